Source: an optimization exercise on an open RTL-to-GDS flow (aim: small area, a short achievable clock period and few clock cycles). Production flows keep margins and buffers that such runs may drop. At most, simulation tests tie the RTL to the original design; equivalence was not proved. The runs stand in the order in which they began. Some may have run side by side, so a run need not build on the results above it, and the first need not be the original design. Not every run is shown, and edits may drop behaviour that the tests do not exercise. Function not checked in runs 2 to 6 and 10 to 16: the RTL went through the layout flow alone. No activity file was given, so power comes from the tool's default toggle rates.

==> flow/design.v <==
package msp_pkg;
  localparam int DATA_W    = 32;
  localparam int CFG_W     = 5;
  localparam int CFG_IDX_W = 1;
  localparam int COUNT_W   = 10;
  localparam int CFG_MAX   = 31;
  typedef enum logic [CFG_IDX_W-1:0] {
    REG_ROW_COUNT = 1'b0,
    REG_COL_COUNT = 1'b1
  } msp_reg_e;
  typedef enum logic [2:0] {
    ST_LOAD,
    ST_FETCH,
    ST_CMP,
    ST_DRAIN,
    ST_ACC,
    ST_EMIT
  } msp_state_e;
  typedef struct packed {
    logic load;
    logic start;
    logic fetch;
    logic compare;
    logic accum;
    logic emit;
  } msp_cmd_t;
  typedef struct packed {
    logic load_last;
    logic cmp_last;
    logic elem_last;
  } msp_status_t;
endpackage
module matrix_saddle_point_count #(
  parameter int MAX_ROWS = 16,
  parameter int MAX_COLS = 16
) (
  input  logic                              clk_i,
  input  logic                              rst_ni,
  input  logic                              elem_valid_i,
  output logic                              elem_ready_o,
  input  logic signed [msp_pkg::DATA_W-1:0] elem_value_i,
  output logic                              count_valid_o,
  input  logic                              count_ready_i,
  output logic [msp_pkg::COUNT_W-1:0]       count_o,
  input  logic                              cfg_we_i,
  input  logic [msp_pkg::CFG_IDX_W-1:0]     cfg_idx_i,
  input  logic [msp_pkg::CFG_W-1:0]         cfg_data_i
);
  localparam int DW = msp_pkg::DATA_W;
  typedef logic signed [DW-1:0] data_t;
  logic [4:0] row_cfg_q, col_cfg_q;
  logic [3:0] rows_m1, cols_m1;    
  logic [3:0] ring_m1;             
  function automatic logic [3:0] eff_m1(input logic [4:0] v);
    logic [4:0] t;
    t = v - 5'd1;
    if (v == 5'd0)       eff_m1 = 4'd0;
    else if (v > 5'd16)  eff_m1 = 4'd15;
    else                 eff_m1 = t[3:0];
  endfunction
  assign rows_m1 = eff_m1(row_cfg_q);
  assign cols_m1 = eff_m1(col_cfg_q);
  assign ring_m1 = (cols_m1 == 4'd0) ? 4'd1 : cols_m1;
  function automatic logic [3:0] inc_ring(input logic [3:0] v, input logic [3:0] m1);
    inc_ring = (v == m1) ? 4'd0 : v + 4'd1;
  endfunction
  logic       ready_q;
  logic       ld_first_q;       
  logic [3:0] ld_col_q;         
  logic [3:0] ld_row_q;         
  logic       ld_lastcol_q;     
  logic       ld_lastrow_q;     
  logic [3:0] ring_col_q;       
  logic       acc;
  data_t      x_q;
  logic       x_v_q, x_row0_q, x_last_q;
  logic       count_valid_q;
  logic [1:0] count_q;
  assign acc = elem_valid_i & ready_q;
  data_t h_min_q, h_max_q;
  data_t t_min_q, t_max_q;
  data_t s7_min_q [7];
  data_t s7_max_q [7];
  data_t s4_min_q [4];
  data_t s4_max_q [4];
  data_t s2_min_q [2];
  data_t s2_max_q [2];
  data_t s1_min_q, s1_max_q;
  data_t m7_min, m7_max, m4_min, m4_max, m2_min, m2_max, m1_min, m1_max;
  logic  use7, use4, use2, use1;
  logic [3:0] seg_len;    
  logic [2:0] seg_rem;
  assign seg_len = ring_m1 - 4'd1;
  assign use7    = (seg_len >= 4'd7);
  assign seg_rem = use7 ? seg_len[2:0] + 3'd1 : seg_len[2:0];
  assign use4    = seg_rem[2];
  assign use2    = seg_rem[1];
  assign use1    = seg_rem[0];
  assign m7_min = use7 ? s7_min_q[6] : t_min_q;
  assign m7_max = use7 ? s7_max_q[6] : t_max_q;
  assign m4_min = use4 ? s4_min_q[3] : m7_min;
  assign m4_max = use4 ? s4_max_q[3] : m7_max;
  assign m2_min = use2 ? s2_min_q[1] : m4_min;
  assign m2_max = use2 ? s2_max_q[1] : m4_max;
  assign m1_min = use1 ? s1_min_q : m2_min;
  assign m1_max = use1 ? s1_max_q : m2_max;
  logic       lt_min, eq_min, gt_max, eq_max;
  logic       gt_rmax, eq_rmax, lt_rmin, eq_rmin;
  logic       take_min, take_max;
  data_t      rmax_q, rmin_q;
  logic [3:0] rmax_idx_q, rmin_idx_q;
  logic       rmax_ok_q, rmin_ok_q;       
  logic [3:0] c1_idx_q, c2_idx_q;
  logic       c1_ok_q, c2_ok_q;
  logic       x_c0, x_lastcol;
  logic       up_rmax, up_rmin;
  logic       rmax_ok_d, rmin_ok_d;
  logic [3:0] rmax_idx_d, rmin_idx_d;
  logic       hit1, hit2;
  logic       c1_ok_d, c2_ok_d;
  assign lt_min = x_q < h_min_q;
  assign eq_min = x_q == h_min_q;
  assign gt_max = x_q > h_max_q;
  assign eq_max = x_q == h_max_q;
  assign gt_rmax = x_q > rmax_q;
  assign eq_rmax = x_q == rmax_q;
  assign lt_rmin = x_q < rmin_q;
  assign eq_rmin = x_q == rmin_q;
  assign x_c0      = (ring_col_q == 4'd0);
  assign x_lastcol = (ring_col_q == cols_m1);
  assign take_min = x_v_q & (x_row0_q | lt_min);
  assign take_max = x_v_q & (x_row0_q | gt_max);
  assign up_rmax = x_c0 | gt_rmax;
  assign up_rmin = x_c0 | lt_rmin;
  always_comb begin
    if (up_rmax) begin
      rmax_ok_d  = x_row0_q | lt_min;
      rmax_idx_d = ring_col_q;
    end else begin
      rmax_ok_d  = rmax_ok_q & ~eq_rmax;
      rmax_idx_d = rmax_idx_q;
    end
    if (up_rmin) begin
      rmin_ok_d  = x_row0_q | gt_max;
      rmin_idx_d = ring_col_q;
    end else begin
      rmin_ok_d  = rmin_ok_q & ~eq_rmin;
      rmin_idx_d = rmin_idx_q;
    end
  end
  assign hit1 = (ring_col_q == c1_idx_q) & (lt_min | eq_min);
  assign hit2 = (ring_col_q == c2_idx_q) & (gt_max | eq_max);
  assign c1_ok_d = x_lastcol ? (rmax_ok_d | (~x_row0_q & c1_ok_q & ~hit1)) : (c1_ok_q & ~hit1);
  assign c2_ok_d = x_lastcol ? (rmin_ok_d | (~x_row0_q & c2_ok_q & ~hit2)) : (c2_ok_q & ~hit2);
  always_ff @(posedge clk_i) begin
    x_q <= elem_value_i;
    h_min_q <= m1_min;
    h_max_q <= m1_max;
    t_min_q <= take_min ? x_q : h_min_q;
    t_max_q <= take_max ? x_q : h_max_q;
    s7_min_q[0] <= t_min_q;
    s7_max_q[0] <= t_max_q;
    for (int k = 1; k < 7; k++) begin
      s7_min_q[k] <= s7_min_q[k-1];
      s7_max_q[k] <= s7_max_q[k-1];
    end
    s4_min_q[0] <= m7_min;
    s4_max_q[0] <= m7_max;
    for (int k = 1; k < 4; k++) begin
      s4_min_q[k] <= s4_min_q[k-1];
      s4_max_q[k] <= s4_max_q[k-1];
    end
    s2_min_q[0] <= m4_min;
    s2_max_q[0] <= m4_max;
    s2_min_q[1] <= s2_min_q[0];
    s2_max_q[1] <= s2_max_q[0];
    s1_min_q <= m2_min;
    s1_max_q <= m2_max;
    if (x_v_q) begin
      if (up_rmax) rmax_q <= x_q;
      if (up_rmin) rmin_q <= x_q;
      rmax_idx_q <= rmax_idx_d;
      rmin_idx_q <= rmin_idx_d;
      rmax_ok_q  <= rmax_ok_d;
      rmin_ok_q  <= rmin_ok_d;
      c1_ok_q    <= c1_ok_d;
      c2_ok_q    <= c2_ok_d;
      if (x_lastcol) begin
        if (rmax_ok_d) c1_idx_q <= rmax_idx_d;
        if (rmin_ok_d) c2_idx_q <= rmin_idx_d;
      end
    end
  end
  logic [4:0] row_cfg_d, col_cfg_d;
  logic       ld_first_d, ld_lastcol_d, ld_lastrow_d;
  logic [3:0] ld_col_d, ld_row_d, ring_col_d;
  logic       count_valid_d, ready_d;
  logic       done;
  assign done = x_v_q & x_last_q;
  always_comb begin
    row_cfg_d    = row_cfg_q;
    col_cfg_d    = col_cfg_q;
    ld_first_d   = ld_first_q;
    ld_col_d     = ld_col_q;
    ld_row_d     = ld_row_q;
    ld_lastcol_d = ld_lastcol_q;
    ld_lastrow_d = ld_lastrow_q;
    ring_col_d   = (acc & ld_first_q) ? 4'd0 : inc_ring(ring_col_q, ring_m1);
    if (cfg_we_i) begin
      if (cfg_idx_i == 1'b0) row_cfg_d = cfg_data_i;
      else                   col_cfg_d = cfg_data_i;
      ld_first_d   = 1'b1;
      ld_col_d     = 4'd0;
      ld_row_d     = 4'd0;
      ld_lastcol_d = (col_cfg_d[4:1] == 4'd0);
      ld_lastrow_d = (row_cfg_d[4:1] == 4'd0);
    end else if (acc) begin
      ld_first_d = ld_lastcol_q & ld_lastrow_q;
      if (ld_lastcol_q) begin
        ld_col_d     = 4'd0;
        ld_lastcol_d = (cols_m1 == 4'd0);
        if (ld_lastrow_q) begin
          ld_row_d     = 4'd0;
          ld_lastrow_d = (rows_m1 == 4'd0);
        end else begin
          ld_row_d     = ld_row_q + 4'd1;
          ld_lastrow_d = (ld_row_q + 4'd1 == rows_m1);
        end
      end else begin
        ld_col_d     = ld_col_q + 4'd1;
        ld_lastcol_d = (ld_col_q + 4'd1 == cols_m1);
      end
    end
    count_valid_d = done | (count_valid_q & ~count_ready_i);
    ready_d = (ld_first_d | (inc_ring(ring_col_d, ring_m1) == ld_col_d))
              & ~(ld_lastcol_d & ld_lastrow_d & (count_valid_d | (acc & ld_lastcol_q & ld_lastrow_q)));
  end
  always_ff @(posedge clk_i or negedge rst_ni) begin
    if (!rst_ni) begin
      row_cfg_q     <= 5'd4;
      col_cfg_q     <= 5'd4;
      ld_first_q    <= 1'b1;
      ld_col_q      <= 4'd0;
      ld_row_q      <= 4'd0;
      ld_lastcol_q  <= 1'b0;
      ld_lastrow_q  <= 1'b0;
      ring_col_q    <= 4'd0;
      ready_q       <= 1'b0;
      x_v_q         <= 1'b0;
      x_row0_q      <= 1'b0;
      x_last_q      <= 1'b0;
      count_valid_q <= 1'b0;
      count_q       <= 2'd0;
    end else begin
      row_cfg_q     <= row_cfg_d;
      col_cfg_q     <= col_cfg_d;
      ld_first_q    <= ld_first_d;
      ld_col_q      <= ld_col_d;
      ld_row_q      <= ld_row_d;
      ld_lastcol_q  <= ld_lastcol_d;
      ld_lastrow_q  <= ld_lastrow_d;
      ring_col_q    <= ring_col_d;
      ready_q       <= ready_d;
      x_v_q         <= acc;
      x_row0_q      <= (ld_row_q == 4'd0);
      x_last_q      <= ld_lastcol_q & ld_lastrow_q;
      count_valid_q <= count_valid_d;
      if (done) count_q <= {c1_ok_d & c2_ok_d, c1_ok_d ^ c2_ok_d};
    end
  end
  assign elem_ready_o  = ready_q;
  assign count_valid_o = count_valid_q;
  assign count_o       = {{(msp_pkg::COUNT_W-2){1'b0}}, count_q};
endmodule
==> flow/run.sh <==
#!/bin/bash
# synth_recipe.tcl (not shown) runs the flow's synth.tcl, then flattens the netlist and writes it again
# the make line also repeats each setting of config.mk as NAME=value (left out here)
make -C /OpenROAD-flow-scripts/flow DESIGN_CONFIG=/design/flow/config.mk WORK_HOME=/design/flow/orfs CLKGATE_MAP_FILE= SYNTH_SCRIPT=/design/flow/synth_recipe.tcl finish
==> flow/config.mk <==
export PLATFORM = sky130hd
export DESIGN_NAME = matrix_saddle_point_count
export DESIGN_NICKNAME = matrix_saddle_point_count
export VERILOG_FILES = /design/flow/design.v
export SDC_FILE = /design/flow/constraint.sdc
export NUM_CORES = 4
export LEC_CHECK = 0
export CAP_MARGIN = 20
export CORE_MARGIN = 2
export CORE_UTILIZATION = 22
export PLACE_DENSITY = 0.32
export SLEW_MARGIN = 20
export SYNTH_MEMORY_MAX_BITS = 16384
==> flow/constraint.sdc <==
create_clock -name core_clock -period 8.0 [get_ports {clk_i}]
set_input_delay 1.6000 -clock core_clock [delete_from_list [all_inputs] [get_ports {clk_i}]]
set_output_delay 1.6000 -clock core_clock [all_outputs]
set_load 0.01 [all_outputs]
==> impl_results.md, run 1 <==
* RePlAce Congestion at 0.689
* All-Layer GR Usage at ~9%
* Top FF cell, synth: dfxtp_1
* Synth async-reset ratio at around 2.7%
* Max Slew Vio Count at 0
* Synth unique cells at 78
* Yosys warns at 7
* Fin crit share at between 60% and 70%
* Place WS at between 2 and 3 ns
* Status: no timing/DRC/antenna violations
* GRT overflow at 0
* Post-Layout Inst Area at around 41000 um2
* Die Width at approximately 400 um
* Worst hold-check path type: flip-flop to flip-flop
* Worst slew pin tran at just over 1 ns
* Number of synthesized flops with an enable pin at 84
* CTS max path bufs at 3
* Synth Cell Area at around 34000 um2
* Clock slew at reported path FFs at 0.06 ns
* Clock skew at 0.0322 ns
* Avg WL per Cell at around 15 um
* # nets final at between 2000 and 3000
* DRC at 0
* Most frequent cells in the layout: dfxtp_1, mux2_2, inv_1
* Worst r2r src: col_cfg_q[0]
* CP Data Arrival Time at between 5 and 6 ns
* Hold Path Origin: s4_min_q[2][2]
* Achievable Freq at 0.191 GHz
* Initial cell density of the core at 22.2%
* # setup viols final at 0
* Initial DRC count at approximately 600
* Total CTS buffers at 134
* Core box area at roughly 150000 um2
* Top Ports at 55
* Fin crit period at between 5 and 6 ns
* Commonest non-fill, non-tap cell in the layout: dfxtp_1
* Post-DP Area at approximately 37000 um2
* DIE AREA at between 150000 and 200000 um2
* PortBufs at between 40 and 50
* Synth Register Bits at approximately 1200
* Num rows at around 140
* Power Dens Cells at 461 nW/um2
* Total number of vias at between 15000 and 20000
* DRT Wirelength at approximately 69 mm
* CP Capture Type: flip-flop
* Peak VDD IR at ~0.00021 V
* Post-Syn Instances at between 2000 and 2500
* MaxCap Viol Count at 0
* Final setup TNS at 0 ns
* Clk Latency, worst-skew pair at around 0.75 ns
* Critical Path Source: col_cfg_q[0]
* Critical path peak fanout at 42
* Reg2Reg Depth at 14
* Final hold violations at 0
* Clock root buffer: clkbuf_16
* Layout area overhead at 21.9%
* Initial antenna violation count at 1
* Seq/Total Area, Yosys at 72.6%
* CTS tree: built
* First-pass GRT wire length at roughly 110 mm
* Pleak at between 15 and 20 nW
* Slew HR at slightly above 30%
* Largest net degree at the start of global routing at 43
* RSZ-0062 raised after global routing: false
* Die Y-Extent at approximately 400 um
* Critical path class: flip-flop to flip-flop
* Hold path cells at 0
* Final ANT Viol Nets at 0
* Clock Sinks at 1172
* CP required at around 8.6 ns
* Vias per inst at 3.57
* Fin util at between 20% and 30%
* Worst setup SP type: flip-flop
* H-tree lvl count at 4
* Final setup margin at between 2 and 3 ns
* Post-Syn Area per Cell at roughly 15 um2
* DP HPWL at approximately 42 mm
* Postcts setup bufs at 0
* Vias in the first global route at approximately 18000
* Pre-Repair DR Iteration Count at 4
* Hold_buf cts at 0
* Post-cts sizing count at 0
* Share of cells above drive strength 1 at roughly 23%
==> per-stage QoR <==
step	hold WS, ns	std cells	power, mW
finish	0.306	4534	18.9
global route	0.311	4533	20.1
CTS	0.309	4533	19.4
detailed placement	0.312	4293	13.1
global placement	0.310	4291	13.0
floorplan	0.310	2257	11.8
==> synth_stat cells, types with 5 or more instances <==
| master | n | area [um2] |
|---|---|---|
| inv_1 | 151 | 567 |
| ha_1 | 138 | 1730 |
| and2_1 | 6 | 37.5 |
| clkbuf_1 | 13 | 48.8 |
| dfxtp_1 | 1056 | 21100 |
| nand4_1 | 22 | 138 |
| nand2_1 | 34 | 128 |
| buf_4 | 9 | 67.6 |
| o21ai_0 | 36 | 180 |
| edfxtp_1 | 84 | 2520 |
| buf_1 | 9 | 33.8 |
| and4_1 | 7 | 61.3 |
| mux2_4 | 81 | 1220 |
| xor2_1 | 15 | 131 |
| mux2_2 | 247 | 2780 |
| a211oi_1 | 6 | 45.0 |
| nor2b_1 | 16 | 100 |
| buf_2 | 16 | 80.1 |
| a211o_1 | 5 | 43.8 |
| nand3_1 | 17 | 85.1 |
| a21o_1 | 18 | 135 |
| buf_6 | 5 | 56.3 |
| nor4_1 | 15 | 93.8 |
| dfrtp_1 | 29 | 726 |
| and3_1 | 6 | 37.5 |
| nor3_1 | 10 | 50.1 |
| o21a_1 | 6 | 45.0 |
| a21oi_1 | 42 | 210 |
| mux2_1 | 8 | 90.1 |
| nor2_1 | 34 | 128 |
| o211ai_1 | 5 | 37.5 |
| mux2i_1 | 6 | 60.1 |
| nand2b_1 | 6 | 37.5 |
| xnor2_1 | 17 | 149 |
==> power by group <==
part	internal, mW	leakage [nW]	switching (mW)	total [mW]
combinational	1.73	4.67	1.59	3.32
sequential	8.69	10.1	0.830	9.52
clock	3.67	2.22	2.42	6.10
total	14.1	17.0	4.84	18.9
==> logic make-up (layout without fill, tap and decap cells) <==
logic type               count (synthesis)  in the layout  share of synthesized area, %
adder cells (fa/ha/maj)                140            140                          5.18
XOR/XNOR                                33             33                         0.880
other                                    1              9                        0.0111
multiplexers                           342            342                          12.3
flip-flops                            1172           1172                          72.6
AND/OR/NAND/NOR                        197            197                          3.20
AO/OA/AOI/OAI                          161            161                          3.25
buffers and inverters                  204            450                          2.54
==> per-layer routing <==
| layer | track usage, % | up-vias | routed length [um] |
|---|---|---|---|
| met3 | 2.35 | 145 | 2720 |
| met1 | 12.0 | 7832 | 34100 |
| li1 | - | 7972 | - |
| met2 | 13.7 | 225 | 30100 |
| met5 | 0 | - | 0 |
| met4 | 3.80 | 0 | 1990 |
==> sequential cells by signal (all words and copies together), names as in the netlist, 5 cells and up <==
signal     flops
s7_max_q     224
s7_min_q     224
s4_max_q     128
s4_min_q     128
s2_max_q      64
s2_min_q      64
h_max_q       32
h_min_q       32
rmax_q        32
rmin_q        32
s1_max_q      32
s1_min_q      32
t_max_q       32
t_min_q       32
x_q           32
col_cfg_q      5
row_cfg_q      5
==> path summary, 6_finish.rpt <==
| path | to | slack, ns |
|---|---|---|
| max in group asynchronous | ld_first_q | 6.36 |
| min in group asynchronous | row_cfg_q[0] | 1.27 |
| max | h_min_q[22] | 2.77 |
| max reg2reg | h_min_q[22] | 2.77 |
| min reg2reg | s4_min_q[3][2] | 0.31 |
| min | s4_min_q[3][2] | 0.31 |
==> worst max-delay path: stages (launching register included) <==
cell     delay, ns
dfrtp_1       0.44
inv_1         0.08
ha_1          0.25
or2_2         0.31
a22o_1        0.27
nor2_1        0.32
o21ai_1       0.32
inv_1         0.13
ha_1          0.21
a22o_4        0.80
buf_4         0.67
mux2_2        0.42
mux2_2        0.27
mux2_2        0.27
mux2_2        0.26
==> cell type report <==
class / instances / area, um2
clock inverters: 43 / 543
fillers: 15500 / 111000
inverters: 152 / 571
repair buffers: 58 / 546
diodes: 1 / 2.50
well taps: 2030 / 2540
flip-flops and latches: 1172 / 24500
multi-input cells: 881 / 8440
clock buffers: 197 / 3950
Testbench counts, summed over its fixed seeds: cycles 13,850.
==> inputs of run 2 (changes only) <==
--- a/flow/design.v
+++ b/flow/design.v
@@ -48,9 +48,9 @@
 );
   localparam int DW = msp_pkg::DATA_W;
   typedef logic signed [DW-1:0] data_t;
-  logic [4:0] row_cfg_q, col_cfg_q;
   logic [3:0] rows_m1, cols_m1;    
-  logic [3:0] ring_m1;             
+  logic [3:0] ring_m1_q;           
+  logic [3:0] ring_m1_d;
   function automatic logic [3:0] eff_m1(input logic [4:0] v);
     logic [4:0] t;
     t = v - 5'd1;
@@ -58,9 +58,7 @@
     else if (v > 5'd16)  eff_m1 = 4'd15;
     else                 eff_m1 = t[3:0];
   endfunction
-  assign rows_m1 = eff_m1(row_cfg_q);
-  assign cols_m1 = eff_m1(col_cfg_q);
-  assign ring_m1 = (cols_m1 == 4'd0) ? 4'd1 : cols_m1;
+  assign ring_m1_d = (cols_m1 == 4'd0) ? 4'd1 : cols_m1;
   function automatic logic [3:0] inc_ring(input logic [3:0] v, input logic [3:0] m1);
     inc_ring = (v == m1) ? 4'd0 : v + 4'd1;
   endfunction
@@ -87,23 +85,24 @@
   data_t s2_max_q [2];
   data_t s1_min_q, s1_max_q;
   data_t m7_min, m7_max, m4_min, m4_max, m2_min, m2_max, m1_min, m1_max;
+  logic  use7_q, use4_q, use2_q, use1_q;
   logic  use7, use4, use2, use1;
   logic [3:0] seg_len;    
   logic [2:0] seg_rem;
-  assign seg_len = ring_m1 - 4'd1;
+  assign seg_len = ring_m1_d - 4'd1;
   assign use7    = (seg_len >= 4'd7);
   assign seg_rem = use7 ? seg_len[2:0] + 3'd1 : seg_len[2:0];
   assign use4    = seg_rem[2];
   assign use2    = seg_rem[1];
   assign use1    = seg_rem[0];
-  assign m7_min = use7 ? s7_min_q[6] : t_min_q;
-  assign m7_max = use7 ? s7_max_q[6] : t_max_q;
-  assign m4_min = use4 ? s4_min_q[3] : m7_min;
-  assign m4_max = use4 ? s4_max_q[3] : m7_max;
-  assign m2_min = use2 ? s2_min_q[1] : m4_min;
-  assign m2_max = use2 ? s2_max_q[1] : m4_max;
-  assign m1_min = use1 ? s1_min_q : m2_min;
-  assign m1_max = use1 ? s1_max_q : m2_max;
+  assign m7_min = use7_q ? s7_min_q[6] : t_min_q;
+  assign m7_max = use7_q ? s7_max_q[6] : t_max_q;
+  assign m4_min = use4_q ? s4_min_q[3] : m7_min;
+  assign m4_max = use4_q ? s4_max_q[3] : m7_max;
+  assign m2_min = use2_q ? s2_min_q[1] : m4_min;
+  assign m2_max = use2_q ? s2_max_q[1] : m4_max;
+  assign m1_min = use1_q ? s1_min_q : m2_min;
+  assign m1_max = use1_q ? s1_max_q : m2_max;
   logic       lt_min, eq_min, gt_max, eq_max;
   logic       gt_rmax, eq_rmax, lt_rmin, eq_rmin;
   logic       take_min, take_max;
@@ -191,29 +190,29 @@
       end
     end
   end
-  logic [4:0] row_cfg_d, col_cfg_d;
+  logic [3:0] rows_m1_d, cols_m1_d;
   logic       ld_first_d, ld_lastcol_d, ld_lastrow_d;
   logic [3:0] ld_col_d, ld_row_d, ring_col_d;
   logic       count_valid_d, ready_d;
   logic       done;
   assign done = x_v_q & x_last_q;
   always_comb begin
-    row_cfg_d    = row_cfg_q;
-    col_cfg_d    = col_cfg_q;
+    rows_m1_d    = rows_m1;
+    cols_m1_d    = cols_m1;
     ld_first_d   = ld_first_q;
     ld_col_d     = ld_col_q;
     ld_row_d     = ld_row_q;
     ld_lastcol_d = ld_lastcol_q;
     ld_lastrow_d = ld_lastrow_q;
-    ring_col_d   = (acc & ld_first_q) ? 4'd0 : inc_ring(ring_col_q, ring_m1);
+    ring_col_d   = (acc & ld_first_q) ? 4'd0 : inc_ring(ring_col_q, ring_m1_q);
     if (cfg_we_i) begin
-      if (cfg_idx_i == 1'b0) row_cfg_d = cfg_data_i;
-      else                   col_cfg_d = cfg_data_i;
+      if (cfg_idx_i == 1'b0) rows_m1_d = eff_m1(cfg_data_i);
+      else                   cols_m1_d = eff_m1(cfg_data_i);
       ld_first_d   = 1'b1;
       ld_col_d     = 4'd0;
       ld_row_d     = 4'd0;
-      ld_lastcol_d = (col_cfg_d[4:1] == 4'd0);
-      ld_lastrow_d = (row_cfg_d[4:1] == 4'd0);
+      ld_lastcol_d = (cols_m1_d == 4'd0);
+      ld_lastrow_d = (rows_m1_d == 4'd0);
     end else if (acc) begin
       ld_first_d = ld_lastcol_q & ld_lastrow_q;
       if (ld_lastcol_q) begin
@@ -232,28 +231,38 @@
       end
     end
     count_valid_d = done | (count_valid_q & ~count_ready_i);
-    ready_d = (ld_first_d | (inc_ring(ring_col_d, ring_m1) == ld_col_d))
+    ready_d = (ld_first_d | (inc_ring(ring_col_d, ring_m1_q) == ld_col_d))
               & ~(ld_lastcol_d & ld_lastrow_d & (count_valid_d | (acc & ld_lastcol_q & ld_lastrow_q)));
   end
   always_ff @(posedge clk_i or negedge rst_ni) begin
     if (!rst_ni) begin
-      row_cfg_q     <= 5'd4;
-      col_cfg_q     <= 5'd4;
+      rows_m1       <= 4'd3;
+      cols_m1       <= 4'd3;
+      ring_m1_q     <= 4'd3;
+      use7_q        <= 1'b0;
+      use4_q        <= 1'b0;
+      use2_q        <= 1'b1;
+      use1_q        <= 1'b0;
       ld_first_q    <= 1'b1;
       ld_col_q      <= 4'd0;
       ld_row_q      <= 4'd0;
       ld_lastcol_q  <= 1'b0;
       ld_lastrow_q  <= 1'b0;
       ring_col_q    <= 4'd0;
-      ready_q       <= 1'b0;
+      ready_q       <= 1'b1;
       x_v_q         <= 1'b0;
       x_row0_q      <= 1'b0;
       x_last_q      <= 1'b0;
       count_valid_q <= 1'b0;
       count_q       <= 2'd0;
     end else begin
-      row_cfg_q     <= row_cfg_d;
-      col_cfg_q     <= col_cfg_d;
+      rows_m1       <= rows_m1_d;
+      cols_m1       <= cols_m1_d;
+      ring_m1_q     <= ring_m1_d;
+      use7_q        <= use7;
+      use4_q        <= use4;
+      use2_q        <= use2;
+      use1_q        <= use1;
       ld_first_q    <= ld_first_d;
       ld_col_q      <= ld_col_d;
       ld_row_q      <= ld_row_d;
--- a/flow/config.mk
+++ b/flow/config.mk
@@ -7,7 +7,7 @@
 export LEC_CHECK = 0
 export CAP_MARGIN = 20
 export CORE_MARGIN = 2
-export CORE_UTILIZATION = 22
-export PLACE_DENSITY = 0.32
+export CORE_UTILIZATION = 50
+export PLACE_DENSITY = 0.6
 export SLEW_MARGIN = 20
 export SYNTH_MEMORY_MAX_BITS = 16384
==> run 2 against run 1 <==
Cell area decreased by 6.0%. Critical endpoint is now count_q[0]. Largest power group unchanged. Non-clock buffer count down 2. Critical path depth shrank 3. Via count down 1.7%. Worst setup slack better by 1.3 ns. Worst hold slack better by 0.0085 ns. Clock-buffer cell count is 40 lower. Synthesized cell count up 0.89%. Combinational power is about 20% lower.
==> impl_results.md, run 2 <==
* Status: no timing/DRC/antenna violations
* Fin crit period at between 3 and 4 ns
* Power Dens Cells at around 450 nW/um2
* Synth top area share at between 60 and 70%
* Share of cells above drive strength 1 at 17.6%
* Avg WL per Cell at approximately 17 um
* Number of synthesized flops with an enable pin at 84
* Post-Syn Instances at 2270
* Commonest non-fill, non-tap cell in the layout: dfxtp_1
* Clock slew at reported path FFs at approximately 0.06 ns
* Biggest area consumer among synthesized cells: dfxtp_1
* Fraction of the mapped netlist area in simple logic gates at 3.27%
* DRT Wirelength at 55.7 mm
* Critical path class: flip-flop to flip-flop
* Postcts setup bufs at 0
* First-pass GRT wire length at 89.7 mm
* Largest net degree at the start of global routing at a little over 60
* Final hold violations at 0
* Met2 Resource Use GR at between 20% and 30%
* Post-Layout Cell Count at ~3300
* Final ANT Viol Nets at 0
* Worst hold-check path type: flip-flop to flip-flop
* PortBufs at 46
* Pleak at between 15 and 20 nW
* Synth unique cells at 68
* Register area at around 25000 um2
* Vias in the first global route at between 15000 and 20000
* Core box area at roughly 66000 um2
* Total number of vias at about 16000
* Post-cts sizing count at 0
* # placed instances at 3140
* Hold_buf cts at 0
* Die Y-Extent at about 260 um
* Seq/Total Area, Yosys at about three quarters
* CP max stage delay at 0.64 ns
* Top Usage Layer GRT: met2
* MaxCap Viol Count at 0
* Pre-Repair DR Iteration Count at 8
* Final setup TNS at 0 ns
* Peak VDD IR at 0.000213 V
* Adder-cell area share of the yosys netlist at slightly above 5%
* Switching part of the total power at 24.5%
* DP HPWL at approximately 34 mm
* Met1 GRT Util at about a quarter
* CTS tree: built
* Synth Register Bits at 1178
* P_sw at roughly 4.3 mW
* Fill cells at 5224
* Fin crit share at 48.9%
* Most frequent cells in the layout: dfxtp_1, mux2_2, inv_1
* CTS max path bufs at 3
* Initial cell density of the core at approximately half
* Synth async-reset ratio at 3.23%
* CP dominant cell by count: ha_1
* Internal Power at about 13 mW
* DIE AREA at just under 70000 um2
* # setup viols final at 0
* Place WS at between 3 and 4 ns
* CP Capture Type: flip-flop
* Total CTS buffers at between 100 and 150
* Largest cells by area after synthesis: dfxtp_1, edfxtp_1, mux2_2
* H-tree lvl count at 3
* Achievable Freq at roughly 0.26 GHz
* Max Slew Vio Count at 0
* Synth Cell Area at roughly 34000 um2
* All-Layer GR Usage at 16.4%
* Vias per inst at 4.76
* CP cell instances: ha_1, nand4_1, nor3_1, a21boi_1, or4b_1, a221oi_1, mux2i_1, a21oi_1, o22ai_1, ha_1, mux2_2
* CP Data Arrival Time at about 4.5 ns
* # nets final at 2568
* Top-count cell post-synth: dfxtp_1
* Commonest cells in the netlist: dfxtp_1, mux2_2, inv_1, ha_1, mux2_1
* Clock Sinks at 1178
* Multi-input gate area at slightly above 8000 um2
* Yosys warns at 7
* Post-Syn Area per Cell at roughly 15 um2
* Slowest-stage cell, CP: or4b_1
* Initial DRC count at approximately 690
* Largest family of logic cells by synthesized area: multiplexers
* Post-synthesis xor/xnor area fraction at less than 1%
* Clock skew at between 0.015 and 0.02 ns
* Critical path peak fanout at 8
* Mux contribution to synthesized area at a little under an eighth
* Top Ports at 55
* Compound-Gate Fraction of Synth Area at ~3.2%
* Num rows at 94
* Clk Latency, worst-skew pair at roughly 0.66 ns
* Clock root buffer: clkbuf_16
* Worst slew pin tran at around 1.1 ns
* Final setup margin at between 4 and 5 ns
* Slew HR at about 25%
* DRC at 0
* CP required at roughly 8.5 ns
* GR Util met3 at just over 3%
* Top FF cell, synth: dfxtp_1
* Part of the power in combinational logic at between 15 and 20%
* Clock power frac at 30.0%
* Layout area overhead at 15.2%
* Part of the power in registers at 54.8%
* RePlAce Congestion at between 0.8 and 0.9
* ANT cells at 0
* Worst setup SP type: flip-flop
* Die Width at 263 um
* GRT overflow at 0
* Top flop regs: s7_max_q x224, s7_min_q x224
* Initial antenna violation count at 1
* RSZ-0062 raised after global routing: false
-- run 2: changes by cell type after synthesis, sizes merged, moves of 5 or more --
cell | previous run | this run
nor2b | 16 | 7
nor4 | 15 | 5
clkbuf | 13 | 29
mux2 | 336 | 326
a31oi | 2 | 8
dfstp | 3 | 9
nand2 | 34 | 58
a21oi | 42 | 74
a21o | 18 | 13
buf | 39 | 28
nand4 | 22 | 33
-- run 2: power by group through the flow --
| stage | logic, mW | clock network [mW] | registers [mW] |
|---|---|---|---|
| 2_1_floorplan | 2.09 | 0 | 9.23 |
| 3_3_place_gp | 2.59 | 0 | 9.59 |
| 3_5_place_dp | 2.65 | 0 | 9.66 |
| 4_1_cts | 2.68 | 5.36 | 9.59 |
| 5_1_grt | 2.96 | 5.61 | 9.82 |
| 6_report | 2.64 | 5.23 | 9.54 |
-- run 2: cells by family (layout without fill, tap and decap cells) --
kind of cell	after synthesis	in the layout
XOR/XNOR	33	33
buffers and inverters	208	405
flip-flops	1178	1178
adder cells (fa/ha/maj)	138	138
AO/OA/AOI/OAI	174	174
multiplexers	332	332
other	1	8
AND/OR/NAND/NOR	206	206
-- run 2: through the flow --
stage               utilization [%]  instance area, um2  hold slack, ns  power, mW
floorplan                         -               33500           0.310       11.3
global placement               52.8               34900           0.310       12.2
detailed placement             52.8               34900           0.312       12.3
CTS                            58.4               38600           0.316       17.6
global route                   58.4               38600           0.323       18.4
finish                         58.4               38600           0.314       17.4
-- run 2: worst max-delay path: cells and delay by family (launching register included) --
family	cells	cell delay, ns
multiplexers	2	0.42
AND/OR/NAND/NOR	3	0.83
AO/OA/AOI/OAI	4	1.28
adder cells (fa/ha/maj)	2	0.66
flip-flops	1	0.61
-- run 2: metal layers --
metal | part of all wire (%) | wire length, um
met1 | 51 | 28600
met2 | 43 | 23800
met3 | 4.0 | 2230
met4 | 1.9 | 1060
met5 | 0 | 0
-- run 2: path summary, 6_finish.rpt --
check,cells after the start,endpoint,startpoint,slack (ns)
max in group asynchronous,2,use7_q,rst_ni,6.23
hold reg to reg,0,s4_min_q[2][19],s4_min_q[1][19],0.31
min in group asynchronous,2,ld_row_q[2],rst_ni,1.38
setup reg to reg,11,count_q[0],x_q[7],4.09
hold / removal,0,s4_min_q[2][19],s4_min_q[1][19],0.31
setup / recovery,11,count_q[0],x_q[7],4.09
-- run 2: layout make-up --
| cell class | instances | share of cell area (%) |
|---|---|---|
| Clock buffer | 157 | 8.41 |
| Clock inverter | 41 | 1.25 |
| Inverter | 151 | 1.47 |
| Multi-Input combinational cell | 891 | 20.9 |
| Sequential cell | 1178 | 63.8 |
| Tap cell | 864 | 2.80 |
| Timing Repair Buffer | 56 | 1.39 |
==> inputs of run 3 (changes only) <==
--- a/flow/config.mk
+++ b/flow/config.mk
@@ -5,9 +5,11 @@
 export SDC_FILE = /design/flow/constraint.sdc
 export NUM_CORES = 4
 export LEC_CHECK = 0
+export ABC_CLOCK_PERIOD_IN_PS = 3000
 export CAP_MARGIN = 20
 export CORE_MARGIN = 2
 export CORE_UTILIZATION = 50
 export PLACE_DENSITY = 0.6
+export SETUP_SLACK_MARGIN = 5.0
 export SLEW_MARGIN = 20
 export SYNTH_MEMORY_MAX_BITS = 16384
==> run 3 against run 2 <==
Critical path depth increased by 1. Non-clock buffer count increased by 55. Maximum frequency increased by 21%. Largest cell class unchanged. Final cell count increased by 1.7%. Synthesized cell count unchanged. First-iteration DRC count unchanged. Critical path type unchanged. Global-route usage increased by 1.1 points. Critical endpoint unchanged. Total power increased by 2.5%. Synthesized area unchanged.
==> impl_results.md, run 3 <==
* Status: no timing/DRC/antenna violations
* Post-Syn Area per Cell at between 10 and 15 um2
* Initial DRC count at roughly 690
* Clk Latency, worst-skew pair at 0.65 ns
* Core box area at 66100 um2
* First-pass GRT wire length at ~94 mm
* Vias in the first global route at roughly 17000
* Synth top area share at around 63%
* Critical path class: flip-flop to flip-flop
* Seq/Total Area, Yosys at 73.5%
* Die Y-Extent at between 200 and 300 um
* Initial antenna violation count at 1
* GRT overflow at 0
* Top Ports at 55
* Share of cells above drive strength 1 at 25.3%
* DRC at 0
* CP required at around 8.5 ns
* Post-Layout Cell Count at roughly 3400
* Clock skew at between 0.015 and 0.02 ns
* Total CTS buffers at about 110
* Slew HR at between 20% and 30%
* All-Layer GR Usage at roughly 17%
* Top-count cell post-synth: dfxtp_1
* Place WS at between 3 and 4 ns
* Commonest cells in the netlist: dfxtp_1, mux2_2, inv_1, ha_1, mux2_1
* Synth Cell Area at about 34000 um2
* Num rows at 94
* Biggest area consumer among synthesized cells: dfxtp_1
* Largest net degree at the start of global routing at 42
* Clock root buffer: clkbuf_16
* Final setup TNS at 0 ns
* Fin crit period at between 3 and 4 ns
* Synth Register Bits at approximately 1200
* Worst slew pin tran at roughly 1.1 ns
* Top flop regs: s7_max_q x224, s7_min_q x224
* Pre-Repair DR Iteration Count at 5
* H-tree lvl count at 3
* DP HPWL at around 37 mm
* Final hold violations at 0
* Fill cells at approximately 5000
* Top FF cell, synth: dfxtp_1
* Slowest-stage cell, CP: or4b_4
* Die Width at between 200 and 300 um
* Total power draw at around 18 mW
* # nets final at between 2000 and 3000
* # setup viols final at 0
* Final ANT Viol Nets at 0
* Most frequent cells in the layout: dfxtp_1, mux2_2, inv_1
* # placed instances at about 3100
* Synth unique cells at around 70
* Fin crit share at 40.5%
* CP Data Arrival Time at 3.77 ns
* Number of synthesized flops with an enable pin at 84
* Critical path peak fanout at 2
* CP cell instances: inv_2, ha_4, nor2b_1, o211ai_1, a21boi_2, or4b_4, a221oi_4, mux2i_1, a21oi_2, o22ai_2, ha_1, mux2_2
* Power Dens Cells at ~440 nW/um2
* Worst hold-check path type: flip-flop to flip-flop
* Synth async-reset ratio at 3.23%
* Layout area overhead at 19.7%
* MaxCap Viol Count at 0
* Peak VDD IR at ~0.00028 V
* Initial cell density of the core at about half
* Worst setup SP type: flip-flop
* PortBufs at between 40 and 50
* Achievable Freq at around 0.31 GHz
* Avg WL per Cell at around 18 um
* CP Capture Type: flip-flop
* CTS max path bufs at 3
* RSZ-0062 raised after global routing: true
* Post-Syn Instances at 2270
* CP max stage delay at slightly below 0.6 ns
* DRT Wirelength at 60.9 mm
* Commonest non-fill, non-tap cell in the layout: dfxtp_1
* DIE AREA at 69100 um2
* Max Slew Vio Count at 0
* Pleak at around 17 nW
* Final setup margin at roughly 4.8 ns
* Largest cells by area after synthesis: dfxtp_1, edfxtp_1, mux2_2
* RePlAce Congestion at 0.842
* Clock slew at reported path FFs at roughly 0.060 ns
* Yosys warns at 7
* CTS tree: built
* Total number of vias at roughly 16000
* Vias per inst at around 4.8
* Clock Sinks at about 1200
## run 3: logic make-up (layout without fill, tap and decap cells)
logic type	Yosys count	count (layout)	synth area share [%]
AOI/OAI and AO/OA	174	174	3.21
xor gates and xnor gates	33	33	0.863
adders and majority gates	138	138	5.15
buffers and inverters	208	459	2.56
DFF	1178	1178	73.5
muxes	332	332	11.4
other	1	10	0.0112
and+or+nand+nor	206	208	3.27
## run 3: worst paths after layout
path | from | end | slack, ns | depth (start not counted)
worst max-delay path | rmax_q[1] | count_q[0] | 4.76 | 12
worst min-delay path | s4_max_q[2][26] | s4_max_q[3][26] | 0.32 | 0
worst max register to register | rmax_q[1] | count_q[0] | 4.76 | 12
worst min register to register | s4_max_q[2][26] | s4_max_q[3][26] | 0.32 | 0
max in group asynchronous | rst_ni | use7_q | 6.30 | 1
min in group asynchronous | rst_ni | count_valid_q | 1.06 | 1
## run 3: where the power goes
| group | leakage [nW] | internal (mW) | switching [mW] |
|---|---|---|---|
| sequential | 10.1 | 8.70 | 0.919 |
| clock | 1.81 | 3.04 | 2.11 |
| combinational | 5.05 | 1.61 | 1.46 |
| total | 17.0 | 13.4 | 4.49 |
## run 3: per-layer routing
layer	vias to the layer above	track usage, %	routed length [um]
met5	-	0	0
met4	0	5.95	1680
met3	113	3.31	2130
met2	255	28.7	28900
met1	7930	23.3	28300
li1	8049	-	-
## run 3: cell type report
type | count | area (um2) | share of cell area (%)
tap | 864 | 1080 | 2.70
multi-input combinational | 893 | 8880 | 22.1
clock buffer | 158 | 3240 | 8.08
clock inverter | 39 | 412 | 1.03
antenna | 2 | 5.00 | 0.0125
sequential | 1178 | 24700 | 61.6
inverter | 151 | 567 | 1.41
timing repair buffer | 111 | 1210 | 3.02
## run 3: per-stage QoR
stage	utilization (%)	hold WS, ns	area, um2
detailed placement	52.8	0.312	34900
floorplan	-	0.310	33600
global placement	52.8	0.309	34900
CTS	59.8	0.322	39500
global route	60.7	0.322	40100
finish	60.7	0.320	40100
## run 3: worst max-delay path: cells and delay by family, from the launching register on
| family | cells | cell delay [ns] |
|---|---|---|
| multiplexers | 2 | 0.54 |
| buffers and inverters | 1 | 0.09 |
| flip-flops | 1 | 0.39 |
| adder cells (fa/ha/maj) | 2 | 0.45 |
| AO/OA/AOI/OAI | 5 | 0.94 |
| AND/OR/NAND/NOR | 2 | 0.71 |
## run 3: what timing repair did
item	CTS	global route
endpoints found under the setup margin	159	144
hold endpoints to repair	0	0
cloned	5	3
hold buffers	0	0
setup buffers	38	15
pin swaps	27	33
resized for setup	131	101
==> inputs of run 4 (changes only) <==
--- a/flow/design.v
+++ b/flow/design.v
@@ -30,6 +30,41 @@
     logic elem_last;
   } msp_status_t;
 endpackage
+module msp_cmp (
+  input  logic [31:0] a_i,
+  input  logic [31:0] b_i,
+  output logic        gt_o,    
+  output logic        eq_o     
+);
+  logic [31:0] a, b;
+  logic [31:0] g0, e0;
+  logic [15:0] g1, e1;
+  logic [7:0]  g2, e2;
+  logic [3:0]  g3, e3;
+  logic [1:0]  g4, e4;
+  assign a = {~a_i[31], a_i[30:0]};
+  assign b = {~b_i[31], b_i[30:0]};
+  assign g0 = a & ~b;
+  assign e0 = ~(a ^ b);
+  for (genvar i = 0; i < 16; i++) begin : g_l1
+    assign g1[i] = g0[2*i+1] | (e0[2*i+1] & g0[2*i]);
+    assign e1[i] = e0[2*i+1] & e0[2*i];
+  end
+  for (genvar i = 0; i < 8; i++) begin : g_l2
+    assign g2[i] = g1[2*i+1] | (e1[2*i+1] & g1[2*i]);
+    assign e2[i] = e1[2*i+1] & e1[2*i];
+  end
+  for (genvar i = 0; i < 4; i++) begin : g_l3
+    assign g3[i] = g2[2*i+1] | (e2[2*i+1] & g2[2*i]);
+    assign e3[i] = e2[2*i+1] & e2[2*i];
+  end
+  for (genvar i = 0; i < 2; i++) begin : g_l4
+    assign g4[i] = g3[2*i+1] | (e3[2*i+1] & g3[2*i]);
+    assign e4[i] = e3[2*i+1] & e3[2*i];
+  end
+  assign gt_o = g4[1] | (e4[1] & g4[0]);
+  assign eq_o = e4[1] & e4[0];
+endmodule
 module matrix_saddle_point_count #(
   parameter int MAX_ROWS = 16,
   parameter int MAX_COLS = 16
@@ -117,14 +152,10 @@
   logic [3:0] rmax_idx_d, rmin_idx_d;
   logic       hit1, hit2;
   logic       c1_ok_d, c2_ok_d;
-  assign lt_min = x_q < h_min_q;
-  assign eq_min = x_q == h_min_q;
-  assign gt_max = x_q > h_max_q;
-  assign eq_max = x_q == h_max_q;
-  assign gt_rmax = x_q > rmax_q;
-  assign eq_rmax = x_q == rmax_q;
-  assign lt_rmin = x_q < rmin_q;
-  assign eq_rmin = x_q == rmin_q;
+  msp_cmp u_cmp_min  (.a_i(h_min_q), .b_i(x_q), .gt_o(lt_min),  .eq_o(eq_min));
+  msp_cmp u_cmp_max  (.a_i(x_q), .b_i(h_max_q), .gt_o(gt_max),  .eq_o(eq_max));
+  msp_cmp u_cmp_rmax (.a_i(x_q), .b_i(rmax_q),  .gt_o(gt_rmax), .eq_o(eq_rmax));
+  msp_cmp u_cmp_rmin (.a_i(rmin_q), .b_i(x_q),  .gt_o(lt_rmin), .eq_o(eq_rmin));
   assign x_c0      = (ring_col_q == 4'd0);
   assign x_lastcol = (ring_col_q == cols_m1);
   assign take_min = x_v_q & (x_row0_q | lt_min);
--- a/flow/config.mk
+++ b/flow/config.mk
@@ -5,11 +5,12 @@
 export SDC_FILE = /design/flow/constraint.sdc
 export NUM_CORES = 4
 export LEC_CHECK = 0
-export ABC_CLOCK_PERIOD_IN_PS = 3000
+export ABC_AREA = 1
 export CAP_MARGIN = 20
 export CORE_MARGIN = 2
-export CORE_UTILIZATION = 50
-export PLACE_DENSITY = 0.6
+export CORE_UTILIZATION = 65
+export CTS_BUF_LIST = sky130_fd_sc_hd__clkbuf_4 sky130_fd_sc_hd__clkbuf_8
+export PLACE_DENSITY = 0.75
 export SETUP_SLACK_MARGIN = 5.0
 export SLEW_MARGIN = 20
 export SYNTH_MEMORY_MAX_BITS = 16384
==> run 4 against run 3 <==
Synthesized area down 1.1%. Flip-flop and latch count is the same. Register-to-register slack better by 0.38 ns. Global-route usage is 7.0 points higher. Largest power group unchanged. Final cell count rose by 8.7%. Worst hold slack got worse by 0.019 ns. Clock-buffer cell count is 103 higher. Still clean on timing, DRC and antenna. Non-clock buffer count fell by 46. Total power is 4.0% lower.
==> impl_results.md, run 4 <==
* Power Dens Cells at 450 nW/um2
* Critical path class: flip-flop to output port
* DP HPWL at between 30 and 40 mm
* DRT Wirelength at between 60 and 70 mm
* P_sw at approximately 4.8 mW
* Clock power frac at 28.7%
* RSZ-0062 raised after global routing: true
* Top Ports at 55
* Avg WL per Cell at 17.0 um
* Core box area at slightly above 50000 um2
* Die Y-Extent at ~230 um
* CP required at 6.40 ns
* Clock skew at 0.0305 ns
* Max Slew Vio Count at 0
* MaxCap Viol Count at 0
* Clk Latency, worst-skew pair at just over 0.8 ns
* PortBufs at 46
* Synth unique cells at 48
* Most frequent cells in the layout: dfxtp_1, nand2_1, clkbuf_8
* CTS max path bufs at 3
* Hold_buf cts at 0
* Top-count cell post-synth: dfxtp_1
* Achievable Freq at between 0.3 and 0.4 GHz
* Total number of vias at approximately 19000
* Commonest non-fill, non-tap cell in the layout: dfxtp_1
* Initial antenna violation count at 2
* Final setup TNS at 0 ns
* CP Data Arrival Time at 1.46 ns
* Largest cells by area after synthesis: dfxtp_1, edfxtp_1, nand2_1
* Seq/Total Area, Yosys at about 74%
* Worst hold-check path type: flip-flop to flip-flop
* Vias per inst at around 5.1
* Fin crit share at 38.2%
* Peak VDD IR at between 0.0003 and 0.0004 V
* Part of the power in registers at 55.1%
* Top flop regs: s7_max_q x224, s7_min_q x224
* Clock root buffer: clkbuf_8
* Num rows at 82
* Number of synthesized flops with an enable pin at 84
* DIE AREA at roughly 53000 um2
* # nets final at 3074
* Final ANT Viol Nets at 0
* Place WS at roughly 4.3 ns
* DRC at 0
* Biggest area consumer among synthesized cells: dfxtp_1
* H-tree lvl count at 4
* CP max stage delay at between 0.5 and 0.6 ns
* Top FF cell, synth: dfxtp_1
* Post-Syn Instances at approximately 2700
* GRT overflow at 0
* # setup viols final at 0
* Synth top area share at 63.8%
* First-pass GRT wire length at ~100 mm
* Commonest cells in the netlist: dfxtp_1, nand2_1, inv_1, ha_1, nor2_1
* Final setup margin at 4.94 ns
* Status: no timing/DRC/antenna violations
* All-Layer GR Usage at between 20% and 30%
* Total CTS buffers at 167
* Pleak at about 17 nW
* CP cell instances: buf_6
* Largest net degree at the start of global routing at a little under 90
* Worst slew pin tran at about 1 ns
* Fill cells at roughly 3200
* ANT cells at 0
* Synth Cell Area at 33100 um2
* CP Capture Type: output port
* Initial DRC count at between 1000 and 1500
* Internal Power at 12.3 mW
* RePlAce Congestion at 0.876
* Slowest-stage cell, CP: dfstp_2
* Clock Sinks at around 1200
* CTS tree: built
* Critical path peak fanout at 2
* Slew HR at between 30% and 40%
* Die Width at approximately 230 um
* Clock slew at reported path FFs at 0.06 ns
* Pre-Repair DR Iteration Count at 8
* Yosys warns at 7
* Switching part of the total power at 28.1%
* Fin crit period at ~3 ns
* Final hold slack at 0.301 ns
* Initial cell density of the core at between 60% and 70%
* Delay-heaviest family, CP: flip-flops
* Synth async-reset ratio at under 10%
* Layout area overhead at 14.9%
* Final hold violations at 0
* WP buf/inv at 1
* Share of cells above drive strength 1 at 15.7%
* Part of the power in combinational logic at roughly 16%
* Synth Register Bits at approximately 1200
* Vias in the first global route at between 15000 and 20000
* Worst setup SP type: flip-flop
* Post-Syn Area per Cell at roughly 12 um2
==> run 4: cell types whose count changed after synthesis, moves of 12 or more <==
cell | before | now
nand4_1 | 33 | 21
mux2_1 | 99 | 0
mux2_4 | 28 | 0
nand2_2 | 0 | 13
xnor2_1 | 18 | 4
nand2_1 | 58 | 598
mux2_2 | 199 | 66
a31oi_1 | 8 | 65
buf_2 | 4 | 17
o21ai_0 | 30 | 72
nor2_1 | 32 | 102
nand3_1 | 18 | 31
o21ai_1 | 6 | 43
a21o_1 | 13 | 0
==> run 4: layer usage <==
metal / part of all wire (%) / GRT usage [%]
met3: 4.6 / 5.58
met1: 45 / 31.5
met4: 3.0 / 11.5
met5: 0 / 0
met2: 47 / 39.6
==> run 4: logic make-up (layout without fill, tap and decap cells) <==
family          count (synthesis)  after routing  synth area share [%]
compound gates                272            272                  4.53
xor+xnor                       27             27                 0.714
fa+ha+maj                     138            138                  5.21
buf+inv                       246            526                  3.09
flops                        1178           1178                  74.3
mux                            66             66                  2.24
other cells                     1              8                0.0113
simple gates                  801            803                  9.88
==> run 4: cell type report <==
type / count / area, um2 / share of cell area (%)
flip-flops and latches: 1178 / 24600 / 64.8
well taps: 672 / 841 / 2.21
repair buffers: 65 / 632 / 1.66
clock buffers: 261 / 3260 / 8.57
multi-input cells: 1314 / 7670 / 20.1
inverters: 167 / 654 / 1.72
clock inverters: 33 / 364 / 0.956
==> run 4: per-stage QoR <==
stage                     utilization [%]  instance area, um2  std cells  power (mW)
after floorplan                         -               33200       2736        11.1
after global placement               68.0               34200       3385        11.9
after detailed placement             68.0               34200       3385        12.2
after CTS                            75.5               38000       3686        17.2
after global routing                 75.7               38100       3690        18.1
final                                75.7               38100       3690        17.1
==> run 4: final timing paths <==
path,start,end,slack [ns],cells past startpoint
worst max-delay path,ready_q,elem_ready_o,4.94,1
max in group asynchronous,rst_ni,use7_q,6.47,1
min in group asynchronous,rst_ni,ring_col_q[3],0.91,1
worst min-delay path,s7_min_q[3][28],s7_min_q[4][28],0.30,0
worst min register to register,s7_min_q[3][28],s7_min_q[4][28],0.30,0
worst max register to register,x_q[3],rmin_q[30],5.14,12
==> run 4: worst reg2reg max path, cell delays in order (launching register included) <==
cell	delay, ns
dfxtp_2	0.40
inv_1	0.13
ha_1	0.33
nand2_1	0.12
o21a_1	0.24
o21bai_1	0.14
nand2_1	0.07
nand2_1	0.10
nand2_1	0.06
nand2_1	0.13
clkinv_4	0.06
buf_4	0.17
nor2_4	0.52
==> run 4: what timing repair did <==
item / 4_1_cts / 5_1_grt
setup buffers: 5 / 4
pin swaps: 3 / 4
resized for setup: 32 / 32
endpoints found under the setup margin: 120 / 120
cloned: 2 / 0
==> run 4: power by group through the flow <==
stage	clock (mW)	combinational (mW)	sequential, mW
floorplan	0	1.97	9.12
global placement	0	2.53	9.42
detailed placement	0	2.64	9.52
CTS	5.00	2.75	9.46
global route	5.27	3.14	9.66
finish	4.91	2.78	9.44
==> inputs of run 5 (changes only) <==
--- a/flow/config.mk
+++ b/flow/config.mk
@@ -5,7 +5,7 @@
 export SDC_FILE = /design/flow/constraint.sdc
 export NUM_CORES = 4
 export LEC_CHECK = 0
-export ABC_AREA = 1
+export ABC_CLOCK_PERIOD_IN_PS = 2500
 export CAP_MARGIN = 20
 export CORE_MARGIN = 2
 export CORE_UTILIZATION = 65
==> run 5 against run 4 <==
Still clean on timing, DRC and antenna. First-iteration DRC count shrank 24%. Synthesized area grew 0.17%. Critical path depth grew 10. Wire length shrank 8.4%.
==> impl_results.md, run 5 <==
* Status: no timing/DRC/antenna violations
* CP Data Arrival Time at 3.70 ns
* Number of synthesized flops with an enable pin at 84
* Fill cells at 3040
* Top FF cell, synth: dfxtp_1
* # setup viols final at 0
* Biggest area consumer among synthesized cells: dfxtp_1
* Clock power frac at between 20% and 30%
* Initial antenna violation count at 0
* Total CTS buffers at 166
* Synth top area share at between 60% and 70%
* Synth Cell Area at around 33000 um2
* Total number of vias at 16400
* Die Width at 230 um
* PortBufs at 46
* Commonest cells in the netlist: dfxtp_1, mux2_2, ha_1, inv_1, edfxtp_1
* Avg WL per Cell at 17.9 um
* Synth async-reset ratio at 3.23%
* RePlAce Congestion at 0.892
* RSZ-0062 raised after global routing: true
* Clk Latency, worst-skew pair at between 0.7 and 0.8 ns
* P_sw at 4.38 mW
* Post-Syn Area per Cell at between 10 and 15 um2
* ANT cells at 0
* CP cell instances: inv_1, ha_1, a211oi_2, nor3b_1, o311ai_1, o211ai_1, nand4b_1, mux2_4, o2bb2ai_2, ha_1, mux2_2
* Power Dens Cells at 448 nW/um2
* Clock slew at reported path FFs at ~0.070 ns
* Place WS at between 4 and 5 ns
* Max Slew Vio Count at 0
* Most frequent cells in the layout: dfxtp_1, mux2_2, clkbuf_8
* CTS tree: built
* Top Ports at 55
* CP Capture Type: flip-flop
* DRC at 0
* Part of the power in combinational logic at between 10% and 20%
* Achievable Freq at roughly 0.33 GHz
* Worst setup SP type: flip-flop
* Synth Register Bits at 1178
* All-Layer GR Usage at between 20% and 30%
* Internal Power at 12.9 mW
* Share of cells above drive strength 1 at between 20 and 30%
* Final ANT Viol Nets at 0
* Pleak at roughly 16 nW
* Synth unique cells at 72
* Critical path class: flip-flop to flip-flop
* Worst hold-check path type: flip-flop to flip-flop
* Total power draw at around 17 mW
* Largest net degree at the start of global routing at 65
* Slowest-stage cell, CP: mux2_4
* Peak VDD IR at approximately 0.00028 V
* Post-Syn Instances at approximately 2200
* Die Y-Extent at 230 um
* First-pass GRT wire length at ~93 mm
* Top-count cell post-synth: dfxtp_1
* CP max stage delay at 0.36 ns
* Num rows at roughly 80
* Vias in the first global route at 17700
* H-tree lvl count at 4
* Final setup margin at approximately 5 ns
* Clock Sinks at ~1200
* Yosys warns at 7
* Core box area at 50300 um2
* Layout area overhead at 16.1%
* Final setup TNS at 0 ns
* CP dominant cell by count: ha_1
* Slew HR at between 30% and 40%
* CTS max path bufs at 3
* Switching part of the total power at about a quarter
* Final hold violations at 0
* DIE AREA at around 53000 um2
* Clock root buffer: clkbuf_8
* Initial DRC count at around 900
* Seq/Total Area, Yosys at about three quarters
* Fin crit period at 3.04 ns
* GRT overflow at 0
* CP required at 8.67 ns
* Clock skew at ~0.022 ns
* Largest cells by area after synthesis: dfxtp_1, mux2_2, edfxtp_1
* MaxCap Viol Count at 0
* # nets final at 2591
* Pre-Repair DR Iteration Count at 5
* DP HPWL at about 34 mm
* Critical path peak fanout at 2
* Vias per inst at roughly 5.1
* DRT Wirelength at 57.4 mm
* Initial cell density of the core at ~66%
* Commonest non-fill, non-tap cell in the layout: dfxtp_1
* Worst slew pin tran at 1.02 ns
* Fin crit share at between 30 and 40%
* Top flop regs: s7_max_q x224, s7_min_q x224
* Part of the power in registers at ~56%
[run 5: worst paths after layout]
check                           startpoint              end  slack, ns  cells after the start
hold reg to reg            s7_min_q[0][13]  s7_min_q[1][13]       0.32                      0
hold / removal             s7_min_q[0][13]  s7_min_q[1][13]       0.32                      0
min in group asynchronous           rst_ni      ld_col_q[3]       0.92                      1
max in group asynchronous           rst_ni           use4_q       6.46                      1
setup / recovery               h_max_q[27]       count_q[0]       4.96                     11
setup reg to reg               h_max_q[27]       count_q[0]       4.96                     11
[run 5: cells by family (layout without fill, tap and decap cells)]
group	Yosys count	count (layout)	share of synthesized area (%)
flip-flops	1178	1178	74.2
multiplexers	337	337	11.3
AND/OR/NAND/NOR	195	197	2.99
buffers and inverters	172	489	2.11
AO/OA/AOI/OAI	154	154	3.11
adder cells (fa/ha/maj)	138	138	5.20
XOR/XNOR	39	39	1.07
other	1	8	0.0113
[run 5: critical path, delay by kind of cell (launching register included)]
kind	cells	cell delay (ns)
muxes	2	0.62
and+or+nand+nor	2	0.40
adders and majority gates	2	0.58
DFF	1	0.33
AOI/OAI and AO/OA	4	0.89
buffers and inverters	1	0.08
[run 5: routing by layer]
metal | global-route usage (%) | vias to the layer above | routed length, um
met5 | 0 | - | 0
met4 | 10.1 | 0 | 1580
met3 | 5.03 | 111 | 2570
met2 | 34.4 | 368 | 25700
met1 | 31.0 | 7991 | 27600
li1 | - | 7972 | -
[run 5: power by group through the flow]
stage | logic (mW) | registers, mW | clock network, mW
floorplan | 2.03 | 9.25 | 0
global placement | 2.42 | 9.68 | 0
detailed placement | 2.49 | 9.79 | 0
CTS | 2.60 | 9.75 | 4.99
global route | 2.93 | 9.98 | 5.26
finish | 2.67 | 9.71 | 4.88
[run 5: cell type report]
cell class / instances / area, um2 / share of cell area, %
Sequential cell: 1178 / 24700 / 64.1
Clock inverter: 49 / 425 / 1.10
Tap cell: 672 / 841 / 2.18
Multi-Input combinational cell: 873 / 8260 / 21.4
Inverter: 118 / 448 / 1.16
Timing Repair Buffer: 73 / 671 / 1.74
Clock buffer: 249 / 3190 / 8.28
[run 5: per-stage QoR]
stage	area, um2	instances	hold slack (ns)	utilization (%)
after global routing	38500	3212	0.319	76.7
after CTS	38300	3199	0.312	76.2
after floorplan	33300	2221	0.310	-
final	38500	3212	0.315	76.7
after global placement	34400	2890	0.310	68.3
after detailed placement	34400	2890	0.312	68.3
[run 5: repair_timing]
item,4_1_cts,5_1_grt
pin swaps,12,11
cloned,1,1
setup buffers,10,12
gates resized for setup,90,30
setup endpoints to repair,136,102
hold buffers,0,0
==> inputs of run 6 (changes only) <==
--- a/flow/design.v
+++ b/flow/design.v
@@ -37,33 +37,36 @@
   output logic        eq_o     
 );
   logic [31:0] a, b;
-  logic [31:0] g0, e0;
-  logic [15:0] g1, e1;
-  logic [7:0]  g2, e2;
-  logic [3:0]  g3, e3;
-  logic [1:0]  g4, e4;
+  logic [31:0] g0, l0;
+  logic [15:0] g1, l1;
+  logic [7:0]  g2, l2;
+  logic [3:0]  g3, l3;
+  logic [1:0]  g4, l4;
+  logic        g5, l5;
   assign a = {~a_i[31], a_i[30:0]};
   assign b = {~b_i[31], b_i[30:0]};
   assign g0 = a & ~b;
-  assign e0 = ~(a ^ b);
+  assign l0 = ~a & b;
   for (genvar i = 0; i < 16; i++) begin : g_l1
-    assign g1[i] = g0[2*i+1] | (e0[2*i+1] & g0[2*i]);
-    assign e1[i] = e0[2*i+1] & e0[2*i];
+    assign g1[i] = g0[2*i+1] | (~l0[2*i+1] & g0[2*i]);
+    assign l1[i] = l0[2*i+1] | (~g0[2*i+1] & l0[2*i]);
   end
   for (genvar i = 0; i < 8; i++) begin : g_l2
-    assign g2[i] = g1[2*i+1] | (e1[2*i+1] & g1[2*i]);
-    assign e2[i] = e1[2*i+1] & e1[2*i];
+    assign g2[i] = g1[2*i+1] | (~l1[2*i+1] & g1[2*i]);
+    assign l2[i] = l1[2*i+1] | (~g1[2*i+1] & l1[2*i]);
   end
   for (genvar i = 0; i < 4; i++) begin : g_l3
-    assign g3[i] = g2[2*i+1] | (e2[2*i+1] & g2[2*i]);
-    assign e3[i] = e2[2*i+1] & e2[2*i];
+    assign g3[i] = g2[2*i+1] | (~l2[2*i+1] & g2[2*i]);
+    assign l3[i] = l2[2*i+1] | (~g2[2*i+1] & l2[2*i]);
   end
   for (genvar i = 0; i < 2; i++) begin : g_l4
-    assign g4[i] = g3[2*i+1] | (e3[2*i+1] & g3[2*i]);
-    assign e4[i] = e3[2*i+1] & e3[2*i];
+    assign g4[i] = g3[2*i+1] | (~l3[2*i+1] & g3[2*i]);
+    assign l4[i] = l3[2*i+1] | (~g3[2*i+1] & l3[2*i]);
   end
-  assign gt_o = g4[1] | (e4[1] & g4[0]);
-  assign eq_o = e4[1] & e4[0];
+  assign g5 = g4[1] | (~l4[1] & g4[0]);
+  assign l5 = l4[1] | (~g4[1] & l4[0]);
+  assign gt_o = g5;
+  assign eq_o = ~g5 & ~l5;
 endmodule
 module matrix_saddle_point_count #(
   parameter int MAX_ROWS = 16,
@@ -227,6 +230,24 @@
   logic       count_valid_d, ready_d;
   logic       done;
   assign done = x_v_q & x_last_q;
+  logic       cv_next;
+  logic       ready_cfg, ready_acc, ready_hold;
+  logic [3:0] ring_col_p2, ld_col_p1;
+  logic       cfg_last, acc_last, acc_match;
+  assign cv_next     = done | (count_valid_q & ~count_ready_i);
+  assign ring_col_p2 = inc_ring(inc_ring(ring_col_q, ring_m1_q), ring_m1_q);
+  assign ld_col_p1   = ld_lastcol_q ? 4'd0 : ld_col_q + 4'd1;
+  assign cfg_last    = (cfg_data_i[4:1] == 4'd0)
+                       & (cfg_idx_i ? (rows_m1 == 4'd0) : (cols_m1 == 4'd0));
+  assign ready_cfg   = ~(cfg_last & cv_next);
+  assign acc_last    = ld_lastcol_q ? ((cols_m1 == 4'd0) & (ld_lastrow_q ? (rows_m1 == 4'd0)
+                                                                           : (ld_row_q + 4'd1 == rows_m1)))
+                                    : ((ld_col_q + 4'd1 == cols_m1) & ld_lastrow_q);
+  assign acc_match   = ld_first_q ? (ld_col_p1 == 4'd1) : (ring_col_p2 == ld_col_p1);
+  assign ready_acc   = ((ld_lastcol_q & ld_lastrow_q) | acc_match)
+                       & ~(acc_last & (cv_next | (ld_lastcol_q & ld_lastrow_q)));
+  assign ready_hold  = (ld_first_q | (ring_col_p2 == ld_col_q))
+                       & ~(ld_lastcol_q & ld_lastrow_q & cv_next);
   always_comb begin
     rows_m1_d    = rows_m1;
     cols_m1_d    = cols_m1;
@@ -262,8 +283,7 @@
       end
     end
     count_valid_d = done | (count_valid_q & ~count_ready_i);
-    ready_d = (ld_first_d | (inc_ring(ring_col_d, ring_m1_q) == ld_col_d))
-              & ~(ld_lastcol_d & ld_lastrow_d & (count_valid_d | (acc & ld_lastcol_q & ld_lastrow_q)));
+    ready_d = cfg_we_i ? ready_cfg : (acc ? ready_acc : ready_hold);
   end
   always_ff @(posedge clk_i or negedge rst_ni) begin
     if (!rst_ni) begin
--- a/flow/config.mk
+++ b/flow/config.mk
@@ -5,7 +5,7 @@
 export SDC_FILE = /design/flow/constraint.sdc
 export NUM_CORES = 4
 export LEC_CHECK = 0
-export ABC_CLOCK_PERIOD_IN_PS = 2500
+export ABC_AREA = 1
 export CAP_MARGIN = 20
 export CORE_MARGIN = 2
 export CORE_UTILIZATION = 65
==> run 6 against run 5 <==
Still clean. Worst setup slack gained 0.0052 ns. Total power shrank 3.6%. Cell area shrank 2.0%. Die area shrank 0.36%.
==> impl_results.md, run 6 <==
* RSZ-0062 raised after global routing: true
* Clock slew at reported path FFs at roughly 0.060 ns
* Vias per inst at roughly 5.1
* Achievable Freq at roughly 0.33 GHz
* Fin crit share at 37.9%
* Critical path peak fanout at 2
* Post-Layout Inst Area at roughly 38000 um2
* Post-Syn Area per Cell at around 11 um2
* All-Layer GR Usage at around 24%
* Initial DRC count at roughly 1200
* Largest cells by area after synthesis: dfxtp_1, nand2_1, edfxtp_1
* Synth async-reset ratio at roughly 3.2%
* Top Ports at 55
* Peak VDD IR at between 0.0002 and 0.0003 V
* Slew HR at 29.9%
* Top flop regs: s7_max_q x224, s7_min_q x224
* Max Slew Vio Count at 0
* Hold_buf cts at 0
* Final setup TNS at 0 ns
* Post-Syn Instances at between 2000 and 3000
* H-tree lvl count at 4
* Synth Cell Area at 33100 um2
* Clk Latency, worst-skew pair at ~0.81 ns
* CP Data Arrival Time at 1.43 ns
* Commonest cells in the netlist: dfxtp_1, nand2_1, nor2_1, inv_1, a31oi_1
* Layout area overhead at 14.2%
* Commonest non-fill, non-tap cell in the layout: dfxtp_1
* Seq/Total Area, Yosys at 74.5%
* Worst hold-check path type: flip-flop to flip-flop
* Final hold violations at 0
* CP max stage delay at around 0.54 ns
* Die Y-Extent at 230 um
* Power Dens Cells at roughly 440 nW/um2
* WP buf/inv at 1
* Total number of vias at between 15000 and 20000
* Top FF cell, synth: dfxtp_1
* Largest net degree at the start of global routing at 85
* First-pass GRT wire length at approximately 100 mm
* Synth top area share at a little under two thirds
* Status: no timing/DRC/antenna violations
* Total CTS buffers at ~170
* Initial antenna violation count at 0
* CP required at 6.40 ns
* Number of synthesized flops with an enable pin at 84
* Core box area at approximately 50000 um2
* RePlAce Congestion at approximately 0.86
* Die Width at between 200 and 250 um
* Critical path class: flip-flop to output port
* Post-DP Area at 34100 um2
* DRT Wirelength at ~62 mm
* Place WS at roughly 4.6 ns
* Clock skew at 0.0309 ns
* Synth Register Bits at around 1200
* DRC at 0
* Final setup margin at just under 5 ns
* Fin crit period at just over 3 ns
* Clock Sinks at roughly 1200
* CP cell instances: buf_6
* Worst slew pin tran at ~1.1 ns
* Yosys warns at 7
* Avg WL per Cell at roughly 16 um
* Pleak at about 17 nW
* Top-count cell post-synth: dfxtp_1
* CP Capture Type: output port
* Worst setup SP type: flip-flop
* Final hold slack at 0.312 ns
* Slowest-stage cell, CP: dfstp_2
* Delay-heaviest family, CP: flip-flops
* Vias in the first global route at around 20000
* Initial cell density of the core at between 60% and 70%
* Share of cells above drive strength 1 at approximately 16%
* MaxCap Viol Count at 0
* GRT overflow at 0
* CTS max path bufs at 3
* Most frequent cells in the layout: dfxtp_1, nand2_1, clkbuf_8
* Pre-Repair DR Iteration Count at 7
* ANT cells at 0
* # setup viols final at 0
* DP HPWL at between 30 and 40 mm
* Synth unique cells at 50
* PortBufs at 46
* CTS tree: built
* # nets final at around 3100
* Clock root buffer: clkbuf_8
* Num rows at about 80
* DIE AREA at about 53000 um2
* Final ANT Viol Nets at 0
* Biggest area consumer among synthesized cells: dfxtp_1
-- run 6: cell types whose count changed in the layout (fill, tap and decap cells not counted), sizes merged, moves of 101 or more --
cell   previous run  this run
a31oi             6       107
ha              138        10
mux2            303        66
nand2            54       769
nor2             35       172
o21ai            32       142
-- run 6: where the power goes --
group | internal, mW | total (mW) | switching, mW
clock | 2.65 | 4.75 | 2.10
sequential | 8.41 | 9.23 | 0.815
combinational | 0.931 | 2.65 | 1.72
total | 12.0 | 16.6 | 4.63
-- run 6: kinds of logic after synthesis --
group,after synthesis,share of synthesized area (%)
buffers and inverters,249,3.27
xor gates and xnor gates,26,0.689
and+or+nand+nor,1044,12.5
adders and majority gates,10,0.378
DFF,1178,74.5
muxes,66,2.25
AOI/OAI and AO/OA,347,6.39
other,1,0.0113
-- run 6: final timing paths --
| check | from | end | slack (ns) | cells after the start |
|---|---|---|---|---|
| setup reg to reg | x_q[29] | count_q[0] | 5.16 | 14 |
| max in group asynchronous | rst_ni | use7_q | 6.37 | 2 |
| setup / recovery | ready_q | elem_ready_o | 4.97 | 1 |
| hold reg to reg | s7_max_q[5][20] | s7_max_q[6][20] | 0.31 | 0 |
| min in group asynchronous | rst_ni | cols_m1[3] | 1.25 | 2 |
| hold / removal | s7_max_q[5][20] | s7_max_q[6][20] | 0.31 | 0 |
-- run 6: final cells by class --
cell class,count,area (um2)
Timing Repair Buffer,65,638
Clock buffer,271,3360
Fill cell,3261,12400
Clock inverter,26,159
Tap cell,672,841
Multi-Input combinational cell,1502,7480
Sequential cell,1178,24600
Inverter,166,638
-- run 6: through the flow --
stage / power, mW / instances / utilization, %
floorplan: 10.9 / 2928 / -
global placement: 11.7 / 3571 / 67.8
detailed placement: 11.9 / 3572 / 67.9
CTS: 16.7 / 3871 / 74.9
global route: 17.6 / 3880 / 75.3
finish: 16.6 / 3880 / 75.3
-- run 6: layer usage --
layer / routed length [um] / GRT usage, %
met2: 29100 / 39.3
met3: 2950 / 5.62
met4: 1640 / 10.1
met1: 28400 / 31.4
met5: 0 / 0
-- run 6: what timing repair did --
item | CTS | global route
endpoints found under the hold margin | 0 | 0
pin swaps | 1 | 2
setup buffers | 1 | 9
gates cloned | 1 | 0
gates resized for setup | 19 | 28
setup endpoints to repair | 58 | 107
==> inputs of run 7 (changes only) <==
--- a/flow/design.v
+++ b/flow/design.v
@@ -300,7 +300,7 @@
       ld_lastcol_q  <= 1'b0;
       ld_lastrow_q  <= 1'b0;
       ring_col_q    <= 4'd0;
-      ready_q       <= 1'b1;
+      ready_q       <= 1'b0;
       x_v_q         <= 1'b0;
       x_row0_q      <= 1'b0;
       x_last_q      <= 1'b0;
--- a/flow/config.mk
+++ b/flow/config.mk
@@ -9,7 +9,9 @@
 export CAP_MARGIN = 20
 export CORE_MARGIN = 2
 export CORE_UTILIZATION = 65
-export CTS_BUF_LIST = sky130_fd_sc_hd__clkbuf_4 sky130_fd_sc_hd__clkbuf_8
+export CTS_BUF_LIST = sky130_fd_sc_hd__clkbuf_8 sky130_fd_sc_hd__clkbuf_16
+export CTS_CLUSTER_DIAMETER = 60
+export CTS_CLUSTER_SIZE = 20
 export PLACE_DENSITY = 0.75
 export SETUP_SLACK_MARGIN = 5.0
 export SLEW_MARGIN = 20
==> run 7 against run 6 <==
Highest routed layer unchanged. Final cell count shrank 5.0%. Still clean. Sequential power about the same. Sequential share of layout area grew 2.7 points. Clock-buffer cell count shrank 197. Utilization is 3.0 points lower. Wire length down 3.9%. Global-route usage decreased by 1.2 points. First-iteration DRC count rose by 16%. Critical path type unchanged. Clock skew is 0.0093 ns lower.
==> impl_results.md, run 7 <==
* Synth Cell Area at approximately 33000 um2
* Fin crit share at 35.9%
* Clk Latency, worst-skew pair at roughly 0.62 ns
* P_sw at around 4.3 mW
* Yosys warns at 7
* Part of the power in combinational logic at 17.0%
* CTS tree: built
* DRT Wirelength at roughly 60 mm
* # setup viols final at 0
* Part of the power in registers at around three fifths
* Total number of vias at ~19000
* Share of cells above drive strength 1 at around 10%
* Initial cell density of the core at between 60% and 70%
* Core box area at 50200 um2
* Achievable Freq at roughly 0.35 GHz
* Vias per inst at 5.17
* Synth unique cells at 50
* Pre-Repair DR Iteration Count at 7
* Seq/Total Area, Yosys at between 70% and 80%
* CP Data Arrival Time at 1.27 ns
* Synth async-reset ratio at between 3 and 4%
* Max Slew Vio Count at 0
* CP required at 6.40 ns
* Hold_buf cts at 0
* Total CTS buffers at 70
* Die Y-Extent at ~230 um
* Peak VDD IR at around 0.00023 V
* Final setup margin at roughly 5.1 ns
* Slew HR at 29.1%
* Critical path class: flip-flop to output port
* Commonest non-fill, non-tap cell in the layout: dfxtp_1
* Initial antenna violation count at 0
* Largest net degree at the start of global routing at just under 90
* Clock skew at 0.0216 ns
* Power Dens Cells at between 400 and 500 nW/um2
* DIE AREA at approximately 53000 um2
* Slowest-stage cell, CP: dfrtp_1
* Register area at roughly 25000 um2
* Largest family of logic cells by synthesized area: simple AND/OR/NAND/NOR gates
* Worst setup SP type: flip-flop
* CTS max path bufs at 3
* Top flop regs: s7_max_q x224, s7_min_q x224
* CP Capture Type: output port
* Clock power frac at around 23%
* Post-synthesis xor/xnor area fraction at less than 1%
* Biggest area consumer among synthesized cells: dfxtp_1
* Synth top area share at 63.9%
* Top Ports at 55
* Final hold violations at 0
* Die Width at between 200 and 250 um
* Total power draw at about 15 mW
* Largest cells by area after synthesis: dfxtp_1, nand2_1, edfxtp_1
* Avg WL per Cell at between 15 and 20 um
* ANT cells at 0
* Top-count cell post-synth: dfxtp_1
* Final ANT Viol Nets at 0
* Pleak at between 15 and 20 nW
* Num rows at roughly 80
* Post-Syn Area per Cell at between 10 and 15 um2
* Place WS at around 4.6 ns
* MaxCap Viol Count at 0
* Multi-input gate area at 7520 um2
* Adder-cell area share of the yosys netlist at less than 1%
* Top FF cell, synth: dfxtp_1
* Status: no timing/DRC/antenna violations
* DRC at 0
* First-pass GRT wire length at roughly 97 mm
* # nets final at between 3000 and 4000
* Worst hold-check path type: flip-flop to flip-flop
* Fill cells at 3422
* Mux contribution to synthesized area at under 10%
* CP cell instances: dlygate4sd2_1
* Synth Register Bits at 1178
* Number of synthesized flops with an enable pin at between 80 and 90
* Critical path peak fanout at 2
* Compound-Gate Fraction of Synth Area at 6.39%
* PortBufs at between 40 and 50
* H-tree lvl count at 3
* Final setup TNS at 0 ns
* Delay-heaviest family, CP: flip-flops
* RSZ-0062 raised after global routing: true
* CP max stage delay at 0.38 ns
* Fin util at between 70% and 80%
* Most frequent cells in the layout: dfxtp_1, nand2_1, nor2_1
* Initial DRC count at 1438
* Clock Sinks at roughly 1200
* Post-Syn Instances at about 2900
* WP buf/inv at 1
* DP HPWL at ~36 mm
* GRT overflow at 0
* Internal Power at 11.0 mW
* Fraction of the mapped netlist area in simple logic gates at between 10% and 20%
* Clock slew at reported path FFs at 0.08 ns
* Worst slew pin tran at approximately 1.1 ns
* All-Layer GR Usage at 23.0%
* Clock root buffer: clkbuf_16
* Switching part of the total power at between 20% and 30%
* Fin crit period at 2.87 ns
* Commonest cells in the netlist: dfxtp_1, nand2_1, nor2_1, inv_1, a31oi_1
* Vias in the first global route at 18900
* Layout area overhead at 9.68%
* RePlAce Congestion at between 0.8 and 0.9
[run 7: area by class of cell]
class | instances | share of cell area, %
Clock buffer | 74 | 5.07
Clock inverter | 29 | 0.428
Inverter | 166 | 1.75
Multi-Input combinational cell | 1503 | 20.7
Sequential cell | 1178 | 68.0
Tap cell | 672 | 2.32
Timing Repair Buffer | 64 | 1.74
[run 7: what timing repair did]
item	4_1_cts	5_1_grt
gates cloned	2	0
pin swaps	1	3
setup buffers	1	9
setup endpoints to repair	86	91
gates resized for setup	8	42
[run 7: worst paths after layout]
kind	from	end	slack, ns	depth (start not counted)
max	ready_q	elem_ready_o	5.13	1
min	s4_min_q[1][3]	s4_min_q[2][3]	0.32	0
max reg2reg	x_q[31]	count_q[0]	5.15	15
min reg2reg	s4_min_q[1][3]	s4_min_q[2][3]	0.32	0
max in group asynchronous	rst_ni	ring_m1_q[1]	6.23	2
min in group asynchronous	rst_ni	use7_q	1.41	2
[run 7: per-layer routing]
metal  vias to the layer above  routed length (um)  GRT usage (%)
li1                       9508                   -              -
met5                         -                   0              0
met1                      9051               27500           31.2
met4                         0                1400           7.10
met3                        98                2530           3.41
met2                       410               28200           38.5
[run 7: cells by family after synthesis]
logic type | count (synthesis)
flops | 1178
compound gates | 347
mux | 66
fa+ha+maj | 10
simple gates | 1044
buf+inv | 249
xor+xnor | 26
other cells | 1
[run 7: power by group through the flow]
stage	Clock, mW	Combinational (mW)	Sequential [mW]
floorplan	0	1.95	8.96
global placement	0	2.41	9.23
detailed placement	0	2.51	9.33
CTS	3.54	2.57	9.25
global route	3.77	2.95	9.46
finish	3.47	2.61	9.23
[run 7: through the flow]
step	hold WS, ns	area [um2]	std cells
4_1_cts	0.313	36100	3677
3_5_place_dp	0.312	34000	3571
5_1_grt	0.317	36300	3686
3_3_place_gp	0.310	34000	3571
6_report	0.319	36300	3686
2_1_floorplan	0.310	33100	2928
Testbench counts for the RTL of run 7, summed over its fixed seeds: cycles 13,850.
==> inputs of run 8 (changes only) <==
==> flow/flow/run.sh (new file) <==
#!/bin/bash
# Standard layout, with timing repair aimed below the clock period: the repair steps
# work towards a setup slack of SETUP_SLACK_MARGIN ns at the design's clock period.
set -euo pipefail
bash standard.sh SETUP_SLACK_MARGIN=5.4 finish > standard_flow.log 2>&1
==> flow/standard.sh (new file) <==
#!/bin/bash
# synth_recipe.tcl (not shown) runs the flow's synth.tcl, then flattens the netlist and writes it again
# the make line also repeats each setting of config.mk as NAME=value (left out here)
make -C /OpenROAD-flow-scripts/flow DESIGN_CONFIG=/design/flow/config.mk WORK_HOME=/design/flow/orfs CLKGATE_MAP_FILE= SYNTH_SCRIPT=/design/flow/synth_recipe.tcl "${@:-finish}"
--- a/flow/config.mk
+++ b/flow/config.mk
@@ -9,10 +9,9 @@
 export CAP_MARGIN = 20
 export CORE_MARGIN = 2
 export CORE_UTILIZATION = 65
-export CTS_BUF_LIST = sky130_fd_sc_hd__clkbuf_8 sky130_fd_sc_hd__clkbuf_16
-export CTS_CLUSTER_DIAMETER = 60
-export CTS_CLUSTER_SIZE = 20
+export CTS_BUF_LIST = sky130_fd_sc_hd__clkbuf_4 sky130_fd_sc_hd__clkbuf_8
+export CTS_CLUSTER_DIAMETER = 50
+export CTS_CLUSTER_SIZE = 16
 export PLACE_DENSITY = 0.75
-export SETUP_SLACK_MARGIN = 5.0
 export SLEW_MARGIN = 20
 export SYNTH_MEMORY_MAX_BITS = 16384
removed: flow/run.sh
==> run 8 against run 7 <==
Register-to-register slack improved by 0.24 ns. Maximum frequency increased by 1.4%. Worst hold slack lost 0.0016 ns. Still clean on timing, DRC and antenna. Largest cell class unchanged. Clock-buffer cell count up 35. Cell area grew 1.1%. Die area unchanged. Non-clock buffer count up 24.
==> impl_results.md, run 8 <==
* CP Data Arrival Time at approximately 1.2 ns
* # setup viols final at 0
* Post-Syn Instances at 2921
* Initial DRC count at about 1300
* H-tree lvl count at 3
* Synth async-reset ratio at between 3 and 4%
* Adder-cell area share of the yosys netlist at less than 1%
* Commonest cells in the netlist: dfxtp_1, nand2_1, nor2_1, inv_1, a31oi_1
* Avg WL per Cell at 16.6 um
* Core box area at 50200 um2
* Peak VDD IR at approximately 0.00027 V
* Largest cells by area after synthesis: dfxtp_1, nand2_1, edfxtp_1
* Achievable Freq at between 0.3 and 0.4 GHz
* CP cell instances: buf_2
* Slowest-stage cell, CP: dfrtp_1
* Post-synthesis xor/xnor area fraction at 0.689%
* Number of synthesized flops with an enable pin at 84
* Commonest non-fill, non-tap cell in the layout: dfxtp_1
* PortBufs at 46
* Final hold slack at ~0.32 ns
* Critical path class: flip-flop to output port
* CP Capture Type: output port
* Largest family of logic cells by synthesized area: simple AND/OR/NAND/NOR gates
* ANT cells at 0
* Synth Register Bits at about 1200
* Pleak at about 16 nW
* Top-count cell post-synth: dfxtp_1
* Vias per inst at around 5.2
* Post-Layout Cell Count at between 3000 and 4000
* R2R setup slack at 5.39 ns
* Place WS at between 4 and 5 ns
* Final setup TNS at 0 ns
* CP required at between 6 and 7 ns
* RSZ-0062 raised after global routing: true
* Max Slew Vio Count at 0
* Worst setup SP type: flip-flop
* Largest net degree at the start of global routing at 87
* DP HPWL at approximately 36 mm
* Clock Sinks at between 1000 and 1500
* Clock slew at reported path FFs at around 0.1 ns
* Hold_buf cts at 0
* DIE AREA at 52700 um2
* Post-DP Area at about 34000 um2
* Initial antenna violation count at 0
* Most frequent cells in the layout: dfxtp_1, nand2_1, nor2_1
* Die Y-Extent at ~230 um
* Mux contribution to synthesized area at under 10%
* MaxCap Viol Count at 0
* RePlAce Congestion at between 0.8 and 0.9
* CTS max path bufs at 3
* GRT overflow at 0
* Share of cells above drive strength 1 at approximately 16%
* Compound-Gate Fraction of Synth Area at around 6.4%
* Total number of vias at 19300
* Top Ports at between 50 and 60
* Total CTS buffers at 90
* DRC at 0
* CTS tree: built
* Fin crit share at 35.4%
* Die Width at 230 um
* Synth Cell Area at ~33000 um2
* Vias in the first global route at roughly 19000
* All-Layer GR Usage at ~23%
* Reg2Reg Capture Point: count_q[0]
* Yosys warns at 7
* Clk Latency, worst-skew pair at 0.71 ns
* Seq/Total Area, Yosys at ~74%
* Final ANT Viol Nets at 0
* Reg2Reg Depth at 14
* # nets final at just over 3000
* DRT Wirelength at approximately 62 mm
* Num rows at ~80
* Critical Path Source: count_q[0]
* WP buf/inv at 1
* Clock root buffer: clkbuf_8
* Top FF cell, synth: dfxtp_1
* Delay-heaviest family, CP: flip-flops
* Top flop regs: s7_max_q x224, s7_min_q x224
* Worst hold-check path type: flip-flop to flip-flop
* # placed instances at around 3600
* Power Dens Cells at ~410 nW/um2
* Worst r2r src: x_q[15]
* Initial cell density of the core at 65.9%
* Layout area overhead at 10.9%
* Pre-Repair DR Iteration Count at 5
* Final setup margin at approximately 5.2 ns
* Hold Path Origin: s4_max_q[2][29]
* Clock skew at between 0.03 and 0.04 ns
* Critical path peak fanout at 2
* Slew HR at 29.9%
* Post-Syn Area per Cell at ~11 um2
* CP max stage delay at a little under 0.4 ns
* Biggest area consumer among synthesized cells: dfxtp_1
* Post-Layout Inst Area at around 37000 um2
* Final hold violations at 0
* WP depth at 1
* Fraction of the mapped netlist area in simple logic gates at between 10 and 15%
* Synth top area share at 63.9%
* First-pass GRT wire length at around 97 mm
* Synth unique cells at 50
* Fin crit period at 2.83 ns
* Crit path to: count_o[0]
* Status: no timing/DRC/antenna violations
* Worst slew pin tran at about 1.1 ns
## run 8: changes by cell type in the layout (fill, tap and decap cells not counted), sizes merged, moves of 3 or more
cell	delta
inv	-25
clkbuf	+36
bufinv	+3
nand2	+3
clkinv	+16
dlygate4sd2	-3
clkinvlp	+5
buf	+27
## run 8: power breakdown
group	switching (mW)	leakage, nW	total [mW]	internal, mW
clock network	1.81	0.866	3.08	1.27
registers	0.838	10.1	9.23	8.40
logic	1.76	4.95	2.78	1.03
total	4.41	15.9	15.1	10.7
## run 8: final cells by class
cell class / count / area (um2)
multi-input cells: 1506 / 7900
well taps: 672 / 841
repair buffers: 88 / 885
inverters: 166 / 689
clock inverters: 28 / 280
fillers: 3377 / 13500
flip-flops and latches: 1178 / 24700
clock buffers: 109 / 1390
## run 8: worst min path at each step
stage / cells after the start / to / slack, ns
floorplan: 0 / s2_max_q[1][0] / 0.31
global placement: 0 / s4_min_q[3][31] / 0.31
detailed placement: 0 / s2_max_q[1][0] / 0.31
CTS: 0 / s7_max_q[3][31] / 0.33
global route: 0 / s2_max_q[1][31] / 0.32
finish: 0 / s4_max_q[3][29] / 0.32
## run 8: cells by family (layout without fill, tap and decap cells)
family / after synthesis / in the layout
DFF: 1178 / 1178
and+or+nand+nor: 1044 / 1049
AOI/OAI and AO/OA: 347 / 347
buffers and inverters: 249 / 391
muxes: 66 / 66
xor gates and xnor gates: 26 / 26
adders and majority gates: 10 / 10
other: 1 / 8
## run 8: repair_timing
action | in CTS | in global routing
cloned | 2 | 4
setup buffers | 19 | 14
gates resized for setup | 108 | 83
pin swaps | 12 | 21
endpoints found under the setup margin | 146 | 153
## run 8: metrics by stage
step | utilization [%] | total power [mW]
2_1_floorplan | - | 10.9
3_3_place_gp | 67.9 | 11.6
3_5_place_dp | 67.9 | 11.9
4_1_cts | 72.2 | 15.0
5_1_grt | 73.1 | 16.0
6_report | 73.1 | 15.1
## run 8: per-layer routing
layer,track usage [%],routed length (um),vias up
li1,-,-,9590
met1,30.9,28200,9165
met2,38.1,29000,448
met3,3.91,2860,137
met4,8.16,1950,0
met5,0,0,-
==> inputs of run 9 (changes only) <==
==> flow/run.sh (new file) <==
#!/bin/bash
# synth_recipe.tcl (not shown) runs the flow's synth.tcl, then flattens the netlist and writes it again
# the make line also repeats each setting of config.mk as NAME=value (left out here)
make -C /OpenROAD-flow-scripts/flow DESIGN_CONFIG=/design/flow/config.mk WORK_HOME=/design/flow/orfs CLKGATE_MAP_FILE= SYNTH_SCRIPT=/design/flow/synth_recipe.tcl finish
--- a/flow/config.mk
+++ b/flow/config.mk
@@ -13,5 +13,6 @@
 export CTS_CLUSTER_DIAMETER = 50
 export CTS_CLUSTER_SIZE = 16
 export PLACE_DENSITY = 0.75
+export SETUP_SLACK_MARGIN = 5.0
 export SLEW_MARGIN = 20
 export SYNTH_MEMORY_MAX_BITS = 16384
removed: flow/flow/run.sh
removed: flow/standard.sh
==> run 9 against run 8 <==
Still clean. Non-clock buffer count shrank 25. Synthesized area stayed put. Sequential share of layout area grew 1.5 points. Cell area shrank 2.3%. Clock power is 3% lower. Die area unchanged. Largest power group unchanged. Highest routed layer unchanged.
==> impl_results.md, run 9 <==
* Synth top area share at a little under two thirds
* Die Y-Extent at about 230 um
* Final setup TNS at 0 ns
* Worst r2r src: x_q[15]
* Switching part of the total power at between 20% and 30%
* CP cell instances: clkdlybuf4s15_1
* DP HPWL at roughly 36 mm
* First-pass GRT wire length at approximately 96 mm
* Vias per inst at between 5 and 6
* CP max stage delay at between 0.3 and 0.4 ns
* Hold Path Origin: s7_max_q[0][21]
* Max Slew Vio Count at 0
* Status: no timing/DRC/antenna violations
* Reg2Reg Depth at 15
* RSZ-0062 raised after global routing: false
* Clk Latency, worst-skew pair at ~0.7 ns
* Total CTS buffers at 87
* Top-count cell post-synth: dfxtp_1
* Post-Syn Instances at just under 3000
* PortBufs at 46
* Hold path cells at 0
* Synth async-reset ratio at around 3.2%
* P_sw at approximately 4.2 mW
* Synth Register Bits at about 1200
* GRT overflow at 0
* CP Data Arrival Time at roughly 1.3 ns
* Die Width at ~230 um
* Top flop regs: s7_max_q x224, s7_min_q x224
* CP required at between 6 and 7 ns
* Num rows at 82
* All-Layer GR Usage at between 20% and 30%
* Final hold slack at roughly 0.32 ns
* WP buf/inv at 1
* Worst setup SP type: flip-flop
* Critical path class: flip-flop to output port
* Power Dens Cells at roughly 410 nW/um2
* Largest net degree at the start of global routing at slightly below 90
* Delay-heaviest family, CP: flip-flops
* Clock skew at 0.0227 ns
* Peak VDD IR at between 0.0002 and 0.00025 V
* Share of cells above drive strength 1 at between 10% and 20%
* Initial DRC count at 1302
* Slew HR at 29.0%
* Total power draw at 14.8 mW
* Clock power frac at roughly 20%
* Fill cells at between 3000 and 4000
* Layout area overhead at 8.35%
* Reg2Reg Capture Point: count_q[0]
* # setup viols final at 0
* Part of the power in combinational logic at between 10% and 20%
* MaxCap Viol Count at 0
* Final hold violations at 0
* Avg WL per Cell at roughly 16 um
* Fin crit period at around 2.9 ns
* Clock slew at reported path FFs at approximately 0.09 ns
* DIE AREA at ~53000 um2
* Multi-input gate area at 7490 um2
* Commonest non-fill, non-tap cell in the layout: dfxtp_1
* R2R setup slack at a little over 5 ns
* Largest cells by area after synthesis: dfxtp_1, nand2_1, edfxtp_1
* CTS tree: built
* Worst slew pin tran at around 1.1 ns
* Total number of vias at around 19000
* Core box area at ~50000 um2
* Biggest area consumer among synthesized cells: dfxtp_1
* Worst hold-check path type: flip-flop to flip-flop
* H-tree lvl count at 3
* DRT Wirelength at slightly below 60 mm
* Final ANT Viol Nets at 0
* Most frequent cells in the layout: dfxtp_1, nand2_1, nor2_1
* Clock root buffer: clkbuf_8
* Synth Cell Area at 33100 um2
* Fin crit share at between 30 and 40%
* DRC at 0
* Number of synthesized flops with an enable pin at between 80 and 90
* Register area at 24600 um2
* CTS max path bufs at 3
* Initial antenna violation count at 0
* Top FF cell, synth: dfxtp_1
* Internal Power at roughly 11 mW
* ANT cells at 0
* Vias in the first global route at between 15000 and 20000
* End of the worst hold path: s7_max_q[1][21]
* Initial cell density of the core at 65.9%
* CP Capture Type: output port
* Pre-Repair DR Iteration Count at 5
* Pleak at ~16 nW
* Slowest-stage cell, CP: dfrtp_1
* Achievable Freq at 0.341 GHz
* Yosys warns at 7
* Post-Syn Area per Cell at roughly 11 um2
* RePlAce Congestion at between 0.8 and 0.9
* Critical path peak fanout at 2
* Synth unique cells at 50
* Commonest cells in the netlist: dfxtp_1, nand2_1, nor2_1, inv_1, a31oi_1
* Clock Sinks at roughly 1200
* Seq/Total Area, Yosys at between 70% and 80%
* Top Ports at 55
* Part of the power in registers at just over 60%
* # nets final at 3053
run 9: worst max-delay path by stage:
stage	from	to	cells past startpoint
floorplan	x_q[27]	rmax_q[0]	14
global placement	cfg_data_i[0]	ld_lastcol_q	13
detailed placement	cfg_data_i[0]	ld_lastrow_q	11
CTS	count_q[0]	count_o[0]	1
global route	x_q[15]	count_q[0]	16
finish	ready_q	elem_ready_o	1
run 9: layout make-up:
type,instances,share of cell area [%]
tap,672,2.35
multi-input combinational,1503,20.9
sequential,1178,68.8
timing repair inverter,1,0.0210
timing repair buffer,63,1.74
clock buffer,111,3.93
inverter,166,1.77
clock inverter,15,0.510
run 9: per-layer routing:
layer,vias up,global-route usage (%),wire (um)
li1,9534,-,-
met1,9019,30.8,27400
met2,445,37.6,27600
met3,111,3.37,2900
met4,0,8.24,1490
met5,-,0,0
run 9: power groups by stage:
stage | combinational, mW | sequential, mW | clock, mW
after floorplan | 1.95 | 8.96 | 0
after global placement | 2.41 | 9.23 | 0
after detailed placement | 2.51 | 9.33 | 0
after CTS | 2.56 | 9.24 | 3.08
after global routing | 2.94 | 9.45 | 3.30
final | 2.59 | 9.22 | 3.00
run 9: logic make-up (layout without fill, tap and decap cells):
kind of cell,count (synthesis),count (layout),share of synthesized area [%]
AND/OR/NAND/NOR,1044,1046,12.5
XOR/XNOR,26,26,0.689
AO/OA/AOI/OAI,347,347,6.39
multiplexers,66,66,2.25
buffers and inverters,249,356,3.27
flip-flops,1178,1178,74.5
adder cells (fa/ha/maj),10,10,0.378
other,1,8,0.0113
run 9: repair_timing:
item | 4_1_cts | 5_1_grt
cloned | 2 | 1
endpoints found under the setup margin | 88 | 71
hold buffers | 0 | 0
gates resized for setup | 12 | 34
setup buffers | 1 | 8
pin swaps | 1 | 3
run 9: stage by stage:
stage / cells / setup slack, ns / utilization (%) / instance area, um2
global placement: 3571 / 4.71 / 67.8 / 34000
finish: 3709 / 5.07 / 71.4 / 35800
global route: 3709 / 4.98 / 71.4 / 35800
floorplan: 2928 / 5.27 / - / 33100
CTS: 3700 / 4.97 / 71.1 / 35700
detailed placement: 3571 / 4.56 / 67.8 / 34000
==> inputs of run 10 (changes only) <==
--- a/flow/design.v
+++ b/flow/design.v
@@ -263,8 +263,8 @@
       ld_first_d   = 1'b1;
       ld_col_d     = 4'd0;
       ld_row_d     = 4'd0;
-      ld_lastcol_d = (cols_m1_d == 4'd0);
-      ld_lastrow_d = (rows_m1_d == 4'd0);
+      ld_lastcol_d = cfg_idx_i ? (cfg_data_i[4:1] == 4'd0) : (cols_m1 == 4'd0);
+      ld_lastrow_d = cfg_idx_i ? (rows_m1 == 4'd0) : (cfg_data_i[4:1] == 4'd0);
     end else if (acc) begin
       ld_first_d = ld_lastcol_q & ld_lastrow_q;
       if (ld_lastcol_q) begin
==> flow/flow/run.sh (new file) <==
#!/bin/bash
# Standard layout, with timing repair aimed below the clock period: the repair steps
# work towards a setup slack of SETUP_SLACK_MARGIN ns at the design's clock period.
set -euo pipefail
bash standard.sh SETUP_SLACK_MARGIN=5.7 finish > standard_flow.log 2>&1
==> flow/standard.sh (new file) <==
#!/bin/bash
# synth_recipe.tcl (not shown) runs the flow's synth.tcl, then flattens the netlist and writes it again
# the make line also repeats each setting of config.mk as NAME=value (left out here)
make -C /OpenROAD-flow-scripts/flow DESIGN_CONFIG=/design/flow/config.mk WORK_HOME=/design/flow/orfs CLKGATE_MAP_FILE= SYNTH_SCRIPT=/design/flow/synth_recipe.tcl "${@:-finish}"
--- a/flow/config.mk
+++ b/flow/config.mk
@@ -13,6 +13,5 @@
 export CTS_CLUSTER_DIAMETER = 50
 export CTS_CLUSTER_SIZE = 16
 export PLACE_DENSITY = 0.75
-export SETUP_SLACK_MARGIN = 5.0
 export SLEW_MARGIN = 20
 export SYNTH_MEMORY_MAX_BITS = 16384
removed: flow/run.sh
==> run 10 against run 9 <==
Flip-flop and latch count unchanged. Highest routed layer unchanged. Still clean. Sequential power up 2%. Largest power group unchanged. Via count up 7.1%. Clock-buffer cell count unchanged.
==> impl_results.md, run 10 <==
* Final setup TNS at 0 ns
* Number of synthesized flops with an enable pin at 84
* PortBufs at 46
* MaxCap Viol Count at 0
* Synth top area share at between 60% and 70%
* Largest cells by area after synthesis: dfxtp_1, nand2_1, edfxtp_1
* CP Capture Type: output port
* Biggest area consumer among synthesized cells: dfxtp_1
* CTS max path bufs at 3
* Synth async-reset ratio at approximately 3.2%
* Total number of vias at about 20000
* Initial cell density of the core at around two thirds
* Vias in the first global route at roughly 20000
* Met2 routed WL at ~33 mm
* Yosys warns at 7
* RSZ-0062 raised after global routing: true
* Final ANT Viol Nets at 0
* RePlAce Congestion at approximately 0.86
* Synth Register Bits at between 1000 and 1500
* All-Layer GR Usage at around 25%
* DIE AREA at about 52000 um2
* Clk Latency, worst-skew pair at around 0.73 ns
* Layout area overhead at 18.0%
* Initial DRC count at 1557
* Pre-Repair DR Iteration Count at 6
* CP required at roughly 6.4 ns
* Core box area at ~50000 um2
* # setup viols final at 0
* Achievable Freq at between 0.3 and 0.4 GHz
* CP cell instances: buf_6
* Largest net degree at the start of global routing at a little over 90
* Clock root buffer: clkbuf_8
* Met1 Wirelength at around 30 mm
* Worst setup SP type: flip-flop
* H-tree lvl count at 3
* Top flop regs: s7_max_q x224, s7_min_q x224
* Top Ports at 55
* DP HPWL at 35.6 mm
* Clock Sinks at 1178
* Num rows at just over 80
* Critical path peak fanout at 2
* Commonest cells in the netlist: dfxtp_1, nand2_1, nor2_1, inv_1, a31oi_1
* Die Y-Extent at around 230 um
* # nets final at ~3200
* Clock slew at reported path FFs at ~0.090 ns
* WP buf/inv at 1
* Hold_buf cts at 0
* Clock skew at ~0.042 ns
* Met3 wire len at ~4.3 mm
* Status: no timing/DRC/antenna violations
* Fill cells at 3017
* CP max stage delay at 0.43 ns
* Max Slew Vio Count at 0
* CP Data Arrival Time at roughly 1.3 ns
* Fin crit share at 35.9%
* Post-synthesis xor/xnor area fraction at less than 1%
* Final hold violations at 0
* DRT Wirelength at between 70 and 80 mm
* Total CTS buffers at a little over 90
* Max layer used: met4
* Compound-Gate Fraction of Synth Area at under 10%
* Slew HR at around 31%
* Critical path class: flip-flop to output port
* First-pass GRT wire length at just over 100 mm
* Post-Syn Area per Cell at around 11 um2
* Fin crit period at between 2 and 3 ns
* Worst hold-check path type: flip-flop to flip-flop
* Commonest non-fill, non-tap cell in the layout: dfxtp_1
* Avg WL per Cell at roughly 18 um
* Share of cells above drive strength 1 at ~25%
* Post-Syn Instances at 2900
* DRC at 0
* Total power draw at 16.2 mW
* CTS tree: built
* Power Dens Cells at 416 nW/um2
* Seq/Total Area, Yosys at 74.8%
* Top FF cell, synth: dfxtp_1
* Adder-cell area share of the yosys netlist at less than 1%
* Initial antenna violation count at 2
* Delay-heaviest family, CP: flip-flops
* Die Width at ~230 um
* GRT overflow at 0
* Mux contribution to synthesized area at approximately 2.3%
* Most frequent cells in the layout: dfxtp_1, nand2_1, nor2_1
* Slowest-stage cell, CP: dfrtp_1
* Vias per inst at roughly 5.4
* Synth unique cells at 54
* Largest family of logic cells by synthesized area: simple AND/OR/NAND/NOR gates
* Worst slew pin tran at 1.03 ns
* Synth Cell Area at between 30000 and 40000 um2
* Top-count cell post-synth: dfxtp_1
* Fraction of the mapped netlist area in simple logic gates at 12.6%
* Pleak at around 17 nW
* Peak VDD IR at about 0.00029 V
run 10: cell types whose count changed after synthesis, sizes merged, moves of 3 or more:
cell   before  now
nand2     769  760
inv       163  156
nor2      171  166
a31oi     107  104
run 10: area by class of cell:
cell class	instances	area [um2]	share of cell area, %
multi-input cells	1496	8930	23.0
flip-flops and latches	1178	24700	63.7
clock buffers	111	1430	3.68
repair buffers	169	1850	4.77
diodes	2	5.00	0.0129
inverters	161	709	1.83
well taps	672	841	2.16
clock inverters	26	354	0.912
run 10: power by group:
part,internal (mW),switching [mW]
Combinational,1.39,2.19
Clock,1.39,1.83
Sequential,8.42,0.936
run 10: worst paths after layout:
| check | startpoint | to | slack (ns) | depth (start not counted) |
|---|---|---|---|---|
| max | count_q[0] | count_o[0] | 5.13 | 1 |
| min | s7_min_q[2][16] | s7_min_q[3][16] | 0.31 | 0 |
| max reg2reg | x_q[29] | count_q[0] | 5.42 | 14 |
| min reg2reg | s7_min_q[2][16] | s7_min_q[3][16] | 0.31 | 0 |
| max in group asynchronous | rst_ni | use7_q | 6.35 | 1 |
| min in group asynchronous | rst_ni | ring_col_q[0] | 0.99 | 1 |
run 10: through the flow:
stage	std cells	hold slack (ns)	instance area [um2]	setup slack (ns)	utilization, %
2_1_floorplan	2907	0.310	33000	5.61	-
3_3_place_gp	3550	0.310	34000	4.90	67.8
3_5_place_dp	3550	0.312	34000	4.77	67.8
4_1_cts	3749	0.321	37000	5.08	73.9
5_1_grt	3815	0.323	38800	5.06	77.6
6_report	3815	0.308	38800	5.13	77.6
run 10: kinds of logic (layout without fill, tap and decap cells):
kind of cell	count (synthesis)	count (layout)
muxes	66	66
buffers and inverters	243	467
DFF	1178	1178
adders and majority gates	10	10
other	1	10
AOI/OAI and AO/OA	343	343
and+or+nand+nor	1031	1041
xor gates and xnor gates	28	28
run 10: repair_timing:
action                                  CTS  global route
setup buffers                            50            56
gates resized for setup                 202           353
cloned                                   12             8
pin swaps                                51            77
endpoints found under the hold margin     0             0
endpoints found under the setup margin  216           216
run 10: routing by layer:
| metal | vias to the layer above | GRT usage, % |
|---|---|---|
| li1 | 9740 | - |
| met1 | 9794 | 33.8 |
| met2 | 704 | 39.8 |
| met3 | 225 | 4.43 |
| met4 | 0 | 10.0 |
| met5 | - | 0 |
==> inputs of run 11 (changes only) <==
==> flow/flow/run.sh (replaced) <==
#!/bin/bash
# Standard layout, with timing repair aimed below the clock period: the repair steps
# work towards a setup slack of SETUP_SLACK_MARGIN ns at the design's clock period.
set -euo pipefail
bash standard.sh SETUP_SLACK_MARGIN=5.25 finish > standard_flow.log 2>&1
==> run 11 against run 10 <==
Total power is 6.4% lower. Critical endpoint unchanged. Largest power group unchanged. Critical path depth stayed put. Utilization is 5.6 points lower. Highest routed layer unchanged. Maximum frequency is 1.7% higher. Sequential share of layout area is 4.8 points higher.
==> impl_results.md, run 11 <==
* Avg WL per Cell at around 16 um
* Fin crit share at a little over a third
* Place WS at 4.70 ns
* Clock Sinks at 1178
* Final ANT Viol Nets at 0
* Pleak at ~16 nW
* Core box area at between 50000 and 60000 um2
* Share of cells above drive strength 1 at between 10 and 15%
* Largest net degree at the start of global routing at between 70 and 80
* PortBufs at 46
* Synth top area share at between 60% and 70%
* # nets final at 3044
* Biggest area consumer among synthesized cells: dfxtp_1
* Total CTS buffers at a little under 90
* CP Data Arrival Time at around 1.2 ns
* MaxCap Viol Count at 0
* Slowest-stage cell, CP: dfrtp_1
* Top-count cell post-synth: dfxtp_1
* Clock skew at about 0.030 ns
* Delay-heaviest family, CP: flip-flops
* Slew HR at 35.1%
* Post-Syn Area per Cell at 11.4 um2
* P_sw at 4.38 mW
* Top FF cell, synth: dfxtp_1
* Register area at ~25000 um2
* Clk Latency, worst-skew pair at 0.71 ns
* Synth Cell Area at between 30000 and 40000 um2
* Achievable Freq at roughly 0.35 GHz
* Peak VDD IR at about 0.00027 V
* Clock power frac at roughly a fifth
* Number of synthesized flops with an enable pin at 84
* CP max stage delay at 0.39 ns
* Initial cell density of the core at about two thirds
* Synth unique cells at 54
* Layout area overhead at 9.54%
* Die Width at 229 um
* Vias per inst at 5.14
* ANT cells at 0
* Worst slew pin tran at a little under 1 ns
* Clock root buffer: clkbuf_8
* Worst hold-check path type: flip-flop to flip-flop
* Fin util at between 70% and 80%
* Status: no timing/DRC/antenna violations
* Seq/Total Area, Yosys at approximately 75%
* Top flop regs: s7_max_q x224, s7_min_q x224
* Internal Power at roughly 11 mW
* Final setup TNS at 0 ns
* Largest cells by area after synthesis: dfxtp_1, nand2_1, edfxtp_1
* RSZ-0062 raised after global routing: true
* Initial DRC count at between 1000 and 1500
* Part of the power in combinational logic at 18.2%
* RePlAce Congestion at 0.851
* Synth async-reset ratio at roughly 3.2%
* CTS tree: built
* Final hold violations at 0
* Power Dens Cells at between 400 and 500 nW/um2
* # setup viols final at 0
* Yosys warns at 7
* DIE AREA at roughly 52000 um2
* Part of the power in registers at about 60%
* Die Y-Extent at between 200 and 250 um
* Vias in the first global route at 18800
* Critical path peak fanout at 2
* Post-Syn Instances at 2900
* Fill cells at 3481
* CTS max path bufs at 3
* DP HPWL at between 30 and 40 mm
* Clock slew at reported path FFs at around 0.1 ns
* Max Slew Vio Count at 0
* Fin crit period at about 2.8 ns
* Synth Register Bits at 1178
* Critical path class: flip-flop to output port
* Num rows at 82
* Worst setup SP type: flip-flop
* CP required at 6.40 ns
* GRT overflow at 0
* Switching part of the total power at 29.0%
* Hold_buf cts at 0
* Multi-input gate area at roughly 7500 um2
* First-pass GRT wire length at 95.6 mm
* WP buf/inv at 1
* Commonest non-fill, non-tap cell in the layout: dfxtp_1
* Total number of vias at ~19000
* Pre-Repair DR Iteration Count at 7
* DRT Wirelength at approximately 59 mm
* CP cell instances: buf_2
* DRC at 0
* H-tree lvl count at 3
* Commonest cells in the netlist: dfxtp_1, nand2_1, nor2_1, inv_1, a31oi_1
* Most frequent cells in the layout: dfxtp_1, nand2_1, nor2_1
* Top Ports at between 50 and 60
* All-Layer GR Usage at 22.6%
* Final setup margin at approximately 5.2 ns
* Initial antenna violation count at 0
* CP Capture Type: output port
run 11: power groups by stage:
stage | logic [mW] | registers [mW] | clock network, mW
after floorplan | 2.03 | 8.98 | 0
after global placement | 2.49 | 9.29 | 0
after detailed placement | 2.60 | 9.38 | 0
after CTS | 2.69 | 9.28 | 3.18
after global routing | 3.10 | 9.50 | 3.40
final | 2.75 | 9.27 | 3.10
run 11: final timing paths:
kind,from,to,slack [ns],depth (start not counted)
worst max-delay path,count_q[0],count_o[0],5.17,1
worst min-delay path,s4_max_q[2][7],s4_max_q[3][7],0.32,0
worst max register to register,x_q[12],count_q[0],5.22,17
worst min register to register,s4_max_q[2][7],s4_max_q[3][7],0.32,0
max in group asynchronous,rst_ni,rows_m1[0],6.31,2
min in group asynchronous,rst_ni,ld_col_q[1],1.32,2
run 11: kinds of logic (layout without fill, tap and decap cells):
family	count (synthesis)	count (layout)	synth area share, %
other	1	8	0.0114
AO/OA/AOI/OAI	343	343	6.02
XOR/XNOR	28	28	0.745
AND/OR/NAND/NOR	1031	1033	12.6
buffers and inverters	243	366	3.21
adder cells (fa/ha/maj)	10	10	0.380
multiplexers	66	66	2.26
flip-flops	1178	1178	74.8
run 11: metal layers:
metal  part of all wire, %  GRT usage, %  vias to the layer above  wire (um)
li1                      -             -                     9495          -
met1                    47          31.1                     8959      27600
met2                    46          37.0                      473      27500
met3                   4.9          3.51                       95       2880
met4                   2.2          7.63                        0       1320
met5                     0             0                        -          0
run 11: per-stage QoR:
stage          std cells  hold slack [ns]  power, mW  area, um2
2_1_floorplan       2907            0.310       11.0      33000
3_3_place_gp        3551            0.310       11.8      33900
3_5_place_dp        3551            0.312       12.0      33900
4_1_cts             3696            0.320       15.1      35800
5_1_grt             3704            0.311       16.0      36100
6_report            3704            0.319       15.1      36100
run 11: what timing repair did:
item                                   in CTS  in global routing
pin swaps                                  11                  4
setup endpoints to repair                 101                121
endpoints found under the hold margin       0                  0
resized for setup                          61                 52
gates cloned                                2                  0
setup buffers                              12                  8
run 11: cell type report:
type | instances | share of cell area [%]
clock inverters | 15 | 0.586
flip-flops and latches | 1178 | 68.4
well taps | 672 | 2.33
inverters | 161 | 1.77
clock buffers | 116 | 4.12
multi-input cells | 1488 | 20.8
repair buffers | 74 | 1.95
==> inputs of run 12 (changes only) <==
==> flow/flow/run.sh (replaced) <==
#!/bin/bash
# Standard layout, with timing repair aimed below the clock period: the repair steps
# work towards a setup slack of SETUP_SLACK_MARGIN ns at the design's clock period.
set -euo pipefail
bash standard.sh SETUP_SLACK_MARGIN=5.4 finish > standard_flow.log 2>&1
--- a/flow/config.mk
+++ b/flow/config.mk
@@ -8,10 +8,10 @@
 export ABC_AREA = 1
 export CAP_MARGIN = 20
 export CORE_MARGIN = 2
-export CORE_UTILIZATION = 65
+export CORE_UTILIZATION = 80
 export CTS_BUF_LIST = sky130_fd_sc_hd__clkbuf_4 sky130_fd_sc_hd__clkbuf_8
 export CTS_CLUSTER_DIAMETER = 50
 export CTS_CLUSTER_SIZE = 16
-export PLACE_DENSITY = 0.75
+export PLACE_DENSITY = 0.86
 export SLEW_MARGIN = 20
 export SYNTH_MEMORY_MAX_BITS = 16384
==> run 12 against run 11 <==
Still clean on timing, DRC and antenna. Maximum frequency fell by 1.2%. Sequential power grew 1%. Die area fell by 18%. Clock power shrank 5%. Synthesized cell count did not move. Cell area grew 0.40%. Worst setup slack worse by 0.034 ns. Non-clock buffer count increased by 26. Combinational power rose by 13%. Clock skew up 0.0095 ns. Clock-buffer cell count shrank 5. Final cell count decreased by 3.3%. Critical path type unchanged. Highest routed layer unchanged.
==> impl_results.md, run 12 <==
* # nets final at 3068
* Yosys warns at 7
* Final hold violations at 0
* RePlAce Congestion at 0.910
* Slew HR at 25.1%
* MaxCap Viol Count at 0
* Fill cells at roughly 1800
* Largest cells by area after synthesis: dfxtp_1, nand2_1, edfxtp_1
* Top-count cell post-synth: dfxtp_1
* Share of cells above drive strength 1 at about 15%
* DRC at 0
* Final ANT Viol Nets at 0
* Post-Syn Instances at a little under 3000
* Top FF cell, synth: dfxtp_1
* Synth Cell Area at between 30000 and 40000 um2
* Synth async-reset ratio at about 3.2%
* CP cell instances: buf_2
* Mux contribution to synthesized area at roughly 2.3%
* Post-Syn Area per Cell at 11.4 um2
* PortBufs at 46
* Total number of vias at slightly above 20000
* # setup viols final at 0
* Synth Register Bits at between 1000 and 1500
* Worst setup SP type: flip-flop
* Avg WL per Cell at a little under 20 um
* CTS max path bufs at 3
* Vias in the first global route at 20300
* Pleak at 15.8 nW
* Hold_buf cts at 0
* Max Slew Vio Count at 0
* Slowest-stage cell, CP: dfrtp_1
* GRT overflow at 0
* Clock root buffer: clkbuf_8
* Fin crit share at 35.7%
* Critical path peak fanout at 2
* Fin util at between 80% and 90%
* Final setup TNS at 0 ns
* Total power draw at 15.4 mW
* Clock Sinks at roughly 1200
* Largest family of logic cells by synthesized area: simple AND/OR/NAND/NOR gates
* Fraction of the mapped netlist area in simple logic gates at around an eighth
* First-pass GRT wire length at approximately 100 mm
* CP Capture Type: output port
* Critical path class: flip-flop to output port
* WP buf/inv at 1
* CP required at around 6.4 ns
* DRT Wirelength at about 70 mm
* Synth top area share at 64.2%
* Top Ports at 55
* Layout area overhead at 9.98%
* Largest net degree at the start of global routing at 91
* DIE AREA at 42800 um2
* CP max stage delay at roughly 0.4 ns
* H-tree lvl count at 3
* Delay-heaviest family, CP: flip-flops
* Seq/Total Area, Yosys at between 70% and 80%
* Pre-Repair DR Iteration Count at 6
* Commonest cells in the netlist: dfxtp_1, nand2_1, nor2_1, inv_1, a31oi_1
* CP Data Arrival Time at ~1.3 ns
* Adder-cell area share of the yosys netlist at less than 1%
* Fin crit period at approximately 2.9 ns
* Commonest non-fill, non-tap cell in the layout: dfxtp_1
* Power Dens Cells at 426 nW/um2
* Vias per inst at 5.68
* Initial cell density of the core at roughly four fifths
* Initial antenna violation count at 0
* Most frequent cells in the layout: dfxtp_1, nand2_1, nor2_1
* Die Y-Extent at approximately 210 um
* Clock slew at reported path FFs at 0.10 ns
* RSZ-0062 raised after global routing: true
* Synth unique cells at 54
* Worst hold-check path type: flip-flop to flip-flop
* CTS tree: built
* Achievable Freq at about 0.35 GHz
* Biggest area consumer among synthesized cells: dfxtp_1
* Core box area at 40700 um2
* Num rows at between 70 and 80
* DP HPWL at 39.8 mm
* Top flop regs: s7_max_q x224, s7_min_q x224
* Number of synthesized flops with an enable pin at 84
* Multi-input gate area at 7750 um2
* Die Width at between 200 and 250 um
* Register area at approximately 25000 um2
* Peak VDD IR at approximately 0.00030 V
* All-Layer GR Usage at between 30% and 40%
* Worst slew pin tran at 1.12 ns
* ANT cells at 0
* Status: no timing/DRC/antenna violations
* Compound-Gate Fraction of Synth Area at between 6 and 7%
* Clock skew at 0.0395 ns
* Clk Latency, worst-skew pair at 0.72 ns
* Initial DRC count at 2014
* Total CTS buffers at between 80 and 90
* Post-synthesis xor/xnor area fraction at less than 1%
[run 12: cell types whose count changed in the layout (fill, tap and decap cells not counted), sizes merged]
cell / delta
buf: +26
bufinv: -2
clkbuf: -4
clkinv: -1
clkinvlp: +2
dlymetal6s2s: -1
inv: -4
nand2: +2
[run 12: through the flow]
stage,hold WS (ns),setup slack (ns),instance area (um2),cells
6_report,0.317,5.14,36200,3582
5_1_grt,0.319,5.10,36200,3582
4_1_cts,0.315,5.11,35600,3556
3_5_place_dp,0.312,4.77,33700,3411
3_3_place_gp,0.309,4.88,33700,3411
2_1_floorplan,0.310,5.48,33000,2907
[run 12: metal layers]
layer  global-route usage, %  wire length, um
met3                    5.15             4130
met4                    13.5             2750
met2                    54.1            35100
met5                       0                0
met1                    40.5            28600
[run 12: area by class of cell]
| type | count | area share, % |
|---|---|---|
| clock buffer | 111 | 3.79 |
| clock inverter | 10 | 0.321 |
| inverter | 161 | 1.83 |
| multi-input combinational | 1490 | 21.4 |
| sequential | 1178 | 68.2 |
| tap | 532 | 1.84 |
| timing repair buffer | 100 | 2.59 |
[run 12: kinds of logic after synthesis]
kind of cell               after synthesis
buffers and inverters                  243
AOI/OAI and AO/OA                      343
other                                    1
muxes                                   66
xor gates and xnor gates                28
DFF                                   1178
and+or+nand+nor                       1031
adders and majority gates               10
[run 12: power by group]
part,internal (mW),switching [mW]
logic,1.06,2.06
registers,8.42,0.947
clock network,1.18,1.75
[run 12: repair_timing]
action                                  in CTS  in global routing
pin swaps                                   13                 26
cloned                                       2                  2
endpoints found under the setup margin     134                135
endpoints found under the hold margin        0                  0
setup buffers                               22                 24
gates resized for setup                     84                114
[run 12: final timing paths]
check	from	endpoint	slack, ns	cells past startpoint
max in group asynchronous	rst_ni	use7_q	6.30	2
max reg2reg	x_q[23]	count_q[0]	5.25	16
min	s4_max_q[1][25]	s4_max_q[2][25]	0.32	0
min in group asynchronous	rst_ni	count_valid_q	1.32	2
min reg2reg	s4_max_q[1][25]	s4_max_q[2][25]	0.32	0
max	count_q[0]	count_o[0]	5.14	1
[run 12: worst reg2reg max path, cell delays in order (launching register included)]
cell and delay (ns):
dfxtp_4 0.39, buf_4 0.16, nor2_2 0.06, nor3_1 0.26, a21oi_1 0.13, a31oi_1 0.23, nand2_1 0.11, a21oi_2 0.14
nor2_2 0.08, nand2_1 0.11, nand3_4 0.15, nand2_2 0.12, nand2_4 0.06, nand2_4 0.08, nand2_4 0.07, ha_4 0.23
mux2_2 0.26
==> inputs of run 13 (changes only) <==
--- a/flow/design.v
+++ b/flow/design.v
@@ -96,7 +96,7 @@
     else if (v > 5'd16)  eff_m1 = 4'd15;
     else                 eff_m1 = t[3:0];
   endfunction
-  assign ring_m1_d = (cols_m1 == 4'd0) ? 4'd1 : cols_m1;
+  assign ring_m1_d = cols_m1 | 4'd1;
   function automatic logic [3:0] inc_ring(input logic [3:0] v, input logic [3:0] m1);
     inc_ring = (v == m1) ? 4'd0 : v + 4'd1;
   endfunction
@@ -115,32 +115,24 @@
   assign acc = elem_valid_i & ready_q;
   data_t h_min_q, h_max_q;
   data_t t_min_q, t_max_q;
-  data_t s7_min_q [7];
-  data_t s7_max_q [7];
+  data_t s8_min_q [8];
+  data_t s8_max_q [8];
   data_t s4_min_q [4];
   data_t s4_max_q [4];
   data_t s2_min_q [2];
   data_t s2_max_q [2];
-  data_t s1_min_q, s1_max_q;
-  data_t m7_min, m7_max, m4_min, m4_max, m2_min, m2_max, m1_min, m1_max;
-  logic  use7_q, use4_q, use2_q, use1_q;
-  logic  use7, use4, use2, use1;
-  logic [3:0] seg_len;    
-  logic [2:0] seg_rem;
-  assign seg_len = ring_m1_d - 4'd1;
-  assign use7    = (seg_len >= 4'd7);
-  assign seg_rem = use7 ? seg_len[2:0] + 3'd1 : seg_len[2:0];
-  assign use4    = seg_rem[2];
-  assign use2    = seg_rem[1];
-  assign use1    = seg_rem[0];
-  assign m7_min = use7_q ? s7_min_q[6] : t_min_q;
-  assign m7_max = use7_q ? s7_max_q[6] : t_max_q;
-  assign m4_min = use4_q ? s4_min_q[3] : m7_min;
-  assign m4_max = use4_q ? s4_max_q[3] : m7_max;
+  data_t m8_min, m8_max, m4_min, m4_max, m2_min, m2_max;
+  logic  use8_q, use4_q, use2_q;
+  logic  use8, use4, use2;
+  assign use8 = cols_m1[3];
+  assign use4 = cols_m1[2];
+  assign use2 = cols_m1[1];
+  assign m8_min = use8_q ? s8_min_q[7] : t_min_q;
+  assign m8_max = use8_q ? s8_max_q[7] : t_max_q;
+  assign m4_min = use4_q ? s4_min_q[3] : m8_min;
+  assign m4_max = use4_q ? s4_max_q[3] : m8_max;
   assign m2_min = use2_q ? s2_min_q[1] : m4_min;
   assign m2_max = use2_q ? s2_max_q[1] : m4_max;
-  assign m1_min = use1_q ? s1_min_q : m2_min;
-  assign m1_max = use1_q ? s1_max_q : m2_max;
   logic       lt_min, eq_min, gt_max, eq_max;
   logic       gt_rmax, eq_rmax, lt_rmin, eq_rmin;
   logic       take_min, take_max;
@@ -187,18 +179,18 @@
   assign c2_ok_d = x_lastcol ? (rmin_ok_d | (~x_row0_q & c2_ok_q & ~hit2)) : (c2_ok_q & ~hit2);
   always_ff @(posedge clk_i) begin
     x_q <= elem_value_i;
-    h_min_q <= m1_min;
-    h_max_q <= m1_max;
+    h_min_q <= m2_min;
+    h_max_q <= m2_max;
     t_min_q <= take_min ? x_q : h_min_q;
     t_max_q <= take_max ? x_q : h_max_q;
-    s7_min_q[0] <= t_min_q;
-    s7_max_q[0] <= t_max_q;
-    for (int k = 1; k < 7; k++) begin
-      s7_min_q[k] <= s7_min_q[k-1];
-      s7_max_q[k] <= s7_max_q[k-1];
+    s8_min_q[0] <= t_min_q;
+    s8_max_q[0] <= t_max_q;
+    for (int k = 1; k < 8; k++) begin
+      s8_min_q[k] <= s8_min_q[k-1];
+      s8_max_q[k] <= s8_max_q[k-1];
     end
-    s4_min_q[0] <= m7_min;
-    s4_max_q[0] <= m7_max;
+    s4_min_q[0] <= m8_min;
+    s4_max_q[0] <= m8_max;
     for (int k = 1; k < 4; k++) begin
       s4_min_q[k] <= s4_min_q[k-1];
       s4_max_q[k] <= s4_max_q[k-1];
@@ -207,8 +199,6 @@
     s2_max_q[0] <= m4_max;
     s2_min_q[1] <= s2_min_q[0];
     s2_max_q[1] <= s2_max_q[0];
-    s1_min_q <= m2_min;
-    s1_max_q <= m2_max;
     if (x_v_q) begin
       if (up_rmax) rmax_q <= x_q;
       if (up_rmin) rmin_q <= x_q;
@@ -290,10 +280,9 @@
       rows_m1       <= 4'd3;
       cols_m1       <= 4'd3;
       ring_m1_q     <= 4'd3;
-      use7_q        <= 1'b0;
+      use8_q        <= 1'b0;
       use4_q        <= 1'b0;
       use2_q        <= 1'b1;
-      use1_q        <= 1'b0;
       ld_first_q    <= 1'b1;
       ld_col_q      <= 4'd0;
       ld_row_q      <= 4'd0;
@@ -310,10 +299,9 @@
       rows_m1       <= rows_m1_d;
       cols_m1       <= cols_m1_d;
       ring_m1_q     <= ring_m1_d;
-      use7_q        <= use7;
+      use8_q        <= use8;
       use4_q        <= use4;
       use2_q        <= use2;
-      use1_q        <= use1;
       ld_first_q    <= ld_first_d;
       ld_col_q      <= ld_col_d;
       ld_row_q      <= ld_row_d;
==> flow/flow/run.sh (replaced) <==
#!/bin/bash
# Standard layout, with timing repair aimed below the clock period: the repair steps
# work towards a setup slack of SETUP_SLACK_MARGIN ns at the design's clock period.
set -euo pipefail
bash standard.sh SETUP_SLACK_MARGIN=5.3 finish > standard_flow.log 2>&1
--- a/flow/config.mk
+++ b/flow/config.mk
@@ -8,10 +8,10 @@
 export ABC_AREA = 1
 export CAP_MARGIN = 20
 export CORE_MARGIN = 2
-export CORE_UTILIZATION = 80
+export CORE_UTILIZATION = 65
 export CTS_BUF_LIST = sky130_fd_sc_hd__clkbuf_4 sky130_fd_sc_hd__clkbuf_8
 export CTS_CLUSTER_DIAMETER = 50
 export CTS_CLUSTER_SIZE = 16
-export PLACE_DENSITY = 0.86
+export PLACE_DENSITY = 0.75
 export SLEW_MARGIN = 20
 export SYNTH_MEMORY_MAX_BITS = 16384
==> run 13 against run 12 <==
Non-clock buffer count is 16 lower. Register-to-register slack hardly changed. Global-route usage is 9.5 points lower. Maximum frequency is 0.34% higher. Total power is 16% lower. Sequential share of layout area is 1.5 points higher. Clock skew is 0.010 ns lower. Critical path type unchanged. Largest cell class unchanged. Largest power group unchanged.
==> impl_results.md, run 13 <==
* Delay-heaviest family, CP: flip-flops
* Avg WL per Cell at about 17 um
* CP Data Arrival Time at 1.25 ns
* Post-Syn Instances at 2786
* Post-DP Area at 32700 um2
* Worst setup SP type: flip-flop
* Post-Layout Inst Area at 35200 um2
* Synth Register Bits at roughly 1200
* Worst hold-check path type: flip-flop to flip-flop
* Commonest cells in the netlist: dfxtp_1, nand2_1, nor2_1, inv_1, o21ai_0
* RSZ-0062 raised after global routing: true
* Commonest non-fill, non-tap cell in the layout: dfxtp_1
* Fin util at 73.5%
* Met2 Resource Use GR at between 30% and 40%
* Pleak at ~15 nW
* # setup viols final at 0
* DP HPWL at between 30 and 40 mm
* Number of synthesized flops with an enable pin at 84
* Final hold slack at ~0.32 ns
* Hold_buf cts at 0
* DRC at 0
* Slowest-stage cell, CP: dfrtp_1
* # nets final at about 3000
* Power Dens Cells at roughly 370 nW/um2
* Worst slew pin tran at ~1.1 ns
* Yosys warns at 7
* Layout area overhead at 11.0%
* Top Ports at 55
* CP cell instances: buf_6
* Clock Sinks at ~1200
* Clk Latency, worst-skew pair at between 0.7 and 0.8 ns
* WP buf/inv at 1
* GRT overflow at 0
* Fin crit period at around 2.9 ns
* DIE AREA at between 50000 and 60000 um2
* Critical path class: flip-flop to output port
* Peak VDD IR at roughly 0.00026 V
* Largest cells by area after synthesis: dfxtp_1, nand2_1, edfxtp_1
* MaxCap Viol Count at 0
* Top-count cell post-synth: dfxtp_1
* First-pass GRT wire length at 89.2 mm
* Clock root buffer: clkbuf_8
* Synth async-reset ratio at 2.81%
* Seq/Total Area, Yosys at between 70% and 80%
* DRT Wirelength at a little under 60 mm
* Num rows at 80
* Final setup TNS at 0 ns
* Most frequent cells in the layout: dfxtp_1, nand2_1, nor2_1
* GR Util met3 at 4.30%
* Initial antenna violation count at 1
* H-tree lvl count at 3
* # placed instances at 3393
* Total number of vias at around 19000
* Clock slew at reported path FFs at approximately 0.090 ns
* Max Slew Vio Count at 0
* Achievable Freq at ~0.35 GHz
* Post-Syn Area per Cell at approximately 11 um2
* Status: no timing/DRC/antenna violations
* CP max stage delay at 0.42 ns
* Top FF cell, synth: dfxtp_1
* Synth top area share at roughly two thirds
* Initial DRC count at ~1400
* Die Width at 225 um
* Top Usage Layer GRT: met2
* Fin crit share at a little over a third
* Fill cells at between 3000 and 4000
* Pre-Repair DR Iteration Count at 6
* PortBufs at 46
* CP Capture Type: output port
* RePlAce Congestion at between 0.8 and 0.9
* Core box area at approximately 48000 um2
* Synth unique cells at 45
* Vias in the first global route at between 15000 and 20000
* Synth Cell Area at 31700 um2
* Initial cell density of the core at around 66%
* Met1 GRT Util at a little under a third
* Final ANT Viol Nets at 0
* All-Layer GR Usage at between 20% and 30%
* ANT cells at 0
* Biggest area consumer among synthesized cells: dfxtp_1
* Clock skew at slightly below 0.03 ns
* Top flop regs: s8_max_q x256, s8_min_q x256
* CTS tree: built
* Final hold violations at 0
* Post-Layout Cell Count at roughly 3600
* Die Y-Extent at between 200 and 250 um
* CP required at roughly 6.4 ns
* CTS max path bufs at 3
* Share of cells above drive strength 1 at a little under an eighth
* Largest net degree at the start of global routing at 91
* Critical path peak fanout at 2
* Vias per inst at approximately 5.2
* Slew HR at 27.9%
* Total CTS buffers at 87
[run 13: final timing paths]
check	from	to	slack (ns)	cells after the start
max	count_q[1]	count_o[1]	5.15	1
min	s8_max_q[1][22]	s8_max_q[2][22]	0.32	0
max reg2reg	ring_m1_q[1]	ready_q	5.24	20
min reg2reg	s8_max_q[1][22]	s8_max_q[2][22]	0.32	0
max in group asynchronous	rst_ni	cols_m1[0]	6.36	2
min in group asynchronous	rst_ni	ld_lastcol_q	1.30	2
[run 13: worst register-to-register path: stages, from the launching register on]
cell     delay (ns)
dfstp_2        0.71
buf_16         0.23
inv_2          0.05
nand2_1        0.05
nand2_1        0.05
nor2_1         0.13
nand2_1        0.14
nand2_1        0.15
inv_1          0.06
ha_1           0.20
xnor2_2        0.26
nand2_1        0.09
nand2_1        0.06
nand2_1        0.05
nor2_1         0.11
nand2_1        0.06
nand2_1        0.06
nand2_1        0.05
nand2_1        0.07
nand2_1        0.05
nand2_1        0.07
[run 13: metal layers]
layer / vias up / wire, um / share of wire [%]
li1: 9145 / - / -
met1: 8843 / 26700 / 45
met2: 488 / 27300 / 46
met3: 134 / 3260 / 5.5
met4: 0 / 1920 / 3.2
met5: - / 0 / 0
[run 13: what timing repair did]
item                                    4_1_cts  5_1_grt
resized for setup                            54      149
setup buffers                                 7       19
endpoints found under the setup margin      143       97
pin swaps                                     6       35
cloned                                        2        6
[run 13: stage by stage]
| step | total power, mW | setup slack, ns |
|---|---|---|
| 6_report | 13.0 | 5.15 |
| 5_1_grt | 13.6 | 5.06 |
| 4_1_cts | 12.8 | 5.08 |
| 3_5_place_dp | 9.89 | 4.58 |
| 3_3_place_gp | 9.76 | 4.71 |
| 2_1_floorplan | 9.27 | 5.41 |
[run 13: area by class of cell]
class / count / area (um2) / share of cell area, %
flip-flops and latches: 1173 / 24600 / 69.8
multi-input cells: 1417 / 6820 / 19.4
clock buffers: 109 / 1400 / 3.98
repair buffers: 84 / 953 / 2.71
well taps: 615 / 769 / 2.18
inverters: 138 / 567 / 1.61
clock inverters: 14 / 143 / 0.405
[run 13: cell families (layout without fill, tap and decap cells)]
kind of cell / count (synthesis) / after routing / share of synthesized area, %
flops: 1173 / 1173 / 77.2
simple gates: 1037 / 1039 / 12.8
compound gates: 332 / 332 / 6.12
buf+inv: 205 / 345 / 2.68
xor+xnor: 28 / 28 / 0.773
fa+ha+maj: 8 / 8 / 0.315
mux: 2 / 2 / 0.0710
other cells: 1 / 8 / 0.0118
[run 13: power breakdown]
part | switching [mW] | total (mW) | internal, mW
clock | 1.72 | 2.91 | 1.18
combinational | 1.09 | 1.71 | 0.621
sequential | 0.634 | 8.35 | 7.71
==> inputs of run 14 (changes only) <==
==> flow/flow/run.sh (replaced) <==
#!/bin/bash
# Standard layout, with timing repair aimed below the clock period: the repair steps
# work towards a setup slack of SETUP_SLACK_MARGIN ns at the design's clock period.
set -euo pipefail
bash standard.sh SETUP_SLACK_MARGIN=5.3 RECOVER_POWER=100 finish > standard_flow.log 2>&1
==> run 14 against run 13 <==
Now fails the layout checks on capacitance limit, slew limit. Wire length decreased by 0.13%. Via count down 0.26%. Clock power about the same. Synthesized cell count stayed put. Register-to-register slack worse by 2.4 ns. Largest power group unchanged. Highest routed layer unchanged. Total power shrank 0.62%. Utilization is 0.87 points lower. Non-clock buffer count is the same. Clock-buffer cell count unchanged. Sequential power barely moved. Combinational power is 5% lower. Cell area is 1.2% lower.
==> impl_results.md, run 14 <==
* Synth top area share at roughly 67%
* Peak VDD IR at around 0.00026 V
* Most frequent cells in the layout: dfxtp_1, nand2_1, nor2_1
* Core box area at 47900 um2
* Synth Cell Area at around 32000 um2
* Critical path class: flip-flop to flip-flop
* Largest cells by area after synthesis: dfxtp_1, nand2_1, edfxtp_1
* Final setup TNS at 0 ns
* Final setup margin at ~2.8 ns
* Yosys warns at 7
* Place WS at 4.58 ns
* Post-Syn Instances at roughly 2800
* Die Width at about 220 um
* Post-Syn Area per Cell at 11.4 um2
* Seq/Total Area, Yosys at 77.2%
* Clock root buffer: clkbuf_8
* Final hold slack at 0.321 ns
* Top Ports at 55
* # setup viols final at 0
* Fin crit period at ~5.2 ns
* Fail Reasons: capacitance limit, slew limit
* Synth unique cells at 45
* Post-DP Area at between 30000 and 40000 um2
* Max Slew Vio Count at around 270
* Num rows at 80
* Number of synthesized flops with an enable pin at 84
* Top-count cell post-synth: dfxtp_1
* Hold Path Origin: s8_max_q[1][29]
* Achievable Freq at 0.193 GHz
* Slew HR at -61.8%
* DIE AREA at slightly above 50000 um2
* GRT overflow at 0
* Clock slew at reported path FFs at around 0.1 ns
* First-pass GRT wire length at around 89 mm
* Pleak at ~15 nW
* Initial antenna violation count at 1
* Vias in the first global route at roughly 18000
* CTS max path bufs at 3
* Total CTS buffers at 87
* RePlAce Congestion at ~0.83
* Top FF cell, synth: dfxtp_1
* Initial DRC count at approximately 1400
* ANT cells at 0
* Synth Register Bits at between 1000 and 1500
* Reg2Reg Depth at 21
* Commonest non-fill, non-tap cell in the layout: dfxtp_1
* Slowest-stage cell, CP: clkbuf_1
* # nets final at 2952
* Final hold violations at 0
* Hold_buf cts at 0
* DP HPWL at ~33 mm
* CP Capture Type: flip-flop
* End of the worst hold path: s8_max_q[2][29]
* CP dominant cell by count: nand2_1
* Commonest cells in the netlist: dfxtp_1, nand2_1, nor2_1, inv_1, o21ai_0
* Share of cells above drive strength 1 at a little under a tenth
* Total number of vias at approximately 19000
* Largest net degree at the start of global routing at about 90
* Clock skew at 0.0233 ns
* CP Data Arrival Time at approximately 5.8 ns
* Reg2Reg Capture Point: ready_q
* Biggest area consumer among synthesized cells: dfxtp_1
* Final ANT Viol Nets at 0
* Worst slew pin tran at approximately 2.4 ns
* Clk Latency, worst-skew pair at about 0.70 ns
* CP max stage delay at ~1.2 ns
* Worst setup SP type: flip-flop
* Pre-Repair DR Iteration Count at 7
* PortBufs at 46
* Layout area overhead at 9.69%
* Status: complete, but fails checks
* Worst hold-check path type: flip-flop to flip-flop
* Clock Sinks at roughly 1200
* Critical path peak fanout at 17
* Fill cells at about 3200
* CP required at 8.58 ns
* Critical Path Source: ring_m1_q[3]
* R2R setup slack at approximately 2.8 ns
* DRT Wirelength at approximately 59 mm
* Top flop regs: s8_max_q x256, s8_min_q x256
* Vias per inst at approximately 5.2
* Hold path cells at 0
* MaxCap Viol Count at 8
* Avg WL per Cell at between 15 and 20 um
* CTS tree: built
* Fin crit share at 64.7%
* H-tree lvl count at 3
* Post-Layout Inst Area at around 35000 um2
* RSZ-0062 raised after global routing: true
* CP cell instances: clkbuf_1, clkinvlp_2, clkbuf_1, nand2_1, nand2_1, nor2_1, nand2_1, nand2_1, nand2_1, nand2_1, nor2_1, nand2_1, nand2_1, o21ai_0, nor2_1, nand2_1, nand2_1, nand2_1, nand2_1, nand2_1, nand2_1
* All-Layer GR Usage at 22.2%
* Die Y-Extent at 225 um
* Power Dens Cells at between 300 and 400 nW/um2
* Worst r2r src: ring_m1_q[3]
* Initial cell density of the core at around two thirds
* DRC at 0
* Synth async-reset ratio at 2.81%
[run 14: logic make-up after synthesis]
group	share of synthesized area (%)
muxes	0.0710
AOI/OAI and AO/OA	6.12
and+or+nand+nor	12.8
buffers and inverters	2.68
adders and majority gates	0.315
DFF	77.2
other	0.0118
xor gates and xnor gates	0.773
[run 14: worst max path at each step]
| stage | slack [ns] | end |
|---|---|---|
| after CTS | 5.08 | count_o[1] |
| after global routing | 2.54 | ready_q |
| after detailed placement | 4.58 | ready_q |
| final | 2.82 | ready_q |
| after global placement | 4.71 | ready_q |
| after floorplan | 5.41 | rmax_q[0] |
[run 14: what timing repair did]
action | 4_1_cts | 5_1_grt
hold endpoints to repair | 0 | 0
endpoints found under the setup margin | 143 | 97
setup buffers | 7 | 19
cloned | 2 | 6
gates resized for setup | 54 | 149
pin swaps | 6 | 35
[run 14: per-layer routing]
layer | global-route usage (%) | wire length, um
met5 | 0 | 0
met4 | 8.59 | 1820
met3 | 4.30 | 3240
met2 | 35.4 | 27300
met1 | 30.3 | 26800
[run 14: critical path, delay by kind of cell, from the launching register on]
| family | cells | cell delay (ns) |
|---|---|---|
| AO/OA/AOI/OAI | 1 | 0.21 |
| flip-flops | 1 | 0.39 |
| buffers and inverters | 3 | 2.63 |
| AND/OR/NAND/NOR | 17 | 1.83 |
[run 14: layout make-up]
cell class              count  area (um2)  share of cell area (%)
flip-flops and latches   1173       24500                    70.4
multi-input cells        1417        6670                    19.2
clock buffers             109        1400                    4.02
well taps                 615         769                    2.21
repair buffers             84         764                    2.20
inverters                 138         558                    1.60
clock inverters            14         143                   0.410
[run 14: metrics by stage]
| step | utilization [%] | power [mW] | instances |
|---|---|---|---|
| after global routing | 72.6 | 13.5 | 3550 |
| after CTS | 71.8 | 12.8 | 3525 |
| final | 72.6 | 12.9 | 3550 |
| after floorplan | - | 9.27 | 2793 |
| after global placement | 68.2 | 9.76 | 3393 |
| after detailed placement | 68.2 | 9.89 | 3393 |
[run 14: power breakdown]
part / leakage (nW) / switching [mW] / total [mW] / internal, mW
Sequential: 10.1 / 0.628 / 8.34 / 7.72
Clock: 0.811 / 1.72 / 2.91 / 1.18
Combinational: 4.30 / 1.06 / 1.63 / 0.569
==> inputs of run 15 (changes only) <==
==> flow/design.v: back to that of run 10 <==
==> flow/flow/run.sh (replaced) <==
#!/bin/bash
# Standard layout (bash standard.sh), with two settings passed to ORFS's make:
#  - SETUP_SLACK_MARGIN: timing repair aims for this much setup slack at the design's
#    clock period, i.e. for a shorter period than the design's;
#  - BUFFER_PORTS_ARGS: every input and output port still gets its buffer, as a buf_1
#    (the repair steps may resize it) instead of the default delay-cell buffer.
set -euo pipefail
bash standard.sh SETUP_SLACK_MARGIN=5.3 "BUFFER_PORTS_ARGS=-buffer_cell sky130_fd_sc_hd__buf_1" finish > standard_flow.log 2>&1
==> run 15 against run 14 <==
Non-clock buffer count decreased by 13. Register-to-register slack gained 2.5 ns. Maximum frequency is 79% higher. Combinational power up 67%. Synthesized area increased by 3.7%. The run now finishes clean. Clock skew increased by 0.014 ns. Die area up 3.7%. Synthesized cell count up 4.1%. Clock-buffer cell count up 1.
==> impl_results.md, run 15 <==
* Status: no timing/DRC/antenna violations
* Most frequent cells in the layout: dfxtp_1, nand2_1, nor2_1
* Total CTS buffers at 87
* Initial cell density of the core at between 60 and 70%
* Layout area overhead at 7.92%
* Critical path peak fanout at 2
* Synth async-reset ratio at roughly 3.2%
* Slew HR at 34.4%
* CP required at between 6 and 7 ns
* Multi-input gate area at about 7400 um2
* Clk Latency, worst-skew pair at around 0.72 ns
* DRC at 0
* Pleak at 15.5 nW
* Final hold violations at 0
* Critical path class: flip-flop to output port
* Top Ports at 55
* Delay-heaviest family, CP: flip-flops
* MaxCap Viol Count at 0
* RSZ-0062 raised after global routing: true
* ANT cells at 0
* Fin crit share at 36.2%
* Final ANT Viol Nets at 0
* # setup viols final at 0
* Synth top area share at between 60% and 70%
* Share of cells above drive strength 1 at between 10% and 20%
* Post-Syn Instances at 2900
* Synth unique cells at 54
* Total number of vias at roughly 19000
* Reg2Reg Depth at 14
* Fill cells at 3573
* PortBufs at 46
* Synth Cell Area at around 33000 um2
* Largest cells by area after synthesis: dfxtp_1, nand2_1, edfxtp_1
* Final setup TNS at 0 ns
* Number of synthesized flops with an enable pin at 84
* Max Slew Vio Count at 0
* Fin crit period at roughly 2.9 ns
* Clock slew at reported path FFs at 0.10 ns
* RePlAce Congestion at 0.927
* Initial antenna violation count at 0
* Slowest-stage cell, CP: dfrtp_1
* Peak VDD IR at approximately 0.00026 V
* Hold path cells at 0
* Top FF cell, synth: dfxtp_1
* Post-DP Area at between 30000 and 40000 um2
* Biggest area consumer among synthesized cells: dfxtp_1
* Commonest cells in the netlist: dfxtp_1, nand2_1, nor2_1, inv_1, a31oi_1
* Achievable Freq at ~0.34 GHz
* Worst setup SP type: flip-flop
* CTS max path bufs at 3
* Top flop regs: s7_max_q x224, s7_min_q x224
* Vias per inst at 5.15
* First-pass GRT wire length at 95.9 mm
* Seq/Total Area, Yosys at 74.8%
* CTS tree: built
* All-Layer GR Usage at a little under a quarter
* # placed instances at between 3000 and 4000
* Vias in the first global route at roughly 19000
* Total power draw at ~15 mW
* CP Data Arrival Time at roughly 1.3 ns
* Die Y-Extent at ~230 um
* Pre-Repair DR Iteration Count at 5
* Num rows at between 80 and 90
* Final hold slack at roughly 0.32 ns
* Worst hold-check path type: flip-flop to flip-flop
* Power Dens Cells at 419 nW/um2
* Largest net degree at the start of global routing at 83
* Initial DRC count at approximately 1200
* Hold_buf cts at 0
* Core box area at roughly 50000 um2
* Die Width at about 230 um
* Top-count cell post-synth: dfxtp_1
* H-tree lvl count at 3
* DIE AREA at 52500 um2
* Clock Sinks at approximately 1200
* DP HPWL at roughly 37 mm
* CP Capture Type: output port
* Commonest non-fill, non-tap cell in the layout: dfxtp_1
* CP cell instances: buf_2
* Register area at 24700 um2
* Post-Syn Area per Cell at ~11 um2
* DRT Wirelength at 59.3 mm
* CP max stage delay at between 0.4 and 0.5 ns
* Post-Layout Cell Count at 3693
* Avg WL per Cell at 16.0 um
* GRT overflow at 0
* Clock root buffer: clkbuf_8
* Post-Layout Inst Area at 35500 um2
* Synth Register Bits at approximately 1200
* WP depth at 1
* Clock skew at about 0.037 ns
* Yosys warns at 7
* Worst slew pin tran at between 0.9 and 1 ns
* # nets final at slightly above 3000
* WP buf/inv at 1
run 15: final cells by class:
class / count / share of cell area, %
Multi-Input combinational cell: 1488 / 20.9
Tap cell: 672 / 2.37
Clock buffer: 110 / 3.94
Sequential cell: 1178 / 69.4
Inverter: 161 / 1.79
Timing Repair Buffer: 71 / 1.26
Clock inverter: 13 / 0.370
run 15: logic make-up (layout without fill, tap and decap cells):
family / Yosys count / in the layout / share of synthesized area (%)
xor+xnor: 28 / 28 / 0.745
mux: 66 / 66 / 2.26
flops: 1178 / 1178 / 74.8
compound gates: 343 / 343 / 6.02
other cells: 1 / 8 / 0.0114
buf+inv: 243 / 355 / 3.21
fa+ha+maj: 10 / 10 / 0.380
simple gates: 1031 / 1033 / 12.6
run 15: path summary, 6_finish.rpt:
path	startpoint	end	slack, ns
max	count_q[1]	count_o[1]	5.10
min	s7_max_q[5][26]	s7_max_q[6][26]	0.32
max reg2reg	x_q[22]	count_q[0]	5.28
min reg2reg	s7_max_q[5][26]	s7_max_q[6][26]	0.32
max in group asynchronous	rst_ni	use7_q	6.28
min in group asynchronous	rst_ni	use7_q	1.03
run 15: per-stage QoR:
| step | utilization (%) | worst slack, ns |
|---|---|---|
| after floorplan | - | 5.48 |
| after global placement | 67.1 | 4.99 |
| after detailed placement | 67.1 | 4.95 |
| after CTS | 70.5 | 5.04 |
| after global routing | 71.0 | 5.06 |
| final | 71.0 | 5.10 |
run 15: what timing repair did:
action	CTS	global route
setup buffers	8	10
gates cloned	2	0
endpoints found under the setup margin	101	119
pin swaps	4	4
gates resized for setup	11	58
run 15: power by group:
part           leakage [nW]  total (mW)  switching, mW  internal (mW)
Clock                 0.798        2.92           1.74           1.18
Combinational          4.59        2.72           1.76          0.956
Sequential             10.1        9.26          0.838           8.42
run 15: per-layer routing:
metal	GRT usage, %	wire [um]	up-vias
met1	31.7	27700	8956
met2	36.9	27200	450
met3	3.70	2740	114
li1	-	-	9490
met5	0	0	-
met4	7.81	1540	0
==> inputs of run 16 (changes only) <==
--- a/flow/config.mk
+++ b/flow/config.mk
@@ -10,8 +10,8 @@
 export CORE_MARGIN = 2
 export CORE_UTILIZATION = 65
 export CTS_BUF_LIST = sky130_fd_sc_hd__clkbuf_4 sky130_fd_sc_hd__clkbuf_8
-export CTS_CLUSTER_DIAMETER = 50
-export CTS_CLUSTER_SIZE = 16
+export CTS_CLUSTER_DIAMETER = 45
+export CTS_CLUSTER_SIZE = 22
 export PLACE_DENSITY = 0.75
 export SLEW_MARGIN = 20
 export SYNTH_MEMORY_MAX_BITS = 16384
==> run 16 against run 15 <==
Final cell count grew 0.79%. Cell area grew 1.3%. Critical endpoint unchanged. Total power grew 3.2%. Non-clock buffer count shrank 2. Maximum frequency shrank 0.66%. Wire length grew 0.21%. Highest routed layer unchanged.
==> impl_results.md, run 16 <==
* Status: no timing/DRC/antenna violations
* Synth async-reset ratio at under 10%
* P_sw at around 4.6 mW
* Top flop regs: s7_max_q x224, s7_min_q x224
* CP required at between 6 and 7 ns
* Switching part of the total power at 30.2%
* Critical path peak fanout at 2
* CP Data Arrival Time at between 1 and 1.5 ns
* Peak VDD IR at roughly 0.00027 V
* Total number of vias at about 19000
* DRC at 0
* Yosys warns at 7
* Num rows at 82
* Fill cells at 3504
* Largest cells by area after synthesis: dfxtp_1, nand2_1, edfxtp_1
* PortBufs at 46
* RSZ-0062 raised after global routing: true
* Clock slew at reported path FFs at about 0.12 ns
* Most frequent cells in the layout: dfxtp_1, nand2_1, nor2_1
* ANT cells at 0
* Fin util at 71.9%
* GRT overflow at 0
* All-Layer GR Usage at between 20% and 30%
* Clk Latency, worst-skew pair at between 0.7 and 0.8 ns
* Part of the power in combinational logic at between 10% and 20%
* Top FF cell, synth: dfxtp_1
* Initial DRC count at 1275
* Top Ports at 55
* Initial antenna violation count at 0
* Max Slew Vio Count at 0
* Final hold violations at 0
* Clock Sinks at about 1200
* Core box area at about 50000 um2
* Clock skew at about 0.04 ns
* Biggest area consumer among synthesized cells: dfxtp_1
* Synth unique cells at 54
* Worst setup SP type: flip-flop
* Largest net degree at the start of global routing at 83
* MaxCap Viol Count at 0
* Synth Cell Area at approximately 33000 um2
* Vias in the first global route at between 15000 and 20000
* Number of synthesized flops with an enable pin at 84
* Commonest cells in the netlist: dfxtp_1, nand2_1, nor2_1, inv_1, a31oi_1
* Place WS at just under 5 ns
* Final setup margin at 5.08 ns
* Post-Syn Instances at 2900
* # setup viols final at 0
* CP Capture Type: output port
* Final ANT Viol Nets at 0
* Vias per inst at about 5.1
* Share of cells above drive strength 1 at about an eighth
* Post-Syn Area per Cell at about 11 um2
* CP cell instances: buf_2
* Post-Layout Inst Area at 36000 um2
* Die Width at 229 um
* Fin crit period at between 2 and 3 ns
* WP buf/inv at 1
* DIE AREA at about 52000 um2
* Total power draw at 15.4 mW
* Slew HR at about 35%
* Layout area overhead at 9.34%
* Commonest non-fill, non-tap cell in the layout: dfxtp_1
* Worst slew pin tran at slightly below 1 ns
* Top-count cell post-synth: dfxtp_1
* DP HPWL at ~37 mm
* CTS max path bufs at 3
* Avg WL per Cell at between 15 and 20 um
* Synth Register Bits at roughly 1200
* Achievable Freq at about 0.34 GHz
* Clock power frac at roughly 22%
* Post-DP Area at 33600 um2
* Total CTS buffers at 86
* H-tree lvl count at 3
* Pre-Repair DR Iteration Count at 6
* Initial cell density of the core at between 60% and 70%
* # nets final at a little over 3000
* Clock root buffer: clkbuf_8
* Fin crit share at a little over a third
* Die Y-Extent at roughly 230 um
* Delay-heaviest family, CP: flip-flops
* Synth top area share at about 64%
* Part of the power in registers at 60.2%
* Hold_buf cts at 0
* DRT Wirelength at slightly below 60 mm
* RePlAce Congestion at a little over 0.9
* First-pass GRT wire length at 96.0 mm
* Critical path class: flip-flop to output port
* CP max stage delay at 0.44 ns
* Seq/Total Area, Yosys at 74.8%
* Worst hold-check path type: flip-flop to flip-flop
* Internal Power at 10.7 mW
* Power Dens Cells at approximately 430 nW/um2
* Pleak at roughly 16 nW
* Final setup TNS at 0 ns
* Slowest-stage cell, CP: dfrtp_1
* CTS tree: built
-- run 16: cell counts after synthesis --
Identical to the previous run, type by type.
-- run 16: timing repair --
action / in CTS / in global routing
gates resized for setup: 9 / 63
hold endpoints to repair: 0 / 0
pin swaps: 5 / 3
setup endpoints to repair: 110 / 141
cloned: 2 / 1
setup buffers: 9 / 7
-- run 16: cell families after synthesis --
group                    Yosys count  synth area share (%)
flip-flops                      1178                  74.8
AND/OR/NAND/NOR                 1031                  12.6
AO/OA/AOI/OAI                    343                  6.02
buffers and inverters            243                  3.21
multiplexers                      66                  2.26
XOR/XNOR                          28                 0.745
adder cells (fa/ha/maj)           10                 0.380
other                              1                0.0114
-- run 16: stage by stage --
stage	hold slack, ns	std cells
floorplan	0.310	2907
global route	0.320	3722
finish	0.315	3722
global placement	0.310	3550
detailed placement	0.312	3550
CTS	0.315	3714
-- run 16: power by group through the flow --
stage,Combinational (mW),Clock (mW),Sequential [mW]
2_1_floorplan,2.03,0,8.98
3_3_place_gp,2.52,0,9.27
3_5_place_dp,2.61,0,9.36
4_1_cts,2.68,3.47,9.26
5_1_grt,3.07,3.70,9.49
6_report,2.72,3.40,9.25
-- run 16: path summary, 6_finish.rpt --
check	startpoint	end	slack [ns]	depth (start not counted)
max	count_q[1]	count_o[1]	5.08	1
min	s7_max_q[1][5]	s7_max_q[2][5]	0.32	0
max reg2reg	x_q[15]	count_q[0]	5.28	18
min reg2reg	s7_max_q[1][5]	s7_max_q[2][5]	0.32	0
max in group asynchronous	rst_ni	use7_q	6.28	1
min in group asynchronous	rst_ni	count_valid_q	1.02	1
-- run 16: area by class of cell --
cell class	count	area [um2]	area share, %
clock inverter	55	708	1.97
tap	672	841	2.34
clock buffer	98	1290	3.59
sequential	1178	24700	68.5
inverter	161	638	1.77
multi-input combinational	1488	7410	20.6
timing repair buffer	69	433	1.20
timing repair inverter	1	5.00	0.0139
-- run 16: per-layer routing --
layer	global-route usage (%)	part of all wire, %	up-vias
met5	0	0	-
met4	7.75	2.7	0
met3	3.74	4.6	134
met2	36.8	45	496
met1	31.8	47	8998
li1	-	-	9528
==> inputs of run 17 (changes only) <==
--- a/flow/design.v
+++ b/flow/design.v
@@ -133,14 +133,14 @@
   assign use4    = seg_rem[2];
   assign use2    = seg_rem[1];
   assign use1    = seg_rem[0];
-  assign m7_min = use7_q ? s7_min_q[6] : t_min_q;
-  assign m7_max = use7_q ? s7_max_q[6] : t_max_q;
-  assign m4_min = use4_q ? s4_min_q[3] : m7_min;
-  assign m4_max = use4_q ? s4_max_q[3] : m7_max;
-  assign m2_min = use2_q ? s2_min_q[1] : m4_min;
-  assign m2_max = use2_q ? s2_max_q[1] : m4_max;
-  assign m1_min = use1_q ? s1_min_q : m2_min;
-  assign m1_max = use1_q ? s1_max_q : m2_max;
+  assign m7_min = ~(use7_q ? s7_min_q[6] : t_min_q);
+  assign m7_max = ~(use7_q ? s7_max_q[6] : t_max_q);
+  assign m4_min = ~(use4_q ? s4_min_q[3] : m7_min);
+  assign m4_max = ~(use4_q ? s4_max_q[3] : m7_max);
+  assign m2_min = ~(use2_q ? s2_min_q[1] : m4_min);
+  assign m2_max = ~(use2_q ? s2_max_q[1] : m4_max);
+  assign m1_min = ~(use1_q ? s1_min_q : m2_min);
+  assign m1_max = ~(use1_q ? s1_max_q : m2_max);
   logic       lt_min, eq_min, gt_max, eq_max;
   logic       gt_rmax, eq_rmax, lt_rmin, eq_rmin;
   logic       take_min, take_max;
--- a/flow/config.mk
+++ b/flow/config.mk
@@ -5,13 +5,12 @@
 export SDC_FILE = /design/flow/constraint.sdc
 export NUM_CORES = 4
 export LEC_CHECK = 0
-export ABC_AREA = 1
 export CAP_MARGIN = 20
 export CORE_MARGIN = 2
 export CORE_UTILIZATION = 65
 export CTS_BUF_LIST = sky130_fd_sc_hd__clkbuf_4 sky130_fd_sc_hd__clkbuf_8
-export CTS_CLUSTER_DIAMETER = 45
-export CTS_CLUSTER_SIZE = 22
+export CTS_CLUSTER_DIAMETER = 50
+export CTS_CLUSTER_SIZE = 16
 export PLACE_DENSITY = 0.75
 export SLEW_MARGIN = 20
 export SYNTH_MEMORY_MAX_BITS = 16384
==> run 17 against run 16 <==
Critical path type is now flip-flop to flip-flop. Register-to-register slack worse by 0.59 ns. Die area is 0.73% higher. Non-clock buffer count is 72 higher. Highest routed layer unchanged. Sequential share of layout area is 2.5 points lower. Worst hold slack hardly changed. Clock-buffer cell count is 15 higher. Utilization is 2.5 points higher. Critical endpoint is now count_q[0]. Via count is 14% lower.
==> impl_results.md, run 17 <==
* Top FF cell, synth: dfxtp_1
* Slowest-stage cell, CP: maj3_1
* Core box area at 50300 um2
* Seq/Total Area, Yosys at roughly 74%
* Multi-input gate area at 8510 um2
* Status: no timing/DRC/antenna violations
* CP required at 8.58 ns
* RSZ-0062 raised after global routing: true
* Largest net degree at the start of global routing at between 40 and 50
* Max Slew Vio Count at 0
* Biggest area consumer among synthesized cells: dfxtp_1
* Total CTS buffers at around 90
* Die Y-Extent at about 230 um
* PortBufs at 46
* P_sw at around 4.3 mW
* Pre-Repair DR Iteration Count at 5
* DP HPWL at around 34 mm
* Critical path peak fanout at 3
* Layout area overhead at 12.8%
* Slew HR at 29.1%
* Fill cells at approximately 3200
* Top flop regs: s7_max_q x224, s7_min_q x224
* Hold_buf cts at 0
* Total number of vias at about 17000
* Part of the power in registers at around 61%
* Vias in the first global route at about 17000
* Critical path class: flip-flop to flip-flop
* Synth async-reset ratio at ~3.2%
* DIE AREA at between 50000 and 60000 um2
* Largest cells by area after synthesis: dfxtp_1, mux2i_1, edfxtp_1
* Delay-heaviest family, CP: compound AO/OA/AOI/OAI gates
* Commonest non-fill, non-tap cell in the layout: dfxtp_1
* # setup viols final at 0
* Post-Syn Instances at approximately 2300
* Most frequent cells in the layout: dfxtp_1, mux2i_1, clkbuf_8
* MaxCap Viol Count at 0
* Worst setup SP type: flip-flop
* Initial DRC count at roughly 960
* All-Layer GR Usage at a little over a fifth
* Clk Latency, worst-skew pair at around 0.72 ns
* CTS tree: built
* Register area at 24700 um2
* # nets final at roughly 2500
* GRT overflow at 0
* Fin crit period at about 3.3 ns
* DRT Wirelength at about 57 mm
* Part of the power in combinational logic at 19.1%
* Die Width at 230 um
* Synth Cell Area at ~33000 um2
* CP Data Arrival Time at just under 4 ns
* Top-count cell post-synth: dfxtp_1
* CP cell instances: buf_6, nand2b_1, maj3_1, o211ai_1, buf_4, a221oi_4, a21boi_4, buf_4, o211a_1, a21boi_0, o21ai_0, a32o_2, ha_4, mux2_2
* Worst r2r src: x_q[28]
* Worst slew pin tran at 1.06 ns
* Power Dens Cells at between 400 and 500 nW/um2
* Initial antenna violation count at 1
* Clock skew at ~0.045 ns
* First-pass GRT wire length at around 92 mm
* Post-Syn Area per Cell at around 14 um2
* Number of synthesized flops with an enable pin at 84
* Num rows at between 80 and 90
* CP max stage delay at 0.40 ns
* CP dominant cell by count: buf_4
* CP Capture Type: flip-flop
* Internal Power at 11.5 mW
* CTS max path bufs at 3
* WP buf/inv at 3
* Hold Path Origin: s4_max_q[1][3]
* Clock Sinks at 1178
* Yosys warns at 7
* Vias per inst at between 5 and 6
* Synth Register Bits at approximately 1200
* Clock power frac at about a fifth
* Worst hold-check path type: flip-flop to flip-flop
* Clock slew at reported path FFs at 0.11 ns
* Pleak at approximately 16 nW
* Switching part of the total power at a little over a quarter
* Synth unique cells at 72
* DRC at 0
* Commonest cells in the netlist: dfxtp_1, mux2i_1, maj3_1, edfxtp_1, inv_1
* Fin crit share at 41.4%
* Critical Path Source: x_q[28]
* R2R setup slack at between 4 and 5 ns
* Initial cell density of the core at between 60% and 70%
* Peak VDD IR at approximately 0.00026 V
* Final setup TNS at 0 ns
* Fin util at between 70% and 80%
* H-tree lvl count at 3
* Top Ports at between 50 and 60
* Avg WL per Cell at ~18 um
* RePlAce Congestion at about 0.8
* Clock root buffer: clkbuf_8
* Synth top area share at between 60% and 70%
* Share of cells above drive strength 1 at approximately 17%
* Final hold violations at 0
* Final ANT Viol Nets at 0
* Achievable Freq at between 0.3 and 0.4 GHz
-- run 17: final cells by class --
type | instances | area share, %
Sequential cell | 1178 | 66.1
Multi-Input combinational cell | 983 | 22.7
Clock buffer | 113 | 3.82
Timing Repair Buffer | 141 | 3.53
Tap cell | 672 | 2.25
Inverter | 83 | 0.879
Clock inverter | 20 | 0.729
Antenna cell | 1 | 0.00669
-- run 17: metal layers --
metal	vias to the layer above	part of all wire (%)	GRT usage [%]
met1	8075	48	30.6
li1	8123	-	-
met5	-	0	0
met4	0	2.2	6.88
met3	93	3.7	4.45
met2	268	46	35.0
-- run 17: final timing paths --
path,cells after the start,endpoint
max,14,count_q[0]
min,0,s4_max_q[2][3]
max reg2reg,14,count_q[0]
min reg2reg,0,s4_max_q[2][3]
max in group asynchronous,1,use7_q
min in group asynchronous,1,ld_row_q[2]
-- run 17: power by group through the flow --
| stage | Sequential, mW | Clock [mW] | Combinational, mW |
|---|---|---|---|
| global route | 9.90 | 3.41 | 3.26 |
| detailed placement | 9.76 | 0 | 2.37 |
| floorplan | 9.24 | 0 | 1.97 |
| global placement | 9.64 | 0 | 2.29 |
| CTS | 9.67 | 3.18 | 2.76 |
| finish | 9.64 | 3.10 | 3.00 |
-- run 17: kinds of logic (layout without fill, tap and decap cells) --
kind of cell	count (synthesis)	in the layout	share of synthesized area, %
other	1	9	0.0113
DFF	1178	1178	74.2
xor gates and xnor gates	39	39	1.03
AOI/OAI and AO/OA	210	210	3.96
adders and majority gates	126	126	3.91
and+or+nand+nor	262	264	4.20
buffers and inverters	154	357	2.04
muxes	336	336	10.6
-- run 17: metrics by stage --
step	hold slack (ns)	std cells	worst slack, ns	power (mW)	cell area, um2
finish	0.315	3191	4.69	15.7	37400
global route	0.326	3191	4.63	16.6	37400
CTS	0.306	3165	4.77	15.6	36900
detailed placement	0.312	2966	3.95	12.1	34100
global placement	0.310	2966	3.91	11.9	34100
floorplan	0.310	2313	4.84	11.2	33400
-- run 17: what timing repair did --
action	in CTS	in global routing
hold endpoints to repair	0	0
setup buffers	58	23
gates cloned	8	2
resized for setup	120	64
pin swaps	15	27
setup endpoints to repair	161	162
Testbench counts for the RTL of run 17, summed over its fixed seeds: cycles 13,850.
==> inputs of run 18 (changes only) <==
--- a/flow/config.mk
+++ b/flow/config.mk
@@ -5,6 +5,7 @@
 export SDC_FILE = /design/flow/constraint.sdc
 export NUM_CORES = 4
 export LEC_CHECK = 0
+export ABC_AREA = 1
 export CAP_MARGIN = 20
 export CORE_MARGIN = 2
 export CORE_UTILIZATION = 65
==> run 18 against run 17 <==
Sequential power is 3.3% lower. Clock power is 4% lower. Combinational power is 23% lower. Sequential share of layout area is 3.5 points higher. Die area is 1.3% lower. Critical path depth is 13 lower. Flip-flop and latch count stayed put. Critical endpoint is now count_o[0]. Largest power group unchanged. Highest routed layer unchanged.
==> impl_results.md, run 18 <==
* H-tree lvl count at 3
* Achievable Freq at between 0.3 and 0.4 GHz
* Compound-Gate Fraction of Synth Area at under 10%
* Synth unique cells at between 50 and 60
* All-Layer GR Usage at between 20% and 30%
* Post-Syn Area per Cell at 12.8 um2
* Top FF cell, synth: dfxtp_1
* Yosys warns at 7
* Fraction of the mapped netlist area in simple logic gates at approximately 7.5%
* Post-synthesis xor/xnor area fraction at less than 1%
* First-pass GRT wire length at ~91 mm
* Pleak at 15.4 nW
* Final hold violations at 0
* Final ANT Viol Nets at 0
* ANT cells at 0
* Critical path class: flip-flop to output port
* # placed instances at approximately 3200
* Fin crit period at around 2.8 ns
* Total number of vias at roughly 17000
* Final setup margin at between 5 and 6 ns
* CTS max path bufs at 3
* Post-Syn Instances at between 2000 and 3000
* Slowest-stage cell, CP: dfrtp_1
* Number of synthesized flops with an enable pin at 84
* Part of the power in registers at a little under two thirds
* Part of the power in combinational logic at 15.9%
* Slew HR at 39.2%
* Top flop regs: s7_max_q x224, s7_min_q x224
* Total CTS buffers at about 90
* Initial cell density of the core at between 60% and 70%
* Peak VDD IR at between 0.0002 and 0.0003 V
* Clock skew at roughly 0.037 ns
* Worst setup SP type: flip-flop
* Synth async-reset ratio at 3.23%
* Clk Latency, worst-skew pair at ~0.7 ns
* Commonest non-fill, non-tap cell in the layout: dfxtp_1
* Biggest area consumer among synthesized cells: dfxtp_1
* Final setup TNS at 0 ns
* Synth top area share at 64.6%
* Pre-Repair DR Iteration Count at 5
* Post-Layout Cell Count at around 3400
* MaxCap Viol Count at 0
* Hold_buf cts at 0
* Largest family of logic cells by synthesized area: multiplexers
* Fin crit share at 35.5%
* Num rows at a little over 80
* Clock power frac at 20.3%
* Worst hold-check path type: flip-flop to flip-flop
* Vias per inst at 5.18
* DRC at 0
* DRT Wirelength at 57.4 mm
* Top-count cell post-synth: dfxtp_1
* Vias in the first global route at ~18000
* Post-Layout Inst Area at roughly 35000 um2
* RSZ-0062 raised after global routing: true
* Initial antenna violation count at 2
* Worst slew pin tran at about 0.91 ns
* Layout area overhead at 8.50%
* Max Slew Vio Count at 0
* Share of cells above drive strength 1 at a little under an eighth
* Synth Cell Area at ~33000 um2
* # nets final at 2720
* Critical path peak fanout at 2
* Initial DRC count at roughly 1200
* Adder-cell area share of the yosys netlist at less than 1%
* Top Ports at 55
* Clock Sinks at 1178
* Internal Power at approximately 11 mW
* PortBufs at 46
* Power Dens Cells at 412 nW/um2
* CP Capture Type: output port
* RePlAce Congestion at 0.874
* Place WS at slightly below 5 ns
* Die Y-Extent at between 200 and 250 um
* # setup viols final at 0
* Switching part of the total power at roughly 28%
* Largest net degree at the start of global routing at 65
* WP buf/inv at 1
* Clock root buffer: clkbuf_8
* CP required at roughly 6.4 ns
* CP max stage delay at 0.41 ns
* CTS tree: built
* Clock slew at reported path FFs at around 0.10 ns
* Most frequent cells in the layout: dfxtp_1, nand2_1, mux2i_1
* Mux contribution to synthesized area at 7.90%
* DP HPWL at about 36 mm
* P_sw at 4.07 mW
* Die Width at 228 um
* Largest cells by area after synthesis: dfxtp_1, mux2i_1, edfxtp_1
* Delay-heaviest family, CP: flip-flops
* Seq/Total Area, Yosys at about three quarters
* DIE AREA at between 50000 and 60000 um2
* Final hold slack at between 0.3 and 0.4 ns
* R2R setup slack at 5.30 ns
* Post-DP Area at approximately 33000 um2
* Core box area at ~50000 um2
* CP Data Arrival Time at between 1 and 1.5 ns
* GRT overflow at 0
* Avg WL per Cell at about 17 um
* Status: no timing/DRC/antenna violations
* Fill cells at between 3000 and 4000
* CP cell instances: buf_2
* Commonest cells in the netlist: dfxtp_1, nand2_1, mux2i_1, inv_1, nor2_1
* Synth Register Bits at between 1000 and 1500
-- run 18: cell families (layout without fill, tap and decap cells) --
family	after synthesis	count (layout)
muxes	258	258
AOI/OAI and AO/OA	280	280
adders and majority gates	10	10
buffers and inverters	221	357
xor gates and xnor gates	29	29
DFF	1178	1178
and+or+nand+nor	580	583
other	1	8
-- run 18: timing repair --
| action | in CTS | in global routing |
|---|---|---|
| pin swaps | 6 | 7 |
| resized for setup | 31 | 54 |
| endpoints found under the setup margin | 135 | 130 |
| setup buffers | 10 | 12 |
| cloned | 2 | 1 |
-- run 18: power groups by stage --
stage	Combinational, mW	Sequential, mW	Clock, mW
2_1_floorplan	1.88	8.88	0
5_1_grt	2.57	9.56	3.28
3_5_place_dp	2.21	9.44	0
4_1_cts	2.27	9.35	3.06
6_report	2.32	9.32	2.97
3_3_place_gp	2.12	9.34	0
-- run 18: per-layer routing --
layer,global-route usage [%],wire length (um),vias up,share of wire (%)
li1,-,-,8576,-
met1,30.9,27100,8353,47
met2,34.5,25800,440,45
met3,3.74,2560,124,4.5
met4,8.46,1900,0,3.3
met5,0,0,-,0
-- run 18: area by class of cell --
cell class	instances	area (um2)	share of cell area (%)
multi-input combinational	1168	7320	20.6
sequential	1178	24700	69.5
timing repair buffer	73	442	1.24
clock buffer	110	1430	4.04
inverter	158	633	1.78
tap	672	841	2.37
clock inverter	16	159	0.448
-- run 18: per-stage QoR --
step | total power [mW] | util [%]
detailed placement | 11.6 | 66.9
global route | 15.4 | 71.0
CTS | 14.7 | 70.5
finish | 14.6 | 71.0
floorplan | 10.8 | -
global placement | 11.5 | 66.9
-- run 18: path summary, 6_finish.rpt --
path,start,cells after the start,to
min in group asynchronous,rst_ni,1,count_valid_q
setup / recovery,count_q[0],1,count_o[0]
hold / removal,s4_min_q[1][17],0,s4_min_q[2][17]
hold reg to reg,s4_min_q[1][17],0,s4_min_q[2][17]
setup reg to reg,x_q[31],15,count_q[0]
max in group asynchronous,rst_ni,1,use1_q
==> inputs of run 19 (changes only) <==
--- a/flow/design.v
+++ b/flow/design.v
@@ -223,6 +223,7 @@
         if (rmin_ok_d) c2_idx_q <= rmin_idx_d;
       end
     end
+    if (done) count_q <= {c1_ok_d & c2_ok_d, c1_ok_d ^ c2_ok_d};
   end
   logic [3:0] rows_m1_d, cols_m1_d;
   logic       ld_first_d, ld_lastcol_d, ld_lastrow_d;
@@ -305,7 +306,6 @@
       x_row0_q      <= 1'b0;
       x_last_q      <= 1'b0;
       count_valid_q <= 1'b0;
-      count_q       <= 2'd0;
     end else begin
       rows_m1       <= rows_m1_d;
       cols_m1       <= cols_m1_d;
@@ -325,7 +325,6 @@
       x_row0_q      <= (ld_row_q == 4'd0);
       x_last_q      <= ld_lastcol_q & ld_lastrow_q;
       count_valid_q <= count_valid_d;
-      if (done) count_q <= {c1_ok_d & c2_ok_d, c1_ok_d ^ c2_ok_d};
     end
   end
   assign elem_ready_o  = ready_q;
==> run 19 against run 18 <==
The layout now fails its checks (capacitance limit, slew limit). Utilization grew 0.86 points. Worst setup slack got worse by 0.056 ns. Clock power hardly changed. Non-clock buffer count shrank 1. Synthesized area decreased by 0.57%. Largest cell class unchanged. Synthesized cell count is 0.20% higher. Maximum frequency is 1.9% lower. Cell area down 0.44%. Largest power group unchanged. Total power down 0.40%. Final cell count stayed put. Worst hold slack got worse by 0.0020 ns. Critical path type unchanged. Via count is 1.6% lower.
==> impl_results.md, run 19 <==
* Status: complete, but fails checks
* Fail Reasons: capacitance limit, slew limit
* GRT overflow at 0
* Clock root buffer: clkbuf_8
* RePlAce Congestion at ~0.81
* CP cell instances: clkbuf_2
* All-Layer GR Usage at a little over a fifth
* Post-Syn Instances at 2562
* CTS tree: built
* Initial cell density of the core at around 66%
* Fin crit share at about 36%
* MaxCap Viol Count at 1
* Final hold violations at 0
* Final ANT Viol Nets at 0
* Vias per inst at between 5 and 6
* Vias in the first global route at around 17000
* Achievable Freq at about 0.34 GHz
* Worst r2r src: x_q[19]
* Worst hold-check path type: flip-flop to flip-flop
* Synth unique cells at 50
* Synth async-reset ratio at under 10%
* Clock Sinks at 1178
* Layout area overhead at 8.65%
* Fin crit period at about 2.9 ns
* Clk Latency, worst-skew pair at around 0.7 ns
* Synth top area share at between 60% and 70%
* Commonest non-fill, non-tap cell in the layout: dfxtp_1
* # nets final at 2727
* ANT cells at 0
* Biggest area consumer among synthesized cells: dfxtp_1
* Avg WL per Cell at 17.1 um
* CP required at roughly 6.4 ns
* Die Width at 228 um
* Most frequent cells in the layout: dfxtp_1, nand2_1, mux2i_1
* Max Slew Vio Count at 24
* Slowest-stage cell, CP: edfxtp_1
* # setup viols final at 0
* Critical path peak fanout at 1
* Critical Path Source: count_q[1]
* Core box area at approximately 49000 um2
* Pre-Repair DR Iteration Count at 5
* PortBufs at 46
* CP Capture Type: output port
* CP max stage delay at roughly 0.45 ns
* Initial antenna violation count at 0
* Total CTS buffers at 86
* Synth Cell Area at 32500 um2
* Power Dens Cells at slightly above 400 nW/um2
* Peak VDD IR at ~0.00032 V
* Seq/Total Area, Yosys at 75.7%
* Synth Register Bits at ~1200
* DRC at 0
* Commonest cells in the netlist: dfxtp_1, nand2_1, mux2i_1, inv_1, nor2_1
* Pleak at around 15 nW
* Num rows at a little over 80
* Initial DRC count at about 1000
* WP buf/inv at 1
* Number of synthesized flops with an enable pin at between 80 and 90
* Delay-heaviest family, CP: flip-flops
* RSZ-0062 raised after global routing: true
* Share of cells above drive strength 1 at about a tenth
* First-pass GRT wire length at 88.7 mm
* DP HPWL at ~35 mm
* CP Data Arrival Time at between 1 and 1.5 ns
* Post-Syn Area per Cell at about 13 um2
* Largest cells by area after synthesis: dfxtp_1, edfxtp_1, mux2i_1
* Top FF cell, synth: dfxtp_1
* Slew HR at -10.6%
* CTS max path bufs at 3
* Hold Path Origin: s4_max_q[1][30]
* Yosys warns at 7
* Top Ports at 55
* Final setup TNS at 0 ns
* Largest net degree at the start of global routing at 65
* Post-Layout Inst Area at around 35000 um2
* Worst slew pin tran at ~1.7 ns
* Total number of vias at 17200
* Top-count cell post-synth: dfxtp_1
* DIE AREA at 51900 um2
* Die Y-Extent at approximately 230 um
* H-tree lvl count at 3
* DRT Wirelength at 57.6 mm
* Post-DP Area at about 33000 um2
* Critical path class: flip-flop to output port
* Worst setup SP type: flip-flop
* Clock slew at reported path FFs at 0.11 ns
* Top flop regs: s7_max_q x224, s7_min_q x224
* Clock skew at between 0.04 and 0.05 ns
[run 19: cells by family after synthesis]
kind of cell	share of synthesized area [%]
fa+ha+maj	0.385
simple gates	7.63
flops	75.7
xor+xnor	0.754
buf+inv	2.87
other cells	0.0115
mux	7.88
compound gates	4.75
[run 19: layout make-up]
cell class                 instances  area [um2]
clock buffer                     114        1430
clock inverter                    11         136
fill                            3338       13800
inverter                         151         606
multi-input combinational       1184        7210
sequential                      1178       24700
tap                              664         831
timing repair buffer              72         452
timing repair inverter             1        5.00
[run 19: power breakdown]
part | total [mW] | switching, mW | internal, mW
registers | 9.20 | 0.865 | 8.34
clock network | 2.95 | 1.73 | 1.22
logic | 2.41 | 1.44 | 0.969
total | 14.6 | 4.03 | 10.5
[run 19: metrics by stage]
step                      cells  utilization [%]  hold slack [ns]  worst slack, ns  power, mW
final                      3375             71.9            0.311             5.10       14.6
after global placement     3224             67.7            0.310             4.91       11.4
after CTS                  3352             71.0            0.327             5.03       14.6
after global routing       3375             71.9            0.328             5.04       15.4
after floorplan            2569                -            0.310             5.42       10.7
after detailed placement   3224             67.7            0.312             4.86       11.6
[run 19: path summary, 6_finish.rpt]
check                                  endpoint  slack (ns)  cells past startpoint
worst max-delay path                 count_o[1]        5.10                      1
min in group asynchronous            rows_m1[2]        1.01                      1
worst min register to register  s4_max_q[2][30]        0.31                      0
worst max register to register       count_q[0]        5.43                     15
worst min-delay path            s4_max_q[2][30]        0.31                      0
max in group asynchronous                use7_q        6.34                      1
[run 19: routing by layer]
metal  part of all wire [%]  wire length (um)  GRT usage (%)
met1                     49             28200           31.2
met2                     44             25500           33.0
met3                    4.2              2410           3.83
met4                    2.6              1480           6.60
met5                      0                 0              0
[run 19: timing repair]
action / in CTS / in global routing
setup buffers: 3 / 16
gates cloned: 0 / 7
setup endpoints to repair: 118 / 143
pin swaps: 0 / 4
resized for setup: 13 / 81
hold buffers: 0 / 0
Testbench counts for the RTL of run 19, summed over its fixed seeds: cycles 13,850.
==> inputs of run 20 (changes only) <==
--- a/flow/config.mk
+++ b/flow/config.mk
@@ -15,3 +15,4 @@
 export PLACE_DENSITY = 0.75
 export SLEW_MARGIN = 20
 export SYNTH_MEMORY_MAX_BITS = 16384
+export TNS_END_PERCENT = 10
==> run 20 against run 19 <==
The run now finishes clean. Synthesized area unchanged. Maximum frequency increased by 0.23%. Synthesized cell count unchanged. Clock skew decreased by 0.0013 ns. Register-to-register slack got worse by 0.16 ns. Non-clock buffer count decreased by 18. Clock power about the same. Via count decreased by 0.56%. Highest routed layer unchanged. Cell area decreased by 1.1%. First-iteration DRC count decreased by 1.4%. Flip-flop and latch count unchanged. Wire length decreased by 2.9%.
==> impl_results.md, run 20 <==
* Worst setup SP type: flip-flop
* Initial cell density of the core at between 60 and 70%
* Post-Layout Cell Count at 3353
* Adder-cell area share of the yosys netlist at 0.385%
* Post-Syn Instances at 2562
* Status: no timing/DRC/antenna violations
* Most frequent cells in the layout: dfxtp_1, nand2_1, mux2i_1
* Peak VDD IR at 0.000319 V
* Num rows at 81
* CP Data Arrival Time at approximately 1.3 ns
* Avg WL per Cell at around 17 um
* Fraction of the mapped netlist area in simple logic gates at around 7.6%
* Top flop regs: s7_max_q x224, s7_min_q x224
* Number of synthesized flops with an enable pin at 86
* Critical path class: flip-flop to output port
* Die Y-Extent at ~230 um
* H-tree lvl count at 3
* Fin crit share at between 30% and 40%
* Worst slew pin tran at ~1.4 ns
* Achievable Freq at ~0.35 GHz
* RePlAce Congestion at 0.806
* Clk Latency, worst-skew pair at about 0.70 ns
* PortBufs at 46
* Biggest area consumer among synthesized cells: dfxtp_1
* ANT cells at 0
* Top-count cell post-synth: dfxtp_1
* Clock Sinks at approximately 1200
* CP Capture Type: output port
* # placed instances at ~3200
* Final ANT Viol Nets at 0
* Hold_buf cts at 0
* Vias per inst at approximately 5.1
* CTS max path bufs at 3
* Synth async-reset ratio at 3.06%
* Share of cells above drive strength 1 at slightly above 8%
* CP cell instances: clkbuf_2
* GRT overflow at 0
* Post-Syn Area per Cell at 12.7 um2
* Largest family of logic cells by synthesized area: multiplexers
* Commonest non-fill, non-tap cell in the layout: dfxtp_1
* DP HPWL at about 35 mm
* Yosys warns at 7
* Slew HR at 7.25%
* # setup viols final at 0
* Final setup TNS at 0 ns
* Reg2Reg Depth at 17
* Die Width at 228 um
* Worst r2r src: ring_col_q[0]
* DRT Wirelength at approximately 56 mm
* Core box area at around 49000 um2
* Synth unique cells at 50
* Hold Path Origin: s4_max_q[1][30]
* MaxCap Viol Count at 0
* Top Ports at 55
* Synth Register Bits at between 1000 and 1500
* Synth Cell Area at ~33000 um2
* Reg2Reg Capture Point: ready_q
* Power Dens Cells at about 410 nW/um2
* Delay-heaviest family, CP: flip-flops
* Commonest cells in the netlist: dfxtp_1, nand2_1, mux2i_1, inv_1, nor2_1
* Place WS at 4.86 ns
* Hold path cells at 0
* R2R setup slack at about 5.3 ns
* Total power draw at between 10 and 15 mW
* Final hold violations at 0
* Max Slew Vio Count at 0
* Pleak at about 15 nW
* Initial DRC count at approximately 1000
* CP required at 6.40 ns
* Clock slew at reported path FFs at 0.11 ns
* Final setup margin at a little over 5 ns
* All-Layer GR Usage at 21.3%
* Vias in the first global route at between 15000 and 20000
* Critical path peak fanout at 1
* Slowest-stage cell, CP: edfxtp_1
* Clock root buffer: clkbuf_8
* RSZ-0062 raised after global routing: true
* Largest cells by area after synthesis: dfxtp_1, edfxtp_1, mux2i_1
* First-pass GRT wire length at a little under 90 mm
* Fin crit period at roughly 2.9 ns
* Clock skew at 0.0405 ns
* End of the worst hold path: s4_max_q[2][30]
* Total number of vias at between 15000 and 20000
* Total CTS buffers at 86
* Worst hold-check path type: flip-flop to flip-flop
* CP max stage delay at 0.44 ns
* Pre-Repair DR Iteration Count at 7
* DRC at 0
* Mux contribution to synthesized area at under 10%
* Initial antenna violation count at 0
* Top FF cell, synth: dfxtp_1
* Compound-Gate Fraction of Synth Area at under 10%
* Seq/Total Area, Yosys at between 70% and 80%
* WP buf/inv at 1
* Largest net degree at the start of global routing at 65
* Synth top area share at about 65%
* # nets final at 2705
* Layout area overhead at 7.50%
* DIE AREA at 51900 um2
* Post-synthesis xor/xnor area fraction at less than 1%
* CTS tree: built
-- run 20: cell counts after synthesis --
No cell type changed its count.
-- run 20: final cells by class --
type | instances | area [um2]
clock inverter | 11 | 136
inverter | 151 | 584
tap | 664 | 831
fill | 3413 | 14200
multi-input combinational | 1181 | 7090
timing repair buffer | 54 | 248
sequential | 1178 | 24700
clock buffer | 114 | 1430
-- run 20: worst max path at each step --
| stage | start | to | slack, ns | cells after the start |
|---|---|---|---|---|
| global route | count_q[1] | count_o[1] | 5.04 | 1 |
| finish | count_q[1] | count_o[1] | 5.11 | 1 |
| detailed placement | x_q[29] | rmax_q[3] | 4.86 | 13 |
| global placement | x_q[21] | rmax_q[2] | 4.91 | 13 |
| CTS | count_q[1] | count_o[1] | 5.03 | 1 |
| floorplan | x_q[31] | rmin_q[0] | 5.42 | 9 |
-- run 20: worst register-to-register path, stage by stage (launching register included) --
cell and delay [ns]:
dfrtp_1 0.61, nand2_1 0.14, inv_1 0.10, nor2_2 0.04, nor2_2 0.15, nand2_4 0.11, nand2_1 0.17, inv_1 0.10
ha_1 0.21, xnor2_1 0.29, nand2_1 0.11, xor2_1 0.16, nand3_1 0.09, nand2_1 0.07, nand2_1 0.07, nand2_1 0.05
nand2_1 0.06, nand2_1 0.06
-- run 20: kinds of logic after synthesis --
logic type               count (synthesis)
AO/OA/AOI/OAI                          274
XOR/XNOR                                28
adder cells (fa/ha/maj)                 10
buffers and inverters                  212
flip-flops                            1178
multiplexers                           256
other                                    1
AND/OR/NAND/NOR                        603
-- run 20: repair_timing --
item	4_1_cts	5_1_grt
hold endpoints to repair	0	0
endpoints found under the setup margin	118	173
pin swaps	0	0
setup buffers	1	1
resized for setup	5	33
cloned	0	2
-- run 20: routing by layer --
metal | GRT usage (%) | share of wire, %
met1 | 31.0 | 50
met2 | 32.7 | 44
met3 | 3.76 | 3.9
met4 | 6.60 | 2.6
met5 | 0 | 0
-- run 20: per-stage QoR --
| step | instance area (um2) | hold WS (ns) | util (%) |
|---|---|---|---|
| 6_report | 35000 | 0.315 | 71.1 |
| 5_1_grt | 35000 | 0.328 | 71.1 |
| 4_1_cts | 34800 | 0.327 | 70.9 |
| 3_5_place_dp | 33300 | 0.312 | 67.7 |
| 3_3_place_gp | 33300 | 0.310 | 67.7 |
| 2_1_floorplan | 32600 | 0.310 | - |
-- run 20: where the power goes --
group          switching [mW]  internal (mW)
logic                    1.38          0.920
clock network            1.72           1.22
registers               0.877           8.34
total                    3.98           10.5
==> inputs of run 21 (changes only) <==
--- a/flow/config.mk
+++ b/flow/config.mk
@@ -9,10 +9,9 @@
 export CAP_MARGIN = 20
 export CORE_MARGIN = 2
 export CORE_UTILIZATION = 65
-export CTS_BUF_LIST = sky130_fd_sc_hd__clkbuf_4 sky130_fd_sc_hd__clkbuf_8
-export CTS_CLUSTER_DIAMETER = 50
-export CTS_CLUSTER_SIZE = 16
+export CTS_BUF_LIST = sky130_fd_sc_hd__clkbuf_16
+export CTS_CLUSTER_DIAMETER = 80
+export CTS_CLUSTER_SIZE = 30
 export PLACE_DENSITY = 0.75
 export SLEW_MARGIN = 20
 export SYNTH_MEMORY_MAX_BITS = 16384
-export TNS_END_PERCENT = 10
==> run 21 against run 20 <==
Now fails the layout checks on capacitance limit, slew limit. Flip-flop and latch count is the same. Critical path depth is the same. Synthesized cell count is the same. Register-to-register slack gained 0.14 ns. Wire length grew 1.5%. Sequential power is essentially flat. Combinational power grew 5%. Global-route usage shrank 0.26 points. Worst setup slack gained 0.070 ns. Sequential share of layout area shrank 0.26 points. First-iteration DRC count grew 16%.
==> impl_results.md, run 21 <==
* Synth top area share at roughly 65%
* Die Y-Extent at ~230 um
* DRC at 0
* # setup viols final at 0
* CP Capture Type: output port
* Final ANT Viol Nets at 0
* Fin crit share at a little over a third
* Met1 GRT Util at a little under a third
* Total power draw at about 14 mW
* Clock skew at roughly 0.020 ns
* Slowest-stage cell, CP: edfxtp_1
* Slew HR at -3.79%
* Worst slew pin tran at about 1.6 ns
* Yosys warns at 7
* Part of the power in combinational logic at around 17%
* Worst setup SP type: flip-flop
* Register area at around 25000 um2
* Number of synthesized flops with an enable pin at between 80 and 90
* P_sw at roughly 4.0 mW
* Vias in the first global route at between 15000 and 20000
* R2R setup slack at 5.41 ns
* Internal Power at about 10 mW
* Achievable Freq at 0.354 GHz
* Worst hold-check path type: flip-flop to flip-flop
* Vias per inst at 5.11
* Top Ports at 55
* Clock slew at reported path FFs at roughly 0.10 ns
* CP cell instances: clkbuf_2
* Initial cell density of the core at between 60 and 70%
* Multi-input gate area at ~7200 um2
* Top Usage Layer GRT: met2
* Num rows at 81
* Total CTS buffers at 46
* Top flop regs: s7_max_q x224, s7_min_q x224
* WP buf/inv at 1
* DRT Wirelength at between 50 and 60 mm
* H-tree lvl count at 2
* Peak VDD IR at ~0.00033 V
* Clk Latency, worst-skew pair at roughly 0.62 ns
* Synth Cell Area at about 33000 um2
* Initial antenna violation count at 0
* Pre-Repair DR Iteration Count at 5
* Total number of vias at about 17000
* Core box area at 49200 um2
* Initial DRC count at 1178
* Critical path class: flip-flop to output port
* Power Dens Cells at around 410 nW/um2
* Top-count cell post-synth: dfxtp_1
* Pleak at ~15 nW
* GRT overflow at 0
* Share of cells above drive strength 1 at under 10%
* Biggest area consumer among synthesized cells: dfxtp_1
* DIE AREA at 51900 um2
* Fin crit period at between 2 and 3 ns
* Seq/Total Area, Yosys at about three quarters
* Avg WL per Cell at between 15 and 20 um
* Clock Sinks at 1178
* Part of the power in registers at between 60 and 70%
* # nets final at approximately 2700
* Commonest cells in the netlist: dfxtp_1, nand2_1, mux2i_1, inv_1, nor2_1
* Final hold violations at 0
* Fill cells at about 3400
* Max Slew Vio Count at 23
* RePlAce Congestion at around 0.8
* Final setup TNS at 0 ns
* CP max stage delay at between 0.4 and 0.5 ns
* Synth unique cells at 50
* CP Data Arrival Time at ~1.2 ns
* GR Util met3 at between 2 and 3%
* Post-Layout Cell Count at about 3300
* Status: complete, but fails checks
* Clock root buffer: clkbuf_16
* Met2 Resource Use GR at between 30% and 40%
* Synth async-reset ratio at roughly 3%
* Delay-heaviest family, CP: flip-flops
* All-Layer GR Usage at between 20% and 30%
* DP HPWL at about 35 mm
* Largest net degree at the start of global routing at 65
* CP required at 6.40 ns
* Commonest non-fill, non-tap cell in the layout: dfxtp_1
* Die Width at roughly 230 um
* PortBufs at 46
* Critical path peak fanout at 1
* Most frequent cells in the layout: dfxtp_1, nand2_1, mux2i_1
* Top FF cell, synth: dfxtp_1
* Post-Syn Instances at ~2600
* MaxCap Viol Count at 1
* Post-Syn Area per Cell at between 10 and 15 um2
* Switching part of the total power at ~28%
* Clock power frac at 19.3%
* First-pass GRT wire length at between 80 and 90 mm
* CTS max path bufs at 3
* # placed instances at roughly 3200
* CTS tree: built
* Synth Register Bits at about 1200
* Largest cells by area after synthesis: dfxtp_1, edfxtp_1, mux2i_1
* RSZ-0062 raised after global routing: true
* Fail Reasons: capacitance limit, slew limit
* Layout area overhead at 8.00%
==> run 21: worst paths after layout <==
kind	start	to	cells past startpoint
worst max register to register	x_q[19]	count_q[0]	15
min in group asynchronous	rst_ni	rows_m1[2]	1
max in group asynchronous	rst_ni	use1_q	1
worst min register to register	s7_max_q[5][21]	s7_max_q[6][21]	0
worst max-delay path	count_q[0]	count_o[0]	1
worst min-delay path	s7_max_q[5][21]	s7_max_q[6][21]	0
==> run 21: cell type report <==
class | count | area share [%]
well taps | 664 | 2.36
clock inverters | 20 | 0.385
flip-flops and latches | 1178 | 70.3
repair buffers | 77 | 1.41
clock buffers | 47 | 3.35
multi-input cells | 1183 | 20.5
diodes | 1 | 0.00712
inverters | 151 | 1.72
==> run 21: per-stage QoR <==
stage / utilization, % / hold WS, ns / area (um2) / setup slack, ns
finish: 71.5 / 0.319 / 35100 / 5.18
global route: 71.5 / 0.323 / 35100 / 5.13
CTS: 70.5 / 0.318 / 34700 / 5.12
detailed placement: 67.7 / 0.312 / 33300 / 4.86
global placement: 67.7 / 0.310 / 33300 / 4.91
floorplan: - / 0.310 / 32600 / 5.42
==> run 21: power by group through the flow <==
stage,combinational [mW],sequential [mW],clock (mW)
floorplan,1.83,8.88,0
CTS,2.30,9.24,2.84
global route,2.68,9.45,3.04
global placement,2.18,9.23,0
finish,2.41,9.21,2.78
detailed placement,2.25,9.33,0
==> run 21: layer usage <==
| metal | wire [um] | vias up | share of wire [%] |
|---|---|---|---|
| met2 | 25300 | 321 | 45 |
| met4 | 1140 | 0 | 2.0 |
| met5 | 0 | - | 0 |
| li1 | - | 8515 | - |
| met1 | 28200 | 8054 | 50 |
| met3 | 2210 | 70 | 3.9 |
==> run 21: timing repair <==
action,in CTS,in global routing
hold buffers,0,0
setup endpoints to repair,127,143
setup buffers,3,20
gates cloned,0,6
gates resized for setup,21,76
pin swaps,0,4
==> run 21: logic make-up (layout without fill, tap and decap cells) <==
logic type | after synthesis | in the layout | share of synthesized area [%]
flops | 1178 | 1178 | 75.7
simple gates | 603 | 607 | 7.63
compound gates | 274 | 274 | 4.75
mux | 256 | 256 | 7.88
buf+inv | 212 | 295 | 2.87
xor+xnor | 28 | 28 | 0.754
fa+ha+maj | 10 | 10 | 0.385
other cells | 1 | 9 | 0.0115
==> inputs of run 22 (changes only) <==
==> flow/flow/run.sh (replaced) <==
#!/bin/bash
# Standard layout (bash standard.sh), with settings passed to ORFS's make:
#  - SETUP_SLACK_MARGIN: timing repair aims for this much setup slack at the design's
#    clock period, i.e. for a shorter period than the design's;
#  - BUFFER_PORTS_ARGS: every input and output port still gets its buffer, as a buf_1
#    (the repair steps may resize it) instead of the default delay-cell buffer;
#  - SKIP_GATE_CLONING: timing repair does not clone gates.
set -euo pipefail
bash standard.sh SETUP_SLACK_MARGIN=5.3 "BUFFER_PORTS_ARGS=-buffer_cell sky130_fd_sc_hd__buf_1" SKIP_GATE_CLONING=1 finish > standard_flow.log 2>&1
==> run 22 against run 21 <==
The run now finishes clean. Critical path depth unchanged. Register-to-register slack worse by 0.06 ns. Highest routed layer unchanged. Synthesized cell count unchanged. Largest cell class unchanged. Clock-buffer cell count unchanged. Non-clock buffer count up 1.
==> impl_results.md, run 22 <==
* Status: no timing/DRC/antenna violations
* Vias in the first global route at 16600
* MaxCap Viol Count at 0
* RePlAce Congestion at 0.806
* Total number of vias at 16900
* Worst hold-check path type: flip-flop to flip-flop
* Final setup margin at just over 5 ns
* Largest net degree at the start of global routing at 65
* CP required at between 6 and 7 ns
* DP HPWL at 34.7 mm
* Max Slew Vio Count at 0
* Vias per inst at 5.10
* Reg2Reg Capture Point: count_q[0]
* Slowest-stage cell, CP: edfxtp_1
* CTS tree: built
* Initial antenna violation count at 0
* Fin crit share at 35.4%
* CTS max path bufs at 3
* DRT Wirelength at 57.3 mm
* Largest cells by area after synthesis: dfxtp_1, edfxtp_1, mux2i_1
* End of the worst hold path: s7_max_q[6][21]
* Post-Syn Instances at 2562
* Fin util at a little over 70%
* Top Ports at 55
* CP Data Arrival Time at between 1 and 1.5 ns
* Synth top area share at 65.0%
* Compound-Gate Fraction of Synth Area at approximately 4.8%
* CP Capture Type: output port
* Worst r2r src: x_q[29]
* CP max stage delay at about 0.46 ns
* Number of synthesized flops with an enable pin at 86
* R2R setup slack at 5.35 ns
* Post-Layout Cell Count at roughly 3300
* Commonest non-fill, non-tap cell in the layout: dfxtp_1
* RSZ-0062 raised after global routing: true
* Biggest area consumer among synthesized cells: dfxtp_1
* Post-Syn Area per Cell at ~13 um2
* Critical path peak fanout at 1
* Hold Path Origin: s7_max_q[5][21]
* Post-synthesis xor/xnor area fraction at less than 1%
* Final setup TNS at 0 ns
* Power Dens Cells at a little over 400 nW/um2
* DRC at 0
* Hold path cells at 0
* Avg WL per Cell at 17.3 um
* Total CTS buffers at 46
* Achievable Freq at 0.353 GHz
* Reg2Reg Depth at 15
* Commonest cells in the netlist: dfxtp_1, nand2_1, mux2i_1, inv_1, nor2_1
* CP cell instances: clkbuf_2
* First-pass GRT wire length at roughly 88 mm
* Top flop regs: s7_max_q x224, s7_min_q x224
* Slew HR at 24.1%
* Synth async-reset ratio at under 10%
* # placed instances at between 3000 and 4000
* Clk Latency, worst-skew pair at just over 0.6 ns
* Yosys warns at 7
* Adder-cell area share of the yosys netlist at less than 1%
* Place WS at roughly 5 ns
* WP buf/inv at 1
* Synth unique cells at 50
* Share of cells above drive strength 1 at under 10%
* Worst setup SP type: flip-flop
* Num rows at just over 80
* Post-DP Area at between 30000 and 40000 um2
* Seq/Total Area, Yosys at 75.7%
* Fin crit period at 2.83 ns
* Synth Cell Area at approximately 33000 um2
* Clock root buffer: clkbuf_16
* Final hold violations at 0
* Pleak at approximately 15 nW
* Final ANT Viol Nets at 0
* Core box area at about 50000 um2
* Hold_buf cts at 0
* Fraction of the mapped netlist area in simple logic gates at roughly 7.6%
* Clock Sinks at about 1200
* # nets final at ~2700
* # setup viols final at 0
* Mux contribution to synthesized area at under 10%
* Peak VDD IR at 0.000326 V
* Clock slew at reported path FFs at between 0.1 and 0.15 ns
* Most frequent cells in the layout: dfxtp_1, nand2_1, mux2i_1
* Initial cell density of the core at between 60% and 70%
* Largest family of logic cells by synthesized area: multiplexers
* Die Width at roughly 230 um
* Post-Layout Inst Area at between 30000 and 40000 um2
* Clock skew at 0.0193 ns
* DIE AREA at 51900 um2
* H-tree lvl count at 2
* Initial DRC count at ~1200
* GRT overflow at 0
* Delay-heaviest family, CP: flip-flops
* Pre-Repair DR Iteration Count at 5
* All-Layer GR Usage at 21.1%
* Top FF cell, synth: dfxtp_1
* Fill cells at 3361
* PortBufs at between 40 and 50
* Top-count cell post-synth: dfxtp_1
* Die Y-Extent at 228 um
* Critical path class: flip-flop to output port
* Synth Register Bits at roughly 1200
* Layout area overhead at 8.01%
* Worst slew pin tran at around 1.1 ns
==> run 22: cell counts after synthesis <==
Identical to the previous run, type by type.
==> run 22: logic make-up after synthesis <==
group | after synthesis
xor+xnor | 28
compound gates | 274
mux | 256
other cells | 1
simple gates | 603
buf+inv | 212
fa+ha+maj | 10
flops | 1178
==> run 22: layout make-up <==
type                       count  area, um2  share of cell area [%]
timing repair buffer          78        596                    1.69
antenna                        1       2.50                 0.00712
sequential                  1178      24700                    70.2
clock inverter                20        135                   0.385
inverter                     151        599                    1.71
tap                          664        831                    2.36
multi-input combinational   1179       7130                    20.3
clock buffer                  47       1180                    3.35
==> run 22: worst max-delay path by stage <==
| stage | startpoint | end | cells past startpoint | slack (ns) |
|---|---|---|---|---|
| after detailed placement | x_q[29] | rmax_q[3] | 13 | 4.86 |
| final | count_q[0] | count_o[0] | 1 | 5.17 |
| after global placement | x_q[21] | rmax_q[2] | 13 | 4.91 |
| after CTS | count_q[1] | count_o[1] | 1 | 5.12 |
| after floorplan | x_q[31] | rmin_q[0] | 9 | 5.42 |
| after global routing | count_q[1] | count_o[1] | 1 | 5.12 |
==> run 22: per-layer routing <==
layer	wire, um	track usage (%)
met4	1270	5.49
met3	2450	2.77
met1	28000	31.1
met2	25600	33.4
met5	0	0
==> run 22: where the power goes <==
part / internal [mW] / leakage [nW] / switching (mW)
Clock: 1.11 / 0.698 / 1.67
Combinational: 0.991 / 4.41 / 1.43
Sequential: 8.33 / 10.1 / 0.877
Total: 10.4 / 15.2 / 3.99
==> run 22: what timing repair did <==
item,4_1_cts,5_1_grt
gates resized for setup,23,55
setup endpoints to repair,127,143
setup buffers,4,22
pin swaps,0,1
==> run 22: stage by stage <==
step           power [mW]  hold WS, ns
2_1_floorplan        10.7        0.310
3_3_place_gp         11.4        0.310
3_5_place_dp         11.6        0.312
4_1_cts              14.4        0.318
5_1_grt              15.2        0.323
6_report             14.4        0.318
==> inputs of run 23 (changes only) <==
--- a/flow/config.mk
+++ b/flow/config.mk
@@ -15,3 +15,4 @@
 export PLACE_DENSITY = 0.75
 export SLEW_MARGIN = 20
 export SYNTH_MEMORY_MAX_BITS = 16384
+export TNS_END_PERCENT = 10
==> run 23 against run 22 <==
Critical path depth is the same. Clock skew down 0.0016 ns. Via count shrank 0.90%. Die area stayed put. Combinational power shrank 4%. Utilization decreased by 0.62 points. Synthesized area unchanged. Final cell count fell by 0.54%. Cell area down 0.86%. Worst setup slack better by 0.0063 ns. Critical path type unchanged. Critical endpoint unchanged.
==> impl_results.md, run 23 <==
* Compound-Gate Fraction of Synth Area at 4.75%
* PortBufs at 46
* P_sw at just under 4 mW
* Critical path peak fanout at 1
* DP HPWL at ~35 mm
* Final hold violations at 0
* Reg2Reg Depth at 18
* DRT Wirelength at between 50 and 60 mm
* RePlAce Congestion at slightly above 0.8
* Delay-heaviest family, CP: flip-flops
* Top flop regs: s7_max_q x224, s7_min_q x224
* Clock power frac at approximately a fifth
* Worst r2r src: x_q[11]
* Status: no timing/DRC/antenna violations
* Worst slew pin tran at about 1.1 ns
* Initial DRC count at about 1100
* CP Data Arrival Time at about 1.2 ns
* Hold_buf cts at 0
* Fill cells at 3404
* MaxCap Viol Count at 0
* Total CTS buffers at 46
* Vias per inst at approximately 5.1
* Achievable Freq at approximately 0.35 GHz
* Core box area at approximately 49000 um2
* Met1 Wirelength at 28.0 mm
* Register area at 24700 um2
* Top Ports at 55
* RSZ-0062 raised after global routing: true
* Most frequent cells in the layout: dfxtp_1, nand2_1, mux2i_1
* CTS max path bufs at 3
* Post-Layout Inst Area at ~35000 um2
* Share of cells above drive strength 1 at 6.07%
* Post-Syn Area per Cell at 12.7 um2
* Slew HR at between 20% and 30%
* Total number of vias at around 17000
* WP depth at 1
* Max layer used: met4
* CP max stage delay at ~0.45 ns
* Die Y-Extent at roughly 230 um
* Fin crit share at a little over a third
* Met2 routed WL at ~25 mm
* Top FF cell, synth: dfxtp_1
* Switching part of the total power at between 20% and 30%
* DRC at 0
* Clock slew at reported path FFs at between 0.1 and 0.15 ns
* Biggest area consumer among synthesized cells: dfxtp_1
* # setup viols final at 0
* Seq/Total Area, Yosys at approximately 76%
* Synth async-reset ratio at under 10%
* Largest net degree at the start of global routing at 65
* Internal Power at 10.4 mW
* Commonest non-fill, non-tap cell in the layout: dfxtp_1
* # nets final at 2669
* Clock root buffer: clkbuf_16
* Critical Path Source: count_q[0]
* Num rows at about 80
* Worst hold-check path type: flip-flop to flip-flop
* Pleak at around 15 nW
* Commonest cells in the netlist: dfxtp_1, nand2_1, mux2i_1, inv_1, nor2_1
* Clock skew at 0.0177 ns
* Avg WL per Cell at 16.9 um
* Part of the power in registers at 64.3%
* Final setup TNS at 0 ns
* Vias in the first global route at roughly 16000
* Largest cells by area after synthesis: dfxtp_1, edfxtp_1, mux2i_1
* GRT overflow at 0
* All-Layer GR Usage at 21.0%
* Layout area overhead at 7.08%
* Number of synthesized flops with an enable pin at 86
* Initial cell density of the core at around two thirds
* Top-count cell post-synth: dfxtp_1
* Max Slew Vio Count at 0
* Post-synthesis xor/xnor area fraction at less than 1%
* Post-DP Area at around 33000 um2
* Initial antenna violation count at 0
* Fin crit period at about 2.8 ns
* Clk Latency, worst-skew pair at 0.62 ns
* Worst setup SP type: flip-flop
* Synth Register Bits at around 1200
* First-pass GRT wire length at between 80 and 90 mm
* CP cell instances: buf_1
* WP buf/inv at 1
* CP Capture Type: output port
* Fraction of the mapped netlist area in simple logic gates at ~7.6%
* H-tree lvl count at 2
* Power Dens Cells at around 410 nW/um2
* Synth top area share at between 60% and 70%
* Part of the power in combinational logic at 16.2%
* CP required at roughly 6.4 ns
* Post-Syn Instances at around 2600
* Met3 wire len at roughly 1.9 mm
* Pre-Repair DR Iteration Count at 5
* Multi-input gate area at about 7100 um2
* Die Width at about 230 um
* Critical path class: flip-flop to output port
* Peak VDD IR at 0.000326 V
* Synth unique cells at 50
* Adder-cell area share of the yosys netlist at less than 1%
* Largest family of logic cells by synthesized area: multiplexers
* Hold Path Origin: s4_min_q[1][21]
* Slowest-stage cell, CP: edfxtp_1
* Hold path cells at 0
* DIE AREA at ~52000 um2
* CTS tree: built
* Mux contribution to synthesized area at 7.88%
* Synth Cell Area at around 33000 um2
* Yosys warns at 7
* Clock Sinks at 1178
* Final ANT Viol Nets at 0
==> run 23: cells by family after synthesis <==
family,Yosys count
other,1
multiplexers,256
XOR/XNOR,28
adder cells (fa/ha/maj),10
buffers and inverters,212
AND/OR/NAND/NOR,603
AO/OA/AOI/OAI,274
flip-flops,1178
==> run 23: final timing paths <==
path / endpoint / slack [ns]
hold reg to reg: s4_min_q[2][21] / 0.32
max in group asynchronous: use1_q / 6.26
min in group asynchronous: rows_m1[2] / 1.09
setup / recovery: count_o[0] / 5.17
setup reg to reg: t_max_q[25] / 5.28
hold / removal: s4_min_q[2][21] / 0.32
==> run 23: per-layer routing <==
metal / track usage [%] / vias to the layer above
li1: - / 8467
met3: 2.75 / 59
met5: 0 / -
met4: 4.98 / 0
met1: 30.9 / 7999
met2: 33.4 / 260
==> run 23: final cells by class <==
cell class,instances,share of cell area (%)
sequential,1178,70.8
multi-input combinational,1179,20.3
clock buffer,47,3.38
tap,664,2.38
inverter,151,1.71
timing repair buffer,60,1.06
clock inverter,20,0.388
antenna,1,0.00718
==> run 23: power by group through the flow <==
stage / logic (mW) / clock network, mW / registers [mW]
2_1_floorplan: 1.83 / 0 / 8.88
3_3_place_gp: 2.18 / 0 / 9.23
3_5_place_dp: 2.25 / 0 / 9.33
4_1_cts: 2.29 / 2.84 / 9.24
5_1_grt: 2.59 / 3.05 / 9.45
6_report: 2.33 / 2.78 / 9.22
==> run 23: stage by stage <==
| step | setup WS [ns] | std cells | utilization [%] | hold WS (ns) | power [mW] |
|---|---|---|---|---|---|
| 3_3_place_gp | 4.91 | 3224 | 67.7 | 0.310 | 11.4 |
| 2_1_floorplan | 5.42 | 2569 | - | 0.310 | 10.7 |
| 5_1_grt | 5.10 | 3299 | 70.9 | 0.323 | 15.1 |
| 3_5_place_dp | 4.86 | 3224 | 67.7 | 0.312 | 11.6 |
| 6_report | 5.17 | 3300 | 70.9 | 0.318 | 14.3 |
| 4_1_cts | 5.11 | 3292 | 70.4 | 0.318 | 14.4 |
==> run 23: timing repair <==
action	CTS	global route
endpoints found under the setup margin	127	169
gates resized for setup	5	41
endpoints found under the hold margin	0	0
gates cloned	0	0
setup buffers	1	7
==> inputs of run 24 (changes only) <==
--- a/flow/flow/run.sh
+++ b/flow/flow/run.sh
@@ -6,4 +6,4 @@
 #    (the repair steps may resize it) instead of the default delay-cell buffer;
 #  - SKIP_GATE_CLONING: timing repair does not clone gates.
 set -euo pipefail
-bash standard.sh SETUP_SLACK_MARGIN=5.3 "BUFFER_PORTS_ARGS=-buffer_cell sky130_fd_sc_hd__buf_1" SKIP_GATE_CLONING=1 finish > standard_flow.log 2>&1
+bash standard.sh SETUP_SLACK_MARGIN=5.45 "BUFFER_PORTS_ARGS=-buffer_cell sky130_fd_sc_hd__buf_1" SKIP_GATE_CLONING=1 finish > standard_flow.log 2>&1
==> run 24 against run 23 <==
Utilization increased by 0.71 points. Clock power decreased by 3%. Register-to-register slack improved by 0.06 ns. Clock-buffer cell count decreased by 2. Flip-flop and latch count unchanged. Wire length increased by 0.19%. Maximum frequency decreased by 0.63%. Total power about the same. Global-route usage decreased by 0.38 points. Combinational power increased by 3%. Cell area increased by 0.99%. Clock skew increased by 0.011 ns. Critical path type unchanged. Critical endpoint unchanged. Highest routed layer unchanged.
==> impl_results.md, run 24 <==
* Slew HR at 29.1%
* Initial DRC count at between 1000 and 1500
* H-tree lvl count at 2
* Reg2Reg Depth at 5
* Initial cell density of the core at roughly 66%
* Num rows at 81
* Peak VDD IR at 0.000258 V
* WP depth at 1
* Top Ports at 55
* Final setup TNS at 0 ns
* Compound-Gate Fraction of Synth Area at 4.75%
* Clock power frac at 18.9%
* Initial antenna violation count at 2
* Avg WL per Cell at about 17 um
* CP Capture Type: output port
* Pleak at ~15 nW
* # setup viols final at 0
* Met1 Wirelength at around 27 mm
* All-Layer GR Usage at around a fifth
* Worst setup SP type: flip-flop
* CP Data Arrival Time at between 1 and 1.5 ns
* Commonest cells in the netlist: dfxtp_1, nand2_1, mux2i_1, inv_1, nor2_1
* CP cell instances: clkbuf_2
* Slowest-stage cell, CP: edfxtp_1
* Yosys warns at 7
* ANT cells at 0
* Fin crit period at approximately 2.8 ns
* Clock slew at reported path FFs at 0.12 ns
* Post-Syn Area per Cell at 12.7 um2
* Die Y-Extent at around 230 um
* Switching part of the total power at a little over a quarter
* Synth Register Bits at approximately 1200
* Met2 routed WL at approximately 25 mm
* Post-Layout Inst Area at between 30000 and 40000 um2
* Most frequent cells in the layout: dfxtp_1, nand2_1, mux2i_1
* Hold_buf cts at 0
* Synth top area share at about 65%
* Final setup margin at roughly 5.2 ns
* Worst slew pin tran at between 1 and 1.5 ns
* DIE AREA at a little over 50000 um2
* Worst hold-check path type: flip-flop to flip-flop
* Hold path cells at 0
* CTS tree: built
* Synth Cell Area at 32500 um2
* Max Slew Vio Count at 0
* P_sw at approximately 3.9 mW
* Final hold violations at 0
* Critical path peak fanout at 1
* DRT Wirelength at 55.9 mm
* GRT overflow at 0
* Max layer used: met4
* Place WS at between 4 and 5 ns
* RSZ-0062 raised after global routing: true
* Synth async-reset ratio at 3.06%
* RePlAce Congestion at around 0.87
* Part of the power in combinational logic at 16.8%
* Vias in the first global route at between 15000 and 20000
* Final hold slack at approximately 0.32 ns
* Commonest non-fill, non-tap cell in the layout: dfxtp_1
* # nets final at 2691
* WP buf/inv at 1
* Number of synthesized flops with an enable pin at 86
* Top-count cell post-synth: dfxtp_1
* Fin crit share at between 30% and 40%
* Hold Path Origin: s2_min_q[0][26]
* Status: no timing/DRC/antenna violations
* Post-DP Area at between 30000 and 40000 um2
* Post-Syn Instances at ~2600
* Worst r2r src: use7_q
* Share of cells above drive strength 1 at under 10%
* Achievable Freq at roughly 0.35 GHz
* CP required at 6.40 ns
* Core box area at about 49000 um2
* Vias per inst at between 5 and 6
* Largest cells by area after synthesis: dfxtp_1, edfxtp_1, mux2i_1
* Delay-heaviest family, CP: flip-flops
* MaxCap Viol Count at 0
* Clock Sinks at around 1200
* Layout area overhead at 8.15%
* Critical path class: flip-flop to output port
* Part of the power in registers at between 60% and 70%
* Met3 wire len at approximately 2.4 mm
* Total number of vias at approximately 17000
* Power Dens Cells at ~410 nW/um2
* Final ANT Viol Nets at 0
* Clock root buffer: clkbuf_16
* DRC at 0
* Top FF cell, synth: dfxtp_1
* Synth unique cells at 50
* Mux contribution to synthesized area at approximately 7.9%
* Fraction of the mapped netlist area in simple logic gates at between 7 and 8%
* Post-synthesis xor/xnor area fraction at less than 1%
* Top flop regs: s7_max_q x224, s7_min_q x224
* Biggest area consumer among synthesized cells: dfxtp_1
* PortBufs at 46
* Largest net degree at the start of global routing at 65
* Pre-Repair DR Iteration Count at 7
* Largest family of logic cells by synthesized area: multiplexers
* Seq/Total Area, Yosys at between 70% and 80%
* Critical Path Source: count_q[0]
* CP max stage delay at around 0.47 ns
* Adder-cell area share of the yosys netlist at 0.385%
* Die Width at approximately 230 um
* Clk Latency, worst-skew pair at around 0.62 ns
* Total CTS buffers at between 40 and 50
* DP HPWL at about 34 mm
* First-pass GRT wire length at 86.1 mm
* CTS max path bufs at 3
* Internal Power at around 10 mW
* Clock skew at about 0.028 ns
* Fin util at about 72%
==> run 24: changes by cell type in the layout (fill, tap and decap cells not counted), moves of 4 or more <==
cell,change
dfxtp_1,-15
nor2_2,+6
nor2_1,-8
dfxtp_2,+13
a21oi_1,-4
buf_4,+21
==> run 24: timing repair <==
item                                    in CTS  in global routing
setup buffers                                5                 27
gates resized for setup                      6                 98
hold endpoints to repair                     0                  0
endpoints found under the setup margin     170                211
pin swaps                                    0                  6
==> run 24: kinds of logic (layout without fill, tap and decap cells) <==
kind of cell    count (synthesis)  after routing
xor+xnor                       28             28
mux                           256            256
other cells                     1              8
buf+inv                       212            300
compound gates                274            274
simple gates                  603            603
fa+ha+maj                      10             10
flops                        1178           1178
==> run 24: cell type report <==
class	count	area [um2]
clock buffer	45	1130
sequential	1178	24700
inverter	151	613
fill	3313	14000
timing repair buffer	83	572
clock inverter	21	123
multi-input combinational	1179	7230
tap	664	831
==> run 24: power groups by stage <==
stage	clock network, mW	registers [mW]	logic, mW
final	2.71	9.21	2.40
after floorplan	0	8.88	1.83
after global routing	2.97	9.45	2.67
after CTS	2.77	9.24	2.27
after global placement	0	9.24	2.14
after detailed placement	0	9.34	2.22
==> run 24: path summary, 6_finish.rpt <==
check	endpoint	slack [ns]
min in group asynchronous	ring_m1_q[3]	1.08
setup / recovery	count_o[0]	5.16
max in group asynchronous	use1_q	6.29
hold reg to reg	s2_min_q[1][26]	0.32
hold / removal	s2_min_q[1][26]	0.32
setup reg to reg	h_min_q[22]	5.34
==> run 24: routing by layer <==
layer  up-vias  track usage (%)
met5         -                0
met4         0             6.83
met3       104             2.73
met2       396             32.2
met1      8199             30.1
li1       8511                -
==> run 24: per-stage QoR <==
step / std cells / power [mW]
finish: 3321 / 14.3
global route: 3321 / 15.1
CTS: 3294 / 14.3
detailed placement: 3223 / 11.6
global placement: 3223 / 11.4
floorplan: 2569 / 10.7
==> inputs of run 25 (changes only) <==
--- a/flow/flow/run.sh
+++ b/flow/flow/run.sh
@@ -6,4 +6,4 @@
 #    (the repair steps may resize it) instead of the default delay-cell buffer;
 #  - SKIP_GATE_CLONING: timing repair does not clone gates.
 set -euo pipefail
-bash standard.sh SETUP_SLACK_MARGIN=5.45 "BUFFER_PORTS_ARGS=-buffer_cell sky130_fd_sc_hd__buf_1" SKIP_GATE_CLONING=1 finish > standard_flow.log 2>&1
+bash standard.sh SETUP_SLACK_MARGIN=5.3 "BUFFER_PORTS_ARGS=-buffer_cell sky130_fd_sc_hd__buf_1" SKIP_GATE_CLONING=1 finish > standard_flow.log 2>&1
--- a/flow/config.mk
+++ b/flow/config.mk
@@ -8,11 +8,11 @@
 export ABC_AREA = 1
 export CAP_MARGIN = 20
 export CORE_MARGIN = 2
-export CORE_UTILIZATION = 65
+export CORE_UTILIZATION = 55
 export CTS_BUF_LIST = sky130_fd_sc_hd__clkbuf_16
 export CTS_CLUSTER_DIAMETER = 80
 export CTS_CLUSTER_SIZE = 30
-export PLACE_DENSITY = 0.75
+export PLACE_DENSITY = 0.65
 export SLEW_MARGIN = 20
 export SYNTH_MEMORY_MAX_BITS = 16384
 export TNS_END_PERCENT = 10
==> run 25 against run 24 <==
Critical endpoint is now count_o[1]. Combinational power decreased by 3%. Worst setup slack got worse by 0.061 ns. Synthesized cell count unchanged. Global-route usage decreased by 2.5 points. Critical path type unchanged. Maximum frequency decreased by 2.1%. Still clean on timing, DRC and antenna. Sequential power about the same. Synthesized area unchanged. Clock-buffer cell count increased by 2. Clock power increased by 4%.
==> impl_results.md, run 25 <==
* Initial cell density of the core at a little under three fifths
* Peak VDD IR at around 0.00034 V
* WP depth at 1
* Clk Latency, worst-skew pair at ~0.62 ns
* Most frequent cells in the layout: dfxtp_1, nand2_1, mux2i_1
* CP cell instances: buf_6
* GR Util met3 at roughly 2.8%
* Reg2Reg Capture Point: count_q[0]
* Yosys warns at 7
* Power Dens Cells at just over 400 nW/um2
* CP required at between 6 and 7 ns
* All-Layer GR Usage at 18.1%
* Top-count cell post-synth: dfxtp_1
* Clock Sinks at between 1000 and 1500
* Fin crit period at 2.90 ns
* Reg2Reg Depth at 13
* Initial antenna violation count at 2
* Hold_buf cts at 0
* Critical path class: flip-flop to output port
* Met2 Resource Use GR at roughly 28%
* PortBufs at between 40 and 50
* Met1 GRT Util at between 20% and 30%
* Worst slew pin tran at 1.06 ns
* ANT cells at 0
* Synth async-reset ratio at roughly 3.1%
* RePlAce Congestion at around 0.86
* Total number of vias at roughly 17000
* Fin util at 59.7%
* Share of cells above drive strength 1 at approximately 6.1%
* Commonest non-fill, non-tap cell in the layout: dfxtp_1
* Multi-input gate area at roughly 7000 um2
* MaxCap Viol Count at 0
* Post-Syn Area per Cell at ~13 um2
* Number of synthesized flops with an enable pin at between 80 and 90
* DRT Wirelength at 56.5 mm
* Crit path to: count_o[1]
* CP max stage delay at 0.51 ns
* # setup viols final at 0
* Worst hold-check path type: flip-flop to flip-flop
* RSZ-0062 raised after global routing: true
* Clock skew at a little under 0.02 ns
* Register area at between 20000 and 25000 um2
* First-pass GRT wire length at 86.6 mm
* Fill cells at roughly 4700
* # nets final at about 2700
* Num rows at between 80 and 90
* Pre-Repair DR Iteration Count at 5
* Final setup TNS at 0 ns
* # placed instances at roughly 3300
* R2R setup slack at 5.25 ns
* Total CTS buffers at 47
* CTS tree: built
* Vias in the first global route at approximately 16000
* Initial DRC count at between 900 and 1000
* Die Width at 247 um
* CP Data Arrival Time at approximately 1.3 ns
* Post-Layout Cell Count at 3420
* Commonest cells in the netlist: dfxtp_1, nand2_1, mux2i_1, inv_1, nor2_1
* Largest cells by area after synthesis: dfxtp_1, edfxtp_1, mux2i_1
* Biggest area consumer among synthesized cells: dfxtp_1
* Synth top area share at 65.0%
* Largest net degree at the start of global routing at 65
* Delay-heaviest family, CP: flip-flops
* Post-Syn Instances at around 2600
* Clock root buffer: clkbuf_16
* Top Usage Layer GRT: met2
* Final ANT Viol Nets at 0
* Achievable Freq at between 0.3 and 0.4 GHz
* Critical Path Source: count_q[1]
* CTS max path bufs at 3
* DP HPWL at 35.1 mm
* GRT overflow at 0
* Die Y-Extent at 247 um
* Clock slew at reported path FFs at approximately 0.11 ns
* Fin crit share at a little over a third
* CP Capture Type: output port
* Slew HR at 29.3%
* Top FF cell, synth: dfxtp_1
* WP buf/inv at 1
* Final hold violations at 0
* H-tree lvl count at 2
* DIE AREA at between 60000 and 70000 um2
* Worst setup SP type: flip-flop
* Avg WL per Cell at 16.5 um
* Vias per inst at just under 5
* Core box area at slightly below 60000 um2
* Pleak at about 15 nW
* Slowest-stage cell, CP: edfxtp_1
* Critical path peak fanout at 1
* Synth unique cells at 50
* Seq/Total Area, Yosys at 75.7%
* Synth Register Bits at around 1200
* Final hold slack at about 0.31 ns
* Synth Cell Area at roughly 33000 um2
* Worst r2r src: x_q[31]
* Max Slew Vio Count at 0
* Top flop regs: s7_max_q x224, s7_min_q x224
* Top Ports at 55
* DRC at 0
* Layout area overhead at 7.87%
* Status: no timing/DRC/antenna violations
-- run 25: cell counts after synthesis --
Identical to the previous run, type by type.
-- run 25: routing by layer --
metal / wire, um / vias up
li1: - / 8481
met1: 28200 / 8086
met2: 24200 / 303
met3: 2390 / 111
met4: 1720 / 2
met5: 13 / -
-- run 25: power breakdown --
part	leakage (nW)	internal, mW	switching (mW)
registers	10.1	8.33	0.874
clock network	0.702	1.11	1.70
logic	4.32	0.946	1.37
total	15.1	10.4	3.95
-- run 25: kinds of logic (layout without fill, tap and decap cells) --
group                    count (synthesis)  after routing  synth area share (%)
adder cells (fa/ha/maj)                 10             10                 0.385
AND/OR/NAND/NOR                        603            603                  7.63
AO/OA/AOI/OAI                          274            274                  4.75
XOR/XNOR                                28             28                 0.754
other                                    1              8                0.0115
flip-flops                            1178           1178                  75.7
buffers and inverters                  212            290                  2.87
multiplexers                           256            256                  7.88
-- run 25: stage by stage --
stage / area (um2) / setup WS (ns) / power (mW)
floorplan: 32600 / 5.42 / 10.7
global placement: 33400 / 4.83 / 11.5
detailed placement: 33400 / 4.79 / 11.6
CTS: 34800 / 4.97 / 14.4
global route: 35100 / 5.05 / 15.2
finish: 35100 / 5.10 / 14.3
-- run 25: worst min path at each step --
stage                         start         endpoint  slack, ns  cells after the start
global route        s4_max_q[2][22]  s4_max_q[3][22]       0.32                      0
detailed placement  s4_max_q[2][11]  s4_max_q[3][11]       0.31                      0
CTS                 s4_max_q[1][20]  s4_max_q[2][20]       0.32                      0
floorplan            s2_max_q[0][0]   s2_max_q[1][0]       0.31                      0
finish              s4_min_q[0][21]  s4_min_q[1][21]       0.31                      0
global placement    s7_max_q[1][14]  s7_max_q[2][14]       0.31                      0
-- run 25: what timing repair did --
item,4_1_cts,5_1_grt
endpoints found under the hold margin,0,0
resized for setup,4,32
setup endpoints to repair,135,165
setup buffers,1,16
pin swaps,0,1
-- run 25: area by class of cell --
type | instances | area share (%)
timing repair buffer | 69 | 1.38
clock buffer | 47 | 3.35
multi-input combinational | 1179 | 20.1
inverter | 151 | 1.66
tap | 773 | 2.76
sequential | 1178 | 70.3
clock inverter | 23 | 0.478

separate check: timing with driven ports:
The flow's constraints put no driver on any port. The routed layouts listed below were extracted and timed again, unchanged, in two steps. Step 1 assumes that a clkbuf_16 drives the clock port and a buf_2 every other input. Step 2 times the ports against the registers' clock, not the clock port: input delays grow and output delays shrink by t, the midpoint of the rising clock arrivals with the driver on. Slacks: ideal ports / drivers / drivers and shift; pairs: ideal ports / drivers.
run	shift t [ns]	slack for setup (ns)	worst slew at a driven data input, ns
run 1	0.803	2.771 / 2.771 / 2.771	0.06
run 2	0.712	4.092 / 4.092 / 4.009	0.04
run 3	0.704	4.763 / 4.763 / 4.435	0.04
run 4	0.849	4.942 / 4.887 / 4.347	0.05
run 5	0.837	4.962 / 4.917 / 4.238	0.04
run 6	0.848	4.968 / 4.913 / 4.580	0.04
run 7	0.669	5.129 / 5.068 / 4.538	0.04
run 8	0.748	5.167 / 5.114 / 4.797	0.05
run 9	0.745	5.067 / 5.010 / 4.545	0.04
run 10	0.767	5.127 / 5.067 / 5.057	0.04
run 11	0.746	5.174 / 5.119 / 4.782	0.05
run 12	0.750	5.140 / 5.085 / 4.758	0.07
run 13	0.746	5.150 / 5.096 / 4.761	0.04
run 14	0.742	2.824 / 2.824 / 2.824	0.04
run 15	0.754	5.101 / 5.043 / 5.031	0.04
run 16	0.758	5.082 / 5.025 / 5.029	0.04
run 17	0.752	4.686 / 4.686 / 4.686	0.07
run 18	0.728	5.158 / 5.107 / 5.074	0.04
run 19	0.739	5.101 / 5.048 / 4.988	0.05
run 20	0.736	5.108 / 5.054 / 4.989	0.05
run 21	0.669	5.178 / 5.120 / 4.998	0.06
run 22	0.671	5.168 / 5.107 / 4.994	0.05
run 23	0.667	5.174 / 5.116 / 4.994	0.05
run 24	0.667	5.156 / 5.098 / 4.856	0.05
run 25	0.677	5.095 / 5.033 / 4.946	0.07
For run 5, which loses most, drivers alone change the setup slack by -0.045 ns; drivers and shift together by -0.724 ns.
